This design comes from an exercise in tuning for small area and a short achievable clock period on the open sky130 flow, not from production work.
Where RTL was checked, it was by simulation tests only, not by an equivalence proof against the original.
Order is by start time. A run may have started before the one above it ended, and the first run may already hold edits.
The series may have gaps, and a smaller design here may also do less where the tests do not look.
For runs 1 to 3, 6 and 13, only the layout was checked, not whether the RTL still works.
Power is estimated from default activity; no workload was simulated.

==> flow/design.v <==
package scope_pkg;
  typedef logic [7:0] sample_t;   
  typedef logic [9:0] addr_t;
  typedef struct packed {
    logic    en;
    logic    last;   
    addr_t   adr;
    sample_t dat;
  } ram_wr_t;
  typedef struct packed {
    logic  cyc;
    logic  stb;
    addr_t adr;
  } wb_req_t;
  typedef struct packed {
    logic    ack;
    sample_t dat;
  } wb_rsp_t;
  typedef struct packed {
    logic [3:0] hundreds;
    logic [3:0] tens;
    logic [3:0] units;
  } vopp_digits_t;
  localparam sample_t     SEED_LEVEL = 8'd112;   
  localparam int unsigned VOPP_SCALE = 4;
  localparam sample_t     VOPP_SAT   = 8'd250;   
endpackage
`timescale 1ns/1ps
module scope_top (
  input  logic       clk_AD,
  input  logic       reset,
  input  logic [7:0] data_in,
  input  logic       trigger,
  input  logic       wb_cyc,
  input  logic       wb_stb,
  input  logic [9:0] wb_adr,
  output logic       wb_ack,
  output logic [7:0] wb_dat,
  output logic       capturing,
  output logic [3:0] vopp_hundreds,
  output logic [3:0] vopp_tens,
  output logic [3:0] vopp_units
);
  localparam int FRAME_LEN = 640;
  localparam int NB        = FRAME_LEN / 2;
  localparam logic [7:0] SEED_LEVEL = 8'd112;
  logic [9:0] wr_adr;
  logic       trig_ok;
  logic       last_wr;
  assign trig_ok = !capturing && trigger && data_in[7];
  assign last_wr = capturing && (wr_adr == 10'(FRAME_LEN - 1));
  always_ff @(posedge clk_AD) begin
    if (reset) begin
      capturing <= 1'b0;
    end else if (trig_ok) begin
      capturing <= 1'b1;
    end else if (last_wr) begin
      capturing <= 1'b0;
    end
  end
  always_ff @(posedge clk_AD) begin
    if (trig_ok) begin
      wr_adr <= '0;
    end else if (capturing) begin
      wr_adr <= wr_adr + 1'b1;
    end
  end
  logic       ph;
  logic       pend_v;
  logic [9:0] pend_adr;
  logic [7:0] pend_dat;
  logic       now_ok;
  assign now_ok = wr_adr[0] ^ ph;
  always_ff @(posedge clk_AD) begin
    ph       <= ~ph;
    pend_v   <= capturing && !now_ok;
    pend_adr <= wr_adr;
    pend_dat <= data_in;
  end
  logic       ins_en;
  logic [8:0] ins_bank;
  logic [7:0] ins_dat;
  assign ins_en   = pend_v || (capturing && now_ok);
  assign ins_bank = pend_v ? pend_adr[9:1] : wr_adr[9:1];
  assign ins_dat  = pend_v ? pend_dat : data_in;
  logic [NB-1:0]     ins_sel;
  logic [NB-1:0]     rd_sel;
  logic [7:0]        rd_or;
  logic              rd_pos;
  assign rd_pos = wb_adr[0] ^ ph;   
  logic [8*NB-1:0] q0_all;
  logic [8*NB-1:0] q1_all;
  for (genvar b = 0; b < NB; b++) begin : g_bank
    logic [7:0] q0;
    logic [7:0] q1;
    assign ins_sel[b] = ins_en && (ins_bank == 9'(b));
    assign rd_sel[b]  = (wb_adr[9:1] == 9'(b));
    always_ff @(posedge clk_AD) begin
      q1 <= q0;
      q0 <= ins_sel[b] ? ins_dat : q1;
    end
    assign q0_all[8*b +: 8] = q0;
    assign q1_all[8*b +: 8] = q1;
  end
  always_comb begin
    rd_or = '0;
    for (int b = 0; b < NB; b++) begin
      rd_or = rd_or | ({8{rd_sel[b] && !rd_pos}} & q0_all[8*b +: 8])
                    | ({8{rd_sel[b] &&  rd_pos}} & q1_all[8*b +: 8]);
    end
  end
  logic rd_req;
  logic rd_hit;
  assign rd_req = wb_cyc && wb_stb && !wb_ack;
  assign rd_hit = pend_v && (pend_adr == wb_adr);
  always_ff @(posedge clk_AD) begin
    if (reset) begin
      wb_ack <= 1'b0;
    end else begin
      wb_ack <= rd_req;
    end
  end
  always_ff @(posedge clk_AD) begin
    wb_dat <= rd_hit ? pend_dat : rd_or;
  end
  logic [7:0] max_reg;
  logic [7:0] min_reg;
  logic [7:0] max_nxt;
  logic [7:0] min_nxt;
  logic [7:0] vopp;
  always_comb begin
    max_nxt = (data_in > max_reg) ? data_in : max_reg;
    min_nxt = (data_in < min_reg) ? data_in : min_reg;
  end
  always_ff @(posedge clk_AD) begin
    if (reset) begin
      max_reg <= SEED_LEVEL;
      min_reg <= SEED_LEVEL;
      vopp    <= '0;
    end else if (capturing) begin
      if (last_wr) begin
        vopp    <= max_nxt - min_nxt;
        max_reg <= SEED_LEVEL;
        min_reg <= SEED_LEVEL;
      end else begin
        max_reg <= max_nxt;
        min_reg <= min_nxt;
      end
    end
  end
  logic [5:0]  refresh_cnt;
  logic        tick;
  logic [11:0] disp;
  assign tick = &refresh_cnt;
  always_ff @(posedge clk_AD) begin
    if (reset) begin
      refresh_cnt <= '0;
    end else begin
      refresh_cnt <= refresh_cnt + 1'b1;
    end
  end
  always_comb begin
    case (vopp)
      8'd0: disp = 12'h000;
      8'd1: disp = 12'h004;
      8'd2: disp = 12'h008;
      8'd3: disp = 12'h012;
      8'd4: disp = 12'h016;
      8'd5: disp = 12'h020;
      8'd6: disp = 12'h024;
      8'd7: disp = 12'h028;
      8'd8: disp = 12'h032;
      8'd9: disp = 12'h036;
      8'd10: disp = 12'h040;
      8'd11: disp = 12'h044;
      8'd12: disp = 12'h048;
      8'd13: disp = 12'h052;
      8'd14: disp = 12'h056;
      8'd15: disp = 12'h060;
      8'd16: disp = 12'h064;
      8'd17: disp = 12'h068;
      8'd18: disp = 12'h072;
      8'd19: disp = 12'h076;
      8'd20: disp = 12'h080;
      8'd21: disp = 12'h084;
      8'd22: disp = 12'h088;
      8'd23: disp = 12'h092;
      8'd24: disp = 12'h096;
      8'd25: disp = 12'h100;
      8'd26: disp = 12'h104;
      8'd27: disp = 12'h108;
      8'd28: disp = 12'h112;
      8'd29: disp = 12'h116;
      8'd30: disp = 12'h120;
      8'd31: disp = 12'h124;
      8'd32: disp = 12'h128;
      8'd33: disp = 12'h132;
      8'd34: disp = 12'h136;
      8'd35: disp = 12'h140;
      8'd36: disp = 12'h144;
      8'd37: disp = 12'h148;
      8'd38: disp = 12'h152;
      8'd39: disp = 12'h156;
      8'd40: disp = 12'h160;
      8'd41: disp = 12'h164;
      8'd42: disp = 12'h168;
      8'd43: disp = 12'h172;
      8'd44: disp = 12'h176;
      8'd45: disp = 12'h180;
      8'd46: disp = 12'h184;
      8'd47: disp = 12'h188;
      8'd48: disp = 12'h192;
      8'd49: disp = 12'h196;
      8'd50: disp = 12'h200;
      8'd51: disp = 12'h204;
      8'd52: disp = 12'h208;
      8'd53: disp = 12'h212;
      8'd54: disp = 12'h216;
      8'd55: disp = 12'h220;
      8'd56: disp = 12'h224;
      8'd57: disp = 12'h228;
      8'd58: disp = 12'h232;
      8'd59: disp = 12'h236;
      8'd60: disp = 12'h240;
      8'd61: disp = 12'h244;
      8'd62: disp = 12'h248;
      8'd63: disp = 12'h252;
      8'd64: disp = 12'h256;
      8'd65: disp = 12'h260;
      8'd66: disp = 12'h264;
      8'd67: disp = 12'h268;
      8'd68: disp = 12'h272;
      8'd69: disp = 12'h276;
      8'd70: disp = 12'h280;
      8'd71: disp = 12'h284;
      8'd72: disp = 12'h288;
      8'd73: disp = 12'h292;
      8'd74: disp = 12'h296;
      8'd75: disp = 12'h300;
      8'd76: disp = 12'h304;
      8'd77: disp = 12'h308;
      8'd78: disp = 12'h312;
      8'd79: disp = 12'h316;
      8'd80: disp = 12'h320;
      8'd81: disp = 12'h324;
      8'd82: disp = 12'h328;
      8'd83: disp = 12'h332;
      8'd84: disp = 12'h336;
      8'd85: disp = 12'h340;
      8'd86: disp = 12'h344;
      8'd87: disp = 12'h348;
      8'd88: disp = 12'h352;
      8'd89: disp = 12'h356;
      8'd90: disp = 12'h360;
      8'd91: disp = 12'h364;
      8'd92: disp = 12'h368;
      8'd93: disp = 12'h372;
      8'd94: disp = 12'h376;
      8'd95: disp = 12'h380;
      8'd96: disp = 12'h384;
      8'd97: disp = 12'h388;
      8'd98: disp = 12'h392;
      8'd99: disp = 12'h396;
      8'd100: disp = 12'h400;
      8'd101: disp = 12'h404;
      8'd102: disp = 12'h408;
      8'd103: disp = 12'h412;
      8'd104: disp = 12'h416;
      8'd105: disp = 12'h420;
      8'd106: disp = 12'h424;
      8'd107: disp = 12'h428;
      8'd108: disp = 12'h432;
      8'd109: disp = 12'h436;
      8'd110: disp = 12'h440;
      8'd111: disp = 12'h444;
      8'd112: disp = 12'h448;
      8'd113: disp = 12'h452;
      8'd114: disp = 12'h456;
      8'd115: disp = 12'h460;
      8'd116: disp = 12'h464;
      8'd117: disp = 12'h468;
      8'd118: disp = 12'h472;
      8'd119: disp = 12'h476;
      8'd120: disp = 12'h480;
      8'd121: disp = 12'h484;
      8'd122: disp = 12'h488;
      8'd123: disp = 12'h492;
      8'd124: disp = 12'h496;
      8'd125: disp = 12'h500;
      8'd126: disp = 12'h504;
      8'd127: disp = 12'h508;
      8'd128: disp = 12'h512;
      8'd129: disp = 12'h516;
      8'd130: disp = 12'h520;
      8'd131: disp = 12'h524;
      8'd132: disp = 12'h528;
      8'd133: disp = 12'h532;
      8'd134: disp = 12'h536;
      8'd135: disp = 12'h540;
      8'd136: disp = 12'h544;
      8'd137: disp = 12'h548;
      8'd138: disp = 12'h552;
      8'd139: disp = 12'h556;
      8'd140: disp = 12'h560;
      8'd141: disp = 12'h564;
      8'd142: disp = 12'h568;
      8'd143: disp = 12'h572;
      8'd144: disp = 12'h576;
      8'd145: disp = 12'h580;
      8'd146: disp = 12'h584;
      8'd147: disp = 12'h588;
      8'd148: disp = 12'h592;
      8'd149: disp = 12'h596;
      8'd150: disp = 12'h600;
      8'd151: disp = 12'h604;
      8'd152: disp = 12'h608;
      8'd153: disp = 12'h612;
      8'd154: disp = 12'h616;
      8'd155: disp = 12'h620;
      8'd156: disp = 12'h624;
      8'd157: disp = 12'h628;
      8'd158: disp = 12'h632;
      8'd159: disp = 12'h636;
      8'd160: disp = 12'h640;
      8'd161: disp = 12'h644;
      8'd162: disp = 12'h648;
      8'd163: disp = 12'h652;
      8'd164: disp = 12'h656;
      8'd165: disp = 12'h660;
      8'd166: disp = 12'h664;
      8'd167: disp = 12'h668;
      8'd168: disp = 12'h672;
      8'd169: disp = 12'h676;
      8'd170: disp = 12'h680;
      8'd171: disp = 12'h684;
      8'd172: disp = 12'h688;
      8'd173: disp = 12'h692;
      8'd174: disp = 12'h696;
      8'd175: disp = 12'h700;
      8'd176: disp = 12'h704;
      8'd177: disp = 12'h708;
      8'd178: disp = 12'h712;
      8'd179: disp = 12'h716;
      8'd180: disp = 12'h720;
      8'd181: disp = 12'h724;
      8'd182: disp = 12'h728;
      8'd183: disp = 12'h732;
      8'd184: disp = 12'h736;
      8'd185: disp = 12'h740;
      8'd186: disp = 12'h744;
      8'd187: disp = 12'h748;
      8'd188: disp = 12'h752;
      8'd189: disp = 12'h756;
      8'd190: disp = 12'h760;
      8'd191: disp = 12'h764;
      8'd192: disp = 12'h768;
      8'd193: disp = 12'h772;
      8'd194: disp = 12'h776;
      8'd195: disp = 12'h780;
      8'd196: disp = 12'h784;
      8'd197: disp = 12'h788;
      8'd198: disp = 12'h792;
      8'd199: disp = 12'h796;
      8'd200: disp = 12'h800;
      8'd201: disp = 12'h804;
      8'd202: disp = 12'h808;
      8'd203: disp = 12'h812;
      8'd204: disp = 12'h816;
      8'd205: disp = 12'h820;
      8'd206: disp = 12'h824;
      8'd207: disp = 12'h828;
      8'd208: disp = 12'h832;
      8'd209: disp = 12'h836;
      8'd210: disp = 12'h840;
      8'd211: disp = 12'h844;
      8'd212: disp = 12'h848;
      8'd213: disp = 12'h852;
      8'd214: disp = 12'h856;
      8'd215: disp = 12'h860;
      8'd216: disp = 12'h864;
      8'd217: disp = 12'h868;
      8'd218: disp = 12'h872;
      8'd219: disp = 12'h876;
      8'd220: disp = 12'h880;
      8'd221: disp = 12'h884;
      8'd222: disp = 12'h888;
      8'd223: disp = 12'h892;
      8'd224: disp = 12'h896;
      8'd225: disp = 12'h900;
      8'd226: disp = 12'h904;
      8'd227: disp = 12'h908;
      8'd228: disp = 12'h912;
      8'd229: disp = 12'h916;
      8'd230: disp = 12'h920;
      8'd231: disp = 12'h924;
      8'd232: disp = 12'h928;
      8'd233: disp = 12'h932;
      8'd234: disp = 12'h936;
      8'd235: disp = 12'h940;
      8'd236: disp = 12'h944;
      8'd237: disp = 12'h948;
      8'd238: disp = 12'h952;
      8'd239: disp = 12'h956;
      8'd240: disp = 12'h960;
      8'd241: disp = 12'h964;
      8'd242: disp = 12'h968;
      8'd243: disp = 12'h972;
      8'd244: disp = 12'h976;
      8'd245: disp = 12'h980;
      8'd246: disp = 12'h984;
      8'd247: disp = 12'h988;
      8'd248: disp = 12'h992;
      8'd249: disp = 12'h996;
      8'd250: disp = 12'h999;
      8'd251: disp = 12'h999;
      8'd252: disp = 12'h999;
      8'd253: disp = 12'h999;
      8'd254: disp = 12'h999;
      8'd255: disp = 12'h999;
      default: disp = 12'h999;
    endcase
  end
  always_ff @(posedge clk_AD) begin
    if (reset) begin
      {vopp_hundreds, vopp_tens, vopp_units} <= '0;
    end else if (tick) begin
      {vopp_hundreds, vopp_tens, vopp_units} <= disp;
    end
  end
endmodule
==> flow/run.sh <==
#!/bin/bash
# synth_recipe.tcl (not shown) runs the flow's synth.tcl, then flattens the netlist and writes it again
# the make line also repeats each setting of config.mk as NAME=value (left out here)
make -C /OpenROAD-flow-scripts/flow DESIGN_CONFIG=/design/flow/config.mk WORK_HOME=/design/flow/orfs CLKGATE_MAP_FILE= SYNTH_SCRIPT=/design/flow/synth_recipe.tcl finish
==> flow/config.mk <==
export PLATFORM = sky130hd
export DESIGN_NAME = scope_top
export DESIGN_NICKNAME = scope_top
export VERILOG_FILES = /design/flow/design.v
export SDC_FILE = /design/flow/constraint.sdc
export NUM_CORES = 4
export LEC_CHECK = 0
export CAP_MARGIN = 20
export CORE_MARGIN = 2
export CORE_UTILIZATION = 50
export SETUP_SLACK_MARGIN = 0.3
export SLEW_MARGIN = 20
export SYNTH_MEMORY_MAX_BITS = 8192
==> flow/constraint.sdc <==
create_clock -name core_clock -period 5.8 [get_ports {clk_AD}]
set_input_delay 1.1600 -clock core_clock [delete_from_list [all_inputs] [get_ports {clk_AD}]]
set_output_delay 1.1600 -clock core_clock [all_outputs]
set_load 0.01 [all_outputs]
==> results.yml, run 1 <==
run_status:
  outcome: "did not finish"
  lastStage: "global routing (5_1_grt)"
  stop_error: "[ERROR GRT-0116] Global routing finished with congestion. Check the congestion regions in the DRC Viewer."
synthesis:
  synth_seq_area_share: 0.607
  post-synth-top-count-cell: "dfxtp_1"
  synthCells: 17800
  avgSynthCellArea_um2: 9.62
  synth-edff-count: 0
  yosysTopAreaCell: "dfxtp_1"
  synth_seq_cells: 5202
  syn_nets: 17900
  ys_async_sr_fraction: 0
  synth_warnings: 1
  synthTopCellsByArea: "dfxtp_1 61%, a21oi_1 7.9%, nor2_1 6.7%"
  ys.flop_type: "dfxtp_1"
  yosys-top-cells-count: "5,202 x dfxtp_1, 3,065 x nor2_1, 2,719 x a21oi_1, 1,022 x clkbuf_1, 956 x nand3_1"
  synth_top_area_share: 0.607
  syn_area_um2: 172000
  ys_types: 85
clock_network:
  clock_sinks: 5202
  htreeDepth: 6
  cts-buffers-inserted: 530
  cts-root-buf: "clkbuf_16"
  post_cts_buffers: 0
  max-clock-path-buffers: 4
global_routing:
  grt_max_degree: 125
  grt_pass1_vias: 207000
  grt_overflow: 34000
  grt_usage: 1.04
  grt_pass1_wl_mm: 2410
floorplanning:
  io_pins: 45
  die_h_um: 590
  fp.dieW_um: 590
  start_util: 0.501
  rows: 215
place:
  dp_slack_ns: -1.00
  routabilityCongestion: 1.88
  place_hpwl_mm: 1270
  io_buffers: 44
per-layer routing:
layer	GRT overflow	GRT usage
met5	515	0.871
met4	5058	1.01
met3	3894	0.946
met2	18400	1.20
met1	6040	0.992
cell families after synthesis:
kind of cell | after synthesis | synth area share
simple gates | 5485 | 0.144
mux | 48 | 0.00311
compound gates | 5532 | 0.207
flops | 5202 | 0.607
buf+inv | 1513 | 0.0355
fa+ha+maj | 29 | 0.00216
xor+xnor | 29 | 0.00152
stage by stage:
| step | utilization | hold WS [ns] | instances | setup TNS [ns] | area, um2 |
|---|---|---|---|---|---|
| 2_1_floorplan | - | 0.323 | 17800 | 0 | 172000 |
| 3_3_place_gp | 0.564 | 0.326 | 23000 | -5.81 | 193000 |
| 3_5_place_dp | 0.566 | 0.329 | 23000 | -3.50 | 194000 |
| 4_1_cts | 0.618 | 0.310 | 24000 | 0 | 212000 |
power groups by stage:
stage	clock network, mW	logic [mW]	registers, mW
after CTS	35.1	3.47	37.0
after detailed placement	0	3.46	37.8
after global placement	0	3.43	37.8
after floorplan	0	1.32	37.3
worst max path at each step:
stage                     from   endpoint  slack [ns]
CTS                         ph  wb_dat[1]        0.28
detailed placement   wb_adr[0]  wb_dat[1]       -1.00
global placement     wb_adr[0]  wb_dat[1]       -2.07
floorplan           data_in[1]    vopp[6]        1.15
repair_timing:
| item | CTS |
|---|---|
| endpoints found under the setup margin | 2 |
| hold buffers | 0 |
| pin swaps | 0 |
| gates resized for setup | 2 |
==> run 2, diff against run 1 <==
--- a/flow/design.v
+++ b/flow/design.v
@@ -83,32 +83,23 @@
   assign ins_en   = pend_v || (capturing && now_ok);
   assign ins_bank = pend_v ? pend_adr[9:1] : wr_adr[9:1];
   assign ins_dat  = pend_v ? pend_dat : data_in;
-  logic [NB-1:0]     ins_sel;
-  logic [NB-1:0]     rd_sel;
-  logic [7:0]        rd_or;
-  logic              rd_pos;
-  assign rd_pos = wb_adr[0] ^ ph;   
-  logic [8*NB-1:0] q0_all;
-  logic [8*NB-1:0] q1_all;
+  logic [NB-1:0] ins_sel;
+  logic [7:0] words [2*NB];
   for (genvar b = 0; b < NB; b++) begin : g_bank
     logic [7:0] q0;
     logic [7:0] q1;
     assign ins_sel[b] = ins_en && (ins_bank == 9'(b));
-    assign rd_sel[b]  = (wb_adr[9:1] == 9'(b));
     always_ff @(posedge clk_AD) begin
       q1 <= q0;
       q0 <= ins_sel[b] ? ins_dat : q1;
     end
-    assign q0_all[8*b +: 8] = q0;
-    assign q1_all[8*b +: 8] = q1;
-  end
-  always_comb begin
-    rd_or = '0;
-    for (int b = 0; b < NB; b++) begin
-      rd_or = rd_or | ({8{rd_sel[b] && !rd_pos}} & q0_all[8*b +: 8])
-                    | ({8{rd_sel[b] &&  rd_pos}} & q1_all[8*b +: 8]);
-    end
+    assign words[2*b]   = q0;
+    assign words[2*b+1] = q1;
   end
+  logic [9:0] rd_place;   
+  logic [7:0] rd_word;
+  assign rd_place = {wb_adr[9:1], wb_adr[0] ^ ph};
+  assign rd_word  = (wb_adr < 10'(FRAME_LEN)) ? words[rd_place] : '0;
   logic rd_req;
   logic rd_hit;
   assign rd_req = wb_cyc && wb_stb && !wb_ack;
@@ -121,7 +112,7 @@
     end
   end
   always_ff @(posedge clk_AD) begin
-    wb_dat <= rd_hit ? pend_dat : rd_or;
+    wb_dat <= rd_hit ? pend_dat : rd_word;
   end
   logic [7:0] max_reg;
   logic [7:0] min_reg;
==> run 2 against run 1 <==
  * The run again fails in global routing (5_1_grt)
  * Area after synthesis is 4.1% higher
  * Synthesized cell count grew 6.9%
==> results.yml, run 2 <==
run_status:
  outcome: "did not finish"
  lastStage: "global routing (5_1_grt)"
  stop_error: "[ERROR GRT-0116] Global routing finished with congestion. Check the congestion regions in the DRC Viewer."
place:
  dp_cells: 24500
  io_buffers: 44
  placedInstanceArea_um2: 203000
  routabilityCongestion: 1.85
  place_hpwl_mm: 1320
synthesis:
  yosys-top-cells-count: "5,202 x dfxtp_1, 2,987 x nor2_1, 2,734 x a21oi_1, 1,160 x clkbuf_1, 1,062 x a22oi_1"
  syn_nets: 19100
  avgSynthCellArea_um2: 9.37
  yosysTopAreaCell: "dfxtp_1"
  synthCells: 19100
  synth_seq_cells: 5202
  ys_types: 92
  ys.flop_type: "dfxtp_1"
  post-synth-top-count-cell: "dfxtp_1"
  synth_top_area_share: 0.583
  synth_warnings: 2
  synth-edff-count: 0
  synthTopCellsByArea: "dfxtp_1 58%, a21oi_1 7.7%, nor2_1 6.3%"
  ys_async_sr_fraction: 0
  syn_area_um2: 179000
  synth_seq_area_share: 0.583
clock_network:
  cts-root-buf: "clkbuf_16"
  clock_sinks: 5202
  cts-buffers-inserted: 538
  max-clock-path-buffers: 4
  htreeDepth: 6
  cts_hold_buf: 0
floorplanning:
  io_pins: 45
  die_h_um: 602
  fp.dieW_um: 602
  rows: 219
  start_util: 0.502
global_routing:
  grt_pass1_vias: 223000
  grt_usage: 1.05
  grt_max_degree: 127
  grt_overflow: 36100
  grt_pass1_wl_mm: 2530
## run 2: changes by cell type after synthesis, moves of 83 or more
cell,change
a22oi_1,+123
a32oi_1,-140
and3_1,+83
clkbuf_1,+138
nand2_1,+143
nand4_1,+123
nor4_1,+125
o22ai_1,+153
## run 2: repair_timing
item / 4_1_cts
hold endpoints to repair: 0
setup endpoints to repair: 1
resized for setup: 1
setup buffers: 0
## run 2: worst min-delay path by stage
stage	startpoint	to	slack, ns	depth (start not counted)
after floorplan	g_bank[236].q0[5]	g_bank[236].q1[5]	0.32	0
after global placement	g_bank[127].q0[3]	g_bank[127].q1[3]	0.32	0
after detailed placement	g_bank[225].q0[7]	g_bank[225].q1[7]	0.33	0
after CTS	g_bank[36].q0[5]	g_bank[36].q1[5]	0.30	0
## run 2: metrics by stage
step / utilization / worst slack (ns) / hold slack, ns
after CTS: 0.623 / 0.534 / 0.301
after detailed placement: 0.572 / -0.864 / 0.328
after global placement: 0.570 / -0.907 / 0.324
after floorplan: - / 1.52 / 0.322
## run 2: cell families after synthesis
logic type / Yosys count / share of synthesized area
DFF: 5202 / 0.583
AOI/OAI and AO/OA: 5824 / 0.207
xor gates and xnor gates: 36 / 0.00181
and+or+nand+nor: 6072 / 0.158
buffers and inverters: 1763 / 0.0398
muxes: 134 / 0.00818
adders and majority gates: 29 / 0.00207
## run 2: routing by layer
metal,overflow,GRT usage
met3,4374,0.961
met1,6289,0.992
met4,5053,1.01
met2,19900,1.21
met5,498,0.867
## run 2: power groups by stage
stage	logic [mW]	registers (mW)	clock network [mW]
after floorplan	1.68	37.5	0
after CTS	4.53	37.3	35.6
after global placement	4.48	38.1	0
after detailed placement	4.51	38.1	0
==> run 3, diff against run 2 <==
--- a/flow/config.mk
+++ b/flow/config.mk
@@ -5,9 +5,10 @@
 export SDC_FILE = /design/flow/constraint.sdc
 export NUM_CORES = 4
 export LEC_CHECK = 0
+export ABC_CLOCK_PERIOD_IN_PS = 2500
 export CAP_MARGIN = 20
 export CORE_MARGIN = 2
 export CORE_UTILIZATION = 50
-export SETUP_SLACK_MARGIN = 0.3
+export SETUP_SLACK_MARGIN = 2.5
 export SLEW_MARGIN = 20
 export SYNTH_MEMORY_MAX_BITS = 8192
==> run 3 against run 2 <==
  * The run again fails in global routing (5_1_grt)
  * Area after synthesis unchanged
  * Synthesized cell count unchanged
==> results.yml, run 3 <==
run_status:
  outcome: "did not finish"
  lastStage: "global routing (5_1_grt)"
  stop_error: "[ERROR GRT-0116] Global routing finished with congestion. Check the congestion regions in the DRC Viewer."
synthesis:
  synth_seq_area_share: 0.583
  post-synth-top-count-cell: "dfxtp_1"
  ys_async_sr_fraction: 0
  syn_nets: 19100
  syn_area_um2: 179000
  avgSynthCellArea_um2: 9.37
  synthTopCellsByArea: "dfxtp_1 58%, a21oi_1 7.7%, nor2_1 6.3%"
  ys_types: 92
  yosys-top-cells-count: "5,202 x dfxtp_1, 2,987 x nor2_1, 2,734 x a21oi_1, 1,160 x clkbuf_1, 1,062 x a22oi_1"
  synth_seq_cells: 5202
  synth-edff-count: 0
  yosysTopAreaCell: "dfxtp_1"
  synth_top_area_share: 0.583
  synthCells: 19100
  synth_warnings: 2
  ys.flop_type: "dfxtp_1"
place:
  routabilityCongestion: 1.90
  dp_cells: 24500
  placedInstanceArea_um2: 203000
  io_buffers: 44
  place_hpwl_mm: 1340
floorplanning:
  io_pins: 45
  rows: 219
  die_h_um: 602
  fp.dieW_um: 602
  start_util: 0.502
global_routing:
  grt_usage: 1.07
  grt_overflow: 40900
  grt_pass1_vias: 226000
  grt_max_degree: 140
  grt_pass1_wl_mm: 2580
clock_network:
  clock_sinks: 5202
  cts-root-buf: "clkbuf_16"
  max-clock-path-buffers: 4
  cts_hold_buf: 0
  cts-buffers-inserted: 531
  htreeDepth: 6
==> run 3: cell families after synthesis <==
family / after synthesis / synth area share
AOI/OAI and AO/OA: 5824 / 0.207
xor gates and xnor gates: 36 / 0.00181
adders and majority gates: 29 / 0.00207
buffers and inverters: 1763 / 0.0398
DFF: 5202 / 0.583
muxes: 134 / 0.00818
and+or+nand+nor: 6072 / 0.158
==> run 3: power by group through the flow <==
| stage | Combinational (mW) | Sequential [mW] | Clock, mW |
|---|---|---|---|
| CTS | 4.91 | 37.4 | 36.2 |
| detailed placement | 4.55 | 38.1 | 0 |
| global placement | 4.51 | 38.1 | 0 |
| floorplan | 1.73 | 37.5 | 0 |
==> run 3: how the worst max path moves through the flow <==
stage,start,endpoint
2_1_floorplan,data_in[1],vopp[6]
3_5_place_dp,wb_adr[0],wb_dat[5]
4_1_cts,ph,wb_dat[5]
3_3_place_gp,wb_adr[0],wb_dat[6]
==> run 3: routing by layer <==
| metal | overflow | GRT usage |
|---|---|---|
| met2 | 22500 | 1.25 |
| met3 | 5184 | 0.974 |
| met5 | 696 | 0.905 |
| met1 | 7322 | 1.01 |
| met4 | 5157 | 1.02 |
==> run 3: per-stage QoR <==
| step | setup WS [ns] | util | total power, mW | hold slack (ns) |
|---|---|---|---|---|
| 4_1_cts | 1.62 | 0.640 | 78.4 | 0.308 |
| 3_5_place_dp | -1.11 | 0.572 | 42.7 | 0.328 |
| 3_3_place_gp | -1.31 | 0.570 | 42.6 | 0.324 |
| 2_1_floorplan | 1.88 | - | 39.2 | 0.322 |
==> run 3: timing repair <==
item,CTS
cloned,20
setup buffers,245
setup endpoints to repair,1945
endpoints found under the hold margin,0
pin swaps,151
resized for setup,557
==> run 4, diff against run 3 <==
--- a/flow/design.v
+++ b/flow/design.v
@@ -97,9 +97,31 @@
     assign words[2*b+1] = q1;
   end
   logic [9:0] rd_place;   
-  logic [7:0] rd_word;
   assign rd_place = {wb_adr[9:1], wb_adr[0] ^ ph};
-  assign rd_word  = (wb_adr < 10'(FRAME_LEN)) ? words[rd_place] : '0;
+  logic [7:0] lv0 [1024];
+  logic [7:0] lv1 [512];
+  logic [7:0] lv2 [256];
+  logic [7:0] lv3 [128];
+  logic [7:0] lv4 [64];
+  logic [7:0] lv5 [32];
+  logic [7:0] lv6 [16];
+  logic [7:0] lv7 [8];
+  logic [7:0] lv8 [4];
+  logic [7:0] lv9 [2];
+  logic [7:0] rd_word;
+  always_comb begin
+    for (int i = 0; i < 1024; i++) lv0[i] = (i < 2 * NB) ? words[i] : '0;
+    for (int i = 0; i < 512; i++) lv1[i] = rd_place[0] ? lv0[2*i+1] : lv0[2*i];
+    for (int i = 0; i < 256; i++) lv2[i] = rd_place[1] ? lv1[2*i+1] : lv1[2*i];
+    for (int i = 0; i < 128; i++) lv3[i] = rd_place[2] ? lv2[2*i+1] : lv2[2*i];
+    for (int i = 0; i < 64; i++)  lv4[i] = rd_place[3] ? lv3[2*i+1] : lv3[2*i];
+    for (int i = 0; i < 32; i++)  lv5[i] = rd_place[4] ? lv4[2*i+1] : lv4[2*i];
+    for (int i = 0; i < 16; i++)  lv6[i] = rd_place[5] ? lv5[2*i+1] : lv5[2*i];
+    for (int i = 0; i < 8; i++)   lv7[i] = rd_place[6] ? lv6[2*i+1] : lv6[2*i];
+    for (int i = 0; i < 4; i++)   lv8[i] = rd_place[7] ? lv7[2*i+1] : lv7[2*i];
+    for (int i = 0; i < 2; i++)   lv9[i] = rd_place[8] ? lv8[2*i+1] : lv8[2*i];
+    rd_word = rd_place[9] ? lv9[1] : lv9[0];
+  end
   logic rd_req;
   logic rd_hit;
   assign rd_req = wb_cyc && wb_stb && !wb_ack;
==> flow/config.mk (replaced) <==
export PLATFORM = sky130hd
export DESIGN_NAME = scope_top
export DESIGN_NICKNAME = scope_top
export VERILOG_FILES = /design/flow/design.v
export SDC_FILE = /design/flow/constraint.sdc
export NUM_CORES = 4
export LEC_CHECK = 0
export CAP_MARGIN = 20
export CORE_MARGIN = 2
export CORE_UTILIZATION = 50
export SETUP_SLACK_MARGIN = 0.3
export SLEW_MARGIN = 20
export SYNTH_MEMORY_MAX_BITS = 8192
==> run 4 against run 3 <==
  * Now clean on timing, DRC and antenna
  * Area after synthesis is 0.39% lower
  * Synthesized cell count is 6.1% lower
==> results.yml, run 4 <==
final_layout:
  seq_area_um2: 104000
  final_cell_mix: "5,201 x dfxtp_1, 2,927 x a21oi_1, 2,849 x nor2_1"
  drive_gt1_frac: 0.122
  design_area_um2: 203000
  final_common_cell: "dfxtp_1"
  multiInputGateArea_um2: 68100
  reg_top3: "g_bank.q0: 2560 flops, g_bank.q1: 2560 flops"
  syn2layout_area_growth_pct: 14.3
  fillCellCount: 30700
  final_util: 0.573
  nNetsFinal: 17900
critical_path:
  slowest_delay_ns: 1.11
  cp_top_family: "buffers and inverters"
  crit_fanout: 39
  worstPathRequired_ns: 6.71
  start_kind: "input pin"
  slowest_stage: "nor4_1"
  cp_cell_sequence: "clkdlybuf4s50_1 > xnor2_4 > buf_12 > buf_12 > buf_12 > buf_12 > buf_4 > mux4_2 > o22ai_1 > nor2_1 > a21oi_1 > o21ai_0 > nor4_1 > buf_4 > o211ai_1"
  cp.buffers_inverters: 7
  cp_common_cell: "buf_12"
  cp.arrival_ns: 6.22
  end_kind: "register"
  path_class: "input pin to register"
run_status:
  outcome: "finished clean"
synthesis:
  synth_seq_area_share: 0.585
  synth_warnings: 12
  synthCells: 17900
  ys_async_sr_fraction: 0
  ys.flop_type: "dfxtp_1"
  avgSynthCellArea_um2: 9.93
  syn_area_um2: 178000
  synth_seq_cells: 5202
  synthTopCellsByArea: "dfxtp_1 59%, a21oi_1 8.2%, mux4_2 6.7%"
  syn_nets: 18000
  post-synth-top-count-cell: "dfxtp_1"
  yosys-top-cells-count: "5,202 x dfxtp_1, 2,927 x a21oi_1, 2,892 x nor2_1, 1,915 x nand2_1, 957 x mux2i_1"
  synth_top_area_share: 0.585
  synth-edff-count: 0
  ys_types: 76
  yosysTopAreaCell: "dfxtp_1"
sta:
  fin_skew_ns: 0.0334
  hold_viol_final: 0
  fmax_mhz: 188
  drv_slew: 0
  fin_crit_sh: 0.915
  tightest_slew_ns: 1.28
  slew_headroom: 0.140
  rsz0062_at_grt: "false"
  layout_min_cycle_time_ns: 5.31
  setup_viol: 0
drt:
  drt-pass1-iter-count: 6
  viasPerCell: 5.69
  dr.first_iter.drc_count: 12000
  wl_mm: 552
  route.detailed.drc: 0
  drtAntennaViolNets: 0
  wl_per_cell_um: 24.0
  vias: 131000
global_routing:
  antenna_found_initial: 25
  grt_usage: 0.297
  grt_pass1_vias: 125000
  grt_max_degree: 129
  grt_overflow: 0
  grt_pass1_wl_mm: 817
place:
  placedInstanceArea_um2: 186000
  place_hpwl_mm: 351
  io_buffers: 44
  routabilityCongestion: 0.858
clock_network:
  htreeDepth: 6
  cts_resized: 0
  cts-buffers-inserted: 533
  clock_sinks: 5202
  path_clk_slew_ns: 0.06
  max-clock-path-buffers: 4
  cts_hold_buf: 0
  insertion_delay_ns: 1.04
  post_cts_buffers: 0
  cts_tree: "done"
  cts-root-buf: "clkbuf_16"
power_and_ir_drop:
  p_int_mw: 58.0
  power_density_nw_per_um2: 376
  vdd_drop_max_v: 0.000376
  pwr-share-clk: 0.451
  p_sw_mw: 18.4
  p_leak_nw: 85.2
  combPwrFrac: 0.068
  p_sw_frac: 0.241
  p_seq_frac: 0.481
floorplanning:
  rows: 219
  die_h_um: 600
  start_util: 0.501
  io_pins: 45
  fp.dieW_um: 600
  core_area_um2: 355000
  dieArea_um2: 361000
worst_hold_path:
  hp-class: "register to register"
job:
  drv_cap: 0
==> run 4: cell count changes after synthesis, sizes merged, moves of 281 or more <==
cell,delta
nand4,-281
clkbuf,-313
mux2i,+873
nor4,-326
mux4,+524
a32oi,-352
a22oi,-1037
nand2,+1334
nand3,-693
==> run 4: cells by family (layout without fill, tap and decap cells) <==
group | after synthesis | in the layout | synth area share
buf+inv | 1405 | 1772 | 0.0350
xor+xnor | 29 | 29 | 0.00147
other cells | 0 | 6 | 0
mux | 1489 | 1489 | 0.121
fa+ha+maj | 27 | 27 | 0.00194
simple gates | 5528 | 5528 | 0.124
compound gates | 4225 | 4225 | 0.131
flops | 5202 | 5202 | 0.585
==> run 4: worst register-to-register path, delay by kind of cell, from the launching register on <==
family / cells / cell delay [ns]
AO/OA/AOI/OAI: 4 / 0.96
XOR/XNOR: 1 / 0.20
buffers and inverters: 6 / 1.64
flip-flops: 1 / 0.58
multiplexers: 1 / 0.36
AND/OR/NAND/NOR: 2 / 1.20
==> run 4: cell type report <==
| cell class | count | area share |
|---|---|---|
| sequential | 5202 | 0.512 |
| multi-input combinational | 11300 | 0.335 |
| clock buffer | 797 | 0.0778 |
| timing repair buffer | 776 | 0.0361 |
| tap | 4751 | 0.0292 |
| clock inverter | 156 | 0.00897 |
| inverter | 43 | 0.000892 |
| antenna | 6 | 0.0000738 |
==> run 4: path summary, 6_finish.rpt <==
check | from | endpoint | cells past startpoint | slack (ns)
max | wb_adr[0] | wb_dat[6] | 15 | 0.49
min | g_bank[68].q0[6] | g_bank[68].q1[6] | 0 | 0.32
max reg2reg | ph | wb_dat[6] | 14 | 0.76
min reg2reg | g_bank[68].q0[6] | g_bank[68].q1[6] | 0 | 0.32
==> run 4: metal layers <==
metal	share of wire	wire, um	vias to the layer above	global-route usage
li1	-	-	62200	-
met1	0.44	240000	63400	0.407
met2	0.45	250000	4303	0.472
met3	0.068	37300	998	0.0415
met4	0.043	23700	16	0.121
met5	0.00020	112	-	0
==> run 4: power groups by stage <==
stage               Clock (mW)  Sequential, mW  Combinational (mW)
finish                    34.5            36.8                5.18
global route              36.3            36.8                5.39
CTS                       34.9            36.8                5.11
detailed placement           0            37.6                5.09
global placement             0            37.5                5.08
floorplan                    0            37.4                3.01
==> run 4: stage by stage <==
step	worst slack (ns)	hold WS (ns)	power, mW	setup TNS (ns)	std cells
after floorplan	1.69	0.323	40.5	0	17900
after detailed placement	-0.254	0.328	42.7	-0.254	22100
after global routing	0.668	0.333	78.6	0	23000
final	0.495	0.323	76.4	0	23000
after global placement	-0.258	0.326	42.6	-0.273	22100
after CTS	0.839	0.321	76.8	0	23000
==> run 5, diff against run 4 <==
--- a/flow/config.mk
+++ b/flow/config.mk
@@ -5,9 +5,10 @@
 export SDC_FILE = /design/flow/constraint.sdc
 export NUM_CORES = 4
 export LEC_CHECK = 0
+export ABC_CLOCK_PERIOD_IN_PS = 2500
 export CAP_MARGIN = 20
 export CORE_MARGIN = 2
 export CORE_UTILIZATION = 50
-export SETUP_SLACK_MARGIN = 0.3
+export SETUP_SLACK_MARGIN = 2.5
 export SLEW_MARGIN = 20
 export SYNTH_MEMORY_MAX_BITS = 8192
==> run 5 against run 4 <==
  * Still clean
  * Final area increased by 2.2%
  * Sequential power about the same
  * Synthesized cell count unchanged
  * Non-clock buffer count increased by 146
  * Clock power increased by 3%
  * Fmax increased by 30%
  * Critical path depth decreased by 3
  * Cell count increased by 0.73%
  * Setup slack improved by 1.2 ns
==> results.yml, run 5 <==
clock_network:
  insertion_delay_ns: 1.04
  cts-root-buf: "clkbuf_16"
  cts_tree: "done"
  cts-buffers-inserted: 537
  path_clk_slew_ns: 0.06
  htreeDepth: 6
  max-clock-path-buffers: 4
  clock_sinks: 5202
synthesis:
  synth_top_area_share: 0.585
  ys.flop_type: "dfxtp_1"
  synthTopCellsByArea: "dfxtp_1 59%, a21oi_1 8.2%, mux4_2 6.7%"
  synthCells: 17900
  synth_seq_area_share: 0.585
  syn_nets: 18000
  synth-edff-count: 0
  yosys-top-cells-count: "5,202 x dfxtp_1, 2,927 x a21oi_1, 2,892 x nor2_1, 1,915 x nand2_1, 957 x mux2i_1"
  avgSynthCellArea_um2: 9.93
  ys_async_sr_fraction: 0
  synth_seq_cells: 5202
  syn_area_um2: 178000
  synth_warnings: 12
  post-synth-top-count-cell: "dfxtp_1"
  ys_types: 76
  yosysTopAreaCell: "dfxtp_1"
sta:
  tns_ns: 0
  rsz0062_at_grt: "true"
  drv_slew: 0
  fin_crit_sh: 0.704
  fmax_mhz: 245
  setup_viol: 0
  fin_skew_ns: 0.0617
  layout_min_cycle_time_ns: 4.09
  hold_viol_final: 0
  slew_headroom: 0.177
  tightest_slew_ns: 1.23
drt:
  wl_mm: 566
  wl_per_cell_um: 24.4
  route.detailed.drc: 0
  viasPerCell: 5.72
  drt-pass1-iter-count: 9
  dr.first_iter.drc_count: 12300
  drtAntennaViolNets: 0
  vias: 133000
critical_path:
  slowest_delay_ns: 0.59
  end_kind: "register"
  slowest_stage: "o21ai_0"
  cp.arrival_ns: 5.00
  regToRegStartpoint: "ph"
  start_kind: "input pin"
  cp-startpoint: "wb_adr[4]"
  crit_fanout: 23
  path_class: "input pin to register"
  cp_common_cell: "buf_4"
  reg2regPathDepth: 14
  reg2reg_setup_slack_ns: 1.81
  cp_cell_sequence: "buf_8 > inv_12 > nand2_2 > buf_4 > buf_4 > o22ai_1 > o21ai_0 > a41oi_1 > nor3_2 > nand4_1 > buf_4 > or3_1"
  endpoint: "wb_dat[2]"
  r2r_end: "wb_dat[2]"
  worstPathRequired_ns: 6.71
floorplanning:
  rows: 219
  io_pins: 45
  dieArea_um2: 361000
  core_area_um2: 355000
  fp.dieW_um: 600
  die_h_um: 600
  start_util: 0.501
final_layout:
  nNetsFinal: 18100
  syn2layout_area_growth_pct: 16.8
  final_cell_mix: "5,194 x dfxtp_1, 2,914 x a21oi_1, 2,810 x nor2_1"
  drive_gt1_frac: 0.141
  reg_top3: "g_bank.q0: 2560 flops, g_bank.q1: 2560 flops"
  final_common_cell: "dfxtp_1"
power_and_ir_drop:
  p_leak_nw: 87.1
  vdd_drop_max_v: 0.000336
  power_density_nw_per_um2: 375
  power_mw: 77.9
global_routing:
  grt_pass1_vias: 127000
  grt_pass1_wl_mm: 833
  grt_usage: 0.303
  grt_max_degree: 141
  grt_overflow: 0
  antenna_found_initial: 33
place:
  io_buffers: 44
  routabilityCongestion: 0.873
  place_hpwl_mm: 350
run_status:
  outcome: "finished clean"
job:
  drv_cap: 0
worst_hold_path:
  hp-class: "register to register"
run 5: changes by cell type in the layout (fill, tap and decap cells not counted), moves of 20 or more:
cell | before | now
buf_16 | 1 | 40
buf_4 | 622 | 678
buf_6 | 2 | 33
bufbuf_16 | 0 | 20
clkbuf_1 | 127 | 101
clkbuf_16 | 543 | 565
diode_2 | 6 | 26
nor2_1 | 2849 | 2810
nor2_4 | 5 | 34
o21ai_0 | 346 | 325
run 5: logic make-up (layout without fill, tap and decap cells):
family	Yosys count	count (layout)	share of synthesized area
AO/OA/AOI/OAI	4225	4225	0.131
XOR/XNOR	29	29	0.00147
adder cells (fa/ha/maj)	27	27	0.00194
buffers and inverters	1405	1920	0.0350
flip-flops	5202	5202	0.585
multiplexers	1489	1489	0.121
other	0	26	0
AND/OR/NAND/NOR	5528	5528	0.124
run 5: critical path: cells and delay by family:
family / cells / cell delay [ns]
AO/OA/AOI/OAI: 3 / 1.00
AND/OR/NAND/NOR: 4 / 1.30
buffers and inverters: 5 / 1.38
run 5: where the power goes:
| part | leakage [nW] | switching, mW | internal, mW |
|---|---|---|---|
| sequential | 45.0 | 0.359 | 36.4 |
| combinational | 33.1 | 3.72 | 1.93 |
| clock | 8.96 | 14.5 | 21.0 |
| total | 87.1 | 18.6 | 59.3 |
run 5: per-layer routing:
metal  global-route usage  wire length [um]  vias up  part of all wire
met2                0.480            256000     4710              0.45
met4                0.109             21100        4             0.037
met5                    0                23        -          0.000041
met1                0.422            249000    64300              0.44
li1                     -                 -    62600                 -
met3               0.0431             40600     1018             0.072
run 5: worst min path at each step:
stage / start / end / slack [ns] / depth (start not counted)
detailed placement: g_bank[253].q0[1] / g_bank[253].q1[1] / 0.33 / 0
floorplan: g_bank[154].q0[6] / g_bank[154].q1[6] / 0.32 / 0
CTS: g_bank[132].q0[1] / g_bank[132].q1[1] / 0.31 / 0
finish: g_bank[228].q0[4] / g_bank[228].q1[4] / 0.31 / 0
global placement: g_bank[157].q0[6] / g_bank[157].q1[6] / 0.33 / 0
global route: g_bank[172].q0[5] / g_bank[172].q1[5] / 0.32 / 0
run 5: stage by stage:
step	setup WS (ns)	hold WS, ns	area (um2)	util	cells
after detailed placement	-0.621	0.331	186000	0.524	22100
after global routing	1.78	0.322	208000	0.585	23200
after global placement	-0.618	0.326	186000	0.524	22100
after CTS	1.89	0.315	207000	0.582	23100
after floorplan	2.03	0.323	179000	-	17900
final	1.71	0.311	208000	0.585	23200
run 5: final cells by class:
cell class / count / area (um2)
Inverter: 43 / 210
Clock buffer: 794 / 16200
Clock inverter: 159 / 1990
Timing Repair Buffer: 922 / 9840
Fill cell: 30200 / 147000
Tap cell: 4751 / 5940
Sequential cell: 5202 / 104000
Antenna cell: 26 / 65.1
Timing Repair inverter: 2 / 27.5
Multi-Input combinational cell: 11300 / 69300
run 5: what timing repair did:
action | CTS | global route
hold buffers | 0 | 0
gates resized for setup | 294 | 102
setup buffers | 55 | 33
pin swaps | 43 | 33
setup endpoints to repair | 2152 | 352
gates cloned | 25 | 11
==> run 6, diff against run 5 <==
--- a/flow/design.v
+++ b/flow/design.v
@@ -42,7 +42,7 @@
   output logic [3:0] vopp_units
 );
   localparam int FRAME_LEN = 640;
-  localparam int NB        = FRAME_LEN / 2;
+  localparam int NB        = FRAME_LEN / 4;
   localparam logic [7:0] SEED_LEVEL = 8'd112;
   logic [9:0] wr_adr;
   logic       trig_ok;
@@ -65,39 +65,80 @@
       wr_adr <= wr_adr + 1'b1;
     end
   end
-  logic       ph;
-  logic       pend_v;
-  logic [9:0] pend_adr;
-  logic [7:0] pend_dat;
-  logic       now_ok;
-  assign now_ok = wr_adr[0] ^ ph;
+  logic [1:0] ph;
+  logic       v0;         
+  logic [3:0] m;          
+  logic [3:1] pv;         
+  logic [9:0] pa [4];     
+  logic [7:0] pd [4];     
+  assign v0    = capturing && !reset;
+  assign pa[0] = wr_adr;
+  assign pd[0] = data_in;
+  assign m[0] = v0    && (pa[0][1:0] == ph);
+  assign m[1] = pv[1] && (pa[1][1:0] == ph);
+  assign m[2] = pv[2] && (pa[2][1:0] == ph);
+  assign m[3] = pv[3] && (pa[3][1:0] == ph);
   always_ff @(posedge clk_AD) begin
-    ph       <= ~ph;
-    pend_v   <= capturing && !now_ok;
-    pend_adr <= wr_adr;
-    pend_dat <= data_in;
+    ph    <= ph + 1'b1;
+    pv[1] <= v0 && !m[0];
+    pv[2] <= pv[1] && !m[1];
+    pv[3] <= pv[2] && !m[2];
+    pa[1] <= pa[0];
+    pa[2] <= pa[1];
+    pa[3] <= pa[2];
+    pd[1] <= pd[0];
+    pd[2] <= pd[1];
+    pd[3] <= pd[2];
   end
   logic       ins_en;
-  logic [8:0] ins_bank;
+  logic [7:0] ins_bank;
   logic [7:0] ins_dat;
-  assign ins_en   = pend_v || (capturing && now_ok);
-  assign ins_bank = pend_v ? pend_adr[9:1] : wr_adr[9:1];
-  assign ins_dat  = pend_v ? pend_dat : data_in;
-  logic [NB-1:0] ins_sel;
-  logic [7:0] words [2*NB];
+  logic       live0;      
+  always_comb begin
+    ins_en = |m;
+    if (m[3]) begin
+      ins_bank = pa[3][9:2];
+      ins_dat  = pd[3];
+    end else if (m[2]) begin
+      ins_bank = pa[2][9:2];
+      ins_dat  = pd[2];
+    end else if (m[1]) begin
+      ins_bank = pa[1][9:2];
+      ins_dat  = pd[1];
+    end else begin
+      ins_bank = pa[0][9:2];
+      ins_dat  = pd[0];
+    end
+  end
+  assign live0 = m[0] && (pa[0][9:2] == 8'd0);
+  logic [7:0] words [4*NB];
   for (genvar b = 0; b < NB; b++) begin : g_bank
-    logic [7:0] q0;
-    logic [7:0] q1;
-    assign ins_sel[b] = ins_en && (ins_bank == 9'(b));
+    logic [7:0] p0;
+    logic [7:0] p1;
+    logic [7:0] p2;
+    logic [7:0] p3;
+    logic       sel;
+    logic [7:0] din;
+    if (b == 0) begin : g_live
+      assign sel = live0 || (ins_en && (ins_bank == 8'(b)));
+      assign din = live0 ? pd[0] : ins_dat;
+    end else begin : g_shared
+      assign sel = ins_en && (ins_bank == 8'(b));
+      assign din = ins_dat;
+    end
     always_ff @(posedge clk_AD) begin
-      q1 <= q0;
-      q0 <= ins_sel[b] ? ins_dat : q1;
+      p0 <= p1;
+      p1 <= p2;
+      p2 <= p3;
+      p3 <= sel ? din : p0;
     end
-    assign words[2*b]   = q0;
-    assign words[2*b+1] = q1;
+    assign words[4*b]   = p0;
+    assign words[4*b+1] = p1;
+    assign words[4*b+2] = p2;
+    assign words[4*b+3] = p3;
   end
   logic [9:0] rd_place;   
-  assign rd_place = {wb_adr[9:1], wb_adr[0] ^ ph};
+  assign rd_place = {wb_adr[9:2], wb_adr[1:0] - ph};
   logic [7:0] lv0 [1024];
   logic [7:0] lv1 [512];
   logic [7:0] lv2 [256];
@@ -110,7 +151,7 @@
   logic [7:0] lv9 [2];
   logic [7:0] rd_word;
   always_comb begin
-    for (int i = 0; i < 1024; i++) lv0[i] = (i < 2 * NB) ? words[i] : '0;
+    for (int i = 0; i < 1024; i++) lv0[i] = (i < 4 * NB) ? words[i] : '0;
     for (int i = 0; i < 512; i++) lv1[i] = rd_place[0] ? lv0[2*i+1] : lv0[2*i];
     for (int i = 0; i < 256; i++) lv2[i] = rd_place[1] ? lv1[2*i+1] : lv1[2*i];
     for (int i = 0; i < 128; i++) lv3[i] = rd_place[2] ? lv2[2*i+1] : lv2[2*i];
@@ -122,10 +163,12 @@
     for (int i = 0; i < 2; i++)   lv9[i] = rd_place[8] ? lv8[2*i+1] : lv8[2*i];
     rd_word = rd_place[9] ? lv9[1] : lv9[0];
   end
-  logic rd_req;
-  logic rd_hit;
+  logic       rd_req;
+  logic [3:1] rd_hit;
   assign rd_req = wb_cyc && wb_stb && !wb_ack;
-  assign rd_hit = pend_v && (pend_adr == wb_adr);
+  for (genvar s = 1; s < 4; s++) begin : g_hit
+    assign rd_hit[s] = pv[s] && (pa[s] == wb_adr);
+  end
   always_ff @(posedge clk_AD) begin
     if (reset) begin
       wb_ack <= 1'b0;
@@ -134,7 +177,15 @@
     end
   end
   always_ff @(posedge clk_AD) begin
-    wb_dat <= rd_hit ? pend_dat : rd_word;
+    if (rd_hit[1]) begin
+      wb_dat <= pd[1];
+    end else if (rd_hit[2]) begin
+      wb_dat <= pd[2];
+    end else if (rd_hit[3]) begin
+      wb_dat <= pd[3];
+    end else begin
+      wb_dat <= rd_word;
+    end
   end
   logic [7:0] max_reg;
   logic [7:0] min_reg;
--- a/flow/config.mk
+++ b/flow/config.mk
@@ -9,6 +9,8 @@
 export CAP_MARGIN = 20
 export CORE_MARGIN = 2
 export CORE_UTILIZATION = 50
+export CTS_CLUSTER_DIAMETER = 100
+export CTS_CLUSTER_SIZE = 25
 export SETUP_SLACK_MARGIN = 2.5
 export SLEW_MARGIN = 20
 export SYNTH_MEMORY_MAX_BITS = 8192
==> run 6 against run 5 <==
  * Clock-buffer cell count shrank 553
  * Critical path depth is 4 lower
  * Critical path type unchanged
  * Clock power fell by 47%
  * Area after synthesis shrank 4.3%
  * First-iteration DRC count increased by 8.8%
  * Setup slack improved by 0.15 ns
  * Die area is 4.3% lower
  * Fmax grew 3.9%
  * Utilization is 1.5 points lower
  * Clock skew grew 0.014 ns
  * Sequential cell count up 39
  * Largest cell class unchanged
  * Wire length is 0.64% lower
==> results.yml, run 6 <==
drt:
  dr.first_iter.drc_count: 13300
  route.detailed.drc: 0
  wl_mm: 562
  drtAntennaViolNets: 0
  drt-pass1-iter-count: 9
  wl_per_cell_um: 25.5
  vias: 129000
  viasPerCell: 5.87
critical_path:
  endpoint: "wb_dat[0]"
  crit_fanout: 8
  worstSetupPathDepth: 8
  worstPathRequired_ns: 6.68
  cp.buffers_inverters: 3
  r2r_end: "wb_dat[6]"
  cp-startpoint: "wb_adr[8]"
  start_kind: "input pin"
  reg2regPathDepth: 16
  slowest_delay_ns: 0.92
  cp_cell_sequence: "clkdlybuf4s50_1 > nor2_1 > nand2_1 > a41oi_2 > buf_6 > o41ai_2 > buf_4 > a32oi_1"
  slowest_stage: "nor2_1"
  cp.arrival_ns: 4.82
  reg2reg_setup_slack_ns: 1.95
  regToRegStartpoint: "ph[0]"
  cp_top_family: "simple AND/OR/NAND/NOR gates"
  path_class: "input pin to register"
  end_kind: "register"
floorplanning:
  core_area_um2: 339000
  dieArea_um2: 345000
  fp.dieW_um: 587
  io_pins: 45
  start_util: 0.502
  die_h_um: 587
  rows: 214
synthesis:
  avgSynthCellArea_um2: 9.83
  synth-edff-count: 0
  ys_types: 95
  syn_area_um2: 170000
  syn_nets: 17400
  ys.flop_type: "dfxtp_1"
  yosys-top-cells-count: "5,241 x dfxtp_1, 3,962 x nand2_1, 1,142 x nor2_1, 1,065 x a21oi_1, 1,034 x nand3_1"
  synthTopCellsByArea: "dfxtp_1 62%, nand2_1 8.7%, mux2i_1 3.7%"
  synth_seq_area_share: 0.616
  post-synth-top-count-cell: "dfxtp_1"
  synth_seq_cells: 5241
  yosysTopAreaCell: "dfxtp_1"
  synthCells: 17300
  synth_warnings: 14
  synth_top_area_share: 0.616
  ys_async_sr_fraction: 0
clock_network:
  path_clk_slew_ns: 0.10
  max-clock-path-buffers: 4
  cts-buffers-inserted: 233
  cts_hold_buf: 0
  insertion_delay_ns: 1.00
  htreeDepth: 4
  cts_tree: "done"
  clock_sinks: 5241
  cts-root-buf: "clkbuf_16"
place:
  dp_slack_ns: -0.0797
  placedInstanceArea_um2: 178000
  io_buffers: 44
  place_hpwl_mm: 348
  routabilityCongestion: 0.901
sta:
  hold_viol_final: 0
  drv_slew: 0
  setup_viol: 0
  fin_crit_sh: 0.678
  finalWorstSetupSlack_ns: 1.87
  rsz0062_at_grt: "true"
  layout_min_cycle_time_ns: 3.93
  fin_skew_ns: 0.0753
  tightest_slew_ns: 1.19
  slew_headroom: 0.199
  fmax_mhz: 254
  tns_ns: 0
final_layout:
  nNetsFinal: 17500
  syn2layout_area_growth_pct: 13.6
  design_area_um2: 193000
  final_util: 0.570
  drive_gt1_frac: 0.114
  final_cell_mix: "5,222 x dfxtp_1, 3,944 x nand2_1, 1,115 x nor2_1"
  fillCellCount: 29400
  final_common_cell: "dfxtp_1"
power_and_ir_drop:
  pwr-share-clk: 0.309
  combPwrFrac: 0.085
  p_seq_frac: 0.606
  vdd_drop_max_v: 0.000271
  power_density_nw_per_um2: 313
  p_sw_frac: 0.248
  p_leak_nw: 70.5
  p_int_mw: 45.5
  p_sw_mw: 15.0
global_routing:
  grt_usage: 0.312
  antenna_found_initial: 26
  grt_pass1_vias: 121000
  grt_max_degree: 101
  grt_pass1_wl_mm: 817
  grt_overflow: 0
job:
  drv_cap: 0
run_status:
  outcome: "finished clean"
worst_hold_path:
  hp-class: "register to register"
-- run 6: cell types whose count changed after synthesis, sizes merged, moves of 165 or more --
cell,previous run,this run
o22ai,404,92
clkbuf,847,568
nor2,2892,1169
nand3,315,1040
a31oi,126,462
a32oi,42,350
mux4,529,128
o21ai,353,518
a21oi,2927,1065
mux2i,957,631
buf,515,683
nand4,84,303
nand2,1915,3966
-- run 6: per-stage QoR --
| step | cells | power [mW] | hold slack [ns] |
|---|---|---|---|
| 3_3_place_gp | 21300 | 41.7 | 0.326 |
| 6_report | 22000 | 60.5 | 0.289 |
| 4_1_cts | 21900 | 60.4 | 0.282 |
| 2_1_floorplan | 17300 | 39.8 | 0.325 |
| 3_5_place_dp | 21300 | 41.7 | 0.332 |
| 5_1_grt | 22000 | 62.1 | 0.298 |
-- run 6: worst register-to-register path: stages (launching register included) --
cell and delay (ns):
dfxtp_4 0.45, ha_4 0.17, xnor3_4 0.57, buf_12 0.20, buf_16 0.17, buf_4 0.18
buf_4 0.14, buf_16 0.15, nand2_1 0.08, a32o_1 0.21, a2111oi_4 0.07, o41ai_2 0.36
buf_4 0.27, a41oi_4 0.21, buf_6 0.19, nor4_4 0.20, a22oi_1 0.12
-- run 6: worst min-delay path by stage --
| stage | slack, ns | to | startpoint | cells past startpoint |
|---|---|---|---|---|
| floorplan | 0.32 | g_bank[48].p0[1] | g_bank[48].p1[1] | 0 |
| global placement | 0.33 | g_bank[86].p1[2] | g_bank[86].p2[2] | 0 |
| detailed placement | 0.33 | g_bank[93].p1[7] | g_bank[93].p2[7] | 0 |
| CTS | 0.28 | g_bank[52].p0[3] | g_bank[52].p1[3] | 0 |
| global route | 0.30 | g_bank[53].p1[7] | g_bank[53].p2[7] | 0 |
| finish | 0.29 | g_bank[53].p1[5] | g_bank[53].p2[5] | 0 |
-- run 6: layer usage --
metal / GRT usage / share of wire
met5: 0 / 0.00017
met4: 0.115 / 0.045
met3: 0.0415 / 0.080
met2: 0.479 / 0.43
met1: 0.447 / 0.44
-- run 6: final cells by class --
cell class / count / area (um2) / area share
sequential: 5241 / 105000 / 0.543
inverter: 43 / 183 / 0.000945
tap: 4536 / 5680 / 0.0294
timing repair buffer: 1136 / 14500 / 0.0749
clock inverter: 14 / 225 / 0.00116
antenna: 14 / 35.0 / 0.000181
multi-input combinational: 10800 / 61900 / 0.320
clock buffer: 241 / 5930 / 0.0307
-- run 6: cell families after synthesis --
kind of cell | synth area share
AND/OR/NAND/NOR | 0.174
AO/OA/AOI/OAI | 0.113
multiplexers | 0.0554
adder cells (fa/ha/maj) | 0.00223
XOR/XNOR | 0.00340
flip-flops | 0.616
buffers and inverters | 0.0360
-- run 6: power by group through the flow --
stage / Sequential, mW / Clock (mW) / Combinational [mW]
3_5_place_dp: 37.5 / 0 / 4.27
3_3_place_gp: 37.5 / 0 / 4.27
2_1_floorplan: 37.4 / 0 / 2.40
5_1_grt: 36.7 / 20.1 / 5.28
4_1_cts: 36.6 / 18.9 / 4.84
6_report: 36.7 / 18.7 / 5.13
-- run 6: timing repair --
item | in CTS | in global routing
pin swaps | 155 | 66
gates resized for setup | 514 | 212
setup buffers | 262 | 77
hold endpoints to repair | 0 | 0
cloned | 63 | 18
endpoints found under the setup margin | 1303 | 1073
==> run 7, diff against run 6 <==
--- a/flow/design.v
+++ b/flow/design.v
@@ -47,70 +47,108 @@
   logic [9:0] wr_adr;
   logic       trig_ok;
   logic       last_wr;
+  logic       cap_n;      
+  logic [9:0] wr_adr_n;   
   assign trig_ok = !capturing && trigger && data_in[7];
   assign last_wr = capturing && (wr_adr == 10'(FRAME_LEN - 1));
-  always_ff @(posedge clk_AD) begin
+  always_comb begin
     if (reset) begin
-      capturing <= 1'b0;
+      cap_n = 1'b0;
     end else if (trig_ok) begin
-      capturing <= 1'b1;
+      cap_n = 1'b1;
     end else if (last_wr) begin
-      capturing <= 1'b0;
+      cap_n = 1'b0;
+    end else begin
+      cap_n = capturing;
     end
-  end
-  always_ff @(posedge clk_AD) begin
     if (trig_ok) begin
-      wr_adr <= '0;
+      wr_adr_n = '0;
     end else if (capturing) begin
-      wr_adr <= wr_adr + 1'b1;
+      wr_adr_n = wr_adr + 1'b1;
+    end else begin
+      wr_adr_n = wr_adr;
     end
   end
+  always_ff @(posedge clk_AD) begin
+    capturing <= cap_n;
+    wr_adr    <= wr_adr_n;
+  end
   logic [1:0] ph;
-  logic       v0;         
+  logic [1:0] ph_n;
   logic [3:0] m;          
   logic [3:1] pv;         
+  logic [3:1] pv_n;
   logic [9:0] pa [4];     
   logic [7:0] pd [4];     
-  assign v0    = capturing && !reset;
+  logic       m0_r;       
+  logic       live0_r;    
+  logic [3:1] mp_r;       
+  logic       pend_r;     
+  logic [7:0] bank_r;     
+  logic [1:0] st_r;       
+  logic [3:1] mp_n;
+  logic [7:0] bank_n;
+  logic [1:0] st_n;
   assign pa[0] = wr_adr;
   assign pd[0] = data_in;
-  assign m[0] = v0    && (pa[0][1:0] == ph);
-  assign m[1] = pv[1] && (pa[1][1:0] == ph);
-  assign m[2] = pv[2] && (pa[2][1:0] == ph);
-  assign m[3] = pv[3] && (pa[3][1:0] == ph);
+  assign ph_n  = ph + 1'b1;
+  assign m[0]   = m0_r && !reset;
+  assign m[3:1] = mp_r;
+  assign pv_n[1] = capturing && !reset && !m[0];
+  assign pv_n[2] = pv[1] && !m[1];
+  assign pv_n[3] = pv[2] && !m[2];
+  assign mp_n[1] = pv_n[1] && (pa[0][1:0] == ph_n);
+  assign mp_n[2] = pv_n[2] && (pa[1][1:0] == ph_n);
+  assign mp_n[3] = pv_n[3] && (pa[2][1:0] == ph_n);
+  always_comb begin
+    if (mp_n[3]) begin
+      bank_n = pa[2][9:2];
+      st_n   = 2'd3;
+    end else if (mp_n[2]) begin
+      bank_n = pa[1][9:2];
+      st_n   = 2'd2;
+    end else if (mp_n[1]) begin
+      bank_n = pa[0][9:2];
+      st_n   = 2'd1;
+    end else begin
+      bank_n = wr_adr_n[9:2];
+      st_n   = 2'd1;
+    end
+  end
   always_ff @(posedge clk_AD) begin
-    ph    <= ph + 1'b1;
-    pv[1] <= v0 && !m[0];
-    pv[2] <= pv[1] && !m[1];
-    pv[3] <= pv[2] && !m[2];
-    pa[1] <= pa[0];
-    pa[2] <= pa[1];
-    pa[3] <= pa[2];
-    pd[1] <= pd[0];
-    pd[2] <= pd[1];
-    pd[3] <= pd[2];
+    ph      <= ph_n;
+    pv      <= pv_n;
+    pa[1]   <= pa[0];
+    pa[2]   <= pa[1];
+    pa[3]   <= pa[2];
+    pd[1]   <= pd[0];
+    pd[2]   <= pd[1];
+    pd[3]   <= pd[2];
+    m0_r    <= cap_n && (wr_adr_n[1:0] == ph_n);
+    live0_r <= cap_n && (wr_adr_n[1:0] == ph_n) && (wr_adr_n[9:2] == 8'd0);
+    mp_r    <= mp_n;
+    pend_r  <= |mp_n;
+    bank_r  <= bank_n;
+    st_r    <= st_n;
   end
   logic       ins_en;
   logic [7:0] ins_bank;
   logic [7:0] ins_dat;
   logic       live0;      
+  assign ins_en   = pend_r || m[0];
+  assign ins_bank = bank_r;
+  assign live0    = live0_r && !reset;
   always_comb begin
-    ins_en = |m;
-    if (m[3]) begin
-      ins_bank = pa[3][9:2];
-      ins_dat  = pd[3];
-    end else if (m[2]) begin
-      ins_bank = pa[2][9:2];
-      ins_dat  = pd[2];
-    end else if (m[1]) begin
-      ins_bank = pa[1][9:2];
-      ins_dat  = pd[1];
+    if (!pend_r) begin
+      ins_dat = pd[0];
+    end else if (st_r == 2'd3) begin
+      ins_dat = pd[3];
+    end else if (st_r == 2'd2) begin
+      ins_dat = pd[2];
     end else begin
-      ins_bank = pa[0][9:2];
-      ins_dat  = pd[0];
+      ins_dat = pd[1];
     end
   end
-  assign live0 = m[0] && (pa[0][9:2] == 8'd0);
   logic [7:0] words [4*NB];
   for (genvar b = 0; b < NB; b++) begin : g_bank
     logic [7:0] p0;
@@ -137,31 +175,18 @@
     assign words[4*b+2] = p2;
     assign words[4*b+3] = p3;
   end
-  logic [9:0] rd_place;   
-  assign rd_place = {wb_adr[9:2], wb_adr[1:0] - ph};
-  logic [7:0] lv0 [1024];
-  logic [7:0] lv1 [512];
-  logic [7:0] lv2 [256];
-  logic [7:0] lv3 [128];
-  logic [7:0] lv4 [64];
-  logic [7:0] lv5 [32];
-  logic [7:0] lv6 [16];
-  logic [7:0] lv7 [8];
-  logic [7:0] lv8 [4];
-  logic [7:0] lv9 [2];
-  logic [7:0] rd_word;
+  logic [7:0] tr [4][256];
+  logic [7:0] rd_pl [4];   
   always_comb begin
-    for (int i = 0; i < 1024; i++) lv0[i] = (i < 4 * NB) ? words[i] : '0;
-    for (int i = 0; i < 512; i++) lv1[i] = rd_place[0] ? lv0[2*i+1] : lv0[2*i];
-    for (int i = 0; i < 256; i++) lv2[i] = rd_place[1] ? lv1[2*i+1] : lv1[2*i];
-    for (int i = 0; i < 128; i++) lv3[i] = rd_place[2] ? lv2[2*i+1] : lv2[2*i];
-    for (int i = 0; i < 64; i++)  lv4[i] = rd_place[3] ? lv3[2*i+1] : lv3[2*i];
-    for (int i = 0; i < 32; i++)  lv5[i] = rd_place[4] ? lv4[2*i+1] : lv4[2*i];
-    for (int i = 0; i < 16; i++)  lv6[i] = rd_place[5] ? lv5[2*i+1] : lv5[2*i];
-    for (int i = 0; i < 8; i++)   lv7[i] = rd_place[6] ? lv6[2*i+1] : lv6[2*i];
-    for (int i = 0; i < 4; i++)   lv8[i] = rd_place[7] ? lv7[2*i+1] : lv7[2*i];
-    for (int i = 0; i < 2; i++)   lv9[i] = rd_place[8] ? lv8[2*i+1] : lv8[2*i];
-    rd_word = rd_place[9] ? lv9[1] : lv9[0];
+    for (int i = 0; i < 4; i++) begin
+      for (int b = 0; b < 256; b++) tr[i][b] = (b < NB) ? words[4*b+i] : '0;
+      for (int l = 0; l < 8; l++) begin
+        for (int b = 0; b < (256 >> (l + 1)); b++) begin
+          tr[i][b] = wb_adr[2+l] ? tr[i][2*b+1] : tr[i][2*b];
+        end
+      end
+      rd_pl[i] = tr[i][0];
+    end
   end
   logic       rd_req;
   logic [3:1] rd_hit;
@@ -176,17 +201,25 @@
       wb_ack <= rd_req;
     end
   end
-  always_ff @(posedge clk_AD) begin
+  logic [7:0] rd_q [4];
+  logic [1:0] rd_pos;
+  logic [7:0] hit_dat;
+  always_comb begin
     if (rd_hit[1]) begin
-      wb_dat <= pd[1];
+      hit_dat = pd[1];
     end else if (rd_hit[2]) begin
-      wb_dat <= pd[2];
-    end else if (rd_hit[3]) begin
-      wb_dat <= pd[3];
+      hit_dat = pd[2];
     end else begin
-      wb_dat <= rd_word;
+      hit_dat = pd[3];
+    end
+  end
+  always_ff @(posedge clk_AD) begin
+    for (int i = 0; i < 4; i++) begin
+      rd_q[i] <= (|rd_hit) ? hit_dat : rd_pl[i];
     end
+    rd_pos <= wb_adr[1:0] - ph;
   end
+  assign wb_dat = rd_q[rd_pos];
   logic [7:0] max_reg;
   logic [7:0] min_reg;
   logic [7:0] max_nxt;
--- a/flow/config.mk
+++ b/flow/config.mk
@@ -8,9 +8,9 @@
 export ABC_CLOCK_PERIOD_IN_PS = 2500
 export CAP_MARGIN = 20
 export CORE_MARGIN = 2
-export CORE_UTILIZATION = 50
+export CORE_UTILIZATION = 65
 export CTS_CLUSTER_DIAMETER = 100
 export CTS_CLUSTER_SIZE = 25
-export SETUP_SLACK_MARGIN = 2.5
+export SETUP_SLACK_MARGIN = 3.0
 export SLEW_MARGIN = 20
 export SYNTH_MEMORY_MAX_BITS = 8192
==> run 7 against run 6 <==
  * Cell count decreased by 34%
  * Critical path type is now register to primary output
  * Register-to-register slack improved by 0.80 ns
  * Final area decreased by 7.0%
==> results.yml, run 7 <==
run_status:
  outcome: "finished clean"
place:
  routabilityCongestion: 0.910
  io_buffers: 44
  place_hpwl_mm: 277
  placedInstanceArea_um2: 168000
drt:
  vias: 91300
  drtAntennaViolNets: 0
  drt-pass1-iter-count: 7
  route.detailed.drc: 0
  viasPerCell: 6.24
  wl_per_cell_um: 29.1
  dr.first_iter.drc_count: 8544
  wl_mm: 425
synthesis:
  synth_warnings: 7
  ys_async_sr_fraction: 0
  syn_area_um2: 164000
  syn_nets: 11400
  synth-edff-count: 0
  synth_top_area_share: 0.644
  post-synth-top-count-cell: "dfxtp_1"
  synth_seq_cells: 5282
  ys_types: 66
  yosys-top-cells-count: "5,282 x dfxtp_1, 1,678 x mux4_2, 1,553 x nand2_1, 1,322 x o21ai_0, 563 x clkbuf_1"
  yosysTopAreaCell: "dfxtp_1"
  synth_seq_area_share: 0.644
  synthTopCellsByArea: "dfxtp_1 64%, mux4_2 23%, o21ai_0 4.0%"
  avgSynthCellArea_um2: 14.4
  synthCells: 11400
  ys.flop_type: "dfxtp_1"
critical_path:
  worstPathRequired_ns: 4.64
  crit_fanout: 7
  end_kind: "primary output"
  start_kind: "register"
  path_class: "register to primary output"
  cp.arrival_ns: 2.42
floorplanning:
  core_area_um2: 251000
  start_util: 0.653
  io_pins: 45
  fp.dieW_um: 506
  die_h_um: 506
  rows: 184
  dieArea_um2: 257000
final_layout:
  final_common_cell: "dfxtp_1"
  syn2layout_area_growth_pct: 9.57
  nNetsFinal: 11300
  final_cell_mix: "5,263 x dfxtp_1, 1,678 x mux4_2, 1,392 x nand2_1"
  design_area_um2: 180000
  drive_gt1_frac: 0.239
power_and_ir_drop:
  power_mw: 57.7
  p_seq_frac: 0.637
  combPwrFrac: 0.049
  vdd_drop_max_v: 0.000382
  p_leak_nw: 66.9
  p_sw_mw: 12.7
  p_sw_frac: 0.220
  power_density_nw_per_um2: 321
  p_int_mw: 45.1
  pwr-share-clk: 0.314
clock_network:
  path_clk_slew_ns: 0.10
  clock_sinks: 5282
  cts-buffers-inserted: 230
  cts_hold_buf: 0
  htreeDepth: 4
  insertion_delay_ns: 0.94
  cts-root-buf: "clkbuf_16"
  cts_tree: "done"
  max-clock-path-buffers: 3
sta:
  whs_ns: 0.323
  layout_min_cycle_time_ns: 3.58
  fmax_mhz: 279
  tightest_slew_ns: 1.16
  tns_ns: 0
  setup_viol: 0
  drv_slew: 0
  fin_skew_ns: 0.0458
  slew_headroom: 0.226
  hold_viol_final: 0
  fin_crit_sh: 0.618
  rsz0062_at_grt: "true"
global_routing:
  grt_pass1_wl_mm: 626
  grt_overflow: 0
  grt_max_degree: 161
  grt_usage: 0.332
  grt_pass1_vias: 92900
  antenna_found_initial: 20
worst_hold_path:
  hp-class: "register to register"
job:
  drv_cap: 0
run 7: changes by cell type in the layout (fill, tap and decap cells not counted), moves of 287 or more:
cell     delta
mux2i_1   -606
a32oi_1   -342
buf_4     -494
nand2_1  -2552
nor2_1    -999
a21oi_1   -959
o21ai_0   +820
a31oi_1   -430
mux4_2   +1550
nand3_1   -939
nand4_1   -287
run 7: per-layer routing:
metal | share of wire | track usage
met1 | 0.43 | 0.481
met2 | 0.46 | 0.517
met3 | 0.071 | 0.0624
met4 | 0.032 | 0.101
met5 | 0.00019 | 0
run 7: area by class of cell:
cell class,count,area [um2]
fillers,16400,71300
flip-flops and latches,5282,106000
multi-input cells,5272,57100
diodes,6,15.0
well taps,3348,4190
clock buffers,235,5870
clock inverters,14,254
repair buffers,422,6470
inverters,43,173
run 7: repair_timing:
action	4_1_cts	5_1_grt
gates cloned	59	10
setup buffers	96	38
pin swaps	37	32
resized for setup	599	110
endpoints found under the setup margin	1357	1065
run 7: cells by family (layout without fill, tap and decap cells):
| logic type | after synthesis | count (layout) | share of synthesized area |
|---|---|---|---|
| and+or+nand+nor | 1875 | 1875 | 0.0454 |
| xor gates and xnor gates | 57 | 57 | 0.00304 |
| adders and majority gates | 30 | 30 | 0.00233 |
| buffers and inverters | 809 | 714 | 0.0199 |
| muxes | 1753 | 1753 | 0.235 |
| DFF | 5282 | 5282 | 0.644 |
| AOI/OAI and AO/OA | 1557 | 1557 | 0.0500 |
| other | 0 | 6 | 0 |
run 7: per-stage QoR:
step | utilization | setup slack, ns | std cells
3_5_place_dp | 0.669 | 0.795 | 14200
2_1_floorplan | - | 2.07 | 11400
5_1_grt | 0.716 | 2.19 | 14600
3_3_place_gp | 0.669 | 0.839 | 14200
6_report | 0.716 | 2.22 | 14600
4_1_cts | 0.712 | 2.16 | 14600
run 7: path summary, 6_finish.rpt:
path / from / endpoint / slack [ns] / cells past startpoint
setup / recovery: rd_pos[0] / wb_dat[5] / 2.22 / 3
hold / removal: g_bank[140].p2[5] / g_bank[140].p1[5] / 0.32 / 0
setup reg to reg: min_reg[2] / vopp[7] / 2.75 / 14
hold reg to reg: g_bank[140].p2[5] / g_bank[140].p1[5] / 0.32 / 0
run 7: worst max-delay path: stages (launching register included):
cell and delay [ns]:
dfxtp_4 0.50, buf_6 0.13, mux4_2 0.66, buf_6 0.19
run 7: power by group through the flow:
| stage | clock [mW] | combinational, mW | sequential (mW) |
|---|---|---|---|
| floorplan | 0 | 1.74 | 37.5 |
| global placement | 0 | 2.29 | 37.6 |
| detailed placement | 0 | 2.31 | 37.6 |
| CTS | 18.3 | 2.71 | 36.8 |
| global route | 19.6 | 2.95 | 36.8 |
| finish | 18.1 | 2.81 | 36.8 |
==> run 8, diff against run 7 <==
--- a/flow/config.mk
+++ b/flow/config.mk
@@ -6,11 +6,11 @@
 export NUM_CORES = 4
 export LEC_CHECK = 0
 export ABC_CLOCK_PERIOD_IN_PS = 2500
-export CAP_MARGIN = 20
+export CAP_MARGIN = 5
 export CORE_MARGIN = 2
 export CORE_UTILIZATION = 65
 export CTS_CLUSTER_DIAMETER = 100
 export CTS_CLUSTER_SIZE = 25
 export SETUP_SLACK_MARGIN = 3.0
-export SLEW_MARGIN = 20
+export SLEW_MARGIN = 5
 export SYNTH_MEMORY_MAX_BITS = 8192
==> run 8 against run 7 <==
  * Still clean on timing, DRC and antenna
  * Die area is the same
  * Clock-buffer cell count is the same
  * Global-route usage is the same
  * Final area is the same
  * Hold slack is the same
  * Setup slack is the same
  * Cell count is the same
  * Via count is the same
  * Sequential power is essentially flat
  * Largest power group unchanged
==> results.yml, run 8 <==
worst_hold_path:
  hp-class: "register to register"
synthesis:
  synth_seq_cells: 5282
  ys.flop_type: "dfxtp_1"
  synth_warnings: 7
  yosysTopAreaCell: "dfxtp_1"
  synthTopCellsByArea: "dfxtp_1 64%, mux4_2 23%, o21ai_0 4.0%"
  avgSynthCellArea_um2: 14.4
  post-synth-top-count-cell: "dfxtp_1"
  ys_async_sr_fraction: 0
  syn_nets: 11400
  synth_top_area_share: 0.644
  yosys-top-cells-count: "5,282 x dfxtp_1, 1,678 x mux4_2, 1,553 x nand2_1, 1,322 x o21ai_0, 563 x clkbuf_1"
  synth-edff-count: 0
  synthCells: 11400
  ys_types: 66
  syn_area_um2: 164000
  synth_seq_area_share: 0.644
clock_network:
  clock_sinks: 5282
  cts-buffers-inserted: 230
  cts_tree: "done"
  max-clock-path-buffers: 3
  htreeDepth: 4
  path_clk_slew_ns: 0.10
  cts-root-buf: "clkbuf_16"
  insertion_delay_ns: 0.94
  cts_hold_buf: 0
floorplanning:
  die_h_um: 506
  rows: 184
  io_pins: 45
  start_util: 0.653
  fp.dieW_um: 506
  dieArea_um2: 257000
  core_area_um2: 251000
power_and_ir_drop:
  power_mw: 57.7
  p_leak_nw: 66.9
  power_density_nw_per_um2: 321
  vdd_drop_max_v: 0.000382
sta:
  setup_viol: 0
  layout_min_cycle_time_ns: 3.58
  fmax_mhz: 279
  hold_viol_final: 0
  tns_ns: 0
  tightest_slew_ns: 1.16
  fin_crit_sh: 0.618
  rsz0062_at_grt: "true"
  slew_headroom: 0.226
  drv_slew: 0
  fin_skew_ns: 0.0458
  finalWorstSetupSlack_ns: 2.22
critical_path:
  start_kind: "register"
  slowest_delay_ns: 0.66
  crit_fanout: 7
  path_class: "register to primary output"
  cp.arrival_ns: 2.42
  worstPathRequired_ns: 4.64
  slowest_stage: "mux4_2"
  cp_cell_sequence: "buf_6 > mux4_2 > buf_6"
  cp_common_cell: "buf_6"
  end_kind: "primary output"
global_routing:
  grt_max_degree: 161
  grt_pass1_wl_mm: 626
  grt_pass1_vias: 92900
  grt_overflow: 0
  antenna_found_initial: 20
  grt_usage: 0.332
final_layout:
  final_common_cell: "dfxtp_1"
  fillCellCount: 16400
  syn2layout_area_growth_pct: 9.57
  drive_gt1_frac: 0.239
  nNetsFinal: 11300
  final_cell_mix: "5,263 x dfxtp_1, 1,678 x mux4_2, 1,392 x nand2_1"
drt:
  drtAntennaViolNets: 0
  dr.first_iter.drc_count: 8544
  drt-pass1-iter-count: 7
  route.detailed.drc: 0
  vias: 91300
  viasPerCell: 6.24
  wl_per_cell_um: 29.1
  wl_mm: 425
place:
  io_buffers: 44
  dp_slack_ns: 0.795
  routabilityCongestion: 0.910
  place_hpwl_mm: 277
run_status:
  outcome: "finished clean"
job:
  drv_cap: 0
run 8: cell counts in the layout (fill, tap and decap cells not counted):
Identical to the previous run, type by type.
run 8: worst max-delay path, delay by kind of cell (launching register included):
| kind | cells | cell delay [ns] |
|---|---|---|
| buffers and inverters | 2 | 0.32 |
| DFF | 1 | 0.50 |
| muxes | 1 | 0.66 |
run 8: timing repair:
| action | in CTS | in global routing |
|---|---|---|
| cloned | 59 | 10 |
| pin swaps | 37 | 32 |
| setup endpoints to repair | 1357 | 1065 |
| setup buffers | 96 | 38 |
| gates resized for setup | 599 | 110 |
run 8: cell families after synthesis:
kind of cell,share of synthesized area
xor gates and xnor gates,0.00304
AOI/OAI and AO/OA,0.0500
muxes,0.235
DFF,0.644
adders and majority gates,0.00233
and+or+nand+nor,0.0454
buffers and inverters,0.0199
run 8: worst paths after layout:
path | from | end | slack [ns] | cells after the start
hold reg to reg | g_bank[140].p2[5] | g_bank[140].p1[5] | 0.32 | 0
hold / removal | g_bank[140].p2[5] | g_bank[140].p1[5] | 0.32 | 0
setup / recovery | rd_pos[0] | wb_dat[5] | 2.22 | 3
setup reg to reg | min_reg[2] | vopp[7] | 2.75 | 14
run 8: area by class of cell:
type / count / area [um2] / share of cell area
diodes: 6 / 15.0 / 0.0000835
clock buffers: 235 / 5870 / 0.0326
clock inverters: 14 / 254 / 0.00141
inverters: 43 / 173 / 0.000960
multi-input cells: 5272 / 57100 / 0.317
flip-flops and latches: 5282 / 106000 / 0.588
well taps: 3348 / 4190 / 0.0233
repair buffers: 422 / 6470 / 0.0360
run 8: metal layers:
metal | vias to the layer above | GRT usage | routed length (um)
met4 | 10 | 0.101 | 13600
met5 | - | 0 | 79
met2 | 2929 | 0.517 | 196000
met3 | 546 | 0.0624 | 30200
li1 | 40600 | - | -
met1 | 47200 | 0.481 | 185000
run 8: per-stage QoR:
stage               hold slack (ns)   util  cell area (um2)  instances
floorplan                     0.326      -           166000      11400
global placement              0.326  0.669           168000      14200
detailed placement            0.331  0.669           168000      14200
CTS                           0.305  0.712           179000      14600
global route                  0.318  0.716           180000      14600
finish                        0.323  0.716           180000      14600
run 8: where the power goes:
| part | total (mW) | leakage [nW] | switching [mW] | internal (mW) |
|---|---|---|---|---|
| sequential | 36.8 | 42.6 | 0.212 | 36.6 |
| clock | 18.1 | 3.00 | 10.9 | 7.28 |
| combinational | 2.81 | 21.4 | 1.61 | 1.20 |
==> run 9, diff against run 8 <==
--- a/flow/design.v
+++ b/flow/design.v
@@ -84,7 +84,8 @@
   logic       live0_r;    
   logic [3:1] mp_r;       
   logic       pend_r;     
-  logic [7:0] bank_r;     
+  logic [9:0] bank_hi_r;  
+  logic [15:0] bank_lo_r;  
   logic [1:0] st_r;       
   logic [3:1] mp_n;
   logic [7:0] bank_n;
@@ -128,15 +129,16 @@
     live0_r <= cap_n && (wr_adr_n[1:0] == ph_n) && (wr_adr_n[9:2] == 8'd0);
     mp_r    <= mp_n;
     pend_r  <= |mp_n;
-    bank_r  <= bank_n;
+    for (int i = 0; i < 10; i++) bank_hi_r[i] <= (bank_n[7:4] == 4'(i));
+    for (int i = 0; i < 16; i++) bank_lo_r[i] <= (bank_n[3:0] == 4'(i));
     st_r    <= st_n;
   end
   logic       ins_en;
-  logic [7:0] ins_bank;
+  logic [9:0] ins_hi;     
   logic [7:0] ins_dat;
   logic       live0;      
   assign ins_en   = pend_r || m[0];
-  assign ins_bank = bank_r;
+  assign ins_hi   = bank_hi_r & {10{ins_en}};
   assign live0    = live0_r && !reset;
   always_comb begin
     if (!pend_r) begin
@@ -158,10 +160,10 @@
     logic       sel;
     logic [7:0] din;
     if (b == 0) begin : g_live
-      assign sel = live0 || (ins_en && (ins_bank == 8'(b)));
+      assign sel = live0 || (ins_hi[b / 16] && bank_lo_r[b % 16]);
       assign din = live0 ? pd[0] : ins_dat;
     end else begin : g_shared
-      assign sel = ins_en && (ins_bank == 8'(b));
+      assign sel = ins_hi[b / 16] && bank_lo_r[b % 16];
       assign din = ins_dat;
     end
     always_ff @(posedge clk_AD) begin
@@ -175,17 +177,20 @@
     assign words[4*b+2] = p2;
     assign words[4*b+3] = p3;
   end
-  logic [7:0] tr [4][256];
-  logic [7:0] rd_pl [4];   
+  localparam int NG = 2;
+  logic [7:0] tr [4][NG][128];
+  logic [7:0] rd_pl [4][NG];   
   always_comb begin
     for (int i = 0; i < 4; i++) begin
-      for (int b = 0; b < 256; b++) tr[i][b] = (b < NB) ? words[4*b+i] : '0;
-      for (int l = 0; l < 8; l++) begin
-        for (int b = 0; b < (256 >> (l + 1)); b++) begin
-          tr[i][b] = wb_adr[2+l] ? tr[i][2*b+1] : tr[i][2*b];
+      for (int g = 0; g < NG; g++) begin
+        for (int b = 0; b < 128; b++) tr[i][g][b] = (128 * g + b < NB) ? words[4*(128*g+b)+i] : '0;
+        for (int l = 0; l < 7; l++) begin
+          for (int b = 0; b < (128 >> (l + 1)); b++) begin
+            tr[i][g][b] = wb_adr[2+l] ? tr[i][g][2*b+1] : tr[i][g][2*b];
+          end
         end
+        rd_pl[i][g] = tr[i][g][0];
       end
-      rd_pl[i] = tr[i][0];
     end
   end
   logic       rd_req;
@@ -201,9 +206,13 @@
       wb_ack <= rd_req;
     end
   end
-  logic [7:0] rd_q [4];
+  logic [7:0] rd_q [4][NG];
+  logic [7:0] rd_hit_d;
   logic [1:0] rd_pos;
+  logic       any_hit;
   logic [7:0] hit_dat;
+  assign rd_pos  = wb_adr[1:0] - ph;
+  assign any_hit = |rd_hit;
   always_comb begin
     if (rd_hit[1]) begin
       hit_dat = pd[1];
@@ -215,19 +224,44 @@
   end
   always_ff @(posedge clk_AD) begin
     for (int i = 0; i < 4; i++) begin
-      rd_q[i] <= (|rd_hit) ? hit_dat : rd_pl[i];
+      for (int g = 0; g < NG; g++) begin
+        rd_q[i][g] <= (!any_hit && (rd_pos == 2'(i)) && (wb_adr[9] == 1'(g))) ? rd_pl[i][g] : '0;
+      end
+    end
+    rd_hit_d <= any_hit ? hit_dat : '0;
+  end
+  always_comb begin
+    wb_dat = rd_hit_d;
+    for (int i = 0; i < 4; i++) begin
+      for (int g = 0; g < NG; g++) begin
+        wb_dat = wb_dat | rd_q[i][g];
+      end
     end
-    rd_pos <= wb_adr[1:0] - ph;
   end
-  assign wb_dat = rd_q[rd_pos];
   logic [7:0] max_reg;
   logic [7:0] min_reg;
   logic [7:0] max_nxt;
   logic [7:0] min_nxt;
   logic [7:0] vopp;
+  logic [8:0] up;       
+  logic [8:0] down;     
+  logic       above;    
+  logic       below;    
+  logic [7:0] span;     
   always_comb begin
-    max_nxt = (data_in > max_reg) ? data_in : max_reg;
-    min_nxt = (data_in < min_reg) ? data_in : min_reg;
+    up      = {1'b0, data_in} - {1'b0, min_reg};
+    down    = {1'b0, max_reg} - {1'b0, data_in};
+    above   = down[8];
+    below   = up[8];
+    max_nxt = above ? data_in : max_reg;
+    min_nxt = below ? data_in : min_reg;
+    if (above) begin
+      span = up[7:0];
+    end else if (below) begin
+      span = down[7:0];
+    end else begin
+      span = max_reg - min_reg;
+    end
   end
   always_ff @(posedge clk_AD) begin
     if (reset) begin
@@ -236,7 +270,7 @@
       vopp    <= '0;
     end else if (capturing) begin
       if (last_wr) begin
-        vopp    <= max_nxt - min_nxt;
+        vopp    <= span;
         max_reg <= SEED_LEVEL;
         min_reg <= SEED_LEVEL;
       end else begin
--- a/flow/config.mk
+++ b/flow/config.mk
@@ -6,11 +6,11 @@
 export NUM_CORES = 4
 export LEC_CHECK = 0
 export ABC_CLOCK_PERIOD_IN_PS = 2500
-export CAP_MARGIN = 5
+export CAP_MARGIN = 20
 export CORE_MARGIN = 2
 export CORE_UTILIZATION = 65
 export CTS_CLUSTER_DIAMETER = 100
 export CTS_CLUSTER_SIZE = 25
 export SETUP_SLACK_MARGIN = 3.0
-export SLEW_MARGIN = 5
+export SLEW_MARGIN = 20
 export SYNTH_MEMORY_MAX_BITS = 8192
==> run 9 against run 8 <==
  * Still clean
  * Synthesized cell count up 6.2%
  * Sequential power is essentially flat
  * Critical path depth stayed put
  * Sequential cell count rose by 56
  * Sequential share of layout area up 0.11 points
  * Clock power barely moved
  * Clock-buffer cell count shrank 1
  * Combinational power is essentially flat
==> results.yml, run 9 <==
run_status:
  outcome: "finished clean"
drt:
  viasPerCell: 6.31
  wl_mm: 451
  wl_per_cell_um: 29.4
  vias: 96800
  drt-pass1-iter-count: 6
  route.detailed.drc: 0
  drtAntennaViolNets: 0
  dr.first_iter.drc_count: 10200
clock_network:
  cts-root-buf: "clkbuf_16"
  insertion_delay_ns: 0.94
  cts-buffers-inserted: 232
  cts_hold_buf: 0
  cts_tree: "done"
  path_clk_slew_ns: 0.10
  max-clock-path-buffers: 3
  htreeDepth: 4
  clock_sinks: 5338
critical_path:
  regToRegStartpoint: "vopp[1]"
  end_kind: "primary output"
  start_kind: "register"
  cp.arrival_ns: 2.07
  cp_top_family: "simple AND/OR/NAND/NOR gates"
  cp.buffers_inverters: 1
  cp-startpoint: "rd_q[1][5]"
  slowest_stage: "dfxtp_4"
  cp_cell_sequence: "nor3_4 > nand3_2 > buf_6"
  crit_fanout: 1
  slowest_delay_ns: 0.40
  worstPathRequired_ns: 4.64
  path_class: "register to primary output"
synthesis:
  synth_seq_cells: 5338
  post-synth-top-count-cell: "dfxtp_1"
  ys.flop_type: "dfxtp_1"
  syn_nets: 12100
  ys_types: 72
  yosys-top-cells-count: "5,338 x dfxtp_1, 1,608 x nand2_1, 1,412 x mux4_2, 1,367 x o21ai_0, 515 x clkbuf_1"
  synth_seq_area_share: 0.645
  yosysTopAreaCell: "dfxtp_1"
  avgSynthCellArea_um2: 13.7
  synth-edff-count: 0
  synthTopCellsByArea: "dfxtp_1 64%, mux4_2 19%, o21ai_0 4.1%"
  synthCells: 12100
  ys_async_sr_fraction: 0
  synth_top_area_share: 0.645
  synth_warnings: 7
  syn_area_um2: 166000
place:
  routabilityCongestion: 1.00
  placedInstanceArea_um2: 170000
  place_hpwl_mm: 294
  io_buffers: 44
  dp_cells: 14900
  dp_slack_ns: 1.01
final_layout:
  final_common_cell: "dfxtp_1"
  drive_gt1_frac: 0.215
  nNetsFinal: 12000
  design_area_um2: 181000
  final_cell_mix: "5,311 x dfxtp_1, 1,438 x nand2_1, 1,412 x mux4_2"
  layout.cells.non_filler: 15300
  syn2layout_area_growth_pct: 9.44
  fillCellCount: 16900
sta:
  rsz0062_at_grt: "true"
  drv_slew: 0
  tns_ns: 0
  fmax_mhz: 310
  slew_headroom: 0.139
  setup_viol: 0
  finalWorstSetupSlack_ns: 2.57
  layout_min_cycle_time_ns: 3.23
  hold_viol_final: 0
  fin_crit_sh: 0.557
  tightest_slew_ns: 1.29
  fin_skew_ns: 0.0464
global_routing:
  grt_pass1_vias: 97400
  grt_max_degree: 161
  grt_pass1_wl_mm: 654
  grt_usage: 0.345
  grt_overflow: 0
  antenna_found_initial: 17
power_and_ir_drop:
  p_leak_nw: 66.8
  vdd_drop_max_v: 0.000358
  power_density_nw_per_um2: 321
  power_mw: 58.2
worst_hold_path:
  hp-class: "register to register"
  min_from: "g_bank[147].p1[4]"
job:
  drv_cap: 0
floorplanning:
  dieArea_um2: 259000
  rows: 185
  fp.dieW_um: 509
  die_h_um: 509
  core_area_um2: 254000
  io_pins: 45
  start_util: 0.653
[run 9: changes by cell type in the layout (fill, tap and decap cells not counted), moves of 40 or more]
cell     before   now
nand2_2      53   129
a22oi_2       0    45
a22oi_1       6   244
dfxtp_1    5263  5311
mux2i_1      22   188
mux4_2     1678  1412
nor2_1      116   156
nand2_4     107    39
buf_4       156   250
a21oi_1      84   153
nand2_1    1392  1438
[run 9: per-stage QoR]
stage	hold slack [ns]	utilization
final	0.327	0.714
after global routing	0.329	0.714
after CTS	0.323	0.708
after detailed placement	0.331	0.668
after global placement	0.327	0.668
after floorplan	0.326	-
[run 9: what timing repair did]
item / in CTS / in global routing
gates cloned: 42 / 11
gates resized for setup: 594 / 175
setup buffers: 66 / 82
pin swaps: 40 / 41
hold endpoints to repair: 0 / 0
setup endpoints to repair: 1424 / 481
[run 9: layout make-up]
class	count	area (um2)	area share
Multi-Input combinational cell	5856	57400	0.317
Inverter	40	166	0.000917
Tap cell	3366	4210	0.0232
Clock inverter	15	340	0.00188
Antenna cell	7	17.5	0.0000966
Clock buffer	234	5860	0.0323
Sequential cell	5338	107000	0.589
Timing Repair Buffer	479	6480	0.0357
[run 9: power breakdown]
group	internal [mW]	total, mW	switching [mW]
registers	36.9	37.0	0.170
logic	1.12	2.79	1.67
clock network	7.30	18.4	11.1
[run 9: cell families (layout without fill, tap and decap cells)]
kind of cell             count (synthesis)  after routing  synth area share
flip-flops                            5338           5338             0.645
multiplexers                          1641           1642             0.206
buffers and inverters                  876            768            0.0232
AND/OR/NAND/NOR                       2009           2010            0.0487
adder cells (fa/ha/maj)                 33             33           0.00263
XOR/XNOR                                64             64           0.00338
AO/OA/AOI/OAI                         2107           2107            0.0717
other                                    0              7                 0
[run 9: routing by layer]
layer	global-route usage	wire (um)	up-vias
li1	-	-	42900
met1	0.492	190000	49400
met2	0.530	205000	3738
met3	0.0712	37600	707
met4	0.118	17400	6
met5	0.00537	215	-
[run 9: final timing paths]
path                  endpoint  slack (ns)  cells past startpoint
max                  wb_dat[5]        2.57                      3
min          g_bank[147].p0[4]        0.33                      0
max reg2reg       vopp_tens[0]        3.04                      9
min reg2reg  g_bank[147].p0[4]        0.33                      0
[run 9: worst register-to-register path, cell delays in order (launching register included)]
cell and delay, ns:
dfxtp_4 0.47, inv_1 0.15, ha_4 0.26, mux2_2 0.33
o22ai_1 0.19, a2111oi_0 0.11, a211o_1 0.23, a311o_1 0.30
a2111oi_4 0.44, a21oi_1 0.13
==> run 10, diff against run 9 <==
==> flow/config.mk (replaced) <==
export PLATFORM = sky130hd
export DESIGN_NAME = scope_top
export DESIGN_NICKNAME = scope_top
export VERILOG_FILES = /design/flow/design.v
export SDC_FILE = /design/flow/constraint.sdc
export NUM_CORES = 4
export LEC_CHECK = 0
export ABC_CLOCK_PERIOD_IN_PS = 2000
export CAP_MARGIN = 20
export CORE_MARGIN = 2
export CORE_UTILIZATION = 65
export CTS_CLUSTER_DIAMETER = 100
export CTS_CLUSTER_SIZE = 25
export SETUP_SLACK_MARGIN = 3.5
export SLEW_MARGIN = 20
export SYNTH_MEMORY_MAX_BITS = 8192
==> run 10 against run 9 <==
  * Final area rose by 3.4%
  * Global-route usage up 1.5 points
  * Fmax rose by 5.8%
  * Sequential share of layout area fell by 1.9 points
  * First-iteration DRC count is 6.6% higher
  * Sequential cell count stayed put
  * Power up 0.84%
  * Wire length rose by 4.8%
  * Non-clock buffer count rose by 244
  * Area after synthesis is the same
  * Utilization up 2.4 points
  * Critical path depth unchanged
  * Largest power group unchanged
==> results.yml, run 10 <==
sta:
  tns_ns: 0
  layout_min_cycle_time_ns: 3.05
  fmax_mhz: 328
  setup_viol: 0
  hold_viol_final: 0
  drv_slew: 0
  fin_crit_sh: 0.526
  fin_skew_ns: 0.0346
  rsz0062_at_grt: "true"
  slew_headroom: 0.267
  tightest_slew_ns: 1.10
power_and_ir_drop:
  p_int_mw: 45.6
  power_density_nw_per_um2: 313
  vdd_drop_max_v: 0.000353
  pwr-share-clk: 0.313
  p_sw_frac: 0.224
  combPwrFrac: 0.055
  p_sw_mw: 13.1
  power_mw: 58.7
  p_leak_nw: 69.2
  p_seq_frac: 0.631
floorplanning:
  start_util: 0.653
  dieArea_um2: 259000
  rows: 185
  io_pins: 45
  core_area_um2: 254000
  fp.dieW_um: 509
  die_h_um: 509
clock_network:
  path_clk_slew_ns: 0.10
  cts_hold_buf: 0
  cts-root-buf: "clkbuf_16"
  htreeDepth: 4
  clock_sinks: 5338
  cts-buffers-inserted: 231
  insertion_delay_ns: 0.93
  max-clock-path-buffers: 3
  cts_tree: "done"
synthesis:
  post-synth-top-count-cell: "dfxtp_1"
  ys.flop_type: "dfxtp_1"
  syn_nets: 12100
  synth_warnings: 7
  yosys-top-cells-count: "5,338 x dfxtp_1, 1,608 x nand2_1, 1,412 x mux4_2, 1,367 x o21ai_0, 515 x clkbuf_1"
  avgSynthCellArea_um2: 13.7
  synthTopCellsByArea: "dfxtp_1 64%, mux4_2 19%, o21ai_0 4.1%"
  synthCells: 12100
  ys_async_sr_fraction: 0
  synth-edff-count: 0
  synth_seq_area_share: 0.645
  synth_top_area_share: 0.645
  synth_seq_cells: 5338
  ys_types: 72
  syn_area_um2: 166000
  yosysTopAreaCell: "dfxtp_1"
drt:
  drtAntennaViolNets: 0
  drt-pass1-iter-count: 7
  route.detailed.drc: 0
  viasPerCell: 6.39
  wl_per_cell_um: 30.3
  dr.first_iter.drc_count: 10900
  wl_mm: 472
  vias: 99600
critical_path:
  cp.arrival_ns: 1.89
  worstPathRequired_ns: 4.64
  end_kind: "primary output"
  path_class: "register to primary output"
  crit_fanout: 1
  start_kind: "register"
final_layout:
  design_area_um2: 188000
  fillCellCount: 16100
  final_cell_mix: "5,287 x dfxtp_1, 1,412 x mux4_2, 1,410 x nand2_1"
  nNetsFinal: 12200
  layout.cells.non_filler: 15600
  multiInputGateArea_um2: 59800
  syn2layout_area_growth_pct: 13.2
  drive_gt1_frac: 0.258
  final_common_cell: "dfxtp_1"
  seq_area_um2: 107000
global_routing:
  grt_pass1_vias: 99100
  grt_max_degree: 113
  grt_overflow: 0
  grt_usage: 0.360
  antenna_found_initial: 23
  grt_pass1_wl_mm: 679
job:
  drv_cap: 0
place:
  place_hpwl_mm: 294
  placedInstanceArea_um2: 170000
  io_buffers: 44
  routabilityCongestion: 0.935
  dp_cells: 14900
run_status:
  outcome: "finished clean"
worst_hold_path:
  hp-class: "register to register"
run 10: cell counts after synthesis:
No cell type changed its count.
run 10: timing repair:
action                     4_1_cts  5_1_grt
cloned                          82       13
pin swaps                      134      148
setup endpoints to repair     1433      638
gates resized for setup       1135      345
setup buffers                  228      144
run 10: metrics by stage:
stage	setup slack, ns	hold slack [ns]	utilization
2_1_floorplan	2.81	0.326	-
3_3_place_gp	0.674	0.326	0.668
3_5_place_dp	0.604	0.331	0.668
4_1_cts	2.71	0.321	0.727
5_1_grt	2.70	0.330	0.739
6_report	2.75	0.329	0.739
run 10: kinds of logic after synthesis:
| kind of cell | share of synthesized area |
|---|---|
| buffers and inverters | 0.0232 |
| muxes | 0.206 |
| and+or+nand+nor | 0.0487 |
| DFF | 0.645 |
| adders and majority gates | 0.00263 |
| xor gates and xnor gates | 0.00338 |
| AOI/OAI and AO/OA | 0.0717 |
run 10: path summary, 6_finish.rpt:
| kind | startpoint | endpoint | slack [ns] | depth (start not counted) |
|---|---|---|---|---|
| setup / recovery | rd_hit_d[3] | wb_dat[3] | 2.75 | 3 |
| hold / removal | g_bank[2].p3[2] | g_bank[2].p2[2] | 0.33 | 0 |
| setup reg to reg | ph[0] | rd_q[0][3] | 3.26 | 6 |
| hold reg to reg | g_bank[2].p3[2] | g_bank[2].p2[2] | 0.33 | 0 |
run 10: power groups by stage:
| stage | combinational (mW) | sequential (mW) | clock, mW |
|---|---|---|---|
| floorplan | 1.68 | 37.8 | 0 |
| global placement | 2.30 | 37.9 | 0 |
| detailed placement | 2.32 | 37.9 | 0 |
| CTS | 3.01 | 37.1 | 18.5 |
| global route | 3.34 | 37.1 | 19.7 |
| finish | 3.25 | 37.1 | 18.4 |
run 10: layer usage:
metal / share of wire / vias up / GRT usage
met5: 0.00019 / - / 0
met4: 0.041 / 16 / 0.125
met3: 0.093 / 805 / 0.0828
met2: 0.45 / 4271 / 0.546
met1: 0.42 / 51000 / 0.514
li1: - / 43500 / -
run 10: final cells by class:
class | count | share of cell area
multi-input combinational | 5857 | 0.319
sequential | 5338 | 0.570
clock inverter | 11 | 0.00111
clock buffer | 237 | 0.0316
inverter | 40 | 0.000987
antenna | 4 | 0.0000534
timing repair buffer | 723 | 0.0550
tap | 3366 | 0.0224
run 10: worst max-delay path, cell delays in order, from the launching register on:
cell and delay (ns):
dfxtp_1 0.36, nor3_1 0.31, nand3_2 0.13, buf_6 0.17
==> run 11, diff against run 10 <==
==> flow/flow/run.sh (new file) <==
#!/bin/bash
# The standard layout (standard.sh: ORFS synthesis to finish), with one
# change: the resizer may pick any drive strength of a cell when it repairs
# timing and design rules (the platform's MATCH_CELL_FOOTPRINT=1 keeps each
# cell within its own footprint, which in sky130hd rules out upsizing).
# make's full output goes to flow_make.log in the folder this runs in; ORFS's
# per-step logs are under orfs/logs/.
set -euo pipefail
bash standard.sh MATCH_CELL_FOOTPRINT=0 finish > flow_make.log 2>&1
==> flow/standard.sh (new file) <==
#!/bin/bash
# synth_recipe.tcl (not shown) runs the flow's synth.tcl, then flattens the netlist and writes it again
# the make line also repeats each setting of config.mk as NAME=value (left out here)
make -C /OpenROAD-flow-scripts/flow DESIGN_CONFIG=/design/flow/config.mk WORK_HOME=/design/flow/orfs CLKGATE_MAP_FILE= SYNTH_SCRIPT=/design/flow/synth_recipe.tcl "${@:-finish}"
==> flow/config.mk (replaced) <==
export PLATFORM = sky130hd
export DESIGN_NAME = scope_top
export DESIGN_NICKNAME = scope_top
export VERILOG_FILES = /design/flow/design.v
export SDC_FILE = /design/flow/constraint.sdc
export NUM_CORES = 4
export LEC_CHECK = 0
export ABC_CLOCK_PERIOD_IN_PS = 2500
export CAP_MARGIN = 20
export CORE_MARGIN = 2
export CORE_UTILIZATION = 65
export CTS_CLUSTER_DIAMETER = 100
export CTS_CLUSTER_SIZE = 25
export SETUP_SLACK_MARGIN = 3.0
export SLEW_MARGIN = 20
export SYNTH_MEMORY_MAX_BITS = 8192
removed: flow/run.sh
==> run 11 against run 10 <==
  * Still clean on timing, DRC and antenna
  * Sequential cell count unchanged
  * Final area down 3.4%
  * Hold slack worse by 0.012 ns
  * Global-route usage down 1.3 points
  * Critical path type unchanged
  * Critical endpoint is now wb_dat[4]
  * Largest power group unchanged
  * Highest routed layer unchanged
==> results.yml, run 11 <==
run_status:
  outcome: "finished clean"
sta:
  drv_slew: 0
  hold_viol_final: 0
  layout_min_cycle_time_ns: 3.12
  fmax_mhz: 320
  finalWorstSetupSlack_ns: 2.68
  fin_skew_ns: 0.0442
  slew_headroom: 0.185
  tightest_slew_ns: 1.21
  rsz0062_at_grt: "true"
  setup_viol: 0
  fin_crit_sh: 0.539
  tns_ns: 0
synthesis:
  syn_area_um2: 166000
  synth_comb_area_leader: "multiplexers"
  syn_nets: 12100
  synthAdderAreaFrac: 0.00263
  ys.flop_type: "dfxtp_1"
  synth-edff-count: 0
  synth_compound_area_frac: 0.0717
  avgSynthCellArea_um2: 13.7
  yosysTopAreaCell: "dfxtp_1"
  ys_types: 72
  yosys.area_share.simple: 0.0487
  ys_async_sr_fraction: 0
  post-synth-top-count-cell: "dfxtp_1"
  synthXorXnorAreaFrac: 0.00338
  synth_seq_cells: 5338
  synth_seq_area_share: 0.645
  synthMuxAreaShare: 0.206
  yosys-top-cells-count: "5,338 x dfxtp_1, 1,608 x nand2_1, 1,412 x mux4_2, 1,367 x o21ai_0, 515 x clkbuf_1"
  synthTopCellsByArea: "dfxtp_1 64%, mux4_2 19%, o21ai_0 4.1%"
  synth_warnings: 7
  synthCells: 12100
  synth_top_area_share: 0.645
final_layout:
  drive_gt1_frac: 0.216
  final_common_cell: "dfxtp_1"
  nNetsFinal: 12000
  syn2layout_area_growth_pct: 9.31
  fillCellCount: 17000
  final_cell_mix: "5,303 x dfxtp_1, 1,474 x nand2_1, 1,412 x mux4_2"
global_routing:
  grt_max_degree: 121
  grt_usage: 0.347
  grt_pass1_wl_mm: 659
  use_met3: 0.0593
  busiest_layer: "met2"
  gr-usage-met1: 0.498
  grtUsageMet2: 0.536
  grt_overflow: 0
  antenna_found_initial: 10
  grt_pass1_vias: 97400
clock_network:
  clock_sinks: 5338
  cts_tree: "done"
  cts_hold_buf: 0
  insertion_delay_ns: 0.94
  cts-root-buf: "clkbuf_16"
  max-clock-path-buffers: 3
  cts-buffers-inserted: 232
  htreeDepth: 4
  path_clk_slew_ns: 0.10
floorplanning:
  fp.dieW_um: 509
  io_pins: 45
  core_area_um2: 254000
  die_h_um: 509
  dieArea_um2: 259000
  rows: 185
  start_util: 0.653
power_and_ir_drop:
  p_leak_nw: 66.6
  p_seq_frac: 0.639
  vdd_drop_max_v: 0.000329
  pwr-share-clk: 0.315
  power_density_nw_per_um2: 320
  power_mw: 58.0
  p_int_mw: 45.2
  p_sw_frac: 0.221
  p_sw_mw: 12.8
  combPwrFrac: 0.046
critical_path:
  cp-startpoint: "rd_q[5][4]"
  crit_fanout: 1
  cp.arrival_ns: 1.96
  path_class: "register to primary output"
  end_kind: "primary output"
  regToRegStartpoint: "ph[0]"
  start_kind: "register"
  worstPathRequired_ns: 4.64
drt:
  viasPerCell: 6.30
  vias: 96800
  wl_mm: 451
  dr.first_iter.drc_count: 10000
  route.detailed.drc: 0
  drtAntennaViolNets: 0
  wl_per_cell_um: 29.4
  drt-pass1-iter-count: 8
place:
  routabilityCongestion: 0.917
  io_buffers: 44
  place_hpwl_mm: 296
  dp_slack_ns: 0.666
job:
  drv_cap: 0
worst_hold_path:
  hp-class: "register to register"
  min_from: "g_bank[145].p2[2]"
-- run 11: cell counts after synthesis --
Identical to the previous run, type by type.
-- run 11: kinds of logic after synthesis --
kind of cell               after synthesis
buffers and inverters                  876
and+or+nand+nor                       2009
AOI/OAI and AO/OA                     2107
adders and majority gates               33
muxes                                 1641
DFF                                   5338
xor gates and xnor gates                64
-- run 11: worst paths after layout --
path / to / slack [ns] / cells past startpoint
max: wb_dat[4] / 2.68 / 3
min: g_bank[145].p1[2] / 0.32 / 0
max reg2reg: rd_q[6][1] / 3.03 / 8
min reg2reg: g_bank[145].p1[2] / 0.32 / 0
-- run 11: area by class of cell --
| cell class | count | area, um2 | area share |
|---|---|---|---|
| antenna | 3 | 7.51 | 0.0000414 |
| clock buffer | 232 | 5810 | 0.0320 |
| clock inverter | 18 | 339 | 0.00187 |
| inverter | 40 | 170 | 0.000939 |
| multi-input combinational | 5857 | 57300 | 0.316 |
| sequential | 5338 | 107000 | 0.590 |
| tap | 3366 | 4210 | 0.0232 |
| timing repair buffer | 506 | 6450 | 0.0356 |
-- run 11: power by group through the flow --
stage	logic [mW]	clock network [mW]	registers, mW
final	2.69	18.3	37.0
after global routing	2.81	19.7	37.1
after floorplan	1.66	0	37.8
after detailed placement	2.28	0	37.9
after CTS	2.59	18.4	37.0
after global placement	2.26	0	37.9
-- run 11: timing repair --
action | 4_1_cts | 5_1_grt
setup endpoints to repair | 1029 | 348
pin swaps | 43 | 43
hold endpoints to repair | 0 | 0
resized for setup | 568 | 167
setup buffers | 100 | 71
cloned | 47 | 10
-- run 11: through the flow --
step	std cells	hold WS [ns]	utilization	area, um2
finish	15400	0.318	0.714	181000
floorplan	12100	0.326	-	167000
global placement	14900	0.326	0.667	169000
detailed placement	14900	0.331	0.667	169000
CTS	15300	0.316	0.707	180000
global route	15400	0.332	0.714	181000
-- run 11: critical path, stage by stage, from the launching register on --
cell and delay [ns]:
dfxtp_2 0.35, nor4_4 0.31, nand3_4 0.18, buf_6 0.18
-- run 11: metal layers --
metal / up-vias / share of wire
met5: - / 0.00011
met4: 8 / 0.041
met3: 745 / 0.077
met2: 3536 / 0.46
met1: 49500 / 0.43
li1: 43000 / -
==> run 12, diff against run 11 <==
--- a/flow/design.v
+++ b/flow/design.v
@@ -42,7 +42,7 @@
   output logic [3:0] vopp_units
 );
   localparam int FRAME_LEN = 640;
-  localparam int NB        = FRAME_LEN / 4;
+  localparam int NB        = FRAME_LEN / 8;
   localparam logic [7:0] SEED_LEVEL = 8'd112;
   logic [9:0] wr_adr;
   logic       trig_ok;
@@ -73,130 +73,129 @@
     capturing <= cap_n;
     wr_adr    <= wr_adr_n;
   end
-  logic [1:0] ph;
-  logic [1:0] ph_n;
-  logic [3:0] m;          
-  logic [3:1] pv;         
-  logic [3:1] pv_n;
-  logic [9:0] pa [4];     
-  logic [7:0] pd [4];     
-  logic       m0_r;       
-  logic       live0_r;    
-  logic [3:1] mp_r;       
-  logic       pend_r;     
-  logic [9:0] bank_hi_r;  
-  logic [15:0] bank_lo_r;  
-  logic [1:0] st_r;       
-  logic [3:1] mp_n;
-  logic [7:0] bank_n;
-  logic [1:0] st_n;
+  localparam int NS = 8;   
+  logic [2:0]    ph;
+  logic [2:0]    ph_n;
+  logic [NS-1:0] m;        
+  logic [NS-1:1] pv;       
+  logic [NS-1:1] pv_n;
+  logic [9:0]    pa [NS];  
+  logic [7:0]    pd [NS];  
+  logic          m0_r;       
+  logic          live0_r;    
+  logic [NS-1:1] mp_r;       
+  logic          pend_r;     
+  logic [9:0]    bank_hi_r;  
+  logic [7:0]    bank_lo_r;  
+  logic [2:0]    st_r;       
+  logic          b0p_r;      
+  logic [2:0]    b0st_r;     
+  logic [NS-1:1] mp_n;
+  logic [NS-1:1] z_n;        
+  logic [6:0]    bank_n;
+  logic [2:0]    st_n;
+  logic [2:0]    b0st_n;
   assign pa[0] = wr_adr;
   assign pd[0] = data_in;
   assign ph_n  = ph + 1'b1;
-  assign m[0]   = m0_r && !reset;
-  assign m[3:1] = mp_r;
-  assign pv_n[1] = capturing && !reset && !m[0];
-  assign pv_n[2] = pv[1] && !m[1];
-  assign pv_n[3] = pv[2] && !m[2];
-  assign mp_n[1] = pv_n[1] && (pa[0][1:0] == ph_n);
-  assign mp_n[2] = pv_n[2] && (pa[1][1:0] == ph_n);
-  assign mp_n[3] = pv_n[3] && (pa[2][1:0] == ph_n);
-  always_comb begin
-    if (mp_n[3]) begin
-      bank_n = pa[2][9:2];
-      st_n   = 2'd3;
-    end else if (mp_n[2]) begin
-      bank_n = pa[1][9:2];
-      st_n   = 2'd2;
-    end else if (mp_n[1]) begin
-      bank_n = pa[0][9:2];
-      st_n   = 2'd1;
-    end else begin
-      bank_n = wr_adr_n[9:2];
-      st_n   = 2'd1;
+  assign m[0]      = m0_r && !reset;
+  assign m[NS-1:1] = mp_r;
+  always_comb begin
+    pv_n[1] = capturing && !reset && !m[0];
+    for (int s = 2; s < NS; s++) pv_n[s] = pv[s-1] && !m[s-1];
+    for (int s = 1; s < NS; s++) begin
+      mp_n[s] = pv_n[s] && (pa[s-1][2:0] == ph_n);
+      z_n[s]  = mp_n[s] && (pa[s-1][9:3] == 7'd0);
+    end
+    bank_n = wr_adr_n[9:3];
+    st_n   = 3'd1;
+    for (int s = 1; s < NS; s++) begin
+      if (mp_n[s]) begin
+        bank_n = pa[s-1][9:3];
+        st_n   = 3'(s);
+      end
+    end
+    b0st_n = 3'd1;
+    for (int s = NS - 1; s >= 1; s--) begin
+      if (z_n[s]) b0st_n = 3'(s);
     end
   end
   always_ff @(posedge clk_AD) begin
-    ph      <= ph_n;
-    pv      <= pv_n;
-    pa[1]   <= pa[0];
-    pa[2]   <= pa[1];
-    pa[3]   <= pa[2];
-    pd[1]   <= pd[0];
-    pd[2]   <= pd[1];
-    pd[3]   <= pd[2];
-    m0_r    <= cap_n && (wr_adr_n[1:0] == ph_n);
-    live0_r <= cap_n && (wr_adr_n[1:0] == ph_n) && (wr_adr_n[9:2] == 8'd0);
+    ph <= ph_n;
+    pv <= pv_n;
+    for (int s = 1; s < NS; s++) begin
+      pa[s] <= pa[s-1];
+      pd[s] <= pd[s-1];
+    end
+    m0_r    <= cap_n && (wr_adr_n[2:0] == ph_n);
+    live0_r <= cap_n && (wr_adr_n[2:0] == ph_n) && (wr_adr_n[9:3] == 7'd0);
     mp_r    <= mp_n;
     pend_r  <= |mp_n;
-    for (int i = 0; i < 10; i++) bank_hi_r[i] <= (bank_n[7:4] == 4'(i));
-    for (int i = 0; i < 16; i++) bank_lo_r[i] <= (bank_n[3:0] == 4'(i));
+    for (int i = 0; i < 10; i++) bank_hi_r[i] <= (bank_n[6:3] == 4'(i));
+    for (int i = 0; i < 8; i++)  bank_lo_r[i] <= (bank_n[2:0] == 3'(i));
     st_r    <= st_n;
+    b0p_r   <= |z_n;
+    b0st_r  <= b0st_n;
   end
   logic       ins_en;
   logic [9:0] ins_hi;     
   logic [7:0] ins_dat;
   logic       live0;      
-  assign ins_en   = pend_r || m[0];
-  assign ins_hi   = bank_hi_r & {10{ins_en}};
-  assign live0    = live0_r && !reset;
-  always_comb begin
-    if (!pend_r) begin
-      ins_dat = pd[0];
-    end else if (st_r == 2'd3) begin
-      ins_dat = pd[3];
-    end else if (st_r == 2'd2) begin
-      ins_dat = pd[2];
-    end else begin
-      ins_dat = pd[1];
+  logic [7:0] b0_dat;     
+  assign ins_en = pend_r || m[0];
+  assign ins_hi = bank_hi_r & {10{ins_en}};
+  assign live0  = live0_r && !reset;
+  always_comb begin
+    ins_dat = pd[0];
+    if (pend_r) begin
+      for (int s = 1; s < NS; s++) begin
+        if (st_r == 3'(s)) ins_dat = pd[s];
+      end
+    end
+    b0_dat = pd[0];
+    if (!live0) begin
+      for (int s = 1; s < NS; s++) begin
+        if (b0st_r == 3'(s)) b0_dat = pd[s];
+      end
     end
   end
-  logic [7:0] words [4*NB];
+  logic [7:0] words [8*NB];
   for (genvar b = 0; b < NB; b++) begin : g_bank
-    logic [7:0] p0;
-    logic [7:0] p1;
-    logic [7:0] p2;
-    logic [7:0] p3;
+    logic [7:0] p [8];
     logic       sel;
     logic [7:0] din;
     if (b == 0) begin : g_live
-      assign sel = live0 || (ins_hi[b / 16] && bank_lo_r[b % 16]);
-      assign din = live0 ? pd[0] : ins_dat;
+      assign sel = live0 || b0p_r || (ins_hi[b / 8] && bank_lo_r[b % 8]);
+      assign din = (live0 || b0p_r) ? b0_dat : ins_dat;
     end else begin : g_shared
-      assign sel = ins_hi[b / 16] && bank_lo_r[b % 16];
+      assign sel = ins_hi[b / 8] && bank_lo_r[b % 8];
       assign din = ins_dat;
     end
     always_ff @(posedge clk_AD) begin
-      p0 <= p1;
-      p1 <= p2;
-      p2 <= p3;
-      p3 <= sel ? din : p0;
-    end
-    assign words[4*b]   = p0;
-    assign words[4*b+1] = p1;
-    assign words[4*b+2] = p2;
-    assign words[4*b+3] = p3;
-  end
-  localparam int NG = 2;
-  logic [7:0] tr [4][NG][128];
-  logic [7:0] rd_pl [4][NG];   
-  always_comb begin
-    for (int i = 0; i < 4; i++) begin
-      for (int g = 0; g < NG; g++) begin
-        for (int b = 0; b < 128; b++) tr[i][g][b] = (128 * g + b < NB) ? words[4*(128*g+b)+i] : '0;
-        for (int l = 0; l < 7; l++) begin
-          for (int b = 0; b < (128 >> (l + 1)); b++) begin
-            tr[i][g][b] = wb_adr[2+l] ? tr[i][g][2*b+1] : tr[i][g][2*b];
-          end
+      for (int i = 0; i < 7; i++) p[i] <= p[i+1];
+      p[7] <= sel ? din : p[0];
+    end
+    for (genvar i = 0; i < 8; i++) begin : g_w
+      assign words[8*b+i] = p[i];
+    end
+  end
+  logic [7:0] tr [8][128];
+  logic [7:0] rd_pl [8];   
+  always_comb begin
+    for (int i = 0; i < 8; i++) begin
+      for (int b = 0; b < 128; b++) tr[i][b] = (b < NB) ? words[8*b+i] : '0;
+      for (int l = 0; l < 7; l++) begin
+        for (int b = 0; b < (128 >> (l + 1)); b++) begin
+          tr[i][b] = wb_adr[3+l] ? tr[i][2*b+1] : tr[i][2*b];
         end
-        rd_pl[i][g] = tr[i][g][0];
       end
+      rd_pl[i] = tr[i][0];
     end
   end
-  logic       rd_req;
-  logic [3:1] rd_hit;
+  logic          rd_req;
+  logic [NS-1:1] rd_hit;
   assign rd_req = wb_cyc && wb_stb && !wb_ack;
-  for (genvar s = 1; s < 4; s++) begin : g_hit
+  for (genvar s = 1; s < NS; s++) begin : g_hit
     assign rd_hit[s] = pv[s] && (pa[s] == wb_adr);
   end
   always_ff @(posedge clk_AD) begin
@@ -206,37 +205,28 @@
       wb_ack <= rd_req;
     end
   end
-  logic [7:0] rd_q [4][NG];
+  logic [7:0] rd_q [8];
   logic [7:0] rd_hit_d;
-  logic [1:0] rd_pos;
+  logic [2:0] rd_pos;
   logic       any_hit;
   logic [7:0] hit_dat;
-  assign rd_pos  = wb_adr[1:0] - ph;
+  assign rd_pos  = wb_adr[2:0] - ph;
   assign any_hit = |rd_hit;
   always_comb begin
-    if (rd_hit[1]) begin
-      hit_dat = pd[1];
-    end else if (rd_hit[2]) begin
-      hit_dat = pd[2];
-    end else begin
-      hit_dat = pd[3];
+    hit_dat = pd[NS-1];
+    for (int s = NS - 1; s >= 1; s--) begin
+      if (rd_hit[s]) hit_dat = pd[s];
     end
   end
   always_ff @(posedge clk_AD) begin
-    for (int i = 0; i < 4; i++) begin
-      for (int g = 0; g < NG; g++) begin
-        rd_q[i][g] <= (!any_hit && (rd_pos == 2'(i)) && (wb_adr[9] == 1'(g))) ? rd_pl[i][g] : '0;
-      end
+    for (int i = 0; i < 8; i++) begin
+      rd_q[i] <= (!any_hit && (rd_pos == 3'(i))) ? rd_pl[i] : '0;
     end
     rd_hit_d <= any_hit ? hit_dat : '0;
   end
   always_comb begin
     wb_dat = rd_hit_d;
-    for (int i = 0; i < 4; i++) begin
-      for (int g = 0; g < NG; g++) begin
-        wb_dat = wb_dat | rd_q[i][g];
-      end
-    end
+    for (int i = 0; i < 8; i++) wb_dat = wb_dat | rd_q[i];
   end
   logic [7:0] max_reg;
   logic [7:0] min_reg;
==> flow/run.sh (new file) <==
#!/bin/bash
# synth_recipe.tcl (not shown) runs the flow's synth.tcl, then flattens the netlist and writes it again
# the make line also repeats each setting of config.mk as NAME=value (left out here)
make -C /OpenROAD-flow-scripts/flow DESIGN_CONFIG=/design/flow/config.mk WORK_HOME=/design/flow/orfs CLKGATE_MAP_FILE= SYNTH_SCRIPT=/design/flow/synth_recipe.tcl finish
removed: flow/flow/run.sh
removed: flow/standard.sh
==> run 12 against run 11 <==
  * Still clean
  * Clock power is essentially flat
  * Critical path depth unchanged
  * Synthesized cell count is 11% lower
  * Clock-buffer cell count grew 4
  * Global-route usage decreased by 2.6 points
  * Sequential cell count grew 78
  * Wire length fell by 8.8%
  * First-iteration DRC count shrank 14%
  * Cell count decreased by 8.9%
  * Fmax fell by 1.5%
  * Setup slack worse by 0.046 ns
  * Critical path type unchanged
==> results.yml, run 12 <==
place:
  placedInstanceArea_um2: 168000
  io_buffers: 44
  routabilityCongestion: 0.953
  place_hpwl_mm: 284
clock_network:
  cts-root-buf: "clkbuf_16"
  cts_hold_buf: 0
  path_clk_slew_ns: 0.09
  cts_tree: "done"
  max-clock-path-buffers: 3
  insertion_delay_ns: 0.92
  htreeDepth: 4
  cts-buffers-inserted: 234
  clock_sinks: 5416
drt:
  vias: 86700
  dr.first_iter.drc_count: 8579
  route.detailed.drc: 0
  viasPerCell: 6.19
  wl_mm: 412
  drt-pass1-iter-count: 6
  drtAntennaViolNets: 0
  wl_per_cell_um: 29.4
global_routing:
  grt_overflow: 0
  grt_usage: 0.321
  antenna_found_initial: 12
  grt_pass1_wl_mm: 602
  grt_pass1_vias: 88600
  grt_max_degree: 127
job:
  drv_cap: 0
critical_path:
  crit_fanout: 1
  cp_cell_sequence: "nor4_4 > nand3_4 > buf_6"
  cp_top_family: "simple AND/OR/NAND/NOR gates"
  worstPathRequired_ns: 4.64
  cp.buffers_inverters: 1
  end_kind: "primary output"
  start_kind: "register"
  path_class: "register to primary output"
  slowest_stage: "dfxtp_2"
  slowest_delay_ns: 0.34
  cp.arrival_ns: 2.01
synthesis:
  synth_seq_cells: 5416
  synth_warnings: 87
  syn_nets: 10800
  post-synth-top-count-cell: "dfxtp_1"
  yosys-top-cells-count: "5,416 x dfxtp_1, 1,556 x mux4_2, 855 x nand2_1, 714 x o21ai_0, 339 x clkbuf_1"
  synthCells: 10700
  avgSynthCellArea_um2: 15.3
  ys_async_sr_fraction: 0
  synth-edff-count: 0
  ys_types: 81
  ys.flop_type: "dfxtp_1"
  syn_area_um2: 164000
  synth_seq_area_share: 0.662
  yosysTopAreaCell: "dfxtp_1"
  synthTopCellsByArea: "dfxtp_1 66%, mux4_2 21%, o21ai_0 2.2%"
  synth_top_area_share: 0.662
floorplanning:
  core_area_um2: 251000
  start_util: 0.653
  io_pins: 45
  fp.dieW_um: 506
  die_h_um: 506
  dieArea_um2: 256000
  rows: 184
power_and_ir_drop:
  power_density_nw_per_um2: 337
  p_leak_nw: 65.0
  vdd_drop_max_v: 0.000367
  power_mw: 59.8
final_layout:
  regMostFlops: "g_bank.p"
  largest_register_ffs: 5120
  final_cell_mix: "5,390 x dfxtp_1, 1,556 x mux4_2, 814 x nand2_1"
  syn2layout_area_growth_pct: 8.38
  fillCellCount: 16500
  drive_gt1_frac: 0.230
  reg_top3: "g_bank.p: 5120 flops, pa: 70 flops, rd_q: 64 flops"
  design_area_um2: 177000
  final_common_cell: "dfxtp_1"
  nNetsFinal: 10700
sta:
  layout_min_cycle_time_ns: 3.17
  hold_viol_final: 0
  fmax_mhz: 315
  setup_viol: 0
  fin_crit_sh: 0.547
  fin_skew_ns: 0.0407
  drv_slew: 0
  tns_ns: 0
  rsz0062_at_grt: "true"
  slew_headroom: 0.131
  whs_ns: 0.313
  tightest_slew_ns: 1.30
worst_hold_path:
  hp-class: "register to register"
run_status:
  outcome: "finished clean"
run 12: cell count changes after synthesis, sizes merged, moves of 78 or more:
| cell | previous run | this run |
|---|---|---|
| a22oi | 289 | 69 |
| clkbuf | 515 | 342 |
| dfxtp | 5338 | 5416 |
| mux4 | 1412 | 1556 |
| nand2 | 1608 | 855 |
| o21ai | 1368 | 716 |
run 12: final cells by class:
class                   instances  area (um2)  area share
flip-flops and latches       5416      108000       0.611
multi-input cells            4597       54000       0.304
clock buffers                 236        5880      0.0332
repair buffers                334        4530      0.0255
well taps                    3348        4190      0.0236
inverters                      50         219     0.00123
clock inverters                13         213     0.00120
diodes                          5        12.5   0.0000705
run 12: final timing paths:
kind | endpoint | cells past startpoint | slack, ns | startpoint
worst min-delay path | g_bank[44].p[3][4] | 0 | 0.31 | g_bank[44].p[4][4]
worst max register to register | g_bank[14].p[7][7] | 7 | 3.09 | st_r[0]
worst min register to register | g_bank[44].p[3][4] | 0 | 0.31 | g_bank[44].p[4][4]
worst max-delay path | wb_dat[0] | 3 | 2.63 | rd_q[5][0]
run 12: through the flow:
stage                util  setup WS (ns)  std cells
global placement    0.669          0.946      13600
finish              0.707           2.63      14000
floorplan               -           2.65      10700
detailed placement  0.670          0.918      13700
CTS                 0.703           2.60      14000
global route        0.707           2.60      14000
run 12: cell families after synthesis:
family,share of synthesized area
flops,0.662
xor+xnor,0.00707
buf+inv,0.0189
fa+ha+maj,0.00286
mux,0.227
simple gates,0.0404
compound gates,0.0418
run 12: what timing repair did:
item                                   4_1_cts  5_1_grt
pin swaps                                   36       25
gates resized for setup                    342      145
setup endpoints to repair                  790      304
gates cloned                                27       11
endpoints found under the hold margin        0        0
setup buffers                               37       20
run 12: metal layers:
layer | vias to the layer above | track usage | wire length, um
li1 | 38600 | - | -
met1 | 44600 | 0.456 | 174000
met3 | 652 | 0.0580 | 28600
met2 | 2872 | 0.506 | 192000
met4 | 4 | 0.106 | 16300
met5 | - | 0 | 65
run 12: worst reg2reg max path, stage by stage (launching register included):
cell and delay [ns]:
dfxtp_4 0.48, buf_4 0.24, mux4_2 0.54, mux2i_1 0.21, nand2_1 0.12, o21ai_4 0.27
buf_12 0.31, o21ai_0 0.34
run 12: report_power, final:
part           internal (mW)  switching, mW  total, mW
sequential              37.8          0.424       38.2
combinational           1.40           1.94       3.34
clock                   7.28           10.9       18.2
total                   46.5           13.3       59.8
==> run 13, diff against run 12 <==
--- a/flow/design.v
+++ b/flow/design.v
@@ -98,7 +98,7 @@
   assign pa[0] = wr_adr;
   assign pd[0] = data_in;
   assign ph_n  = ph + 1'b1;
-  assign m[0]      = m0_r && !reset;
+  assign m[0]      = m0_r;
   assign m[NS-1:1] = mp_r;
   always_comb begin
     pv_n[1] = capturing && !reset && !m[0];
@@ -144,7 +144,7 @@
   logic [7:0] b0_dat;     
   assign ins_en = pend_r || m[0];
   assign ins_hi = bank_hi_r & {10{ins_en}};
-  assign live0  = live0_r && !reset;
+  assign live0  = live0_r;
   always_comb begin
     ins_dat = pd[0];
     if (pend_r) begin
==> run 13 against run 12 <==
  * Fmax grew 1.7%
  * Sequential share of layout area shrank 1.4 points
  * Clock power about the same
  * Power rose by 2.1%
  * First-iteration DRC count increased by 3.0%
  * Area after synthesis about the same
  * Cell count rose by 0.57%
  * Final area grew 2.4%
  * Clock-buffer cell count unchanged
  * Clock skew increased by 0.013 ns
  * Non-clock buffer count is 237 higher
  * Critical path depth stayed put
  * Largest power group unchanged
  * Highest routed layer unchanged
==> results.yml, run 13 <==
run_status:
  outcome: "finished clean"
global_routing:
  grt_pass1_vias: 89400
  grt_max_degree: 82
  grt_pass1_wl_mm: 622
  grt_usage: 0.334
  grt_overflow: 0
  antenna_found_initial: 9
sta:
  layout_min_cycle_time_ns: 3.12
  fin_skew_ns: 0.0538
  setup_viol: 0
  drv_slew: 0
  fin_crit_sh: 0.537
  tightest_slew_ns: 1.24
  tns_ns: 0
  slew_headroom: 0.171
  hold_viol_final: 0
  rsz0062_at_grt: "true"
  fmax_mhz: 321
place:
  place_hpwl_mm: 285
  dp_cells: 13500
  io_buffers: 44
  routabilityCongestion: 0.925
final_layout:
  syn2layout_area_growth_pct: 11.0
  final_cell_mix: "5,391 x dfxtp_1, 1,618 x mux4_2, 805 x nand2_1"
  drive_gt1_frac: 0.264
  final_common_cell: "dfxtp_1"
  reg_top3: "g_bank.p: 5120 flops, pa: 70 flops, rd_q: 64 flops"
  layout.cells.non_filler: 14100
  largest_register_ffs: 5120
  nNetsFinal: 10800
  regMostFlops: "g_bank.p"
drt:
  wl_per_cell_um: 30.6
  viasPerCell: 6.22
  route.detailed.drc: 0
  drtAntennaViolNets: 0
  wl_mm: 430
  vias: 87500
  dr.first_iter.drc_count: 8835
  drt-pass1-iter-count: 6
synthesis:
  yosys-top-cells-count: "5,416 x dfxtp_1, 1,618 x mux4_2, 855 x nand2_1, 718 x o21ai_0, 396 x clkbuf_1"
  synth-edff-count: 0
  synth_warnings: 87
  avgSynthCellArea_um2: 15.5
  syn_nets: 10600
  ys.flop_type: "dfxtp_1"
  synth_top_area_share: 0.662
  synthCells: 10500
  ys_types: 89
  yosysTopAreaCell: "dfxtp_1"
  synthTopCellsByArea: "dfxtp_1 66%, mux4_2 22%, o21ai_0 2.2%"
  synth_seq_area_share: 0.662
  synth_seq_cells: 5416
  post-synth-top-count-cell: "dfxtp_1"
  syn_area_um2: 164000
  ys_async_sr_fraction: 0
clock_network:
  clock_sinks: 5416
  path_clk_slew_ns: 0.09
  cts-root-buf: "clkbuf_16"
  insertion_delay_ns: 0.93
  cts-buffers-inserted: 234
  cts_hold_buf: 0
  cts_tree: "done"
  htreeDepth: 4
  max-clock-path-buffers: 3
critical_path:
  endpoint: "wb_dat[6]"
  cp-startpoint: "rd_q[5][6]"
  crit_fanout: 1
  cp.arrival_ns: 1.96
  regToRegStartpoint: "ph[0]"
  end_kind: "primary output"
  worstPathRequired_ns: 4.64
  path_class: "register to primary output"
  reg2regPathDepth: 10
  reg2reg_setup_slack_ns: 2.92
  r2r_end: "rd_q[7][3]"
  start_kind: "register"
floorplanning:
  start_util: 0.653
  die_h_um: 506
  fp.dieW_um: 506
  core_area_um2: 251000
  io_pins: 45
  dieArea_um2: 256000
  rows: 184
power_and_ir_drop:
  power_mw: 61.0
  p_leak_nw: 67.7
  power_density_nw_per_um2: 336
  vdd_drop_max_v: 0.000340
job:
  drv_cap: 0
worst_hold_path:
  hp-class: "register to register"
-- run 13: worst min-delay path by stage --
| stage | startpoint | to | slack [ns] | cells after the start |
|---|---|---|---|---|
| final | g_bank[30].p[2][0] | g_bank[30].p[1][0] | 0.32 | 0 |
| after detailed placement | g_bank[6].p[4][5] | g_bank[6].p[3][5] | 0.33 | 0 |
| after floorplan | wr_adr[3] | pa[1][3] | 0.33 | 0 |
| after global placement | g_bank[75].p[1][1] | g_bank[75].p[0][1] | 0.33 | 0 |
| after CTS | g_bank[65].p[2][2] | g_bank[65].p[1][2] | 0.31 | 0 |
| after global routing | g_bank[65].p[2][2] | g_bank[65].p[1][2] | 0.32 | 0 |
-- run 13: cell families after synthesis --
family,count (synthesis),share of synthesized area
compound gates,1118,0.0391
xor+xnor,119,0.00696
fa+ha+maj,35,0.00286
buf+inv,704,0.0183
flops,5416,0.662
mux,1814,0.235
simple gates,1340,0.0355
-- run 13: layout make-up --
type                    count  area, um2
fillers                 15900      69200
inverters                  60        262
clock inverters            14        267
repair buffers            571       8020
multi-input cells        4430      54600
clock buffers             236       5910
diodes                      4       10.0
well taps                3348       4190
flip-flops and latches   5416     108000
-- run 13: per-stage QoR --
stage / utilization / setup WS, ns / cell area (um2) / hold WS, ns
5_1_grt: 0.724 / 2.65 / 182000 / 0.321
6_report: 0.724 / 2.68 / 182000 / 0.317
3_3_place_gp: 0.672 / 0.854 / 169000 / 0.327
3_5_place_dp: 0.672 / 1.04 / 169000 / 0.331
2_1_floorplan: - / 2.49 / 165000 / 0.326
4_1_cts: 0.717 / 2.64 / 180000 / 0.307
-- run 13: repair_timing --
item / 4_1_cts / 5_1_grt
gates cloned: 61 / 17
gates resized for setup: 606 / 213
setup buffers: 123 / 82
pin swaps: 51 / 74
setup endpoints to repair: 742 / 552
-- run 13: routing by layer --
metal	up-vias	routed length [um]	share of wire	track usage
met5	-	17	0.000040	0
met4	2	15300	0.035	0.102
met3	586	31600	0.073	0.0610
met2	2929	203000	0.47	0.529
met1	45400	180000	0.42	0.476
li1	38600	-	-	-
-- run 13: critical path, stage by stage (launching register included) --
cell,delay [ns]
dfxtp_2,0.35
nor4_4,0.36
nand3_4,0.20
buf_6,0.17
-- run 13: power by group --
| group | switching (mW) | total (mW) | internal [mW] |
|---|---|---|---|
| Sequential | 0.635 | 38.7 | 38.0 |
| Combinational | 2.19 | 4.00 | 1.81 |
| Clock | 11.1 | 18.4 | 7.33 |
==> run 14, diff against run 13 <==
--- a/flow/design.v
+++ b/flow/design.v
@@ -98,7 +98,7 @@
   assign pa[0] = wr_adr;
   assign pd[0] = data_in;
   assign ph_n  = ph + 1'b1;
-  assign m[0]      = m0_r;
+  assign m[0]      = m0_r && !reset;
   assign m[NS-1:1] = mp_r;
   always_comb begin
     pv_n[1] = capturing && !reset && !m[0];
@@ -144,7 +144,7 @@
   logic [7:0] b0_dat;     
   assign ins_en = pend_r || m[0];
   assign ins_hi = bank_hi_r & {10{ins_en}};
-  assign live0  = live0_r;
+  assign live0  = live0_r && !reset;
   always_comb begin
     ins_dat = pd[0];
     if (pend_r) begin
--- a/flow/config.mk
+++ b/flow/config.mk
@@ -8,7 +8,7 @@
 export ABC_CLOCK_PERIOD_IN_PS = 2500
 export CAP_MARGIN = 20
 export CORE_MARGIN = 2
-export CORE_UTILIZATION = 65
+export CORE_UTILIZATION = 72
 export CTS_CLUSTER_DIAMETER = 100
 export CTS_CLUSTER_SIZE = 25
 export SETUP_SLACK_MARGIN = 3.0
==> run 14 against run 13 <==
  * Critical path depth unchanged
  * Power down 1.2%
  * Utilization up 6.5 points
  * Hold slack better by 0.0047 ns
  * Area after synthesis is essentially flat
  * Non-clock buffer count fell by 174
  * Synthesized cell count up 1.7%
  * Setup slack got worse by 0.022 ns
  * Fmax shrank 0.70%
  * Critical endpoint is now wb_dat[7]
==> results.yml, run 14 <==
global_routing:
  grt_pass1_wl_mm: 625
  grt_usage: 0.372
  grt_pass1_vias: 91800
  grtUsageMet2: 0.578
  gr-usage-met1: 0.522
  grt_max_degree: 89
  grt_overflow: 0
  busiest_layer: "met2"
  use_met3: 0.0687
  antenna_found_initial: 21
final_layout:
  final_cell_mix: "5,389 x dfxtp_1, 1,556 x mux4_2, 819 x nand2_1"
  final_common_cell: "dfxtp_1"
  drive_gt1_frac: 0.242
  fillCellCount: 12500
  multiInputGateArea_um2: 54500
  largest_register_ffs: 5120
  reg_top3: "g_bank.p: 5120 flops, pa: 70 flops, rd_q: 64 flops"
  seq_area_um2: 108000
  layout.cells.non_filler: 13700
  syn2layout_area_growth_pct: 9.39
  regMostFlops: "g_bank.p"
  nNetsFinal: 10800
sta:
  slew_headroom: 0.0993
  rsz0062_at_grt: "true"
  tns_ns: 0
  whs_ns: 0.322
  fin_skew_ns: 0.0468
  tightest_slew_ns: 1.35
  hold_viol_final: 0
  fin_crit_sh: 0.541
  drv_slew: 0
  fmax_mhz: 319
  setup_viol: 0
  layout_min_cycle_time_ns: 3.14
drt:
  drtAntennaViolNets: 0
  route.detailed.drc: 0
  wl_mm: 433
  viasPerCell: 6.55
  vias: 89900
  dr.first_iter.drc_count: 9709
  wl_per_cell_um: 31.5
  drt-pass1-iter-count: 6
clock_network:
  insertion_delay_ns: 0.95
  path_clk_slew_ns: 0.10
  cts-root-buf: "clkbuf_16"
  cts-buffers-inserted: 234
  htreeDepth: 4
  cts_tree: "done"
  max-clock-path-buffers: 3
  clock_sinks: 5416
critical_path:
  cp-startpoint: "rd_q[2][7]"
  worstPathRequired_ns: 4.64
  regToRegStartpoint: "st_r[0]"
  crit_fanout: 1
  cp.arrival_ns: 1.98
  slowest_delay_ns: 0.34
  r2r_end: "g_bank[69].p[7][5]"
  path_class: "register to primary output"
  cp_cell_sequence: "nor4_4 > nand3_4 > buf_6"
  slowest_stage: "dfxtp_2"
  end_kind: "primary output"
  reg2regPathDepth: 8
  reg2reg_setup_slack_ns: 3.01
  start_kind: "register"
synthesis:
  synthCells: 10700
  yosys-top-cells-count: "5,416 x dfxtp_1, 1,556 x mux4_2, 855 x nand2_1, 714 x o21ai_0, 339 x clkbuf_1"
  synth_seq_cells: 5416
  post-synth-top-count-cell: "dfxtp_1"
  synth_seq_area_share: 0.662
  yosysTopAreaCell: "dfxtp_1"
  synth_warnings: 87
  ys_async_sr_fraction: 0
  synth_top_area_share: 0.662
  ys_types: 81
  syn_area_um2: 164000
  synthTopCellsByArea: "dfxtp_1 66%, mux4_2 21%, o21ai_0 2.2%"
  syn_nets: 10800
  avgSynthCellArea_um2: 15.3
  synth-edff-count: 0
  ys.flop_type: "dfxtp_1"
floorplanning:
  core_area_um2: 227000
  start_util: 0.722
  dieArea_um2: 231000
  io_pins: 45
  rows: 175
  die_h_um: 481
  fp.dieW_um: 481
worst_hold_path:
  whs_path_depth: 0
  hp-class: "register to register"
  holdPathEnd: "g_bank[0].p[4][2]"
  min_from: "g_bank[0].p[5][2]"
power_and_ir_drop:
  power_density_nw_per_um2: 337
  p_leak_nw: 65.7
  vdd_drop_max_v: 0.000329
place:
  dp_cells: 13300
  routabilityCongestion: 0.951
  io_buffers: 44
  place_hpwl_mm: 277
job:
  drv_cap: 0
run_status:
  outcome: "finished clean"
==> run 14: changes by cell type after synthesis, moves of 60 or more <==
cell      previous run  this run
a22oi_1              4        69
mux2i_1            119       190
mux2_2              77        17
nor2b_1             40       101
nand2b_1            26        88
mux4_2            1618      1556
==> run 14: final cells by class <==
type / count / area share
flip-flops and latches: 5416 / 0.606
multi-input cells: 4598 / 0.304
repair buffers: 397 / 0.0330
clock buffers: 234 / 0.0327
well taps: 3009 / 0.0210
clock inverters: 17 / 0.00221
inverters: 50 / 0.00126
diodes: 8 / 0.000112
==> run 14: how the worst max path moves through the flow <==
| stage | endpoint | slack (ns) | cells past startpoint |
|---|---|---|---|
| 4_1_cts | wb_dat[7] | 2.60 | 3 |
| 3_3_place_gp | rd_q[4][3] | 1.08 | 8 |
| 6_report | wb_dat[7] | 2.66 | 3 |
| 3_5_place_dp | rd_q[4][5] | 1.02 | 8 |
| 5_1_grt | wb_dat[7] | 2.64 | 3 |
| 2_1_floorplan | vopp[6] | 2.65 | 10 |
==> run 14: cells by family (layout without fill, tap and decap cells) <==
family	after synthesis	after routing	synth area share
AOI/OAI and AO/OA	1199	1199	0.0418
xor gates and xnor gates	121	121	0.00707
and+or+nand+nor	1478	1480	0.0404
muxes	1763	1763	0.227
other	0	8	0
DFF	5416	5416	0.662
buffers and inverters	709	698	0.0189
adders and majority gates	35	35	0.00286
==> run 14: worst max-delay path: cells and delay by family (launching register included) <==
kind,cells,cell delay [ns]
buffers and inverters,1,0.18
flip-flops,1,0.34
AND/OR/NAND/NOR,2,0.53
==> run 14: metal layers <==
metal | vias up | part of all wire | wire (um)
met3 | 764 | 0.086 | 37100
met2 | 4044 | 0.47 | 202000
met5 | - | 0.00014 | 62
met4 | 8 | 0.049 | 21300
li1 | 38800 | - | -
met1 | 46300 | 0.40 | 172000
==> run 14: where the power goes <==
| group | switching [mW] | leakage, nW | internal, mW |
|---|---|---|---|
| Sequential | 0.429 | 43.7 | 37.8 |
| Clock | 11.2 | 3.05 | 7.36 |
| Combinational | 2.03 | 19.0 | 1.48 |
==> run 14: what timing repair did <==
item,CTS,global route
endpoints found under the setup margin,746,410
hold endpoints to repair,0,0
setup buffers,72,39
hold buffers,0,0
gates resized for setup,503,176
gates cloned,51,19
pin swaps,39,50
==> run 14: through the flow <==
step | instance area [um2] | total power [mW] | util | setup slack (ns)
after CTS | 178000 | 60.1 | 0.783 | 2.60
after global placement | 167000 | 42.0 | 0.737 | 1.08
after detailed placement | 167000 | 42.0 | 0.737 | 1.02
after global routing | 179000 | 61.8 | 0.790 | 2.64
final | 179000 | 60.3 | 0.790 | 2.66
after floorplan | 166000 | 41.1 | - | 2.65
==> run 15, diff against run 14 <==
--- a/flow/config.mk
+++ b/flow/config.mk
@@ -8,9 +8,9 @@
 export ABC_CLOCK_PERIOD_IN_PS = 2500
 export CAP_MARGIN = 20
 export CORE_MARGIN = 2
-export CORE_UTILIZATION = 72
+export CORE_UTILIZATION = 65
 export CTS_CLUSTER_DIAMETER = 100
 export CTS_CLUSTER_SIZE = 25
-export SETUP_SLACK_MARGIN = 3.0
+export SETUP_SLACK_MARGIN = 2.0
 export SLEW_MARGIN = 20
 export SYNTH_MEMORY_MAX_BITS = 8192
==> run 15 against run 14 <==
  * Cell count is 1.3% higher
  * Still clean
  * Largest cell class unchanged
  * Critical path type unchanged
  * Fmax is 16% lower
  * Die area increased by 11%
  * Via count is 3.6% lower
  * Critical endpoint is now wb_dat[4]
  * Sequential cell count stayed put
==> results.yml, run 15 <==
drt:
  route.detailed.drc: 0
  route.met3.wl_mm: 33.0
  top_layer_used: "met5"
  viasPerCell: 6.23
  drt-pass1-iter-count: 6
  route.met2.wl_mm: 180
  wl_mm: 409
  wl_met1_mm: 180
  vias: 86700
  dr.first_iter.drc_count: 8952
  drtAntennaViolNets: 0
  wl_per_cell_um: 29.4
critical_path:
  end_kind: "primary output"
  path_class: "register to primary output"
  cp.arrival_ns: 2.60
  start_kind: "register"
  slowest_delay_ns: 0.59
  slowest_stage: "clkdlybuf4s50_1"
  cp.buffers_inverters: 1
  worstPathRequired_ns: 4.64
  cp_top_family: "simple AND/OR/NAND/NOR gates"
  cp_cell_sequence: "nor3_1 > nand3_2 > clkdlybuf4s50_1"
  crit_fanout: 1
final_layout:
  layout.cells.non_filler: 13900
  drive_gt1_frac: 0.198
  final_cell_mix: "5,413 x dfxtp_1, 1,556 x mux4_2, 853 x nand2_1"
  nNetsFinal: 10600
  reg_top3: "g_bank.p: 5120 flops, pa: 70 flops, rd_q: 64 flops"
  final_common_cell: "dfxtp_1"
  design_area_um2: 174000
  regMostFlops: "g_bank.p"
  largest_register_ffs: 5120
  syn2layout_area_growth_pct: 6.28
floorplanning:
  dieArea_um2: 256000
  fp.dieW_um: 506
  rows: 184
  die_h_um: 506
  start_util: 0.653
  core_area_um2: 251000
  io_pins: 45
global_routing:
  grt_pass1_vias: 88100
  grt_overflow: 0
  grt_pass1_wl_mm: 601
  grt_max_degree: 98
  grt_usage: 0.320
  antenna_found_initial: 33
synthesis:
  syn_area_um2: 164000
  synth_seq_area_share: 0.662
  synth_top_area_share: 0.662
  yosys-top-cells-count: "5,416 x dfxtp_1, 1,556 x mux4_2, 855 x nand2_1, 714 x o21ai_0, 339 x clkbuf_1"
  avgSynthCellArea_um2: 15.3
  ys.flop_type: "dfxtp_1"
  yosysTopAreaCell: "dfxtp_1"
  ys_types: 81
  synth-edff-count: 0
  post-synth-top-count-cell: "dfxtp_1"
  synthTopCellsByArea: "dfxtp_1 66%, mux4_2 21%, o21ai_0 2.2%"
  synth_warnings: 87
  synth_seq_cells: 5416
  syn_nets: 10800
  ys_async_sr_fraction: 0
  synthCells: 10700
clock_network:
  cts_tree: "done"
  clock_sinks: 5416
  insertion_delay_ns: 0.93
  max-clock-path-buffers: 3
  cts-root-buf: "clkbuf_16"
  path_clk_slew_ns: 0.10
  cts_hold_buf: 0
  htreeDepth: 4
  cts-buffers-inserted: 234
sta:
  drv_slew: 0
  fin_crit_sh: 0.648
  setup_viol: 0
  tightest_slew_ns: 1.17
  tns_ns: 0
  layout_min_cycle_time_ns: 3.76
  rsz0062_at_grt: "false"
  slew_headroom: 0.219
  fmax_mhz: 266
  fin_skew_ns: 0.0572
  hold_viol_final: 0
  finalWorstSetupSlack_ns: 2.04
power_and_ir_drop:
  vdd_drop_max_v: 0.000334
  p_leak_nw: 63.5
  power_density_nw_per_um2: 343
  power_mw: 59.7
place:
  routabilityCongestion: 1.01
  dp_cells: 13600
  dp_slack_ns: 1.05
  place_hpwl_mm: 285
  io_buffers: 44
  placedInstanceArea_um2: 168000
worst_hold_path:
  hp-class: "register to register"
run_status:
  outcome: "finished clean"
job:
  drv_cap: 0
## run 15: changes by cell type in the layout (fill, tap and decap cells not counted), sizes merged, moves of 4 or more
cell / delta
clkdlybuf4s50: +33
bufbuf: -15
buf: -134
clkdlybuf4s15: -4
dlygate4sd2: -14
clkbuf: -20
## run 15: logic make-up (layout without fill, tap and decap cells)
logic type / after synthesis / count (layout) / share of synthesized area
flops: 5416 / 5416 / 0.662
fa+ha+maj: 35 / 35 / 0.00286
buf+inv: 709 / 542 / 0.0189
simple gates: 1478 / 1478 / 0.0404
xor+xnor: 121 / 121 / 0.00707
mux: 1763 / 1763 / 0.227
other cells: 0 / 10 / 0
compound gates: 1199 / 1199 / 0.0418
## run 15: final cells by class
| class | instances | area (um2) |
|---|---|---|
| diodes | 10 | 25.0 |
| clock buffers | 239 | 5920 |
| clock inverters | 14 | 278 |
| fillers | 16900 | 76900 |
| inverters | 50 | 193 |
| multi-input cells | 4596 | 52500 |
| flip-flops and latches | 5416 | 108000 |
| well taps | 3348 | 4190 |
| repair buffers | 239 | 2530 |
## run 15: per-layer routing
metal,GRT usage,vias to the layer above
li1,-,38300
met1,0.479,44700
met2,0.470,3079
met3,0.0693,571
met4,0.108,6
met5,0,-
## run 15: final timing paths
kind | startpoint | endpoint | slack [ns] | depth (start not counted)
setup reg to reg | ph[0] | bank_hi_r[5] | 2.22 | 9
setup / recovery | rd_hit_d[4] | wb_dat[4] | 2.04 | 3
hold reg to reg | g_bank[43].p[5][0] | g_bank[43].p[4][0] | 0.31 | 0
hold / removal | g_bank[43].p[5][0] | g_bank[43].p[4][0] | 0.31 | 0
## run 15: repair_timing
| action | 4_1_cts | 5_1_grt |
|---|---|---|
| setup buffers | 0 | 1 |
| resized for setup | 8 | 13 |
| cloned | 0 | 0 |
| pin swaps | 0 | 7 |
| setup endpoints to repair | 21 | 91 |
## run 15: report_power, final
group | leakage (nW) | internal, mW | switching (mW) | total [mW]
clock network | 3.03 | 7.34 | 11.1 | 18.4
registers | 43.7 | 37.8 | 0.409 | 38.2
logic | 16.8 | 1.21 | 1.90 | 3.11
## run 15: per-stage QoR
stage	hold WS, ns	utilization
2_1_floorplan	0.326	-
3_3_place_gp	0.327	0.668
3_5_place_dp	0.331	0.668
4_1_cts	0.304	0.693
5_1_grt	0.310	0.693
6_report	0.307	0.694
==> run 16, diff against run 15 <==
--- a/flow/config.mk
+++ b/flow/config.mk
@@ -11,6 +11,6 @@
 export CORE_UTILIZATION = 65
 export CTS_CLUSTER_DIAMETER = 100
 export CTS_CLUSTER_SIZE = 25
-export SETUP_SLACK_MARGIN = 2.0
+export SETUP_SLACK_MARGIN = 2.5
 export SLEW_MARGIN = 20
 export SYNTH_MEMORY_MAX_BITS = 8192
==> run 16 against run 15 <==
  * Non-clock buffer count up 1
  * Via count shrank 0.31%
  * Combinational power about the same
  * Synthesized cell count unchanged
  * Wire length decreased by 1.1%
  * Clock-buffer cell count fell by 2
  * Largest cell class unchanged
  * Largest power group unchanged
==> results.yml, run 16 <==
power_and_ir_drop:
  p_int_mw: 46.4
  p_leak_nw: 63.7
  combPwrFrac: 0.052
  p_seq_frac: 0.640
  pwr-share-clk: 0.308
  power_density_nw_per_um2: 342
  p_sw_mw: 13.3
  p_sw_frac: 0.223
  vdd_drop_max_v: 0.000334
sta:
  slew_headroom: 0.181
  whs_ns: 0.307
  setup_viol: 0
  rsz0062_at_grt: "true"
  drv_slew: 0
  fin_crit_sh: 0.638
  layout_min_cycle_time_ns: 3.70
  hold_viol_final: 0
  tns_ns: 0
  finalWorstSetupSlack_ns: 2.10
  tightest_slew_ns: 1.22
  fin_skew_ns: 0.0638
  fmax_mhz: 270
place:
  io_buffers: 44
  place_hpwl_mm: 280
  placedInstanceArea_um2: 168000
  routabilityCongestion: 1.02
  dp_slack_ns: 0.998
final_layout:
  drive_gt1_frac: 0.204
  regMostFlops: "g_bank.p"
  design_area_um2: 174000
  syn2layout_area_growth_pct: 6.54
  final_cell_mix: "5,408 x dfxtp_1, 1,556 x mux4_2, 842 x nand2_1"
  reg_top3: "g_bank.p: 5120 flops, pa: 70 flops, rd_q: 64 flops"
  final_common_cell: "dfxtp_1"
  final_util: 0.695
  nNetsFinal: 10600
  largest_register_ffs: 5120
clock_network:
  max-clock-path-buffers: 3
  clock_sinks: 5416
  cts-buffers-inserted: 235
  htreeDepth: 4
  cts_tree: "done"
  path_clk_slew_ns: 0.10
  cts-root-buf: "clkbuf_16"
  insertion_delay_ns: 0.94
synthesis:
  synth_seq_cells: 5416
  synth-edff-count: 0
  synth_top_area_share: 0.662
  ys_async_sr_fraction: 0
  ys_types: 81
  synth_seq_area_share: 0.662
  yosysTopAreaCell: "dfxtp_1"
  synthCells: 10700
  synthTopCellsByArea: "dfxtp_1 66%, mux4_2 21%, o21ai_0 2.2%"
  ys.flop_type: "dfxtp_1"
  post-synth-top-count-cell: "dfxtp_1"
  avgSynthCellArea_um2: 15.3
  syn_area_um2: 164000
  yosys-top-cells-count: "5,416 x dfxtp_1, 1,556 x mux4_2, 855 x nand2_1, 714 x o21ai_0, 339 x clkbuf_1"
  synth_warnings: 87
  syn_nets: 10800
critical_path:
  reg2regPathDepth: 6
  cp_top_family: "simple AND/OR/NAND/NOR gates"
  cp-startpoint: "reset"
  cp_cell_sequence: "clkdlybuf4s50_1 > inv_1 > a21oi_1 > buf_4 > nor2b_1 > nand2_1 > o21ai_0"
  start_kind: "input pin"
  regToRegStartpoint: "pend_r"
  r2r_end: "g_bank[6].p[7][6]"
  slowest_stage: "nand2_1"
  crit_fanout: 16
  cp.buffers_inverters: 3
  reg2reg_setup_slack_ns: 2.40
  endpoint: "g_bank[6].p[7][6]"
  cp.arrival_ns: 4.46
  worstSetupPathDepth: 7
  slowest_delay_ns: 0.95
  end_kind: "register"
  path_class: "input pin to register"
  worstPathRequired_ns: 6.56
floorplanning:
  rows: 184
  io_pins: 45
  start_util: 0.653
  core_area_um2: 251000
  fp.dieW_um: 506
  die_h_um: 506
  dieArea_um2: 256000
job:
  drv_cap: 0
worst_hold_path:
  hp-class: "register to register"
global_routing:
  grt_usage: 0.316
  grt_overflow: 0
  grt_pass1_vias: 88100
  grt_max_degree: 112
  antenna_found_initial: 35
  grt_pass1_wl_mm: 595
drt:
  vias: 86400
  wl_mm: 405
  wl_per_cell_um: 29.1
  drt-pass1-iter-count: 6
  route.detailed.drc: 0
  dr.first_iter.drc_count: 9369
  viasPerCell: 6.21
  drtAntennaViolNets: 0
run_status:
  outcome: "finished clean"
run 16: cell counts after synthesis:
Identical to the previous run, type by type.
run 16: cell type report:
type                       instances  area, um2
timing repair buffer             240       2580
tap                             3348       4190
fill                           16800      76500
inverter                          50        201
clock buffer                     237       5930
clock inverter                    14        298
sequential                      5416     108000
multi-input combinational       4596      52800
antenna                            7       17.5
run 16: layer usage:
metal	routed length, um	GRT usage
met4	15000	0.100
met3	30500	0.0641
met2	181000	0.473
met5	44	0.000556
met1	179000	0.469
run 16: cells by family after synthesis:
logic type      share of synthesized area
compound gates                     0.0418
flops                               0.662
xor+xnor                          0.00707
buf+inv                            0.0189
fa+ha+maj                         0.00286
mux                                 0.227
simple gates                       0.0404
run 16: worst min path at each step:
stage                            start                  to  slack [ns]  cells after the start
CTS                  g_bank[2].p[5][6]   g_bank[2].p[4][6]        0.31                      0
floorplan           g_bank[10].p[1][0]  g_bank[10].p[0][0]        0.33                      0
global placement    g_bank[55].p[4][1]  g_bank[55].p[3][1]        0.33                      0
detailed placement  g_bank[66].p[5][0]  g_bank[66].p[4][0]        0.33                      0
finish               g_bank[2].p[5][6]   g_bank[2].p[4][6]        0.31                      0
global route         g_bank[1].p[1][6]   g_bank[1].p[0][6]        0.32                      0
run 16: per-stage QoR:
stage / total power, mW / instances
floorplan: 41.0 / 10700
global placement: 42.1 / 13600
detailed placement: 42.1 / 13600
CTS: 59.9 / 13900
global route: 61.5 / 13900
finish: 59.8 / 13900
run 16: power groups by stage:
stage | clock (mW) | combinational, mW | sequential, mW
after CTS | 18.6 | 3.07 | 38.2
after floorplan | 0 | 2.08 | 38.9
after detailed placement | 0 | 3.04 | 39.1
final | 18.4 | 3.13 | 38.2
after global placement | 0 | 3.03 | 39.0
after global routing | 20.0 | 3.29 | 38.3
run 16: what timing repair did:
item	in CTS	in global routing
resized for setup	79	64
setup buffers	9	5
hold buffers	0	0
gates cloned	1	2
pin swaps	18	11
setup endpoints to repair	115	238
==> run 17, diff against run 16 <==
--- a/flow/config.mk
+++ b/flow/config.mk
@@ -11,6 +11,6 @@
 export CORE_UTILIZATION = 65
 export CTS_CLUSTER_DIAMETER = 100
 export CTS_CLUSTER_SIZE = 25
-export SETUP_SLACK_MARGIN = 2.5
+export SETUP_SLACK_MARGIN = 3.5
 export SLEW_MARGIN = 20
 export SYNTH_MEMORY_MAX_BITS = 8192
==> run 17 against run 16 <==
  * Still clean
  * Non-clock buffer count grew 576
  * Area after synthesis is the same
  * Via count grew 6.4%
  * Utilization grew 6.6 points
  * Die area is the same
  * Sequential share of layout area shrank 5.3 points
  * Final area grew 9.5%
  * Largest power group unchanged
==> results.yml, run 17 <==
synthesis:
  synthCells: 10700
  synthTopCellsByArea: "dfxtp_1 66%, mux4_2 21%, o21ai_0 2.2%"
  ys.flop_type: "dfxtp_1"
  syn_area_um2: 164000
  synthAdderAreaFrac: 0.00286
  ys_async_sr_fraction: 0
  synth_warnings: 87
  post-synth-top-count-cell: "dfxtp_1"
  yosys-top-cells-count: "5,416 x dfxtp_1, 1,556 x mux4_2, 855 x nand2_1, 714 x o21ai_0, 339 x clkbuf_1"
  yosysTopAreaCell: "dfxtp_1"
  yosys.area_share.simple: 0.0404
  synthXorXnorAreaFrac: 0.00707
  synth_compound_area_frac: 0.0418
  synth_seq_area_share: 0.662
  avgSynthCellArea_um2: 15.3
  ys_types: 81
  synth_top_area_share: 0.662
  synth_seq_cells: 5416
  synth_comb_area_leader: "multiplexers"
  syn_nets: 10800
  synthMuxAreaShare: 0.227
  synth-edff-count: 0
power_and_ir_drop:
  p_seq_frac: 0.611
  power_mw: 62.6
  p_int_mw: 47.8
  p_leak_nw: 71.3
  combPwrFrac: 0.090
  vdd_drop_max_v: 0.000345
  p_sw_mw: 14.8
  pwr-share-clk: 0.298
  power_density_nw_per_um2: 328
  p_sw_frac: 0.236
clock_network:
  path_clk_slew_ns: 0.10
  cts_tree: "done"
  max-clock-path-buffers: 3
  cts-buffers-inserted: 235
  htreeDepth: 4
  cts_hold_buf: 0
  cts-root-buf: "clkbuf_16"
  clock_sinks: 5416
  insertion_delay_ns: 0.96
critical_path:
  regToRegStartpoint: "ph[0]"
  worstPathRequired_ns: 4.64
  path_class: "register to primary output"
  crit_fanout: 1
  cp.arrival_ns: 2.06
  cp-startpoint: "rd_hit_d[5]"
  end_kind: "primary output"
  reg2regPathDepth: 9
  start_kind: "register"
drt:
  drtAntennaViolNets: 0
  wl_per_cell_um: 31.8
  viasPerCell: 6.34
  dr.first_iter.drc_count: 9682
  route.detailed.drc: 0
  wl_mm: 461
  drt-pass1-iter-count: 6
  vias: 91900
final_layout:
  syn2layout_area_growth_pct: 16.6
  fillCellCount: 14900
  nNetsFinal: 11200
  regMostFlops: "g_bank.p"
  final_cell_mix: "5,373 x dfxtp_1, 1,556 x mux4_2, 725 x nand2_1"
  reg_top3: "g_bank.p: 5120 flops, pa: 70 flops, rd_q: 64 flops"
  final_common_cell: "dfxtp_1"
  largest_register_ffs: 5120
  drive_gt1_frac: 0.332
  design_area_um2: 191000
sta:
  fin_crit_sh: 0.555
  tns_ns: 0
  setup_viol: 0
  tightest_slew_ns: 1.20
  layout_min_cycle_time_ns: 3.22
  fin_skew_ns: 0.0684
  drv_slew: 0
  rsz0062_at_grt: "true"
  fmax_mhz: 311
  hold_viol_final: 0
  slew_headroom: 0.197
floorplanning:
  dieArea_um2: 256000
  fp.dieW_um: 506
  start_util: 0.653
  rows: 184
  core_area_um2: 251000
  die_h_um: 506
  io_pins: 45
job:
  drv_cap: 0
global_routing:
  antenna_found_initial: 11
  grt_max_degree: 100
  grt_pass1_vias: 93000
  grt_pass1_wl_mm: 646
  grt_usage: 0.348
  grt_overflow: 0
place:
  routabilityCongestion: 0.927
  placedInstanceArea_um2: 169000
  place_hpwl_mm: 284
  io_buffers: 44
worst_hold_path:
  whs_path_depth: 0
  hp-class: "register to register"
  min_from: "g_bank[39].p[6][3]"
run_status:
  outcome: "finished clean"
## run 17: path summary, 6_finish.rpt
path / slack (ns) / to
worst min-delay path: 0.31 / g_bank[39].p[5][3]
worst max-delay path: 2.58 / wb_dat[5]
worst max register to register: 3.01 / bank_hi_r[2]
worst min register to register: 0.31 / g_bank[39].p[5][3]
## run 17: final cells by class
class	instances	area, um2	area share
flip-flops and latches	5416	109000	0.568
multi-input cells	4601	59100	0.309
repair buffers	816	12600	0.0662
clock buffers	240	5950	0.0312
well taps	3348	4190	0.0219
clock inverters	15	365	0.00191
inverters	50	251	0.00132
diodes	4	10.0	0.0000524
## run 17: power by group through the flow
stage	Clock, mW	Sequential, mW	Combinational (mW)
floorplan	0	38.9	2.50
global placement	0	39.1	3.15
detailed placement	0	39.1	3.18
CTS	18.8	38.2	4.67
global route	20.1	38.3	5.79
finish	18.7	38.3	5.66
## run 17: metal layers
layer,vias to the layer above,share of wire,GRT usage
met2,3704,0.47,0.548
met5,-,0.00013,0
met4,8,0.052,0.145
met1,47500,0.40,0.485
li1,39800,-,-
met3,874,0.082,0.0594
## run 17: logic make-up after synthesis
logic type | Yosys count
fa+ha+maj | 35
mux | 1763
xor+xnor | 121
compound gates | 1199
flops | 5416
buf+inv | 709
simple gates | 1478
## run 17: critical path: stages (launching register included)
cell	delay, ns
dfxtp_1	0.45
nor3_4	0.23
nand3_4	0.22
buf_6	0.19
## run 17: timing repair
| item | 4_1_cts | 5_1_grt |
|---|---|---|
| resized for setup | 1099 | 771 |
| pin swaps | 179 | 212 |
| setup buffers | 308 | 121 |
| endpoints found under the setup margin | 801 | 633 |
| cloned | 106 | 49 |
## run 17: stage by stage
stage                     hold WS [ns]  instances   util  worst slack (ns)
after floorplan                  0.326      10700      -              2.65
after global placement           0.328      13600  0.673              1.26
after detailed placement         0.331      13600  0.673              1.15
after CTS                        0.297      14300  0.739              2.55
after global routing             0.310      14500  0.761              2.52
final                            0.307      14500  0.761              2.58
==> run 18, diff against run 17 <==
--- a/flow/config.mk
+++ b/flow/config.mk
@@ -11,6 +11,6 @@
 export CORE_UTILIZATION = 65
 export CTS_CLUSTER_DIAMETER = 100
 export CTS_CLUSTER_SIZE = 25
-export SETUP_SLACK_MARGIN = 3.5
+export SETUP_SLACK_MARGIN = 4.0
 export SLEW_MARGIN = 20
 export SYNTH_MEMORY_MAX_BITS = 8192
==> run 18 against run 17 <==
  * Power increased by 1.2%
  * First-iteration DRC count grew 0.89%
  * Clock skew down 0.014 ns
  * Clock power about the same
  * Combinational power grew 13%
  * Area after synthesis unchanged
  * Hold slack better by 0.013 ns
  * Synthesized cell count did not move
  * Setup slack better by 0.00073 ns
  * Utilization increased by 1.3 points
  * Highest routed layer unchanged
==> results.yml, run 18 <==
power_and_ir_drop:
  combPwrFrac: 0.100
  p_int_mw: 48.3
  power_density_nw_per_um2: 326
  p_sw_frac: 0.237
  p_leak_nw: 73.1
  p_sw_mw: 15.0
  vdd_drop_max_v: 0.000372
  p_seq_frac: 0.604
  pwr-share-clk: 0.295
clock_network:
  clock_sinks: 5416
  insertion_delay_ns: 0.95
  cts-buffers-inserted: 236
  max-clock-path-buffers: 3
  cts_tree: "done"
  path_clk_slew_ns: 0.10
  cts-root-buf: "clkbuf_16"
  cts_hold_buf: 0
  htreeDepth: 4
synthesis:
  ys_types: 81
  yosysTopAreaCell: "dfxtp_1"
  syn_area_um2: 164000
  synthCells: 10700
  syn_nets: 10800
  post-synth-top-count-cell: "dfxtp_1"
  synth_top_area_share: 0.662
  yosys-top-cells-count: "5,416 x dfxtp_1, 1,556 x mux4_2, 855 x nand2_1, 714 x o21ai_0, 339 x clkbuf_1"
  ys_async_sr_fraction: 0
  ys.flop_type: "dfxtp_1"
  avgSynthCellArea_um2: 15.3
  synthTopCellsByArea: "dfxtp_1 66%, mux4_2 21%, o21ai_0 2.2%"
  synth_seq_cells: 5416
  synth_warnings: 87
  synth-edff-count: 0
  synth_seq_area_share: 0.662
sta:
  fmax_mhz: 311
  fin_skew_ns: 0.0545
  tns_ns: 0
  hold_viol_final: 0
  setup_viol: 0
  slew_headroom: 0.215
  finalWorstSetupSlack_ns: 2.58
  drv_slew: 0
  layout_min_cycle_time_ns: 3.22
  rsz0062_at_grt: "true"
  fin_crit_sh: 0.555
  tightest_slew_ns: 1.18
drt:
  wl_per_cell_um: 32.6
  wl_mm: 474
  route.detailed.drc: 0
  drt-pass1-iter-count: 6
  vias: 92900
  drtAntennaViolNets: 0
  viasPerCell: 6.38
  dr.first_iter.drc_count: 9768
critical_path:
  worstPathRequired_ns: 4.64
  cp.arrival_ns: 2.06
  crit_fanout: 1
  r2r_end: "bank_hi_r[3]"
  reg2reg_setup_slack_ns: 3.23
  slowest_delay_ns: 0.35
  regToRegStartpoint: "capturing"
  cp.buffers_inverters: 1
  path_class: "register to primary output"
  start_kind: "register"
  cp_top_family: "simple AND/OR/NAND/NOR gates"
  cp_cell_sequence: "nor4_4 > nand3_4 > buf_6"
  reg2regPathDepth: 9
  worstSetupPathDepth: 3
  slowest_stage: "nor4_4"
  end_kind: "primary output"
floorplanning:
  rows: 184
  core_area_um2: 251000
  die_h_um: 506
  io_pins: 45
  fp.dieW_um: 506
  start_util: 0.653
  dieArea_um2: 256000
place:
  routabilityCongestion: 0.949
  dp_slack_ns: 0.954
  io_buffers: 44
  place_hpwl_mm: 284
final_layout:
  regMostFlops: "g_bank.p"
  drive_gt1_frac: 0.363
  final_cell_mix: "5,360 x dfxtp_1, 1,556 x mux4_2, 723 x nand2_1"
  final_common_cell: "dfxtp_1"
  largest_register_ffs: 5120
  nNetsFinal: 11200
  syn2layout_area_growth_pct: 18.6
  reg_top3: "g_bank.p: 5120 flops, pa: 70 flops, rd_q: 64 flops"
worst_hold_path:
  holdPathEnd: "g_bank[34].p[2][0]"
  hp-class: "register to register"
  min_from: "g_bank[34].p[3][0]"
  whs_path_depth: 0
job:
  drv_cap: 0
global_routing:
  grt_max_degree: 117
  antenna_found_initial: 20
  grt_pass1_wl_mm: 671
  grt_overflow: 0
  grt_pass1_vias: 94400
  grt_usage: 0.365
run_status:
  outcome: "finished clean"
-- run 18: cell counts after synthesis --
No cell type changed its count.
-- run 18: power by group through the flow --
stage                     sequential, mW  clock [mW]  combinational [mW]
after floorplan                     38.9           0                2.50
after global routing                38.4        20.0                6.50
final                               38.3        18.7                6.37
after global placement              39.1           0                3.10
after detailed placement            39.1           0                3.13
after CTS                           38.3        18.7                5.81
-- run 18: worst max-delay path by stage --
stage                    start          to
CTS                 rd_q[5][6]   wb_dat[6]
global route        rd_q[2][6]   wb_dat[6]
finish              rd_q[5][4]   wb_dat[4]
global placement     wb_adr[9]  rd_q[2][4]
floorplan           data_in[0]     vopp[6]
detailed placement   wb_adr[9]  rd_q[2][5]
-- run 18: area by class of cell --
class	count	area (um2)
timing repair buffer	875	14600
timing repair inverter	2	16.3
tap	3348	4190
inverter	50	268
fill	14200	56700
clock buffer	241	6000
antenna	5	12.5
multi-input combinational	4601	60300
sequential	5416	109000
clock inverter	16	312
-- run 18: stage by stage --
stage                     instances  total power, mW  hold WS, ns  utilization  cell area [um2]
after detailed placement      13600             42.2        0.331        0.672           169000
after CTS                     14400             62.8        0.320        0.756           190000
after global placement        13600             42.2        0.327        0.672           169000
after floorplan               10700             41.4        0.326            -           168000
final                         14600             63.4        0.321        0.774           194000
after global routing          14600             64.9        0.323        0.774           194000
-- run 18: timing repair --
action | 4_1_cts | 5_1_grt
gates cloned | 183 | 20
pin swaps | 356 | 217
endpoints found under the setup margin | 805 | 798
resized for setup | 1679 | 643
setup buffers | 357 | 126
-- run 18: kinds of logic after synthesis --
family / synth area share
DFF: 0.662
muxes: 0.227
and+or+nand+nor: 0.0404
AOI/OAI and AO/OA: 0.0418
buffers and inverters: 0.0189
xor gates and xnor gates: 0.00707
adders and majority gates: 0.00286
-- run 18: worst reg2reg max path, stage by stage (launching register included) --
cell and delay, ns:
dfxtp_4 0.38, buf_12 0.11, nand4_1 0.15, or4_4 0.58, mux2i_4 0.23, a221o_1 0.34, o211ai_1 0.20, buf_4 0.19
nand3b_1 0.16, nor2_1 0.18
-- run 18: metal layers --
metal	GRT usage	share of wire	vias up
met5	0	0.00013	-
met2	0.572	0.47	3724
met1	0.498	0.40	48200
met3	0.0712	0.078	938
met4	0.170	0.054	10
li1	-	-	40000

-- port drivers added, routing unchanged --
The flow's constraints put no driver on any port. The routed layouts listed below were extracted and timed again, unchanged, in two steps. Step 1: set_driving_cell puts a clkbuf_16 on clk_AD and a buf_2 on each other input, an assumption about the parent block. Step 2 moves the port delays by t, midway between the first and last clock arrival at a register: inputs arrive t later, outputs are due t later. That takes back most of the time a late clock gives input paths. Three values: ideal ports, drivers, drivers and shift; two values: the first two.
run | shift t [ns] | slack for setup (ns) | worst data-port slew with drivers (ns) | cell pins on the clock port's net
run 4 | 1.140 | 0.495 / 0.573 / -0.567 | 0.13 | 1
run 5 | 1.113 | 1.714 / 1.701 / 0.588 | 0.13 | 1
run 6 | 1.073 | 1.866 / 1.843 / 0.770 | 0.18 | 1
run 7 | 1.018 | 2.216 / 2.035 / 1.017 | 0.70 | 1
run 8 | 1.018 | 2.216 / 2.035 / 1.017 | 0.70 | 1
run 9 | 1.034 | 2.572 / 2.453 / 1.473 | 0.49 | 1
run 10 | 1.006 | 2.750 / 2.257 / 1.251 | 0.91 | 1
run 11 | 1.013 | 2.675 / 2.417 / 1.404 | 0.50 | 1
run 12 | 0.993 | 2.629 / 2.537 / 1.730 | 0.36 | 1
run 13 | 0.998 | 2.683 / 2.284 / 1.286 | 0.73 | 1
run 14 | 1.016 | 2.661 / 2.565 / 1.617 | 0.34 | 1
run 15 | 0.999 | 2.044 / 1.951 / 1.224 | 0.08 | 1
run 16 | 1.012 | 2.100 / 2.178 / 1.166 | 0.24 | 1
run 17 | 1.016 | 2.581 / 2.488 / 1.654 | 0.39 | 1
run 18 | 1.024 | 2.582 / 2.484 / 1.627 | 0.43 | 1
With both steps, setup timing fails in run 4, where it was met with ideal ports. For run 10, which loses most, drivers alone change the setup slack by -0.493 ns; drivers and shift together by -1.499 ns.
